This is an optimization exercise on Yosys and OpenROAD, whose aim is small area, not a production implementation. Where RTL was checked, it was by simulation tests only, not by an equivalence proof against the original. The runs stand in the order in which they began. Some may have run side by side, so a run need not build on the results above it, and the first need not be the original design. The series may have gaps, and a smaller design here may also do less where the tests do not look. The RTL of run 2 was laid out without a check of its function.

[flow/config.mk]
export PLATFORM = sky130hd
export DESIGN_NAME = aesTop
export DESIGN_NICKNAME = aesTop
export VERILOG_FILES = /design/flow/design.v
export SDC_FILE = /design/flow/constraint.sdc
export NUM_CORES = 4
export LEC_CHECK = 0
export CAP_MARGIN = 20
export CORE_MARGIN = 2
export CORE_UTILIZATION = 40
export SLEW_MARGIN = 20
[flow/constraint.sdc]
create_clock -name core_clock -period 25.0 [get_ports {clock}]
set_input_delay 5.0000 -clock core_clock [delete_from_list [all_inputs] [get_ports {clock}]]
set_output_delay 5.0000 -clock core_clock [all_outputs]
set_load 0.01 [all_outputs]
[flow/design.v]
package aesTypesPkg;
	typedef logic [127:0] aesBlock;
	typedef logic [7:0] aesByte;
endpackage
package aesCtrlPkg;
	typedef logic [3:0] stepIndex;
endpackage
module aesSbox (
	input logic [7:0] inByte,
	output logic [7:0] outByte
);
	logic U0, U1, U2, U3, U4, U5, U6, U7;
	logic T1, T2, T3, T4, T5, T6, T7, T8, T9, T10, T11, T12, T13, T14;
	logic T15, T16, T17, T18, T19, T20, T21, T22, T23, T24, T25, T26, T27;
	logic M1, M2, M3, M4, M5, M6, M7, M8, M9, M10, M11, M12, M13, M14, M15;
	logic M16, M17, M18, M19, M20, M21, M22, M23, M24, M25, M26, M27, M28;
	logic M29, M30, M31, M32, M33, M34, M35, M36, M37, M38, M39, M40, M41;
	logic M42, M43, M44, M45, M46, M47, M48, M49, M50, M51, M52, M53, M54;
	logic M55, M56, M57, M58, M59, M60, M61, M62, M63;
	logic L0, L1, L2, L3, L4, L5, L6, L7, L8, L9, L10, L11, L12, L13, L14;
	logic L15, L16, L17, L18, L19, L20, L21, L22, L23, L24, L25, L26, L27;
	logic L28, L29;
	assign {U0, U1, U2, U3, U4, U5, U6, U7} = inByte;
	assign T1 = U0 ^ U3;
	assign T2 = U0 ^ U5;
	assign T3 = U0 ^ U6;
	assign T4 = U3 ^ U5;
	assign T5 = U4 ^ U6;
	assign T6 = T1 ^ T5;
	assign T7 = U1 ^ U2;
	assign T8 = U7 ^ T6;
	assign T9 = U7 ^ T7;
	assign T10 = T6 ^ T7;
	assign T11 = U1 ^ U5;
	assign T12 = U2 ^ U5;
	assign T13 = T3 ^ T4;
	assign T14 = T6 ^ T11;
	assign T15 = T5 ^ T11;
	assign T16 = T5 ^ T12;
	assign T17 = T9 ^ T16;
	assign T18 = U3 ^ U7;
	assign T19 = T7 ^ T18;
	assign T20 = T1 ^ T19;
	assign T21 = U6 ^ U7;
	assign T22 = T7 ^ T21;
	assign T23 = T2 ^ T22;
	assign T24 = T2 ^ T10;
	assign T25 = T20 ^ T17;
	assign T26 = T3 ^ T16;
	assign T27 = T1 ^ T12;
	assign M1 = T13 & T6;
	assign M2 = T23 & T8;
	assign M3 = T14 ^ M1;
	assign M4 = T19 & U7;
	assign M5 = M4 ^ M1;
	assign M6 = T3 & T16;
	assign M7 = T22 & T9;
	assign M8 = T26 ^ M6;
	assign M9 = T20 & T17;
	assign M10 = M9 ^ M6;
	assign M11 = T1 & T15;
	assign M12 = T4 & T27;
	assign M13 = M12 ^ M11;
	assign M14 = T2 & T10;
	assign M15 = M14 ^ M11;
	assign M16 = M3 ^ M2;
	assign M17 = M5 ^ T24;
	assign M18 = M8 ^ M7;
	assign M19 = M10 ^ M15;
	assign M20 = M16 ^ M13;
	assign M21 = M17 ^ M15;
	assign M22 = M18 ^ M13;
	assign M23 = M19 ^ T25;
	assign M24 = M22 ^ M23;
	assign M25 = M22 & M20;
	assign M26 = M21 ^ M25;
	assign M27 = M20 ^ M21;
	assign M28 = M23 ^ M25;
	assign M29 = M28 & M27;
	assign M30 = M26 & M24;
	assign M31 = M20 & M23;
	assign M32 = M27 & M31;
	assign M33 = M27 ^ M25;
	assign M34 = M21 & M22;
	assign M35 = M24 & M34;
	assign M36 = M24 ^ M25;
	assign M37 = M21 ^ M29;
	assign M38 = M32 ^ M33;
	assign M39 = M23 ^ M30;
	assign M40 = M35 ^ M36;
	assign M41 = M38 ^ M40;
	assign M42 = M37 ^ M39;
	assign M43 = M37 ^ M38;
	assign M44 = M39 ^ M40;
	assign M45 = M42 ^ M41;
	assign M46 = M44 & T6;
	assign M47 = M40 & T8;
	assign M48 = M39 & U7;
	assign M49 = M43 & T16;
	assign M50 = M38 & T9;
	assign M51 = M37 & T17;
	assign M52 = M42 & T15;
	assign M53 = M45 & T27;
	assign M54 = M41 & T10;
	assign M55 = M44 & T13;
	assign M56 = M40 & T23;
	assign M57 = M39 & T19;
	assign M58 = M43 & T3;
	assign M59 = M38 & T22;
	assign M60 = M37 & T20;
	assign M61 = M42 & T1;
	assign M62 = M45 & T4;
	assign M63 = M41 & T2;
	assign L0 = M61 ^ M62;
	assign L1 = M50 ^ M56;
	assign L2 = M46 ^ M48;
	assign L3 = M47 ^ M55;
	assign L4 = M54 ^ M58;
	assign L5 = M49 ^ M61;
	assign L6 = M62 ^ L5;
	assign L7 = M46 ^ L3;
	assign L8 = M51 ^ M59;
	assign L9 = M52 ^ M53;
	assign L10 = M53 ^ L4;
	assign L11 = M60 ^ L2;
	assign L12 = M48 ^ M51;
	assign L13 = M50 ^ L0;
	assign L14 = M52 ^ M61;
	assign L15 = M55 ^ L1;
	assign L16 = M56 ^ L0;
	assign L17 = M57 ^ L1;
	assign L18 = M58 ^ L8;
	assign L19 = M63 ^ L4;
	assign L20 = L0 ^ L1;
	assign L21 = L1 ^ L7;
	assign L22 = L3 ^ L12;
	assign L23 = L18 ^ L2;
	assign L24 = L15 ^ L9;
	assign L25 = L6 ^ L10;
	assign L26 = L7 ^ L9;
	assign L27 = L8 ^ L10;
	assign L28 = L11 ^ L14;
	assign L29 = L11 ^ L17;
	assign outByte = {
		L6 ^ L24,
		~(L16 ^ L26),
		~(L19 ^ L28),
		L6 ^ L21,
		L20 ^ L22,
		L25 ^ L29,
		~(L13 ^ L27),
		~(L6 ^ L23)};
endmodule
module aesTop (
	input logic clock,
	input logic reset,
	input logic start,
	input aesTypesPkg::aesBlock plainText,
	input aesTypesPkg::aesBlock key,
	output aesTypesPkg::aesBlock cipherText,
	output logic done
);
	logic busy;
	logic ph;             
	logic [3:0] cnt;      
	logic [3:0] rnd;      
	logic [127:0] st;     
	logic [127:0] ks;     
	logic ld;
	logic isSB, isA, isFinal, lastPass;
	logic useB, gA, mixPh;
	logic [3:0] rot;      
	logic [7:0] rcon;
	assign ld = start & ~busy;
	assign isSB = busy & ~ph;
	assign isA = busy & ph;
	assign isFinal = (rnd == 4'd11);
	assign lastPass = isSB & isFinal & (cnt == 4'd15);
	always_ff @(posedge clock or posedge reset) begin
		if (reset) begin
			busy <= 1'b0;
			done <= 1'b0;
		end else if (ld) begin
			busy <= 1'b1;
			done <= 1'b0;
		end else if (lastPass) begin
			busy <= 1'b0;
			done <= 1'b1;
		end
	end
	always_ff @(posedge clock) begin
		if (ld) begin
			cnt <= 4'd0;
			ph <= 1'b0;
			rnd <= 4'd1;
		end else begin
			cnt <= cnt + 4'd1;
			if (cnt == 4'd15) begin
				ph <= ~ph;
				if (ph)
					rnd <= rnd + 4'd1;
			end
		end
	end
	always_comb begin
		case (rnd)
			4'd1: rcon = 8'h01;
			4'd2: rcon = 8'h02;
			4'd3: rcon = 8'h04;
			4'd4: rcon = 8'h08;
			4'd5: rcon = 8'h10;
			4'd6: rcon = 8'h20;
			4'd7: rcon = 8'h40;
			4'd8: rcon = 8'h80;
			4'd9: rcon = 8'h1b;
			4'd10: rcon = 8'h36;
			default: rcon = 8'h00;
		endcase
	end
	logic [7:0] k0, k7, k15;
	logic [7:0] newKey, keyTail;
	logic [7:0] sbIn, sbOut;
	logic [7:0] s0, x;
	assign k0 = ks[127 -: 8];
	assign k7 = ks[127 - 8*7 -: 8];
	assign k15 = ks[7:0];
	assign s0 = st[127 -: 8];
	assign useB = isSB & (rnd != 4'd1) & (cnt[1:0] != 2'd0);
	assign gA = isA & (cnt[1:0] == 2'd0);
	assign newKey = k0 ^ ({8{useB}} & k15);
	assign x = s0 ^ newKey;
	assign sbIn = isSB ? x : k7;
	aesSbox uSbox (
		.inByte(sbIn),
		.outByte(sbOut)
	);
	assign keyTail = newKey ^ ({8{gA}} & (sbOut ^ ({8{cnt[3:2] == 2'd0}} & rcon)));
	always_ff @(posedge clock) begin
		if (ld)
			ks <= key_rm(key);
		else
			ks <= {ks[119:0], keyTail};
	end
	assign mixPh = isA & (rnd != 4'd10) & (cnt >= 4'd3) & (cnt <= 4'd6);
	always_comb begin
		for (int r = 0; r < 4; r++)
			rot[r] = mixPh | (isA & (cnt < 4'd3) & (4'(r) > cnt));
	end
	logic [7:0] a [4];
	logic [7:0] u [4];
	logic [7:0] mcOut [4];
	logic [7:0] tSum;
	logic [7:0] tailIn;
	always_comb begin
		for (int r = 0; r < 4; r++)
			a[r] = st[127 - 32*r -: 8];
		for (int r = 0; r < 4; r++)
			u[r] = a[r] ^ a[(r + 1) % 4];
		tSum = u[0] ^ u[2];
		for (int r = 0; r < 4; r++)
			mcOut[r] = a[r] ^ ({8{mixPh}} & (tSum ^ xtime(u[r])));
	end
	assign tailIn = isFinal ? x : sbOut;
	logic [127:0] ptRm;
	logic [127:0] stNext;
	assign ptRm = key_rm(plainText);
	always_comb begin
		for (int p = 0; p < 16; p++) begin
			logic [7:0] q, prev, ld8, pass;
			logic run, hold;
			int r, c;
			r = p / 4;
			c = p % 4;
			q = st[127 - 8*p -: 8];
			ld8 = ptRm[127 - 8*p -: 8];
			if (c != 3)
				prev = st[127 - 8*(p + 1) -: 8];
			else if (p != 15)
				prev = isSB ? st[127 - 8*(p + 1) -: 8] : mcOut[r];
			else
				prev = isSB ? tailIn : mcOut[r];
			run = isSB | rot[r];
			hold = ~(ld | run);
			stNext[127 - 8*p -: 8] = ({8{ld}} & ld8) | ({8{run}} & prev) | ({8{hold}} & q);
		end
	end
	always_ff @(posedge clock)
		st <= stNext;
	always_comb begin
		for (int p = 0; p < 16; p++)
			cipherText[127 - 8*((p % 4)*4 + p / 4) -: 8] = st[127 - 8*p -: 8];
	end
	function automatic logic [127:0] key_rm(input logic [127:0] b);
		for (int i = 0; i < 16; i++)
			key_rm[127 - 8*((i % 4)*4 + i / 4) -: 8] = b[127 - 8*i -: 8];
	endfunction
	function automatic logic [7:0] xtime(input logic [7:0] b);
		xtime = {b[6:0], 1'b0} ^ (b[7] ? 8'h1b : 8'h00);
	endfunction
endmodule
[flow/run.sh]
#!/bin/bash
# synth_recipe.tcl (not shown) runs the flow's synth.tcl, then flattens the netlist and writes it again
# the make line also repeats each setting of config.mk as NAME=value (left out here)
make -C /OpenROAD-flow-scripts/flow DESIGN_CONFIG=/design/flow/config.mk WORK_HOME=/design/flow/orfs CLKGATE_MAP_FILE= SYNTH_SCRIPT=/design/flow/synth_recipe.tcl finish
==> summary.txt, run 1 <==
Outcome
  • Status: finished clean

Timing
  • Final Hold Viols: 0
  • Total negative slack: 0 ps
  • Endpoints failing setup: 0
  • Layout Skew: about 32 ps
  • Unrepaired setup endpoints after global routing: no
  • Worst-margin pin slew: 1010 ps
  • Fin. max-slew vios: 0
  • Worst rel slew slack: 0.329
  • Min cycle time layout: approximately 7400 ps
  • Final Cycle Share: 0.296
  • Fmax achieved: 0.135 GHz

Detailed routing
  • First-pass iteration count of the detailed router: 9
  • ANT nets after route: 0
  • Final wirelength: between 40 and 50 mm
  • Via count: between 10000 and 15000
  • Residual DRC count: 0
  • Starting DRT DRC Count: between 1000 and 1500
  • Post-DR vias/cell: about 5.2
  • Routed WL per cell: around 19 µm

Global route
  • Vias in the first global route: roughly 13000
  • Initial antenna violation count: 5
  • Remaining global-route overflow: 0
  • Largest net degree at the start of global routing: 200
  • Total Routing Usage GR: 0.250
  • First-pass GRT wire length: between 70 and 80 mm

Clocking
  • Post-cts sizing count: 0
  • Total CTS buffers: 31
  • Number of clock sinks: 275
  • Reg clk slew, reported paths: ~70 ps
  • Setup bufs post-CTS: 0
  • Clock latency on the worst-skew pair: ~570 ps
  • Clock Path Buffers: 3
  • CTS tree: done
  • # hold bufs at CTS: 0
  • Root buf cell: clkbuf_16
  • H-tree levels: 1

Critical path
  • CP dominant cell by count: xnor2_1
  • Crit path launch: busy
  • Worst-path maximum fanout: 26
  • CP Cell Sequence: nand2b_1 > buf_4 > nor3_2 > buf_4 > a311o_1 > xor2_4 > xnor2_4 > xnor2_1 > inv_1 > ha_1 > xnor3_1 > xnor3_1 > nor2_1 > a211o_1 > a31oi_1 > o32ai_1 > xnor2_1 > xor3_1 > mux2i_1 > xnor2_1 > a21oi_1
  • R2r startpoint: busy
  • Critical Setup Path Class: reg -> reg
  • Cell with the largest stage delay on the worst path: xnor3_1
  • CP bufs+invs: 3
  • Critical Path RT: 25390 ps
  • Family with the most delay on the worst path: XOR/XNOR gates
  • Largest stage delay, worst path: roughly 850 ps
  • Crit end category: flop
  • CP Launch Type: flop
  • Worst Path Arrival: between 7000 and 8000 ps

Die
  • Die W: around 190 µm
  • Die Area: about 0.037 mm²
  • Die H: between 150 and 200 µm
  • Initial core utilization: 0.407
  • Core ar.: around 0.035 mm²
  • Site row count: a little under 70
  • # IOs: approximately 390

Synth
  • Mapped Nets: approximately 2000
  • Post-synth ARST share: 0.00727
  • Cell taking the most area after synthesis: dfxtp_1
  • Unique masters post-synth: 73
  • Sequential fraction of the synthesis area: 0.392
  • Cell with the most instances after synthesis: nand2_1
  • Area share of the largest cell type after synthesis: 0.389
  • Cells after synthesis: about 1700
  • Post-synth EDFFs: 0
  • Synth top area cells: dfxtp_1 39%, nand2_1 14%, xnor2_1 7.0%
  • Synth Register Bits: ~280
  • Ys flop type: dfxtp_1
  • Average size of a mapped cell: just over 8 µm²
  • Post-Syn Area: 0.0141 mm²
  • Synth warn: 5
  • Post-synth top cells: 524 x nand2_1, 273 x dfxtp_1, 112 x xnor2_1

Finish
  • Layout net count: 2307
  • Final Cell Area: between 0.015 and 0.02 mm²
  • Area grow syn2layout: 36.8%
  • Fraction of layout cells with a size suffix above 1: 0.0491

Min path
  • Hold_sp: ks[85]
  • HP Class: reg -> reg

Placement
  • Dpl hpwl: between 30 and 40 mm
  • Placed instance area: 0.0182 mm²
  • Final GP Congestion: approximately 0.88
  • IO Port Bufs: roughly 390

Run
  • Max Cap Violations: 0
-- final cells by class --
| class | instances | area, µm² |
|---|---|---|
| Fill cell | 3278 | 15300 |
| Multi-Input combinational cell | 1261 | 7890 |
| Sequential cell | 275 | 5520 |
| Tap cell | 455 | 569 |
| Antenna cell | 3 | 7.51 |
| Timing Repair Buffer | 401 | 3990 |
| Clock inverter | 7 | 88.8 |
| Clock buffer | 49 | 923 |
| Inverter | 65 | 244 |
-- placed cells by master, fill, tap and decap left out, types with 7 or more instances in the layout --
cell type and instances:
nand2_1 524, nor2_1 50, o21ai_0 65, and3_1 7, mux2i_1 15, nor2b_1 9
xor2_1 50, clkdlybuf4s50_1 387, clkbuf_8 8, xnor2_1 112, a22oi_1 68, dfxtp_1 273
xnor3_1 16, nand2b_1 19, inv_1 65, clkbuf_16 31, nand3_1 20, or3_1 19
a221oi_1 16, and2_1 15, a222oi_1 50, buf_4 13, a21oi_1 61, o22ai_1 8
ha_1 13, nand4_1 7, nor3_1 17, clkbuf_1 10
-- cells by family after synthesis --
| logic type | synth area share |
|---|---|
| simple gates | 0.213 |
| compound gates | 0.170 |
| xor+xnor | 0.150 |
| flops | 0.392 |
| mux | 0.0139 |
| fa+ha+maj | 0.0124 |
| buf+inv | 0.0494 |
-- per-layer routing --
metal,part of all wire,up-vias,global-route usage,wire length [µm]
met5,0.00028,-,0,13
met4,0.019,2,0.0604,915
met3,0.078,63,0.0505,3690
met2,0.45,491,0.406,21400
met1,0.45,6173,0.341,21200
li1,-,6475,-,-
-- through the flow --
stage / hold WS, ps / setup slack (ps) / utilization / instances
floorplan: 399 / 18620 / - / 1714
global placement: 403 / 17520 / 0.527 / 2457
detailed placement: 406 / 17480 / 0.527 / 2457
CTS: 410 / 17630 / 0.556 / 2513
global route: 426 / 17170 / 0.556 / 2514
finish: 407 / 17600 / 0.557 / 2516
-- final timing paths --
check | slack, ps | end | cells after the start
max in group asynchronous | 20280 | busy | 2
max | 17600 | ks[1] | 21
max reg2reg | 17600 | ks[1] | 21
min in group asynchronous | 4590 | done | 2
min | 410 | ks[93] | 2
min reg2reg | 410 | ks[93] | 2
-- flip-flops by register name, summed over array words and instances, names as in the netlist --
signal,cells
busy,1
cnt,4
done,1
ks,128
ph,1
rcon,8
rnd,4
st,128
-- tightest hold or removal path, cell delays in order (launching register included) --
cell and delay [ps]:
dfxtp_1 310, nand2_1 40, nand2_1 50
Power of run 1 is left out: the tool's default activity adds up to more than one toggle a clock period on the data nets, which glitch-free logic cannot reach.
==> inputs of run 2 (changes only) <==
==> flow/design.v (replaced) <==
package aesTypesPkg;
	typedef logic [128-1:0] aesBlock;
	typedef logic [8-1:0] aesByte;
endpackage
package aesCtrlPkg;
	typedef logic [3:0] stepIndex;
endpackage
module gXor (input logic a, input logic b, output logic y);
	assign y = a ^ b;
endmodule
module gXnor (input logic a, input logic b, output logic y);
	assign y = ~(a ^ b);
endmodule
module gNand (input logic a, input logic b, output logic y);
	assign y = ~(a & b);
endmodule
module gNor (input logic a, input logic b, output logic y);
	assign y = ~(a | b);
endmodule
module gNand2b (input logic an, input logic b, output logic y);
	assign y = ~(~an & b);
endmodule
module gMux2i (input logic s, input logic a0, input logic a1, output logic y);
	assign y = ~(s ? a1 : a0);
endmodule
module gO21ai (input logic a1, input logic a2, input logic b1, output logic y);
	assign y = ~((a1 | a2) & b1);
endmodule
module gSel3 (
	input logic a1, input logic a2,
	input logic b1, input logic b2,
	input logic c1, input logic c2,
	output logic y
);
	assign y = (a1 & a2) | (b1 & b2) | (c1 & c2);
endmodule
module gSel5 (
	input logic a1, input logic a2,
	input logic b1, input logic b2,
	input logic c1, input logic c2,
	input logic d1, input logic d2,
	input logic e1, input logic e2,
	output logic y
);
	assign y = (a1 & a2) | (b1 & b2) | (c1 & c2) | (d1 & d2) | (e1 & e2);
endmodule
module gSel4 (
	input logic a1, input logic a2,
	input logic b1, input logic b2,
	input logic c1, input logic c2,
	input logic d1, input logic d2,
	output logic y
);
	assign y = (a1 & a2) | (b1 & b2) | (c1 & c2) | (d1 & d2);
endmodule
module aesSbox (
	input logic [7:0] inByte,
	output logic [7:0] outByteN
);
	logic U0, U1, U2, U3, U4, U5, U6, U7;
	logic T1, T2, T3, T4, T5, T6, T7, T8, T9, T10, T11, T12;
	logic T13, T14, T15, T16, T17, T18, T19, T20, T21, T22, T23, T24;
	logic T25, T26, T27, M1, M2, M3, M4, M5, M6, M7, M8, M9;
	logic M10, M11, M12, M13, M14, M15, M16, M17, M18, M19, M20, M21;
	logic M22, M23, M24, M25, M26, M27, M28, M29, M30, M31, M32, M33;
	logic M34, M35, M36, M37, M38, M39, M40, M41, M42, M43, M44, M45;
	logic M46, M47, M48, M49, M50, M51, M52, M53, M54, M55, M56, M57;
	logic M58, M59, M60, M61, M62, M63, L0, L1, L2, L3, L4, L5;
	logic L6, L7, L8, L9, L10, L11, L12, L13, L14, L15, L16, L17;
	logic L18, L19, L20, L21, L22, L23, L24, L25, L26, L27, L28, L29;
	logic S0, S1, S2, S3, S4, S5, S6, S7;
	assign {U0, U1, U2, U3, U4, U5, U6, U7} = inByte;
	gXor uT1 (.a(U0), .b(U3), .y(T1));
	gXor uT2 (.a(U0), .b(U5), .y(T2));
	gXnor uT3 (.a(U0), .b(U6), .y(T3));
	gXor uT4 (.a(U3), .b(U5), .y(T4));
	gXnor uT5 (.a(U4), .b(U6), .y(T5));
	gXor uT6 (.a(T1), .b(T5), .y(T6));
	gXnor uT7 (.a(U1), .b(U2), .y(T7));
	gXnor uT8 (.a(U7), .b(T6), .y(T8));
	gXnor uT9 (.a(U7), .b(T7), .y(T9));
	gXor uT10 (.a(T6), .b(T7), .y(T10));
	gXnor uT11 (.a(U1), .b(U5), .y(T11));
	gXor uT12 (.a(U2), .b(U5), .y(T12));
	gXor uT13 (.a(T3), .b(T4), .y(T13));
	gXnor uT14 (.a(T6), .b(T11), .y(T14));
	gXor uT15 (.a(T5), .b(T11), .y(T15));
	gXor uT16 (.a(T5), .b(T12), .y(T16));
	gXor uT17 (.a(T9), .b(T16), .y(T17));
	gXor uT18 (.a(U3), .b(U7), .y(T18));
	gXnor uT19 (.a(T7), .b(T18), .y(T19));
	gXnor uT20 (.a(T1), .b(T19), .y(T20));
	gXnor uT21 (.a(U6), .b(U7), .y(T21));
	gXor uT22 (.a(T7), .b(T21), .y(T22));
	gXor uT23 (.a(T2), .b(T22), .y(T23));
	gXor uT24 (.a(T2), .b(T10), .y(T24));
	gXnor uT25 (.a(T20), .b(T17), .y(T25));
	gXnor uT26 (.a(T3), .b(T16), .y(T26));
	gXor uT27 (.a(T1), .b(T12), .y(T27));
	gNor uM1 (.a(T13), .b(T6), .y(M1));
	gNand uM2 (.a(T23), .b(T8), .y(M2));
	gXnor uM3 (.a(T14), .b(M1), .y(M3));
	gNand uM4 (.a(T19), .b(U7), .y(M4));
	gXnor uM5 (.a(M4), .b(M1), .y(M5));
	gNor uM6 (.a(T3), .b(T16), .y(M6));
	gNand uM7 (.a(T22), .b(T9), .y(M7));
	gXor uM8 (.a(T26), .b(M6), .y(M8));
	gNor uM9 (.a(T20), .b(T17), .y(M9));
	gXnor uM10 (.a(M9), .b(M6), .y(M10));
	gNand uM11 (.a(T1), .b(T15), .y(M11));
	gNand uM12 (.a(T4), .b(T27), .y(M12));
	gXor uM13 (.a(M12), .b(M11), .y(M13));
	gNand uM14 (.a(T2), .b(T10), .y(M14));
	gXnor uM15 (.a(M14), .b(M11), .y(M15));
	gXnor uM16 (.a(M3), .b(M2), .y(M16));
	gXor uM17 (.a(M5), .b(T24), .y(M17));
	gXnor uM18 (.a(M8), .b(M7), .y(M18));
	gXnor uM19 (.a(M10), .b(M15), .y(M19));
	gXor uM20 (.a(M16), .b(M13), .y(M20));
	gXnor uM21 (.a(M17), .b(M15), .y(M21));
	gXnor uM22 (.a(M18), .b(M13), .y(M22));
	gXor uM23 (.a(M19), .b(T25), .y(M23));
	gXnor uM24 (.a(M22), .b(M23), .y(M24));
	gNand uM25 (.a(M22), .b(M20), .y(M25));
	gXor uM26 (.a(M21), .b(M25), .y(M26));
	gXnor uM27 (.a(M20), .b(M21), .y(M27));
	gXor uM28 (.a(M23), .b(M25), .y(M28));
	gNor uM29 (.a(M28), .b(M27), .y(M29));
	gNor uM30 (.a(M26), .b(M24), .y(M30));
	gNand uM31 (.a(M20), .b(M23), .y(M31));
	gNor uM32 (.a(M27), .b(M31), .y(M32));
	gXor uM33 (.a(M27), .b(M25), .y(M33));
	gNand uM34 (.a(M21), .b(M22), .y(M34));
	gNor uM35 (.a(M24), .b(M34), .y(M35));
	gXnor uM36 (.a(M24), .b(M25), .y(M36));
	gXnor uM37 (.a(M21), .b(M29), .y(M37));
	gXor uM38 (.a(M32), .b(M33), .y(M38));
	gXor uM39 (.a(M23), .b(M30), .y(M39));
	gXnor uM40 (.a(M35), .b(M36), .y(M40));
	gXor uM41 (.a(M38), .b(M40), .y(M41));
	gXnor uM42 (.a(M37), .b(M39), .y(M42));
	gXor uM43 (.a(M37), .b(M38), .y(M43));
	gXnor uM44 (.a(M39), .b(M40), .y(M44));
	gXor uM45 (.a(M42), .b(M41), .y(M45));
	gNor uM46 (.a(M44), .b(T6), .y(M46));
	gNand uM47 (.a(M40), .b(T8), .y(M47));
	gNand uM48 (.a(M39), .b(U7), .y(M48));
	gNor uM49 (.a(M43), .b(T16), .y(M49));
	gNand uM50 (.a(M38), .b(T9), .y(M50));
	gNor uM51 (.a(M37), .b(T17), .y(M51));
	gNand uM52 (.a(M42), .b(T15), .y(M52));
	gNand uM53 (.a(M45), .b(T27), .y(M53));
	gNand uM54 (.a(M41), .b(T10), .y(M54));
	gNor uM55 (.a(M44), .b(T13), .y(M55));
	gNand uM56 (.a(M40), .b(T23), .y(M56));
	gNand uM57 (.a(M39), .b(T19), .y(M57));
	gNor uM58 (.a(M43), .b(T3), .y(M58));
	gNand uM59 (.a(M38), .b(T22), .y(M59));
	gNor uM60 (.a(M37), .b(T20), .y(M60));
	gNand uM61 (.a(M42), .b(T1), .y(M61));
	gNand uM62 (.a(M45), .b(T4), .y(M62));
	gNand uM63 (.a(M41), .b(T2), .y(M63));
	gXnor uL0 (.a(M61), .b(M62), .y(L0));
	gXnor uL1 (.a(M50), .b(M56), .y(L1));
	gXnor uL2 (.a(M46), .b(M48), .y(L2));
	gXor uL3 (.a(M47), .b(M55), .y(L3));
	gXor uL4 (.a(M54), .b(M58), .y(L4));
	gXnor uL5 (.a(M49), .b(M61), .y(L5));
	gXor uL6 (.a(M62), .b(L5), .y(L6));
	gXnor uL7 (.a(M46), .b(L3), .y(L7));
	gXor uL8 (.a(M51), .b(M59), .y(L8));
	gXnor uL9 (.a(M52), .b(M53), .y(L9));
	gXnor uL10 (.a(M53), .b(L4), .y(L10));
	gXor uL11 (.a(M60), .b(L2), .y(L11));
	gXor uL12 (.a(M48), .b(M51), .y(L12));
	gXor uL13 (.a(M50), .b(L0), .y(L13));
	gXor uL14 (.a(M52), .b(M61), .y(L14));
	gXnor uL15 (.a(M55), .b(L1), .y(L15));
	gXor uL16 (.a(M56), .b(L0), .y(L16));
	gXor uL17 (.a(M57), .b(L1), .y(L17));
	gXnor uL18 (.a(M58), .b(L8), .y(L18));
	gXor uL19 (.a(M63), .b(L4), .y(L19));
	gXnor uL20 (.a(L0), .b(L1), .y(L20));
	gXor uL21 (.a(L1), .b(L7), .y(L21));
	gXnor uL22 (.a(L3), .b(L12), .y(L22));
	gXnor uL23 (.a(L18), .b(L2), .y(L23));
	gXor uL24 (.a(L15), .b(L9), .y(L24));
	gXor uL25 (.a(L6), .b(L10), .y(L25));
	gXor uL26 (.a(L7), .b(L9), .y(L26));
	gXor uL27 (.a(L8), .b(L10), .y(L27));
	gXor uL28 (.a(L11), .b(L14), .y(L28));
	gXnor uL29 (.a(L11), .b(L17), .y(L29));
	gXnor uS0 (.a(L6), .b(L24), .y(S0));
	gXnor uS1 (.a(L16), .b(L26), .y(S1));
	gXor uS2 (.a(L19), .b(L28), .y(S2));
	gXnor uS3 (.a(L6), .b(L21), .y(S3));
	gXnor uS4 (.a(L20), .b(L22), .y(S4));
	gXor uS5 (.a(L25), .b(L29), .y(S5));
	gXor uS6 (.a(L13), .b(L27), .y(S6));
	gXor uS7 (.a(L6), .b(L23), .y(S7));
	assign outByteN = {S0, S1, S2, S3, S4, S5, S6, S7};
endmodule
module aesRoundDatapath (
	input logic [127:0] st,       
	input logic [127:0] ks,       
	input logic [127:0] ptRm,     
	input logic [127:0] keyRm,    
	input logic ld,
	input logic sh,               
	input logic [3:0] run,        
	input logic [3:0] rotId,      
	input logic [3:0] hold,       
	input logic mix,              
	input logic useBn,            
	input logic isSB,
	input logic isFinal,
	input logic gA,               
	input logic [7:0] rcT,        
	output logic [127:0] stD,
	output logic [127:0] ksD
);
	logic [7:0] a0, a1, a2, a3;
	logic [7:0] u0, u1, u2, u3;
	logic [7:0] m0, m1, m2, m3;
	logic [7:0] k0, c7, c15, kb, newKey, xs, xn, sbIn, sbOutN, tailIn;
	logic [7:0] sr, sg, keyTail;
	logic [7:0] s0;
	assign a0 = st[127 -: 8];
	assign a1 = st[95 -: 8];
	assign a2 = st[63 -: 8];
	assign a3 = st[31 -: 8];
	assign s0 = st[127 -: 8];
	assign k0 = ks[127 -: 8];
	assign c7 = ks[127 - 8*7 -: 8];
	assign c15 = ks[7:0];
	gXor uU0_0 (.a(a0[0]), .b(a1[0]), .y(u0[0]));
	gXor uU0_1 (.a(a0[1]), .b(a1[1]), .y(u0[1]));
	gXor uU0_2 (.a(a0[2]), .b(a1[2]), .y(u0[2]));
	gXor uU0_3 (.a(a0[3]), .b(a1[3]), .y(u0[3]));
	gXor uU0_4 (.a(a0[4]), .b(a1[4]), .y(u0[4]));
	gXor uU0_5 (.a(a0[5]), .b(a1[5]), .y(u0[5]));
	gXor uU0_6 (.a(a0[6]), .b(a1[6]), .y(u0[6]));
	gXor uU0_7 (.a(a0[7]), .b(a1[7]), .y(u0[7]));
	gXor uU1_0 (.a(a1[0]), .b(a2[0]), .y(u1[0]));
	gXor uU1_1 (.a(a1[1]), .b(a2[1]), .y(u1[1]));
	gXor uU1_2 (.a(a1[2]), .b(a2[2]), .y(u1[2]));
	gXor uU1_3 (.a(a1[3]), .b(a2[3]), .y(u1[3]));
	gXor uU1_4 (.a(a1[4]), .b(a2[4]), .y(u1[4]));
	gXor uU1_5 (.a(a1[5]), .b(a2[5]), .y(u1[5]));
	gXor uU1_6 (.a(a1[6]), .b(a2[6]), .y(u1[6]));
	gXor uU1_7 (.a(a1[7]), .b(a2[7]), .y(u1[7]));
	gXor uU2_0 (.a(a2[0]), .b(a3[0]), .y(u2[0]));
	gXor uU2_1 (.a(a2[1]), .b(a3[1]), .y(u2[1]));
	gXor uU2_2 (.a(a2[2]), .b(a3[2]), .y(u2[2]));
	gXor uU2_3 (.a(a2[3]), .b(a3[3]), .y(u2[3]));
	gXor uU2_4 (.a(a2[4]), .b(a3[4]), .y(u2[4]));
	gXor uU2_5 (.a(a2[5]), .b(a3[5]), .y(u2[5]));
	gXor uU2_6 (.a(a2[6]), .b(a3[6]), .y(u2[6]));
	gXor uU2_7 (.a(a2[7]), .b(a3[7]), .y(u2[7]));
	gXor uU3_0 (.a(a3[0]), .b(a0[0]), .y(u3[0]));
	gXor uU3_1 (.a(a3[1]), .b(a0[1]), .y(u3[1]));
	gXor uU3_2 (.a(a3[2]), .b(a0[2]), .y(u3[2]));
	gXor uU3_3 (.a(a3[3]), .b(a0[3]), .y(u3[3]));
	gXor uU3_4 (.a(a3[4]), .b(a0[4]), .y(u3[4]));
	gXor uU3_5 (.a(a3[5]), .b(a0[5]), .y(u3[5]));
	gXor uU3_6 (.a(a3[6]), .b(a0[6]), .y(u3[6]));
	gXor uU3_7 (.a(a3[7]), .b(a0[7]), .y(u3[7]));
	logic [7:0] x0, w0;
	assign x0[0] = u0[7];
	gXor uX0_1 (.a(u0[0]), .b(u0[7]), .y(x0[1]));
	assign x0[2] = u0[1];
	gXor uX0_3 (.a(u0[2]), .b(u0[7]), .y(x0[3]));
	gXor uX0_4 (.a(u0[3]), .b(u0[7]), .y(x0[4]));
	assign x0[5] = u0[4];
	assign x0[6] = u0[5];
	assign x0[7] = u0[6];
	gXor uW0_0 (.a(u1[0]), .b(a3[0]), .y(w0[0]));
	gXor uW0_1 (.a(u1[1]), .b(a3[1]), .y(w0[1]));
	gXor uW0_2 (.a(u1[2]), .b(a3[2]), .y(w0[2]));
	gXor uW0_3 (.a(u1[3]), .b(a3[3]), .y(w0[3]));
	gXor uW0_4 (.a(u1[4]), .b(a3[4]), .y(w0[4]));
	gXor uW0_5 (.a(u1[5]), .b(a3[5]), .y(w0[5]));
	gXor uW0_6 (.a(u1[6]), .b(a3[6]), .y(w0[6]));
	gXor uW0_7 (.a(u1[7]), .b(a3[7]), .y(w0[7]));
	gXor uM0_0 (.a(x0[0]), .b(w0[0]), .y(m0[0]));
	gXor uM0_1 (.a(x0[1]), .b(w0[1]), .y(m0[1]));
	gXor uM0_2 (.a(x0[2]), .b(w0[2]), .y(m0[2]));
	gXor uM0_3 (.a(x0[3]), .b(w0[3]), .y(m0[3]));
	gXor uM0_4 (.a(x0[4]), .b(w0[4]), .y(m0[4]));
	gXor uM0_5 (.a(x0[5]), .b(w0[5]), .y(m0[5]));
	gXor uM0_6 (.a(x0[6]), .b(w0[6]), .y(m0[6]));
	gXor uM0_7 (.a(x0[7]), .b(w0[7]), .y(m0[7]));
	logic [7:0] x1, w1;
	assign x1[0] = u1[7];
	gXor uX1_1 (.a(u1[0]), .b(u1[7]), .y(x1[1]));
	assign x1[2] = u1[1];
	gXor uX1_3 (.a(u1[2]), .b(u1[7]), .y(x1[3]));
	gXor uX1_4 (.a(u1[3]), .b(u1[7]), .y(x1[4]));
	assign x1[5] = u1[4];
	assign x1[6] = u1[5];
	assign x1[7] = u1[6];
	gXor uW1_0 (.a(u2[0]), .b(a0[0]), .y(w1[0]));
	gXor uW1_1 (.a(u2[1]), .b(a0[1]), .y(w1[1]));
	gXor uW1_2 (.a(u2[2]), .b(a0[2]), .y(w1[2]));
	gXor uW1_3 (.a(u2[3]), .b(a0[3]), .y(w1[3]));
	gXor uW1_4 (.a(u2[4]), .b(a0[4]), .y(w1[4]));
	gXor uW1_5 (.a(u2[5]), .b(a0[5]), .y(w1[5]));
	gXor uW1_6 (.a(u2[6]), .b(a0[6]), .y(w1[6]));
	gXor uW1_7 (.a(u2[7]), .b(a0[7]), .y(w1[7]));
	gXor uM1_0 (.a(x1[0]), .b(w1[0]), .y(m1[0]));
	gXor uM1_1 (.a(x1[1]), .b(w1[1]), .y(m1[1]));
	gXor uM1_2 (.a(x1[2]), .b(w1[2]), .y(m1[2]));
	gXor uM1_3 (.a(x1[3]), .b(w1[3]), .y(m1[3]));
	gXor uM1_4 (.a(x1[4]), .b(w1[4]), .y(m1[4]));
	gXor uM1_5 (.a(x1[5]), .b(w1[5]), .y(m1[5]));
	gXor uM1_6 (.a(x1[6]), .b(w1[6]), .y(m1[6]));
	gXor uM1_7 (.a(x1[7]), .b(w1[7]), .y(m1[7]));
	logic [7:0] x2, w2;
	assign x2[0] = u2[7];
	gXor uX2_1 (.a(u2[0]), .b(u2[7]), .y(x2[1]));
	assign x2[2] = u2[1];
	gXor uX2_3 (.a(u2[2]), .b(u2[7]), .y(x2[3]));
	gXor uX2_4 (.a(u2[3]), .b(u2[7]), .y(x2[4]));
	assign x2[5] = u2[4];
	assign x2[6] = u2[5];
	assign x2[7] = u2[6];
	gXor uW2_0 (.a(u3[0]), .b(a1[0]), .y(w2[0]));
	gXor uW2_1 (.a(u3[1]), .b(a1[1]), .y(w2[1]));
	gXor uW2_2 (.a(u3[2]), .b(a1[2]), .y(w2[2]));
	gXor uW2_3 (.a(u3[3]), .b(a1[3]), .y(w2[3]));
	gXor uW2_4 (.a(u3[4]), .b(a1[4]), .y(w2[4]));
	gXor uW2_5 (.a(u3[5]), .b(a1[5]), .y(w2[5]));
	gXor uW2_6 (.a(u3[6]), .b(a1[6]), .y(w2[6]));
	gXor uW2_7 (.a(u3[7]), .b(a1[7]), .y(w2[7]));
	gXor uM2_0 (.a(x2[0]), .b(w2[0]), .y(m2[0]));
	gXor uM2_1 (.a(x2[1]), .b(w2[1]), .y(m2[1]));
	gXor uM2_2 (.a(x2[2]), .b(w2[2]), .y(m2[2]));
	gXor uM2_3 (.a(x2[3]), .b(w2[3]), .y(m2[3]));
	gXor uM2_4 (.a(x2[4]), .b(w2[4]), .y(m2[4]));
	gXor uM2_5 (.a(x2[5]), .b(w2[5]), .y(m2[5]));
	gXor uM2_6 (.a(x2[6]), .b(w2[6]), .y(m2[6]));
	gXor uM2_7 (.a(x2[7]), .b(w2[7]), .y(m2[7]));
	logic [7:0] x3, w3;
	assign x3[0] = u3[7];
	gXor uX3_1 (.a(u3[0]), .b(u3[7]), .y(x3[1]));
	assign x3[2] = u3[1];
	gXor uX3_3 (.a(u3[2]), .b(u3[7]), .y(x3[3]));
	gXor uX3_4 (.a(u3[3]), .b(u3[7]), .y(x3[4]));
	assign x3[5] = u3[4];
	assign x3[6] = u3[5];
	assign x3[7] = u3[6];
	gXor uW3_0 (.a(u0[0]), .b(a2[0]), .y(w3[0]));
	gXor uW3_1 (.a(u0[1]), .b(a2[1]), .y(w3[1]));
	gXor uW3_2 (.a(u0[2]), .b(a2[2]), .y(w3[2]));
	gXor uW3_3 (.a(u0[3]), .b(a2[3]), .y(w3[3]));
	gXor uW3_4 (.a(u0[4]), .b(a2[4]), .y(w3[4]));
	gXor uW3_5 (.a(u0[5]), .b(a2[5]), .y(w3[5]));
	gXor uW3_6 (.a(u0[6]), .b(a2[6]), .y(w3[6]));
	gXor uW3_7 (.a(u0[7]), .b(a2[7]), .y(w3[7]));
	gXor uM3_0 (.a(x3[0]), .b(w3[0]), .y(m3[0]));
	gXor uM3_1 (.a(x3[1]), .b(w3[1]), .y(m3[1]));
	gXor uM3_2 (.a(x3[2]), .b(w3[2]), .y(m3[2]));
	gXor uM3_3 (.a(x3[3]), .b(w3[3]), .y(m3[3]));
	gXor uM3_4 (.a(x3[4]), .b(w3[4]), .y(m3[4]));
	gXor uM3_5 (.a(x3[5]), .b(w3[5]), .y(m3[5]));
	gXor uM3_6 (.a(x3[6]), .b(w3[6]), .y(m3[6]));
	gXor uM3_7 (.a(x3[7]), .b(w3[7]), .y(m3[7]));
	gNor uKB_0 (.a(useBn), .b(c15[0]), .y(kb[0]));
	gNor uKB_1 (.a(useBn), .b(c15[1]), .y(kb[1]));
	gNor uKB_2 (.a(useBn), .b(c15[2]), .y(kb[2]));
	gNor uKB_3 (.a(useBn), .b(c15[3]), .y(kb[3]));
	gNor uKB_4 (.a(useBn), .b(c15[4]), .y(kb[4]));
	gNor uKB_5 (.a(useBn), .b(c15[5]), .y(kb[5]));
	gNor uKB_6 (.a(useBn), .b(c15[6]), .y(kb[6]));
	gNor uKB_7 (.a(useBn), .b(c15[7]), .y(kb[7]));
	gXor uNK_0 (.a(k0[0]), .b(kb[0]), .y(newKey[0]));
	gXor uNK_1 (.a(k0[1]), .b(kb[1]), .y(newKey[1]));
	gXor uNK_2 (.a(k0[2]), .b(kb[2]), .y(newKey[2]));
	gXor uNK_3 (.a(k0[3]), .b(kb[3]), .y(newKey[3]));
	gXor uNK_4 (.a(k0[4]), .b(kb[4]), .y(newKey[4]));
	gXor uNK_5 (.a(k0[5]), .b(kb[5]), .y(newKey[5]));
	gXor uNK_6 (.a(k0[6]), .b(kb[6]), .y(newKey[6]));
	gXor uNK_7 (.a(k0[7]), .b(kb[7]), .y(newKey[7]));
	gXnor uXN_0 (.a(s0[0]), .b(newKey[0]), .y(xn[0]));
	gXnor uXN_1 (.a(s0[1]), .b(newKey[1]), .y(xn[1]));
	gXnor uXN_2 (.a(s0[2]), .b(newKey[2]), .y(xn[2]));
	gXnor uXN_3 (.a(s0[3]), .b(newKey[3]), .y(xn[3]));
	gXnor uXN_4 (.a(s0[4]), .b(newKey[4]), .y(xn[4]));
	gXnor uXN_5 (.a(s0[5]), .b(newKey[5]), .y(xn[5]));
	gXnor uXN_6 (.a(s0[6]), .b(newKey[6]), .y(xn[6]));
	gXnor uXN_7 (.a(s0[7]), .b(newKey[7]), .y(xn[7]));
	gMux2i uSI_0 (.s(isSB), .a0(c7[0]), .a1(xn[0]), .y(sbIn[0]));
	gMux2i uSI_1 (.s(isSB), .a0(c7[1]), .a1(xn[1]), .y(sbIn[1]));
	gMux2i uSI_2 (.s(isSB), .a0(c7[2]), .a1(xn[2]), .y(sbIn[2]));
	gMux2i uSI_3 (.s(isSB), .a0(c7[3]), .a1(xn[3]), .y(sbIn[3]));
	gMux2i uSI_4 (.s(isSB), .a0(c7[4]), .a1(xn[4]), .y(sbIn[4]));
	gMux2i uSI_5 (.s(isSB), .a0(c7[5]), .a1(xn[5]), .y(sbIn[5]));
	gMux2i uSI_6 (.s(isSB), .a0(c7[6]), .a1(xn[6]), .y(sbIn[6]));
	gMux2i uSI_7 (.s(isSB), .a0(c7[7]), .a1(xn[7]), .y(sbIn[7]));
	aesSbox uSbox (.inByte(sbIn), .outByteN(sbOutN));
	gMux2i uTI_0 (.s(isFinal), .a0(sbOutN[0]), .a1(xn[0]), .y(tailIn[0]));
	gMux2i uTI_1 (.s(isFinal), .a0(sbOutN[1]), .a1(xn[1]), .y(tailIn[1]));
	gMux2i uTI_2 (.s(isFinal), .a0(sbOutN[2]), .a1(xn[2]), .y(tailIn[2]));
	gMux2i uTI_3 (.s(isFinal), .a0(sbOutN[3]), .a1(xn[3]), .y(tailIn[3]));
	gMux2i uTI_4 (.s(isFinal), .a0(sbOutN[4]), .a1(xn[4]), .y(tailIn[4]));
	gMux2i uTI_5 (.s(isFinal), .a0(sbOutN[5]), .a1(xn[5]), .y(tailIn[5]));
	gMux2i uTI_6 (.s(isFinal), .a0(sbOutN[6]), .a1(xn[6]), .y(tailIn[6]));
	gMux2i uTI_7 (.s(isFinal), .a0(sbOutN[7]), .a1(xn[7]), .y(tailIn[7]));
	gXnor uRC_0 (.a(sbOutN[0]), .b(rcT[0]), .y(sr[0]));
	gXnor uRC_1 (.a(sbOutN[1]), .b(rcT[1]), .y(sr[1]));
	gXnor uRC_2 (.a(sbOutN[2]), .b(rcT[2]), .y(sr[2]));
	gXnor uRC_3 (.a(sbOutN[3]), .b(rcT[3]), .y(sr[3]));
	gXnor uRC_4 (.a(sbOutN[4]), .b(rcT[4]), .y(sr[4]));
	gXnor uRC_5 (.a(sbOutN[5]), .b(rcT[5]), .y(sr[5]));
	gXnor uRC_6 (.a(sbOutN[6]), .b(rcT[6]), .y(sr[6]));
	gXnor uRC_7 (.a(sbOutN[7]), .b(rcT[7]), .y(sr[7]));
	gNand uGA_0 (.a(gA), .b(sr[0]), .y(sg[0]));
	gNand uGA_1 (.a(gA), .b(sr[1]), .y(sg[1]));
	gNand uGA_2 (.a(gA), .b(sr[2]), .y(sg[2]));
	gNand uGA_3 (.a(gA), .b(sr[3]), .y(sg[3]));
	gNand uGA_4 (.a(gA), .b(sr[4]), .y(sg[4]));
	gNand uGA_5 (.a(gA), .b(sr[5]), .y(sg[5]));
	gNand uGA_6 (.a(gA), .b(sr[6]), .y(sg[6]));
	gNand uGA_7 (.a(gA), .b(sr[7]), .y(sg[7]));
	gXnor uKT_0 (.a(newKey[0]), .b(sg[0]), .y(keyTail[0]));
	gXnor uKT_1 (.a(newKey[1]), .b(sg[1]), .y(keyTail[1]));
	gXnor uKT_2 (.a(newKey[2]), .b(sg[2]), .y(keyTail[2]));
	gXnor uKT_3 (.a(newKey[3]), .b(sg[3]), .y(keyTail[3]));
	gXnor uKT_4 (.a(newKey[4]), .b(sg[4]), .y(keyTail[4]));
	gXnor uKT_5 (.a(newKey[5]), .b(sg[5]), .y(keyTail[5]));
	gXnor uKT_6 (.a(newKey[6]), .b(sg[6]), .y(keyTail[6]));
	gXnor uKT_7 (.a(newKey[7]), .b(sg[7]), .y(keyTail[7]));
	logic [7:0] kin0, kld0, kq0;
	assign kld0 = keyRm[127 -: 8];
	assign kin0 = ks[119 -: 8];
	logic [7:0] kn0;
	gNand uKN0_0 (.a(ld), .b(kld0[0]), .y(kn0[0]));
	gNand uKN0_1 (.a(ld), .b(kld0[1]), .y(kn0[1]));
	gNand uKN0_2 (.a(ld), .b(kld0[2]), .y(kn0[2]));
	gNand uKN0_3 (.a(ld), .b(kld0[3]), .y(kn0[3]));
	gNand uKN0_4 (.a(ld), .b(kld0[4]), .y(kn0[4]));
	gNand uKN0_5 (.a(ld), .b(kld0[5]), .y(kn0[5]));
	gNand uKN0_6 (.a(ld), .b(kld0[6]), .y(kn0[6]));
	gNand uKN0_7 (.a(ld), .b(kld0[7]), .y(kn0[7]));
	gO21ai uK0_0 (.a1(ld), .a2(kin0[0]), .b1(kn0[0]), .y(kq0[0]));
	gO21ai uK0_1 (.a1(ld), .a2(kin0[1]), .b1(kn0[1]), .y(kq0[1]));
	gO21ai uK0_2 (.a1(ld), .a2(kin0[2]), .b1(kn0[2]), .y(kq0[2]));
	gO21ai uK0_3 (.a1(ld), .a2(kin0[3]), .b1(kn0[3]), .y(kq0[3]));
	gO21ai uK0_4 (.a1(ld), .a2(kin0[4]), .b1(kn0[4]), .y(kq0[4]));
	gO21ai uK0_5 (.a1(ld), .a2(kin0[5]), .b1(kn0[5]), .y(kq0[5]));
	gO21ai uK0_6 (.a1(ld), .a2(kin0[6]), .b1(kn0[6]), .y(kq0[6]));
	gO21ai uK0_7 (.a1(ld), .a2(kin0[7]), .b1(kn0[7]), .y(kq0[7]));
	assign ksD[127 -: 8] = kq0;
	logic [7:0] kin1, kld1, kq1;
	assign kld1 = keyRm[119 -: 8];
	assign kin1 = ks[111 -: 8];
	gMux2i uK1_0 (.s(ld), .a0(kin1[0]), .a1(kld1[0]), .y(kq1[0]));
	gMux2i uK1_1 (.s(ld), .a0(kin1[1]), .a1(kld1[1]), .y(kq1[1]));
	gMux2i uK1_2 (.s(ld), .a0(kin1[2]), .a1(kld1[2]), .y(kq1[2]));
	gMux2i uK1_3 (.s(ld), .a0(kin1[3]), .a1(kld1[3]), .y(kq1[3]));
	gMux2i uK1_4 (.s(ld), .a0(kin1[4]), .a1(kld1[4]), .y(kq1[4]));
	gMux2i uK1_5 (.s(ld), .a0(kin1[5]), .a1(kld1[5]), .y(kq1[5]));
	gMux2i uK1_6 (.s(ld), .a0(kin1[6]), .a1(kld1[6]), .y(kq1[6]));
	gMux2i uK1_7 (.s(ld), .a0(kin1[7]), .a1(kld1[7]), .y(kq1[7]));
	assign ksD[119 -: 8] = kq1;
	logic [7:0] kin2, kld2, kq2;
	assign kld2 = keyRm[111 -: 8];
	assign kin2 = ks[103 -: 8];
	logic [7:0] kn2;
	gNand uKN2_0 (.a(ld), .b(kld2[0]), .y(kn2[0]));
	gNand uKN2_1 (.a(ld), .b(kld2[1]), .y(kn2[1]));
	gNand uKN2_2 (.a(ld), .b(kld2[2]), .y(kn2[2]));
	gNand uKN2_3 (.a(ld), .b(kld2[3]), .y(kn2[3]));
	gNand uKN2_4 (.a(ld), .b(kld2[4]), .y(kn2[4]));
	gNand uKN2_5 (.a(ld), .b(kld2[5]), .y(kn2[5]));
	gNand uKN2_6 (.a(ld), .b(kld2[6]), .y(kn2[6]));
	gNand uKN2_7 (.a(ld), .b(kld2[7]), .y(kn2[7]));
	gO21ai uK2_0 (.a1(ld), .a2(kin2[0]), .b1(kn2[0]), .y(kq2[0]));
	gO21ai uK2_1 (.a1(ld), .a2(kin2[1]), .b1(kn2[1]), .y(kq2[1]));
	gO21ai uK2_2 (.a1(ld), .a2(kin2[2]), .b1(kn2[2]), .y(kq2[2]));
	gO21ai uK2_3 (.a1(ld), .a2(kin2[3]), .b1(kn2[3]), .y(kq2[3]));
	gO21ai uK2_4 (.a1(ld), .a2(kin2[4]), .b1(kn2[4]), .y(kq2[4]));
	gO21ai uK2_5 (.a1(ld), .a2(kin2[5]), .b1(kn2[5]), .y(kq2[5]));
	gO21ai uK2_6 (.a1(ld), .a2(kin2[6]), .b1(kn2[6]), .y(kq2[6]));
	gO21ai uK2_7 (.a1(ld), .a2(kin2[7]), .b1(kn2[7]), .y(kq2[7]));
	assign ksD[111 -: 8] = kq2;
	logic [7:0] kin3, kld3, kq3;
	assign kld3 = keyRm[103 -: 8];
	assign kin3 = ks[95 -: 8];
	gMux2i uK3_0 (.s(ld), .a0(kin3[0]), .a1(kld3[0]), .y(kq3[0]));
	gMux2i uK3_1 (.s(ld), .a0(kin3[1]), .a1(kld3[1]), .y(kq3[1]));
	gMux2i uK3_2 (.s(ld), .a0(kin3[2]), .a1(kld3[2]), .y(kq3[2]));
	gMux2i uK3_3 (.s(ld), .a0(kin3[3]), .a1(kld3[3]), .y(kq3[3]));
	gMux2i uK3_4 (.s(ld), .a0(kin3[4]), .a1(kld3[4]), .y(kq3[4]));
	gMux2i uK3_5 (.s(ld), .a0(kin3[5]), .a1(kld3[5]), .y(kq3[5]));
	gMux2i uK3_6 (.s(ld), .a0(kin3[6]), .a1(kld3[6]), .y(kq3[6]));
	gMux2i uK3_7 (.s(ld), .a0(kin3[7]), .a1(kld3[7]), .y(kq3[7]));
	assign ksD[103 -: 8] = kq3;
	logic [7:0] kin4, kld4, kq4;
	assign kld4 = keyRm[95 -: 8];
	assign kin4 = ks[87 -: 8];
	logic [7:0] kn4;
	gNand uKN4_0 (.a(ld), .b(kld4[0]), .y(kn4[0]));
	gNand uKN4_1 (.a(ld), .b(kld4[1]), .y(kn4[1]));
	gNand uKN4_2 (.a(ld), .b(kld4[2]), .y(kn4[2]));
	gNand uKN4_3 (.a(ld), .b(kld4[3]), .y(kn4[3]));
	gNand uKN4_4 (.a(ld), .b(kld4[4]), .y(kn4[4]));
	gNand uKN4_5 (.a(ld), .b(kld4[5]), .y(kn4[5]));
	gNand uKN4_6 (.a(ld), .b(kld4[6]), .y(kn4[6]));
	gNand uKN4_7 (.a(ld), .b(kld4[7]), .y(kn4[7]));
	gO21ai uK4_0 (.a1(ld), .a2(kin4[0]), .b1(kn4[0]), .y(kq4[0]));
	gO21ai uK4_1 (.a1(ld), .a2(kin4[1]), .b1(kn4[1]), .y(kq4[1]));
	gO21ai uK4_2 (.a1(ld), .a2(kin4[2]), .b1(kn4[2]), .y(kq4[2]));
	gO21ai uK4_3 (.a1(ld), .a2(kin4[3]), .b1(kn4[3]), .y(kq4[3]));
	gO21ai uK4_4 (.a1(ld), .a2(kin4[4]), .b1(kn4[4]), .y(kq4[4]));
	gO21ai uK4_5 (.a1(ld), .a2(kin4[5]), .b1(kn4[5]), .y(kq4[5]));
	gO21ai uK4_6 (.a1(ld), .a2(kin4[6]), .b1(kn4[6]), .y(kq4[6]));
	gO21ai uK4_7 (.a1(ld), .a2(kin4[7]), .b1(kn4[7]), .y(kq4[7]));
	assign ksD[95 -: 8] = kq4;
	logic [7:0] kin5, kld5, kq5;
	assign kld5 = keyRm[87 -: 8];
	assign kin5 = ks[79 -: 8];
	gMux2i uK5_0 (.s(ld), .a0(kin5[0]), .a1(kld5[0]), .y(kq5[0]));
	gMux2i uK5_1 (.s(ld), .a0(kin5[1]), .a1(kld5[1]), .y(kq5[1]));
	gMux2i uK5_2 (.s(ld), .a0(kin5[2]), .a1(kld5[2]), .y(kq5[2]));
	gMux2i uK5_3 (.s(ld), .a0(kin5[3]), .a1(kld5[3]), .y(kq5[3]));
	gMux2i uK5_4 (.s(ld), .a0(kin5[4]), .a1(kld5[4]), .y(kq5[4]));
	gMux2i uK5_5 (.s(ld), .a0(kin5[5]), .a1(kld5[5]), .y(kq5[5]));
	gMux2i uK5_6 (.s(ld), .a0(kin5[6]), .a1(kld5[6]), .y(kq5[6]));
	gMux2i uK5_7 (.s(ld), .a0(kin5[7]), .a1(kld5[7]), .y(kq5[7]));
	assign ksD[87 -: 8] = kq5;
	logic [7:0] kin6, kld6, kq6;
	assign kld6 = keyRm[79 -: 8];
	assign kin6 = ks[71 -: 8];
	logic [7:0] kn6;
	gNand uKN6_0 (.a(ld), .b(kld6[0]), .y(kn6[0]));
	gNand uKN6_1 (.a(ld), .b(kld6[1]), .y(kn6[1]));
	gNand uKN6_2 (.a(ld), .b(kld6[2]), .y(kn6[2]));
	gNand uKN6_3 (.a(ld), .b(kld6[3]), .y(kn6[3]));
	gNand uKN6_4 (.a(ld), .b(kld6[4]), .y(kn6[4]));
	gNand uKN6_5 (.a(ld), .b(kld6[5]), .y(kn6[5]));
	gNand uKN6_6 (.a(ld), .b(kld6[6]), .y(kn6[6]));
	gNand uKN6_7 (.a(ld), .b(kld6[7]), .y(kn6[7]));
	gO21ai uK6_0 (.a1(ld), .a2(kin6[0]), .b1(kn6[0]), .y(kq6[0]));
	gO21ai uK6_1 (.a1(ld), .a2(kin6[1]), .b1(kn6[1]), .y(kq6[1]));
	gO21ai uK6_2 (.a1(ld), .a2(kin6[2]), .b1(kn6[2]), .y(kq6[2]));
	gO21ai uK6_3 (.a1(ld), .a2(kin6[3]), .b1(kn6[3]), .y(kq6[3]));
	gO21ai uK6_4 (.a1(ld), .a2(kin6[4]), .b1(kn6[4]), .y(kq6[4]));
	gO21ai uK6_5 (.a1(ld), .a2(kin6[5]), .b1(kn6[5]), .y(kq6[5]));
	gO21ai uK6_6 (.a1(ld), .a2(kin6[6]), .b1(kn6[6]), .y(kq6[6]));
	gO21ai uK6_7 (.a1(ld), .a2(kin6[7]), .b1(kn6[7]), .y(kq6[7]));
	assign ksD[79 -: 8] = kq6;
	logic [7:0] kin7, kld7, kq7;
	assign kld7 = keyRm[71 -: 8];
	assign kin7 = ks[63 -: 8];
	gMux2i uK7_0 (.s(ld), .a0(kin7[0]), .a1(kld7[0]), .y(kq7[0]));
	gMux2i uK7_1 (.s(ld), .a0(kin7[1]), .a1(kld7[1]), .y(kq7[1]));
	gMux2i uK7_2 (.s(ld), .a0(kin7[2]), .a1(kld7[2]), .y(kq7[2]));
	gMux2i uK7_3 (.s(ld), .a0(kin7[3]), .a1(kld7[3]), .y(kq7[3]));
	gMux2i uK7_4 (.s(ld), .a0(kin7[4]), .a1(kld7[4]), .y(kq7[4]));
	gMux2i uK7_5 (.s(ld), .a0(kin7[5]), .a1(kld7[5]), .y(kq7[5]));
	gMux2i uK7_6 (.s(ld), .a0(kin7[6]), .a1(kld7[6]), .y(kq7[6]));
	gMux2i uK7_7 (.s(ld), .a0(kin7[7]), .a1(kld7[7]), .y(kq7[7]));
	assign ksD[71 -: 8] = kq7;
	logic [7:0] kin8, kld8, kq8;
	assign kld8 = keyRm[63 -: 8];
	assign kin8 = ks[55 -: 8];
	logic [7:0] kn8;
	gNand uKN8_0 (.a(ld), .b(kld8[0]), .y(kn8[0]));
	gNand uKN8_1 (.a(ld), .b(kld8[1]), .y(kn8[1]));
	gNand uKN8_2 (.a(ld), .b(kld8[2]), .y(kn8[2]));
	gNand uKN8_3 (.a(ld), .b(kld8[3]), .y(kn8[3]));
	gNand uKN8_4 (.a(ld), .b(kld8[4]), .y(kn8[4]));
	gNand uKN8_5 (.a(ld), .b(kld8[5]), .y(kn8[5]));
	gNand uKN8_6 (.a(ld), .b(kld8[6]), .y(kn8[6]));
	gNand uKN8_7 (.a(ld), .b(kld8[7]), .y(kn8[7]));
	gO21ai uK8_0 (.a1(ld), .a2(kin8[0]), .b1(kn8[0]), .y(kq8[0]));
	gO21ai uK8_1 (.a1(ld), .a2(kin8[1]), .b1(kn8[1]), .y(kq8[1]));
	gO21ai uK8_2 (.a1(ld), .a2(kin8[2]), .b1(kn8[2]), .y(kq8[2]));
	gO21ai uK8_3 (.a1(ld), .a2(kin8[3]), .b1(kn8[3]), .y(kq8[3]));
	gO21ai uK8_4 (.a1(ld), .a2(kin8[4]), .b1(kn8[4]), .y(kq8[4]));
	gO21ai uK8_5 (.a1(ld), .a2(kin8[5]), .b1(kn8[5]), .y(kq8[5]));
	gO21ai uK8_6 (.a1(ld), .a2(kin8[6]), .b1(kn8[6]), .y(kq8[6]));
	gO21ai uK8_7 (.a1(ld), .a2(kin8[7]), .b1(kn8[7]), .y(kq8[7]));
	assign ksD[63 -: 8] = kq8;
	logic [7:0] kin9, kld9, kq9;
	assign kld9 = keyRm[55 -: 8];
	assign kin9 = ks[47 -: 8];
	gMux2i uK9_0 (.s(ld), .a0(kin9[0]), .a1(kld9[0]), .y(kq9[0]));
	gMux2i uK9_1 (.s(ld), .a0(kin9[1]), .a1(kld9[1]), .y(kq9[1]));
	gMux2i uK9_2 (.s(ld), .a0(kin9[2]), .a1(kld9[2]), .y(kq9[2]));
	gMux2i uK9_3 (.s(ld), .a0(kin9[3]), .a1(kld9[3]), .y(kq9[3]));
	gMux2i uK9_4 (.s(ld), .a0(kin9[4]), .a1(kld9[4]), .y(kq9[4]));
	gMux2i uK9_5 (.s(ld), .a0(kin9[5]), .a1(kld9[5]), .y(kq9[5]));
	gMux2i uK9_6 (.s(ld), .a0(kin9[6]), .a1(kld9[6]), .y(kq9[6]));
	gMux2i uK9_7 (.s(ld), .a0(kin9[7]), .a1(kld9[7]), .y(kq9[7]));
	assign ksD[55 -: 8] = kq9;
	logic [7:0] kin10, kld10, kq10;
	assign kld10 = keyRm[47 -: 8];
	assign kin10 = ks[39 -: 8];
	logic [7:0] kn10;
	gNand uKN10_0 (.a(ld), .b(kld10[0]), .y(kn10[0]));
	gNand uKN10_1 (.a(ld), .b(kld10[1]), .y(kn10[1]));
	gNand uKN10_2 (.a(ld), .b(kld10[2]), .y(kn10[2]));
	gNand uKN10_3 (.a(ld), .b(kld10[3]), .y(kn10[3]));
	gNand uKN10_4 (.a(ld), .b(kld10[4]), .y(kn10[4]));
	gNand uKN10_5 (.a(ld), .b(kld10[5]), .y(kn10[5]));
	gNand uKN10_6 (.a(ld), .b(kld10[6]), .y(kn10[6]));
	gNand uKN10_7 (.a(ld), .b(kld10[7]), .y(kn10[7]));
	gO21ai uK10_0 (.a1(ld), .a2(kin10[0]), .b1(kn10[0]), .y(kq10[0]));
	gO21ai uK10_1 (.a1(ld), .a2(kin10[1]), .b1(kn10[1]), .y(kq10[1]));
	gO21ai uK10_2 (.a1(ld), .a2(kin10[2]), .b1(kn10[2]), .y(kq10[2]));
	gO21ai uK10_3 (.a1(ld), .a2(kin10[3]), .b1(kn10[3]), .y(kq10[3]));
	gO21ai uK10_4 (.a1(ld), .a2(kin10[4]), .b1(kn10[4]), .y(kq10[4]));
	gO21ai uK10_5 (.a1(ld), .a2(kin10[5]), .b1(kn10[5]), .y(kq10[5]));
	gO21ai uK10_6 (.a1(ld), .a2(kin10[6]), .b1(kn10[6]), .y(kq10[6]));
	gO21ai uK10_7 (.a1(ld), .a2(kin10[7]), .b1(kn10[7]), .y(kq10[7]));
	assign ksD[47 -: 8] = kq10;
	logic [7:0] kin11, kld11, kq11;
	assign kld11 = keyRm[39 -: 8];
	assign kin11 = ks[31 -: 8];
	gMux2i uK11_0 (.s(ld), .a0(kin11[0]), .a1(kld11[0]), .y(kq11[0]));
	gMux2i uK11_1 (.s(ld), .a0(kin11[1]), .a1(kld11[1]), .y(kq11[1]));
	gMux2i uK11_2 (.s(ld), .a0(kin11[2]), .a1(kld11[2]), .y(kq11[2]));
	gMux2i uK11_3 (.s(ld), .a0(kin11[3]), .a1(kld11[3]), .y(kq11[3]));
	gMux2i uK11_4 (.s(ld), .a0(kin11[4]), .a1(kld11[4]), .y(kq11[4]));
	gMux2i uK11_5 (.s(ld), .a0(kin11[5]), .a1(kld11[5]), .y(kq11[5]));
	gMux2i uK11_6 (.s(ld), .a0(kin11[6]), .a1(kld11[6]), .y(kq11[6]));
	gMux2i uK11_7 (.s(ld), .a0(kin11[7]), .a1(kld11[7]), .y(kq11[7]));
	assign ksD[39 -: 8] = kq11;
	logic [7:0] kin12, kld12, kq12;
	assign kld12 = keyRm[31 -: 8];
	assign kin12 = ks[23 -: 8];
	logic [7:0] kn12;
	gNand uKN12_0 (.a(ld), .b(kld12[0]), .y(kn12[0]));
	gNand uKN12_1 (.a(ld), .b(kld12[1]), .y(kn12[1]));
	gNand uKN12_2 (.a(ld), .b(kld12[2]), .y(kn12[2]));
	gNand uKN12_3 (.a(ld), .b(kld12[3]), .y(kn12[3]));
	gNand uKN12_4 (.a(ld), .b(kld12[4]), .y(kn12[4]));
	gNand uKN12_5 (.a(ld), .b(kld12[5]), .y(kn12[5]));
	gNand uKN12_6 (.a(ld), .b(kld12[6]), .y(kn12[6]));
	gNand uKN12_7 (.a(ld), .b(kld12[7]), .y(kn12[7]));
	gO21ai uK12_0 (.a1(ld), .a2(kin12[0]), .b1(kn12[0]), .y(kq12[0]));
	gO21ai uK12_1 (.a1(ld), .a2(kin12[1]), .b1(kn12[1]), .y(kq12[1]));
	gO21ai uK12_2 (.a1(ld), .a2(kin12[2]), .b1(kn12[2]), .y(kq12[2]));
	gO21ai uK12_3 (.a1(ld), .a2(kin12[3]), .b1(kn12[3]), .y(kq12[3]));
	gO21ai uK12_4 (.a1(ld), .a2(kin12[4]), .b1(kn12[4]), .y(kq12[4]));
	gO21ai uK12_5 (.a1(ld), .a2(kin12[5]), .b1(kn12[5]), .y(kq12[5]));
	gO21ai uK12_6 (.a1(ld), .a2(kin12[6]), .b1(kn12[6]), .y(kq12[6]));
	gO21ai uK12_7 (.a1(ld), .a2(kin12[7]), .b1(kn12[7]), .y(kq12[7]));
	assign ksD[31 -: 8] = kq12;
	logic [7:0] kin13, kld13, kq13;
	assign kld13 = keyRm[23 -: 8];
	assign kin13 = ks[15 -: 8];
	gMux2i uK13_0 (.s(ld), .a0(kin13[0]), .a1(kld13[0]), .y(kq13[0]));
	gMux2i uK13_1 (.s(ld), .a0(kin13[1]), .a1(kld13[1]), .y(kq13[1]));
	gMux2i uK13_2 (.s(ld), .a0(kin13[2]), .a1(kld13[2]), .y(kq13[2]));
	gMux2i uK13_3 (.s(ld), .a0(kin13[3]), .a1(kld13[3]), .y(kq13[3]));
	gMux2i uK13_4 (.s(ld), .a0(kin13[4]), .a1(kld13[4]), .y(kq13[4]));
	gMux2i uK13_5 (.s(ld), .a0(kin13[5]), .a1(kld13[5]), .y(kq13[5]));
	gMux2i uK13_6 (.s(ld), .a0(kin13[6]), .a1(kld13[6]), .y(kq13[6]));
	gMux2i uK13_7 (.s(ld), .a0(kin13[7]), .a1(kld13[7]), .y(kq13[7]));
	assign ksD[23 -: 8] = kq13;
	logic [7:0] kin14, kld14, kq14;
	assign kld14 = keyRm[15 -: 8];
	assign kin14 = ks[7 -: 8];
	logic [7:0] kn14;
	gNand uKN14_0 (.a(ld), .b(kld14[0]), .y(kn14[0]));
	gNand uKN14_1 (.a(ld), .b(kld14[1]), .y(kn14[1]));
	gNand uKN14_2 (.a(ld), .b(kld14[2]), .y(kn14[2]));
	gNand uKN14_3 (.a(ld), .b(kld14[3]), .y(kn14[3]));
	gNand uKN14_4 (.a(ld), .b(kld14[4]), .y(kn14[4]));
	gNand uKN14_5 (.a(ld), .b(kld14[5]), .y(kn14[5]));
	gNand uKN14_6 (.a(ld), .b(kld14[6]), .y(kn14[6]));
	gNand uKN14_7 (.a(ld), .b(kld14[7]), .y(kn14[7]));
	gO21ai uK14_0 (.a1(ld), .a2(kin14[0]), .b1(kn14[0]), .y(kq14[0]));
	gO21ai uK14_1 (.a1(ld), .a2(kin14[1]), .b1(kn14[1]), .y(kq14[1]));
	gO21ai uK14_2 (.a1(ld), .a2(kin14[2]), .b1(kn14[2]), .y(kq14[2]));
	gO21ai uK14_3 (.a1(ld), .a2(kin14[3]), .b1(kn14[3]), .y(kq14[3]));
	gO21ai uK14_4 (.a1(ld), .a2(kin14[4]), .b1(kn14[4]), .y(kq14[4]));
	gO21ai uK14_5 (.a1(ld), .a2(kin14[5]), .b1(kn14[5]), .y(kq14[5]));
	gO21ai uK14_6 (.a1(ld), .a2(kin14[6]), .b1(kn14[6]), .y(kq14[6]));
	gO21ai uK14_7 (.a1(ld), .a2(kin14[7]), .b1(kn14[7]), .y(kq14[7]));
	assign ksD[15 -: 8] = kq14;
	logic [7:0] kin15, kld15, kq15;
	assign kld15 = keyRm[7 -: 8];
	assign kin15 = keyTail;
	gMux2i uK15_0 (.s(ld), .a0(kin15[0]), .a1(kld15[0]), .y(kq15[0]));
	gMux2i uK15_1 (.s(ld), .a0(kin15[1]), .a1(kld15[1]), .y(kq15[1]));
	gMux2i uK15_2 (.s(ld), .a0(kin15[2]), .a1(kld15[2]), .y(kq15[2]));
	gMux2i uK15_3 (.s(ld), .a0(kin15[3]), .a1(kld15[3]), .y(kq15[3]));
	gMux2i uK15_4 (.s(ld), .a0(kin15[4]), .a1(kld15[4]), .y(kq15[4]));
	gMux2i uK15_5 (.s(ld), .a0(kin15[5]), .a1(kld15[5]), .y(kq15[5]));
	gMux2i uK15_6 (.s(ld), .a0(kin15[6]), .a1(kld15[6]), .y(kq15[6]));
	gMux2i uK15_7 (.s(ld), .a0(kin15[7]), .a1(kld15[7]), .y(kq15[7]));
	assign ksD[7 -: 8] = kq15;
	logic [7:0] sq0, sld0, scur0, snext0;
	assign sld0 = ptRm[127 -: 8];
	assign scur0 = st[127 -: 8];
	assign snext0 = st[119 -: 8];
	gSel3 uS0_0 (.a1(ld), .a2(sld0[0]), .b1(run[0]), .b2(snext0[0]), .c1(hold[0]), .c2(scur0[0]), .y(sq0[0]));
	gSel3 uS0_1 (.a1(ld), .a2(sld0[1]), .b1(run[0]), .b2(snext0[1]), .c1(hold[0]), .c2(scur0[1]), .y(sq0[1]));
	gSel3 uS0_2 (.a1(ld), .a2(sld0[2]), .b1(run[0]), .b2(snext0[2]), .c1(hold[0]), .c2(scur0[2]), .y(sq0[2]));
	gSel3 uS0_3 (.a1(ld), .a2(sld0[3]), .b1(run[0]), .b2(snext0[3]), .c1(hold[0]), .c2(scur0[3]), .y(sq0[3]));
	gSel3 uS0_4 (.a1(ld), .a2(sld0[4]), .b1(run[0]), .b2(snext0[4]), .c1(hold[0]), .c2(scur0[4]), .y(sq0[4]));
	gSel3 uS0_5 (.a1(ld), .a2(sld0[5]), .b1(run[0]), .b2(snext0[5]), .c1(hold[0]), .c2(scur0[5]), .y(sq0[5]));
	gSel3 uS0_6 (.a1(ld), .a2(sld0[6]), .b1(run[0]), .b2(snext0[6]), .c1(hold[0]), .c2(scur0[6]), .y(sq0[6]));
	gSel3 uS0_7 (.a1(ld), .a2(sld0[7]), .b1(run[0]), .b2(snext0[7]), .c1(hold[0]), .c2(scur0[7]), .y(sq0[7]));
	assign stD[127 -: 8] = sq0;
	logic [7:0] sq1, sld1, scur1, snext1;
	assign sld1 = ptRm[119 -: 8];
	assign scur1 = st[119 -: 8];
	assign snext1 = st[111 -: 8];
	gSel3 uS1_0 (.a1(ld), .a2(sld1[0]), .b1(run[0]), .b2(snext1[0]), .c1(hold[0]), .c2(scur1[0]), .y(sq1[0]));
	gSel3 uS1_1 (.a1(ld), .a2(sld1[1]), .b1(run[0]), .b2(snext1[1]), .c1(hold[0]), .c2(scur1[1]), .y(sq1[1]));
	gSel3 uS1_2 (.a1(ld), .a2(sld1[2]), .b1(run[0]), .b2(snext1[2]), .c1(hold[0]), .c2(scur1[2]), .y(sq1[2]));
	gSel3 uS1_3 (.a1(ld), .a2(sld1[3]), .b1(run[0]), .b2(snext1[3]), .c1(hold[0]), .c2(scur1[3]), .y(sq1[3]));
	gSel3 uS1_4 (.a1(ld), .a2(sld1[4]), .b1(run[0]), .b2(snext1[4]), .c1(hold[0]), .c2(scur1[4]), .y(sq1[4]));
	gSel3 uS1_5 (.a1(ld), .a2(sld1[5]), .b1(run[0]), .b2(snext1[5]), .c1(hold[0]), .c2(scur1[5]), .y(sq1[5]));
	gSel3 uS1_6 (.a1(ld), .a2(sld1[6]), .b1(run[0]), .b2(snext1[6]), .c1(hold[0]), .c2(scur1[6]), .y(sq1[6]));
	gSel3 uS1_7 (.a1(ld), .a2(sld1[7]), .b1(run[0]), .b2(snext1[7]), .c1(hold[0]), .c2(scur1[7]), .y(sq1[7]));
	assign stD[119 -: 8] = sq1;
	logic [7:0] sq2, sld2, scur2, snext2;
	assign sld2 = ptRm[111 -: 8];
	assign scur2 = st[111 -: 8];
	assign snext2 = st[103 -: 8];
	gSel3 uS2_0 (.a1(ld), .a2(sld2[0]), .b1(run[0]), .b2(snext2[0]), .c1(hold[0]), .c2(scur2[0]), .y(sq2[0]));
	gSel3 uS2_1 (.a1(ld), .a2(sld2[1]), .b1(run[0]), .b2(snext2[1]), .c1(hold[0]), .c2(scur2[1]), .y(sq2[1]));
	gSel3 uS2_2 (.a1(ld), .a2(sld2[2]), .b1(run[0]), .b2(snext2[2]), .c1(hold[0]), .c2(scur2[2]), .y(sq2[2]));
	gSel3 uS2_3 (.a1(ld), .a2(sld2[3]), .b1(run[0]), .b2(snext2[3]), .c1(hold[0]), .c2(scur2[3]), .y(sq2[3]));
	gSel3 uS2_4 (.a1(ld), .a2(sld2[4]), .b1(run[0]), .b2(snext2[4]), .c1(hold[0]), .c2(scur2[4]), .y(sq2[4]));
	gSel3 uS2_5 (.a1(ld), .a2(sld2[5]), .b1(run[0]), .b2(snext2[5]), .c1(hold[0]), .c2(scur2[5]), .y(sq2[5]));
	gSel3 uS2_6 (.a1(ld), .a2(sld2[6]), .b1(run[0]), .b2(snext2[6]), .c1(hold[0]), .c2(scur2[6]), .y(sq2[6]));
	gSel3 uS2_7 (.a1(ld), .a2(sld2[7]), .b1(run[0]), .b2(snext2[7]), .c1(hold[0]), .c2(scur2[7]), .y(sq2[7]));
	assign stD[111 -: 8] = sq2;
	logic [7:0] sq3, sld3, scur3, snext3;
	assign sld3 = ptRm[103 -: 8];
	assign scur3 = st[103 -: 8];
	assign snext3 = st[95 -: 8];
	gSel4 uS3_0 (.a1(ld), .a2(sld3[0]), .b1(sh), .b2(snext3[0]), .c1(mix), .c2(m0[0]), .d1(hold[0]), .d2(scur3[0]), .y(sq3[0]));
	gSel4 uS3_1 (.a1(ld), .a2(sld3[1]), .b1(sh), .b2(snext3[1]), .c1(mix), .c2(m0[1]), .d1(hold[0]), .d2(scur3[1]), .y(sq3[1]));
	gSel4 uS3_2 (.a1(ld), .a2(sld3[2]), .b1(sh), .b2(snext3[2]), .c1(mix), .c2(m0[2]), .d1(hold[0]), .d2(scur3[2]), .y(sq3[2]));
	gSel4 uS3_3 (.a1(ld), .a2(sld3[3]), .b1(sh), .b2(snext3[3]), .c1(mix), .c2(m0[3]), .d1(hold[0]), .d2(scur3[3]), .y(sq3[3]));
	gSel4 uS3_4 (.a1(ld), .a2(sld3[4]), .b1(sh), .b2(snext3[4]), .c1(mix), .c2(m0[4]), .d1(hold[0]), .d2(scur3[4]), .y(sq3[4]));
	gSel4 uS3_5 (.a1(ld), .a2(sld3[5]), .b1(sh), .b2(snext3[5]), .c1(mix), .c2(m0[5]), .d1(hold[0]), .d2(scur3[5]), .y(sq3[5]));
	gSel4 uS3_6 (.a1(ld), .a2(sld3[6]), .b1(sh), .b2(snext3[6]), .c1(mix), .c2(m0[6]), .d1(hold[0]), .d2(scur3[6]), .y(sq3[6]));
	gSel4 uS3_7 (.a1(ld), .a2(sld3[7]), .b1(sh), .b2(snext3[7]), .c1(mix), .c2(m0[7]), .d1(hold[0]), .d2(scur3[7]), .y(sq3[7]));
	assign stD[103 -: 8] = sq3;
	logic [7:0] sq4, sld4, scur4, snext4;
	assign sld4 = ptRm[95 -: 8];
	assign scur4 = st[95 -: 8];
	assign snext4 = st[87 -: 8];
	gSel3 uS4_0 (.a1(ld), .a2(sld4[0]), .b1(run[1]), .b2(snext4[0]), .c1(hold[1]), .c2(scur4[0]), .y(sq4[0]));
	gSel3 uS4_1 (.a1(ld), .a2(sld4[1]), .b1(run[1]), .b2(snext4[1]), .c1(hold[1]), .c2(scur4[1]), .y(sq4[1]));
	gSel3 uS4_2 (.a1(ld), .a2(sld4[2]), .b1(run[1]), .b2(snext4[2]), .c1(hold[1]), .c2(scur4[2]), .y(sq4[2]));
	gSel3 uS4_3 (.a1(ld), .a2(sld4[3]), .b1(run[1]), .b2(snext4[3]), .c1(hold[1]), .c2(scur4[3]), .y(sq4[3]));
	gSel3 uS4_4 (.a1(ld), .a2(sld4[4]), .b1(run[1]), .b2(snext4[4]), .c1(hold[1]), .c2(scur4[4]), .y(sq4[4]));
	gSel3 uS4_5 (.a1(ld), .a2(sld4[5]), .b1(run[1]), .b2(snext4[5]), .c1(hold[1]), .c2(scur4[5]), .y(sq4[5]));
	gSel3 uS4_6 (.a1(ld), .a2(sld4[6]), .b1(run[1]), .b2(snext4[6]), .c1(hold[1]), .c2(scur4[6]), .y(sq4[6]));
	gSel3 uS4_7 (.a1(ld), .a2(sld4[7]), .b1(run[1]), .b2(snext4[7]), .c1(hold[1]), .c2(scur4[7]), .y(sq4[7]));
	assign stD[95 -: 8] = sq4;
	logic [7:0] sq5, sld5, scur5, snext5;
	assign sld5 = ptRm[87 -: 8];
	assign scur5 = st[87 -: 8];
	assign snext5 = st[79 -: 8];
	gSel3 uS5_0 (.a1(ld), .a2(sld5[0]), .b1(run[1]), .b2(snext5[0]), .c1(hold[1]), .c2(scur5[0]), .y(sq5[0]));
	gSel3 uS5_1 (.a1(ld), .a2(sld5[1]), .b1(run[1]), .b2(snext5[1]), .c1(hold[1]), .c2(scur5[1]), .y(sq5[1]));
	gSel3 uS5_2 (.a1(ld), .a2(sld5[2]), .b1(run[1]), .b2(snext5[2]), .c1(hold[1]), .c2(scur5[2]), .y(sq5[2]));
	gSel3 uS5_3 (.a1(ld), .a2(sld5[3]), .b1(run[1]), .b2(snext5[3]), .c1(hold[1]), .c2(scur5[3]), .y(sq5[3]));
	gSel3 uS5_4 (.a1(ld), .a2(sld5[4]), .b1(run[1]), .b2(snext5[4]), .c1(hold[1]), .c2(scur5[4]), .y(sq5[4]));
	gSel3 uS5_5 (.a1(ld), .a2(sld5[5]), .b1(run[1]), .b2(snext5[5]), .c1(hold[1]), .c2(scur5[5]), .y(sq5[5]));
	gSel3 uS5_6 (.a1(ld), .a2(sld5[6]), .b1(run[1]), .b2(snext5[6]), .c1(hold[1]), .c2(scur5[6]), .y(sq5[6]));
	gSel3 uS5_7 (.a1(ld), .a2(sld5[7]), .b1(run[1]), .b2(snext5[7]), .c1(hold[1]), .c2(scur5[7]), .y(sq5[7]));
	assign stD[87 -: 8] = sq5;
	logic [7:0] sq6, sld6, scur6, snext6;
	assign sld6 = ptRm[79 -: 8];
	assign scur6 = st[79 -: 8];
	assign snext6 = st[71 -: 8];
	gSel3 uS6_0 (.a1(ld), .a2(sld6[0]), .b1(run[1]), .b2(snext6[0]), .c1(hold[1]), .c2(scur6[0]), .y(sq6[0]));
	gSel3 uS6_1 (.a1(ld), .a2(sld6[1]), .b1(run[1]), .b2(snext6[1]), .c1(hold[1]), .c2(scur6[1]), .y(sq6[1]));
	gSel3 uS6_2 (.a1(ld), .a2(sld6[2]), .b1(run[1]), .b2(snext6[2]), .c1(hold[1]), .c2(scur6[2]), .y(sq6[2]));
	gSel3 uS6_3 (.a1(ld), .a2(sld6[3]), .b1(run[1]), .b2(snext6[3]), .c1(hold[1]), .c2(scur6[3]), .y(sq6[3]));
	gSel3 uS6_4 (.a1(ld), .a2(sld6[4]), .b1(run[1]), .b2(snext6[4]), .c1(hold[1]), .c2(scur6[4]), .y(sq6[4]));
	gSel3 uS6_5 (.a1(ld), .a2(sld6[5]), .b1(run[1]), .b2(snext6[5]), .c1(hold[1]), .c2(scur6[5]), .y(sq6[5]));
	gSel3 uS6_6 (.a1(ld), .a2(sld6[6]), .b1(run[1]), .b2(snext6[6]), .c1(hold[1]), .c2(scur6[6]), .y(sq6[6]));
	gSel3 uS6_7 (.a1(ld), .a2(sld6[7]), .b1(run[1]), .b2(snext6[7]), .c1(hold[1]), .c2(scur6[7]), .y(sq6[7]));
	assign stD[79 -: 8] = sq6;
	logic [7:0] sq7, sld7, scur7, snext7;
	assign sld7 = ptRm[71 -: 8];
	assign scur7 = st[71 -: 8];
	assign snext7 = st[63 -: 8];
	gSel5 uS7_0 (.a1(ld), .a2(sld7[0]), .b1(sh), .b2(snext7[0]), .c1(rotId[1]), .c2(a1[0]), .d1(mix), .d2(m1[0]), .e1(hold[1]), .e2(scur7[0]), .y(sq7[0]));
	gSel5 uS7_1 (.a1(ld), .a2(sld7[1]), .b1(sh), .b2(snext7[1]), .c1(rotId[1]), .c2(a1[1]), .d1(mix), .d2(m1[1]), .e1(hold[1]), .e2(scur7[1]), .y(sq7[1]));
	gSel5 uS7_2 (.a1(ld), .a2(sld7[2]), .b1(sh), .b2(snext7[2]), .c1(rotId[1]), .c2(a1[2]), .d1(mix), .d2(m1[2]), .e1(hold[1]), .e2(scur7[2]), .y(sq7[2]));
	gSel5 uS7_3 (.a1(ld), .a2(sld7[3]), .b1(sh), .b2(snext7[3]), .c1(rotId[1]), .c2(a1[3]), .d1(mix), .d2(m1[3]), .e1(hold[1]), .e2(scur7[3]), .y(sq7[3]));
	gSel5 uS7_4 (.a1(ld), .a2(sld7[4]), .b1(sh), .b2(snext7[4]), .c1(rotId[1]), .c2(a1[4]), .d1(mix), .d2(m1[4]), .e1(hold[1]), .e2(scur7[4]), .y(sq7[4]));
	gSel5 uS7_5 (.a1(ld), .a2(sld7[5]), .b1(sh), .b2(snext7[5]), .c1(rotId[1]), .c2(a1[5]), .d1(mix), .d2(m1[5]), .e1(hold[1]), .e2(scur7[5]), .y(sq7[5]));
	gSel5 uS7_6 (.a1(ld), .a2(sld7[6]), .b1(sh), .b2(snext7[6]), .c1(rotId[1]), .c2(a1[6]), .d1(mix), .d2(m1[6]), .e1(hold[1]), .e2(scur7[6]), .y(sq7[6]));
	gSel5 uS7_7 (.a1(ld), .a2(sld7[7]), .b1(sh), .b2(snext7[7]), .c1(rotId[1]), .c2(a1[7]), .d1(mix), .d2(m1[7]), .e1(hold[1]), .e2(scur7[7]), .y(sq7[7]));
	assign stD[71 -: 8] = sq7;
	logic [7:0] sq8, sld8, scur8, snext8;
	assign sld8 = ptRm[63 -: 8];
	assign scur8 = st[63 -: 8];
	assign snext8 = st[55 -: 8];
	gSel3 uS8_0 (.a1(ld), .a2(sld8[0]), .b1(run[2]), .b2(snext8[0]), .c1(hold[2]), .c2(scur8[0]), .y(sq8[0]));
	gSel3 uS8_1 (.a1(ld), .a2(sld8[1]), .b1(run[2]), .b2(snext8[1]), .c1(hold[2]), .c2(scur8[1]), .y(sq8[1]));
	gSel3 uS8_2 (.a1(ld), .a2(sld8[2]), .b1(run[2]), .b2(snext8[2]), .c1(hold[2]), .c2(scur8[2]), .y(sq8[2]));
	gSel3 uS8_3 (.a1(ld), .a2(sld8[3]), .b1(run[2]), .b2(snext8[3]), .c1(hold[2]), .c2(scur8[3]), .y(sq8[3]));
	gSel3 uS8_4 (.a1(ld), .a2(sld8[4]), .b1(run[2]), .b2(snext8[4]), .c1(hold[2]), .c2(scur8[4]), .y(sq8[4]));
	gSel3 uS8_5 (.a1(ld), .a2(sld8[5]), .b1(run[2]), .b2(snext8[5]), .c1(hold[2]), .c2(scur8[5]), .y(sq8[5]));
	gSel3 uS8_6 (.a1(ld), .a2(sld8[6]), .b1(run[2]), .b2(snext8[6]), .c1(hold[2]), .c2(scur8[6]), .y(sq8[6]));
	gSel3 uS8_7 (.a1(ld), .a2(sld8[7]), .b1(run[2]), .b2(snext8[7]), .c1(hold[2]), .c2(scur8[7]), .y(sq8[7]));
	assign stD[63 -: 8] = sq8;
	logic [7:0] sq9, sld9, scur9, snext9;
	assign sld9 = ptRm[55 -: 8];
	assign scur9 = st[55 -: 8];
	assign snext9 = st[47 -: 8];
	gSel3 uS9_0 (.a1(ld), .a2(sld9[0]), .b1(run[2]), .b2(snext9[0]), .c1(hold[2]), .c2(scur9[0]), .y(sq9[0]));
	gSel3 uS9_1 (.a1(ld), .a2(sld9[1]), .b1(run[2]), .b2(snext9[1]), .c1(hold[2]), .c2(scur9[1]), .y(sq9[1]));
	gSel3 uS9_2 (.a1(ld), .a2(sld9[2]), .b1(run[2]), .b2(snext9[2]), .c1(hold[2]), .c2(scur9[2]), .y(sq9[2]));
	gSel3 uS9_3 (.a1(ld), .a2(sld9[3]), .b1(run[2]), .b2(snext9[3]), .c1(hold[2]), .c2(scur9[3]), .y(sq9[3]));
	gSel3 uS9_4 (.a1(ld), .a2(sld9[4]), .b1(run[2]), .b2(snext9[4]), .c1(hold[2]), .c2(scur9[4]), .y(sq9[4]));
	gSel3 uS9_5 (.a1(ld), .a2(sld9[5]), .b1(run[2]), .b2(snext9[5]), .c1(hold[2]), .c2(scur9[5]), .y(sq9[5]));
	gSel3 uS9_6 (.a1(ld), .a2(sld9[6]), .b1(run[2]), .b2(snext9[6]), .c1(hold[2]), .c2(scur9[6]), .y(sq9[6]));
	gSel3 uS9_7 (.a1(ld), .a2(sld9[7]), .b1(run[2]), .b2(snext9[7]), .c1(hold[2]), .c2(scur9[7]), .y(sq9[7]));
	assign stD[55 -: 8] = sq9;
	logic [7:0] sq10, sld10, scur10, snext10;
	assign sld10 = ptRm[47 -: 8];
	assign scur10 = st[47 -: 8];
	assign snext10 = st[39 -: 8];
	gSel3 uS10_0 (.a1(ld), .a2(sld10[0]), .b1(run[2]), .b2(snext10[0]), .c1(hold[2]), .c2(scur10[0]), .y(sq10[0]));
	gSel3 uS10_1 (.a1(ld), .a2(sld10[1]), .b1(run[2]), .b2(snext10[1]), .c1(hold[2]), .c2(scur10[1]), .y(sq10[1]));
	gSel3 uS10_2 (.a1(ld), .a2(sld10[2]), .b1(run[2]), .b2(snext10[2]), .c1(hold[2]), .c2(scur10[2]), .y(sq10[2]));
	gSel3 uS10_3 (.a1(ld), .a2(sld10[3]), .b1(run[2]), .b2(snext10[3]), .c1(hold[2]), .c2(scur10[3]), .y(sq10[3]));
	gSel3 uS10_4 (.a1(ld), .a2(sld10[4]), .b1(run[2]), .b2(snext10[4]), .c1(hold[2]), .c2(scur10[4]), .y(sq10[4]));
	gSel3 uS10_5 (.a1(ld), .a2(sld10[5]), .b1(run[2]), .b2(snext10[5]), .c1(hold[2]), .c2(scur10[5]), .y(sq10[5]));
	gSel3 uS10_6 (.a1(ld), .a2(sld10[6]), .b1(run[2]), .b2(snext10[6]), .c1(hold[2]), .c2(scur10[6]), .y(sq10[6]));
	gSel3 uS10_7 (.a1(ld), .a2(sld10[7]), .b1(run[2]), .b2(snext10[7]), .c1(hold[2]), .c2(scur10[7]), .y(sq10[7]));
	assign stD[47 -: 8] = sq10;
	logic [7:0] sq11, sld11, scur11, snext11;
	assign sld11 = ptRm[39 -: 8];
	assign scur11 = st[39 -: 8];
	assign snext11 = st[31 -: 8];
	gSel5 uS11_0 (.a1(ld), .a2(sld11[0]), .b1(sh), .b2(snext11[0]), .c1(rotId[2]), .c2(a2[0]), .d1(mix), .d2(m2[0]), .e1(hold[2]), .e2(scur11[0]), .y(sq11[0]));
	gSel5 uS11_1 (.a1(ld), .a2(sld11[1]), .b1(sh), .b2(snext11[1]), .c1(rotId[2]), .c2(a2[1]), .d1(mix), .d2(m2[1]), .e1(hold[2]), .e2(scur11[1]), .y(sq11[1]));
	gSel5 uS11_2 (.a1(ld), .a2(sld11[2]), .b1(sh), .b2(snext11[2]), .c1(rotId[2]), .c2(a2[2]), .d1(mix), .d2(m2[2]), .e1(hold[2]), .e2(scur11[2]), .y(sq11[2]));
	gSel5 uS11_3 (.a1(ld), .a2(sld11[3]), .b1(sh), .b2(snext11[3]), .c1(rotId[2]), .c2(a2[3]), .d1(mix), .d2(m2[3]), .e1(hold[2]), .e2(scur11[3]), .y(sq11[3]));
	gSel5 uS11_4 (.a1(ld), .a2(sld11[4]), .b1(sh), .b2(snext11[4]), .c1(rotId[2]), .c2(a2[4]), .d1(mix), .d2(m2[4]), .e1(hold[2]), .e2(scur11[4]), .y(sq11[4]));
	gSel5 uS11_5 (.a1(ld), .a2(sld11[5]), .b1(sh), .b2(snext11[5]), .c1(rotId[2]), .c2(a2[5]), .d1(mix), .d2(m2[5]), .e1(hold[2]), .e2(scur11[5]), .y(sq11[5]));
	gSel5 uS11_6 (.a1(ld), .a2(sld11[6]), .b1(sh), .b2(snext11[6]), .c1(rotId[2]), .c2(a2[6]), .d1(mix), .d2(m2[6]), .e1(hold[2]), .e2(scur11[6]), .y(sq11[6]));
	gSel5 uS11_7 (.a1(ld), .a2(sld11[7]), .b1(sh), .b2(snext11[7]), .c1(rotId[2]), .c2(a2[7]), .d1(mix), .d2(m2[7]), .e1(hold[2]), .e2(scur11[7]), .y(sq11[7]));
	assign stD[39 -: 8] = sq11;
	logic [7:0] sq12, sld12, scur12, snext12;
	assign sld12 = ptRm[31 -: 8];
	assign scur12 = st[31 -: 8];
	assign snext12 = st[23 -: 8];
	gSel3 uS12_0 (.a1(ld), .a2(sld12[0]), .b1(run[3]), .b2(snext12[0]), .c1(hold[3]), .c2(scur12[0]), .y(sq12[0]));
	gSel3 uS12_1 (.a1(ld), .a2(sld12[1]), .b1(run[3]), .b2(snext12[1]), .c1(hold[3]), .c2(scur12[1]), .y(sq12[1]));
	gSel3 uS12_2 (.a1(ld), .a2(sld12[2]), .b1(run[3]), .b2(snext12[2]), .c1(hold[3]), .c2(scur12[2]), .y(sq12[2]));
	gSel3 uS12_3 (.a1(ld), .a2(sld12[3]), .b1(run[3]), .b2(snext12[3]), .c1(hold[3]), .c2(scur12[3]), .y(sq12[3]));
	gSel3 uS12_4 (.a1(ld), .a2(sld12[4]), .b1(run[3]), .b2(snext12[4]), .c1(hold[3]), .c2(scur12[4]), .y(sq12[4]));
	gSel3 uS12_5 (.a1(ld), .a2(sld12[5]), .b1(run[3]), .b2(snext12[5]), .c1(hold[3]), .c2(scur12[5]), .y(sq12[5]));
	gSel3 uS12_6 (.a1(ld), .a2(sld12[6]), .b1(run[3]), .b2(snext12[6]), .c1(hold[3]), .c2(scur12[6]), .y(sq12[6]));
	gSel3 uS12_7 (.a1(ld), .a2(sld12[7]), .b1(run[3]), .b2(snext12[7]), .c1(hold[3]), .c2(scur12[7]), .y(sq12[7]));
	assign stD[31 -: 8] = sq12;
	logic [7:0] sq13, sld13, scur13, snext13;
	assign sld13 = ptRm[23 -: 8];
	assign scur13 = st[23 -: 8];
	assign snext13 = st[15 -: 8];
	gSel3 uS13_0 (.a1(ld), .a2(sld13[0]), .b1(run[3]), .b2(snext13[0]), .c1(hold[3]), .c2(scur13[0]), .y(sq13[0]));
	gSel3 uS13_1 (.a1(ld), .a2(sld13[1]), .b1(run[3]), .b2(snext13[1]), .c1(hold[3]), .c2(scur13[1]), .y(sq13[1]));
	gSel3 uS13_2 (.a1(ld), .a2(sld13[2]), .b1(run[3]), .b2(snext13[2]), .c1(hold[3]), .c2(scur13[2]), .y(sq13[2]));
	gSel3 uS13_3 (.a1(ld), .a2(sld13[3]), .b1(run[3]), .b2(snext13[3]), .c1(hold[3]), .c2(scur13[3]), .y(sq13[3]));
	gSel3 uS13_4 (.a1(ld), .a2(sld13[4]), .b1(run[3]), .b2(snext13[4]), .c1(hold[3]), .c2(scur13[4]), .y(sq13[4]));
	gSel3 uS13_5 (.a1(ld), .a2(sld13[5]), .b1(run[3]), .b2(snext13[5]), .c1(hold[3]), .c2(scur13[5]), .y(sq13[5]));
	gSel3 uS13_6 (.a1(ld), .a2(sld13[6]), .b1(run[3]), .b2(snext13[6]), .c1(hold[3]), .c2(scur13[6]), .y(sq13[6]));
	gSel3 uS13_7 (.a1(ld), .a2(sld13[7]), .b1(run[3]), .b2(snext13[7]), .c1(hold[3]), .c2(scur13[7]), .y(sq13[7]));
	assign stD[23 -: 8] = sq13;
	logic [7:0] sq14, sld14, scur14, snext14;
	assign sld14 = ptRm[15 -: 8];
	assign scur14 = st[15 -: 8];
	assign snext14 = st[7 -: 8];
	gSel3 uS14_0 (.a1(ld), .a2(sld14[0]), .b1(run[3]), .b2(snext14[0]), .c1(hold[3]), .c2(scur14[0]), .y(sq14[0]));
	gSel3 uS14_1 (.a1(ld), .a2(sld14[1]), .b1(run[3]), .b2(snext14[1]), .c1(hold[3]), .c2(scur14[1]), .y(sq14[1]));
	gSel3 uS14_2 (.a1(ld), .a2(sld14[2]), .b1(run[3]), .b2(snext14[2]), .c1(hold[3]), .c2(scur14[2]), .y(sq14[2]));
	gSel3 uS14_3 (.a1(ld), .a2(sld14[3]), .b1(run[3]), .b2(snext14[3]), .c1(hold[3]), .c2(scur14[3]), .y(sq14[3]));
	gSel3 uS14_4 (.a1(ld), .a2(sld14[4]), .b1(run[3]), .b2(snext14[4]), .c1(hold[3]), .c2(scur14[4]), .y(sq14[4]));
	gSel3 uS14_5 (.a1(ld), .a2(sld14[5]), .b1(run[3]), .b2(snext14[5]), .c1(hold[3]), .c2(scur14[5]), .y(sq14[5]));
	gSel3 uS14_6 (.a1(ld), .a2(sld14[6]), .b1(run[3]), .b2(snext14[6]), .c1(hold[3]), .c2(scur14[6]), .y(sq14[6]));
	gSel3 uS14_7 (.a1(ld), .a2(sld14[7]), .b1(run[3]), .b2(snext14[7]), .c1(hold[3]), .c2(scur14[7]), .y(sq14[7]));
	assign stD[15 -: 8] = sq14;
	logic [7:0] sq15, sld15, scur15, snext15;
	assign sld15 = ptRm[7 -: 8];
	assign scur15 = st[7 -: 8];
	assign snext15 = tailIn;
	gSel5 uS15_0 (.a1(ld), .a2(sld15[0]), .b1(sh), .b2(snext15[0]), .c1(rotId[3]), .c2(a3[0]), .d1(mix), .d2(m3[0]), .e1(hold[3]), .e2(scur15[0]), .y(sq15[0]));
	gSel5 uS15_1 (.a1(ld), .a2(sld15[1]), .b1(sh), .b2(snext15[1]), .c1(rotId[3]), .c2(a3[1]), .d1(mix), .d2(m3[1]), .e1(hold[3]), .e2(scur15[1]), .y(sq15[1]));
	gSel5 uS15_2 (.a1(ld), .a2(sld15[2]), .b1(sh), .b2(snext15[2]), .c1(rotId[3]), .c2(a3[2]), .d1(mix), .d2(m3[2]), .e1(hold[3]), .e2(scur15[2]), .y(sq15[2]));
	gSel5 uS15_3 (.a1(ld), .a2(sld15[3]), .b1(sh), .b2(snext15[3]), .c1(rotId[3]), .c2(a3[3]), .d1(mix), .d2(m3[3]), .e1(hold[3]), .e2(scur15[3]), .y(sq15[3]));
	gSel5 uS15_4 (.a1(ld), .a2(sld15[4]), .b1(sh), .b2(snext15[4]), .c1(rotId[3]), .c2(a3[4]), .d1(mix), .d2(m3[4]), .e1(hold[3]), .e2(scur15[4]), .y(sq15[4]));
	gSel5 uS15_5 (.a1(ld), .a2(sld15[5]), .b1(sh), .b2(snext15[5]), .c1(rotId[3]), .c2(a3[5]), .d1(mix), .d2(m3[5]), .e1(hold[3]), .e2(scur15[5]), .y(sq15[5]));
	gSel5 uS15_6 (.a1(ld), .a2(sld15[6]), .b1(sh), .b2(snext15[6]), .c1(rotId[3]), .c2(a3[6]), .d1(mix), .d2(m3[6]), .e1(hold[3]), .e2(scur15[6]), .y(sq15[6]));
	gSel5 uS15_7 (.a1(ld), .a2(sld15[7]), .b1(sh), .b2(snext15[7]), .c1(rotId[3]), .c2(a3[7]), .d1(mix), .d2(m3[7]), .e1(hold[3]), .e2(scur15[7]), .y(sq15[7]));
	assign stD[7 -: 8] = sq15;
endmodule
module aesTop (
	input logic clock,
	input logic reset,
	input logic start,
	input aesTypesPkg::aesBlock plainText,
	input aesTypesPkg::aesBlock key,
	output aesTypesPkg::aesBlock cipherText,
	output logic done
);
	logic busy;
	logic ph;                       
	aesCtrlPkg::stepIndex cnt;      
	logic [3:0] rnd;                
	logic [127:0] st;               
	logic [127:0] ks;               
	logic [127:0] stD, ksD;
	logic [127:0] ptRm, keyRm;
	logic ld, isSB, isA, isFinal, lastPass;
	logic useBn, gA, mix, sh;
	logic [3:0] rotId, run, hold;
	logic [7:0] rcon, rcT;
	assign ld = start & ~busy;
	assign isSB = busy & ~ph;
	assign isA = busy & ph;
	assign isFinal = (rnd == 4'd11);
	assign lastPass = isSB & isFinal & (cnt == 4'd15);
	always_ff @(posedge clock or posedge reset) begin
		if (reset) begin
			busy <= 1'b0;
			done <= 1'b0;
		end else if (ld) begin
			busy <= 1'b1;
			done <= 1'b0;
		end else if (lastPass) begin
			busy <= 1'b0;
			done <= 1'b1;
		end
	end
	always_ff @(posedge clock) begin
		if (ld) begin
			cnt <= 4'd0;
			ph <= 1'b0;
			rnd <= 4'd1;
		end else begin
			cnt <= cnt + 4'd1;
			if (cnt == 4'd15) begin
				ph <= ~ph;
				if (ph)
					rnd <= rnd + 4'd1;
			end
		end
	end
	assign rcon = {
		rnd == 4'd8,
		rnd == 4'd7,
		(rnd == 4'd6) | (rnd == 4'd10),
		(rnd == 4'd5) | (rnd == 4'd9) | (rnd == 4'd10),
		(rnd == 4'd4) | (rnd == 4'd9),
		(rnd == 4'd3) | (rnd == 4'd10),
		(rnd == 4'd2) | (rnd == 4'd9) | (rnd == 4'd10),
		(rnd == 4'd1) | (rnd == 4'd9)};
	assign useBn = ~(isSB & (rnd != 4'd1) & (cnt[1:0] != 2'd0));
	assign gA = isA & (cnt[1:0] == 2'd0);
	assign rcT = (cnt[3:2] == 2'd0) ? rcon : 8'h00;
	assign sh = isSB;
	assign mix = isA & (rnd != 4'd10) & (cnt >= 4'd3) & (cnt <= 4'd6);
	always_comb begin
		for (int r = 0; r < 4; r++) begin
			rotId[r] = isA & (cnt < 4'(r));
			run[r] = sh | rotId[r] | mix;
			hold[r] = ~(ld | run[r]);
		end
	end
	always_comb begin
		for (int i = 0; i < 16; i++) begin
			ptRm[127 - 8*((i % 4)*4 + i / 4) -: 8] = plainText[127 - 8*i -: 8];
			keyRm[127 - 8*((i % 4)*4 + i / 4) -: 8] = key[127 - 8*i -: 8];
			cipherText[127 - 8*i -: 8] = st[127 - 8*((i % 4)*4 + i / 4) -: 8];
		end
	end
	aesRoundDatapath uDatapath (
		.st(st),
		.ks(ks),
		.ptRm(ptRm),
		.keyRm(keyRm),
		.ld(ld),
		.sh(sh),
		.run(run),
		.rotId(rotId),
		.hold(hold),
		.mix(mix),
		.useBn(useBn),
		.isSB(isSB),
		.isFinal(isFinal),
		.gA(gA),
		.rcT(rcT),
		.stD(stD),
		.ksD(ksD)
	);
	always_ff @(posedge clock) begin
		st <= stD;
		ks <= ksD;
	end
endmodule
==> flow/flow/run.sh (new file) <==
#!/bin/bash
# The standard layout, with each port buffered by the smallest buffer cell and
# a clock tree of small buffers without dummy loads.
set -euo pipefail
export BUFFER_PORTS_ARGS="-buffer_cell sky130_fd_sc_hd__buf_1"
export CTS_ARGS="-sink_clustering_enable -repair_clock_nets -buf_list {sky130_fd_sc_hd__clkbuf_4 sky130_fd_sc_hd__clkbuf_8} -root_buf sky130_fd_sc_hd__clkbuf_8 -sink_clustering_size 14 -sink_clustering_max_diameter 60 -dont_use_dummy_load"
bash standard.sh > std_flow.log 2>&1
==> flow/standard.sh (new file) <==
#!/bin/bash
# synth_recipe.tcl (not shown) runs the flow's synth.tcl, then flattens the netlist and writes it again
# the make line also repeats each setting of config.mk as NAME=value (left out here)
make -C /OpenROAD-flow-scripts/flow DESIGN_CONFIG=/design/flow/config.mk WORK_HOME=/design/flow/orfs CLKGATE_MAP_FILE= SYNTH_SCRIPT=/design/flow/synth_recipe.tcl "${@:-finish}"
--- a/flow/config.mk
+++ b/flow/config.mk
@@ -8,4 +8,6 @@
 export CAP_MARGIN = 20
 export CORE_MARGIN = 2
-export CORE_UTILIZATION = 40
+export CORE_UTILIZATION = 50
 export SLEW_MARGIN = 20
+export SYNTH_HIERARCHICAL = 1
+export SYNTH_MINIMUM_KEEP_SIZE = 0
removed: flow/run.sh
==> run 2 against run 1 <==
Utilization increased by 5.3 points; final area decreased by 28%; register-to-register slack got worse by 340 ps; clock-buffer cell count decreased by 23; routed wire length decreased by 25%; area after synthesis decreased by 18%; clock skew increased by 33 ps; hold slack got worse by 36 ps.
==> summary.txt, run 2 <==
Die
  • Die H: about 160 µm
  • Core ar.: roughly 0.023 mm²
  • Die Area: about 0.024 mm²
  • Site row count: 55
  • # IOs: just under 400
  • Die W: around 160 µm
  • Initial core utilization: 0.511

Clocking
  • CTS tree: done
  • Post-cts sizing count: 0
  • Root buf cell: clkbuf_8
  • H-tree levels: 1
  • Number of clock sinks: 267
  • Clock latency on the worst-skew pair: around 570 ps
  • Setup bufs post-CTS: 0
  • Reg clk slew, reported paths: around 90 ps
  • Total CTS buffers: 26
  • # hold bufs at CTS: 0
  • Clock Path Buffers: 3

Finish
  • Fraction of layout cells with a size suffix above 1: 0.0302
  • Commonest non-fill, non-tap cells in the layout: 387 x buf_1, 265 x dfxtp_1, 167 x xor2_1
  • Post-route insts no fill: ~1800
  • Post-Route Utilization: 0.609
  • Most common cell after layout, fill and taps aside: buf_1
  • Layout net count: around 1800
  • Area grow syn2layout: 19.3%

Timing
  • Worst rel slew slack: 0.329
  • Endpoints failing setup: 0
  • Layout Skew: roughly 65 ps
  • Post-route setup slack: around 17000 ps
  • Unrepaired setup endpoints after global routing: no
  • Min cycle time layout: between 7000 and 8000 ps
  • Fmax achieved: ~0.13 GHz
  • Final Cycle Share: 0.310
  • Worst-margin pin slew: approximately 1000 ps
  • Total negative slack: 0 ps
  • Final Hold Viols: 0
  • Fin. max-slew vios: 0

Global route
  • Vias in the first global route: between 9000 and 10000
  • Largest net degree at the start of global routing: 165
  • First-pass GRT wire length: about 52 mm
  • Total Routing Usage GR: 0.274
  • Initial antenna violation count: 4
  • Remaining global-route overflow: 0

Min path
  • Hold_sp: ks[62]
  • WHS Path Cells: 1
  • HP Class: reg -> reg

Critical path
  • R2r startpoint: rnd[1]
  • Worst-path maximum fanout: 8
  • Critical Setup Path Class: reg -> reg
  • FF-to-FF setup slack: ~17000 ps
  • Crit path launch: rnd[1]
  • Crit end category: flop
  • CP Launch Type: flop
  • R2r worst-path depth: 27
  • Worst Path Arrival: roughly 8000 ps
  • Critical Path RT: 25410 ps

Outcome
  • Status: finished clean

Synth
  • Cells after synthesis: approximately 1100
  • Average size of a mapped cell: a little over 10 µm²
  • Mapped Nets: 1408
  • Synth warn: 7
  • Post-Syn Area: roughly 0.012 mm²

Detailed routing
  • Residual DRC count: 0
  • Final wirelength: 35.5 mm
  • ANT nets after route: 0
  • Post-DR vias/cell: approximately 5.5
  • Routed WL per cell: approximately 19 µm
  • First-pass iteration count of the detailed router: 8
  • Starting DRT DRC Count: 1137
  • Via count: between 10000 and 15000

Placement
  • IO Port Bufs: around 390
  • Cells after DPL: ~1800
  • DP Worst Slack: around 17000 ps
  • Dpl hpwl: roughly 26 mm
  • Final GP Congestion: 0.862

Run
  • Max Cap Violations: 0
-- run 2: path summary, 6_finish.rpt --
path                           to
min in group asynchronous    done
max in group asynchronous    busy
max                         ks[2]
min reg2reg                ks[70]
min                        ks[70]
max reg2reg                 ks[2]
-- run 2: per-layer routing --
layer	wire length, µm	vias to the layer above	part of all wire	GRT usage
met5	13	-	0.00037	0
met4	929	2	0.026	0.0848
met3	3030	65	0.086	0.0678
met2	17300	438	0.49	0.476
met1	14100	4775	0.40	0.334
li1	-	4938	-	-
-- run 2: worst max-delay path, stage by stage (launching register included) --
cell	delay, ps
dfxtp_1	400
inv_1	90
ha_1	260
a311o_1	570
nor2_1	190
xor2_1	330
xnor2_1	160
mux2i_1	460
xor2_1	510
xor2_1	510
xor2_1	330
nand2_1	110
xnor2_1	290
xnor2_1	170
xor2_1	380
xnor2_1	190
xnor2_1	170
xnor2_1	410
xor2_1	310
xor2_1	210
nand2_1	120
xor2_1	440
xor2_1	220
xor2_1	240
xnor2_1	150
nand2_1	90
xnor2_1	180
mux2i_1	90
-- run 2: final cells by class --
cell class | count | area, µm²
clock buffers | 26 | 358
well taps | 285 | 357
inverters | 107 | 409
diodes | 3 | 7.51
fillers | 2157 | 8840
repair buffers | 399 | 1560
multi-input cells | 756 | 5750
flip-flops and latches | 267 | 5360
-- run 2: metrics by stage --
step / hold WS, ps / instance area [µm²]
after floorplan: 387 / 11600
after global placement: 389 / 13400
after detailed placement: 392 / 13400
after CTS: 378 / 13800
after global routing: 408 / 13800
final: 371 / 13800
Power of run 2 is left out for the same reason.
==> inputs of run 3 (changes only) <==
--- a/flow/design.v
+++ b/flow/design.v
@@ -35,14 +35,4 @@
 	assign y = (a1 & a2) | (b1 & b2) | (c1 & c2);
 endmodule
-module gSel5 (
-	input logic a1, input logic a2,
-	input logic b1, input logic b2,
-	input logic c1, input logic c2,
-	input logic d1, input logic d2,
-	input logic e1, input logic e2,
-	output logic y
-);
-	assign y = (a1 & a2) | (b1 & b2) | (c1 & c2) | (d1 & d2) | (e1 & e2);
-endmodule
 module gSel4 (
 	input logic a1, input logic a2,
@@ -209,5 +199,5 @@
 	input logic sh,               
 	input logic [3:0] run,        
-	input logic [3:0] rotId,      
+	input logic [3:0] rot,        
 	input logic [3:0] hold,       
 	input logic mix,              
@@ -221,5 +211,7 @@
 );
 	logic [7:0] a0, a1, a2, a3;
-	logic [7:0] u0, u1, u2, u3;
+	logic [7:0] u0, u1, u2, u3, tS;
+	logic [7:0] d0, d1, d2, d3;
+	logic [7:0] g0, g1, g2, g3;
 	logic [7:0] m0, m1, m2, m3;
 	logic [7:0] k0, c7, c15, kb, newKey, xs, xn, sbIn, sbOutN, tailIn;
@@ -266,5 +258,13 @@
 	gXor uU3_6 (.a(a3[6]), .b(a0[6]), .y(u3[6]));
 	gXor uU3_7 (.a(a3[7]), .b(a0[7]), .y(u3[7]));
-	logic [7:0] x0, w0;
+	gXor uT_0 (.a(u0[0]), .b(u2[0]), .y(tS[0]));
+	gXor uT_1 (.a(u0[1]), .b(u2[1]), .y(tS[1]));
+	gXor uT_2 (.a(u0[2]), .b(u2[2]), .y(tS[2]));
+	gXor uT_3 (.a(u0[3]), .b(u2[3]), .y(tS[3]));
+	gXor uT_4 (.a(u0[4]), .b(u2[4]), .y(tS[4]));
+	gXor uT_5 (.a(u0[5]), .b(u2[5]), .y(tS[5]));
+	gXor uT_6 (.a(u0[6]), .b(u2[6]), .y(tS[6]));
+	gXor uT_7 (.a(u0[7]), .b(u2[7]), .y(tS[7]));
+	logic [7:0] x0;
 	assign x0[0] = u0[7];
 	gXor uX0_1 (.a(u0[0]), .b(u0[7]), .y(x0[1]));
@@ -275,21 +275,29 @@
 	assign x0[6] = u0[5];
 	assign x0[7] = u0[6];
-	gXor uW0_0 (.a(u1[0]), .b(a3[0]), .y(w0[0]));
-	gXor uW0_1 (.a(u1[1]), .b(a3[1]), .y(w0[1]));
-	gXor uW0_2 (.a(u1[2]), .b(a3[2]), .y(w0[2]));
-	gXor uW0_3 (.a(u1[3]), .b(a3[3]), .y(w0[3]));
-	gXor uW0_4 (.a(u1[4]), .b(a3[4]), .y(w0[4]));
-	gXor uW0_5 (.a(u1[5]), .b(a3[5]), .y(w0[5]));
-	gXor uW0_6 (.a(u1[6]), .b(a3[6]), .y(w0[6]));
-	gXor uW0_7 (.a(u1[7]), .b(a3[7]), .y(w0[7]));
-	gXor uM0_0 (.a(x0[0]), .b(w0[0]), .y(m0[0]));
-	gXor uM0_1 (.a(x0[1]), .b(w0[1]), .y(m0[1]));
-	gXor uM0_2 (.a(x0[2]), .b(w0[2]), .y(m0[2]));
-	gXor uM0_3 (.a(x0[3]), .b(w0[3]), .y(m0[3]));
-	gXor uM0_4 (.a(x0[4]), .b(w0[4]), .y(m0[4]));
-	gXor uM0_5 (.a(x0[5]), .b(w0[5]), .y(m0[5]));
-	gXor uM0_6 (.a(x0[6]), .b(w0[6]), .y(m0[6]));
-	gXor uM0_7 (.a(x0[7]), .b(w0[7]), .y(m0[7]));
-	logic [7:0] x1, w1;
+	gXor uD0_0 (.a(tS[0]), .b(x0[0]), .y(d0[0]));
+	gXor uD0_1 (.a(tS[1]), .b(x0[1]), .y(d0[1]));
+	gXor uD0_2 (.a(tS[2]), .b(x0[2]), .y(d0[2]));
+	gXor uD0_3 (.a(tS[3]), .b(x0[3]), .y(d0[3]));
+	gXor uD0_4 (.a(tS[4]), .b(x0[4]), .y(d0[4]));
+	gXor uD0_5 (.a(tS[5]), .b(x0[5]), .y(d0[5]));
+	gXor uD0_6 (.a(tS[6]), .b(x0[6]), .y(d0[6]));
+	gXor uD0_7 (.a(tS[7]), .b(x0[7]), .y(d0[7]));
+	gNand uG0_0 (.a(mix), .b(d0[0]), .y(g0[0]));
+	gNand uG0_1 (.a(mix), .b(d0[1]), .y(g0[1]));
+	gNand uG0_2 (.a(mix), .b(d0[2]), .y(g0[2]));
+	gNand uG0_3 (.a(mix), .b(d0[3]), .y(g0[3]));
+	gNand uG0_4 (.a(mix), .b(d0[4]), .y(g0[4]));
+	gNand uG0_5 (.a(mix), .b(d0[5]), .y(g0[5]));
+	gNand uG0_6 (.a(mix), .b(d0[6]), .y(g0[6]));
+	gNand uG0_7 (.a(mix), .b(d0[7]), .y(g0[7]));
+	gXnor uM0_0 (.a(a0[0]), .b(g0[0]), .y(m0[0]));
+	gXnor uM0_1 (.a(a0[1]), .b(g0[1]), .y(m0[1]));
+	gXnor uM0_2 (.a(a0[2]), .b(g0[2]), .y(m0[2]));
+	gXnor uM0_3 (.a(a0[3]), .b(g0[3]), .y(m0[3]));
+	gXnor uM0_4 (.a(a0[4]), .b(g0[4]), .y(m0[4]));
+	gXnor uM0_5 (.a(a0[5]), .b(g0[5]), .y(m0[5]));
+	gXnor uM0_6 (.a(a0[6]), .b(g0[6]), .y(m0[6]));
+	gXnor uM0_7 (.a(a0[7]), .b(g0[7]), .y(m0[7]));
+	logic [7:0] x1;
 	assign x1[0] = u1[7];
 	gXor uX1_1 (.a(u1[0]), .b(u1[7]), .y(x1[1]));
@@ -300,21 +308,29 @@
 	assign x1[6] = u1[5];
 	assign x1[7] = u1[6];
-	gXor uW1_0 (.a(u2[0]), .b(a0[0]), .y(w1[0]));
-	gXor uW1_1 (.a(u2[1]), .b(a0[1]), .y(w1[1]));
-	gXor uW1_2 (.a(u2[2]), .b(a0[2]), .y(w1[2]));
-	gXor uW1_3 (.a(u2[3]), .b(a0[3]), .y(w1[3]));
-	gXor uW1_4 (.a(u2[4]), .b(a0[4]), .y(w1[4]));
-	gXor uW1_5 (.a(u2[5]), .b(a0[5]), .y(w1[5]));
-	gXor uW1_6 (.a(u2[6]), .b(a0[6]), .y(w1[6]));
-	gXor uW1_7 (.a(u2[7]), .b(a0[7]), .y(w1[7]));
-	gXor uM1_0 (.a(x1[0]), .b(w1[0]), .y(m1[0]));
-	gXor uM1_1 (.a(x1[1]), .b(w1[1]), .y(m1[1]));
-	gXor uM1_2 (.a(x1[2]), .b(w1[2]), .y(m1[2]));
-	gXor uM1_3 (.a(x1[3]), .b(w1[3]), .y(m1[3]));
-	gXor uM1_4 (.a(x1[4]), .b(w1[4]), .y(m1[4]));
-	gXor uM1_5 (.a(x1[5]), .b(w1[5]), .y(m1[5]));
-	gXor uM1_6 (.a(x1[6]), .b(w1[6]), .y(m1[6]));
-	gXor uM1_7 (.a(x1[7]), .b(w1[7]), .y(m1[7]));
-	logic [7:0] x2, w2;
+	gXor uD1_0 (.a(tS[0]), .b(x1[0]), .y(d1[0]));
+	gXor uD1_1 (.a(tS[1]), .b(x1[1]), .y(d1[1]));
+	gXor uD1_2 (.a(tS[2]), .b(x1[2]), .y(d1[2]));
+	gXor uD1_3 (.a(tS[3]), .b(x1[3]), .y(d1[3]));
+	gXor uD1_4 (.a(tS[4]), .b(x1[4]), .y(d1[4]));
+	gXor uD1_5 (.a(tS[5]), .b(x1[5]), .y(d1[5]));
+	gXor uD1_6 (.a(tS[6]), .b(x1[6]), .y(d1[6]));
+	gXor uD1_7 (.a(tS[7]), .b(x1[7]), .y(d1[7]));
+	gNand uG1_0 (.a(mix), .b(d1[0]), .y(g1[0]));
+	gNand uG1_1 (.a(mix), .b(d1[1]), .y(g1[1]));
+	gNand uG1_2 (.a(mix), .b(d1[2]), .y(g1[2]));
+	gNand uG1_3 (.a(mix), .b(d1[3]), .y(g1[3]));
+	gNand uG1_4 (.a(mix), .b(d1[4]), .y(g1[4]));
+	gNand uG1_5 (.a(mix), .b(d1[5]), .y(g1[5]));
+	gNand uG1_6 (.a(mix), .b(d1[6]), .y(g1[6]));
+	gNand uG1_7 (.a(mix), .b(d1[7]), .y(g1[7]));
+	gXnor uM1_0 (.a(a1[0]), .b(g1[0]), .y(m1[0]));
+	gXnor uM1_1 (.a(a1[1]), .b(g1[1]), .y(m1[1]));
+	gXnor uM1_2 (.a(a1[2]), .b(g1[2]), .y(m1[2]));
+	gXnor uM1_3 (.a(a1[3]), .b(g1[3]), .y(m1[3]));
+	gXnor uM1_4 (.a(a1[4]), .b(g1[4]), .y(m1[4]));
+	gXnor uM1_5 (.a(a1[5]), .b(g1[5]), .y(m1[5]));
+	gXnor uM1_6 (.a(a1[6]), .b(g1[6]), .y(m1[6]));
+	gXnor uM1_7 (.a(a1[7]), .b(g1[7]), .y(m1[7]));
+	logic [7:0] x2;
 	assign x2[0] = u2[7];
 	gXor uX2_1 (.a(u2[0]), .b(u2[7]), .y(x2[1]));
@@ -325,21 +341,29 @@
 	assign x2[6] = u2[5];
 	assign x2[7] = u2[6];
-	gXor uW2_0 (.a(u3[0]), .b(a1[0]), .y(w2[0]));
-	gXor uW2_1 (.a(u3[1]), .b(a1[1]), .y(w2[1]));
-	gXor uW2_2 (.a(u3[2]), .b(a1[2]), .y(w2[2]));
-	gXor uW2_3 (.a(u3[3]), .b(a1[3]), .y(w2[3]));
-	gXor uW2_4 (.a(u3[4]), .b(a1[4]), .y(w2[4]));
-	gXor uW2_5 (.a(u3[5]), .b(a1[5]), .y(w2[5]));
-	gXor uW2_6 (.a(u3[6]), .b(a1[6]), .y(w2[6]));
-	gXor uW2_7 (.a(u3[7]), .b(a1[7]), .y(w2[7]));
-	gXor uM2_0 (.a(x2[0]), .b(w2[0]), .y(m2[0]));
-	gXor uM2_1 (.a(x2[1]), .b(w2[1]), .y(m2[1]));
-	gXor uM2_2 (.a(x2[2]), .b(w2[2]), .y(m2[2]));
-	gXor uM2_3 (.a(x2[3]), .b(w2[3]), .y(m2[3]));
-	gXor uM2_4 (.a(x2[4]), .b(w2[4]), .y(m2[4]));
-	gXor uM2_5 (.a(x2[5]), .b(w2[5]), .y(m2[5]));
-	gXor uM2_6 (.a(x2[6]), .b(w2[6]), .y(m2[6]));
-	gXor uM2_7 (.a(x2[7]), .b(w2[7]), .y(m2[7]));
-	logic [7:0] x3, w3;
+	gXor uD2_0 (.a(tS[0]), .b(x2[0]), .y(d2[0]));
+	gXor uD2_1 (.a(tS[1]), .b(x2[1]), .y(d2[1]));
+	gXor uD2_2 (.a(tS[2]), .b(x2[2]), .y(d2[2]));
+	gXor uD2_3 (.a(tS[3]), .b(x2[3]), .y(d2[3]));
+	gXor uD2_4 (.a(tS[4]), .b(x2[4]), .y(d2[4]));
+	gXor uD2_5 (.a(tS[5]), .b(x2[5]), .y(d2[5]));
+	gXor uD2_6 (.a(tS[6]), .b(x2[6]), .y(d2[6]));
+	gXor uD2_7 (.a(tS[7]), .b(x2[7]), .y(d2[7]));
+	gNand uG2_0 (.a(mix), .b(d2[0]), .y(g2[0]));
+	gNand uG2_1 (.a(mix), .b(d2[1]), .y(g2[1]));
+	gNand uG2_2 (.a(mix), .b(d2[2]), .y(g2[2]));
+	gNand uG2_3 (.a(mix), .b(d2[3]), .y(g2[3]));
+	gNand uG2_4 (.a(mix), .b(d2[4]), .y(g2[4]));
+	gNand uG2_5 (.a(mix), .b(d2[5]), .y(g2[5]));
+	gNand uG2_6 (.a(mix), .b(d2[6]), .y(g2[6]));
+	gNand uG2_7 (.a(mix), .b(d2[7]), .y(g2[7]));
+	gXnor uM2_0 (.a(a2[0]), .b(g2[0]), .y(m2[0]));
+	gXnor uM2_1 (.a(a2[1]), .b(g2[1]), .y(m2[1]));
+	gXnor uM2_2 (.a(a2[2]), .b(g2[2]), .y(m2[2]));
+	gXnor uM2_3 (.a(a2[3]), .b(g2[3]), .y(m2[3]));
+	gXnor uM2_4 (.a(a2[4]), .b(g2[4]), .y(m2[4]));
+	gXnor uM2_5 (.a(a2[5]), .b(g2[5]), .y(m2[5]));
+	gXnor uM2_6 (.a(a2[6]), .b(g2[6]), .y(m2[6]));
+	gXnor uM2_7 (.a(a2[7]), .b(g2[7]), .y(m2[7]));
+	logic [7:0] x3;
 	assign x3[0] = u3[7];
 	gXor uX3_1 (.a(u3[0]), .b(u3[7]), .y(x3[1]));
@@ -350,20 +374,28 @@
 	assign x3[6] = u3[5];
 	assign x3[7] = u3[6];
-	gXor uW3_0 (.a(u0[0]), .b(a2[0]), .y(w3[0]));
-	gXor uW3_1 (.a(u0[1]), .b(a2[1]), .y(w3[1]));
-	gXor uW3_2 (.a(u0[2]), .b(a2[2]), .y(w3[2]));
-	gXor uW3_3 (.a(u0[3]), .b(a2[3]), .y(w3[3]));
-	gXor uW3_4 (.a(u0[4]), .b(a2[4]), .y(w3[4]));
-	gXor uW3_5 (.a(u0[5]), .b(a2[5]), .y(w3[5]));
-	gXor uW3_6 (.a(u0[6]), .b(a2[6]), .y(w3[6]));
-	gXor uW3_7 (.a(u0[7]), .b(a2[7]), .y(w3[7]));
-	gXor uM3_0 (.a(x3[0]), .b(w3[0]), .y(m3[0]));
-	gXor uM3_1 (.a(x3[1]), .b(w3[1]), .y(m3[1]));
-	gXor uM3_2 (.a(x3[2]), .b(w3[2]), .y(m3[2]));
-	gXor uM3_3 (.a(x3[3]), .b(w3[3]), .y(m3[3]));
-	gXor uM3_4 (.a(x3[4]), .b(w3[4]), .y(m3[4]));
-	gXor uM3_5 (.a(x3[5]), .b(w3[5]), .y(m3[5]));
-	gXor uM3_6 (.a(x3[6]), .b(w3[6]), .y(m3[6]));
-	gXor uM3_7 (.a(x3[7]), .b(w3[7]), .y(m3[7]));
+	gXor uD3_0 (.a(tS[0]), .b(x3[0]), .y(d3[0]));
+	gXor uD3_1 (.a(tS[1]), .b(x3[1]), .y(d3[1]));
+	gXor uD3_2 (.a(tS[2]), .b(x3[2]), .y(d3[2]));
+	gXor uD3_3 (.a(tS[3]), .b(x3[3]), .y(d3[3]));
+	gXor uD3_4 (.a(tS[4]), .b(x3[4]), .y(d3[4]));
+	gXor uD3_5 (.a(tS[5]), .b(x3[5]), .y(d3[5]));
+	gXor uD3_6 (.a(tS[6]), .b(x3[6]), .y(d3[6]));
+	gXor uD3_7 (.a(tS[7]), .b(x3[7]), .y(d3[7]));
+	gNand uG3_0 (.a(mix), .b(d3[0]), .y(g3[0]));
+	gNand uG3_1 (.a(mix), .b(d3[1]), .y(g3[1]));
+	gNand uG3_2 (.a(mix), .b(d3[2]), .y(g3[2]));
+	gNand uG3_3 (.a(mix), .b(d3[3]), .y(g3[3]));
+	gNand uG3_4 (.a(mix), .b(d3[4]), .y(g3[4]));
+	gNand uG3_5 (.a(mix), .b(d3[5]), .y(g3[5]));
+	gNand uG3_6 (.a(mix), .b(d3[6]), .y(g3[6]));
+	gNand uG3_7 (.a(mix), .b(d3[7]), .y(g3[7]));
+	gXnor uM3_0 (.a(a3[0]), .b(g3[0]), .y(m3[0]));
+	gXnor uM3_1 (.a(a3[1]), .b(g3[1]), .y(m3[1]));
+	gXnor uM3_2 (.a(a3[2]), .b(g3[2]), .y(m3[2]));
+	gXnor uM3_3 (.a(a3[3]), .b(g3[3]), .y(m3[3]));
+	gXnor uM3_4 (.a(a3[4]), .b(g3[4]), .y(m3[4]));
+	gXnor uM3_5 (.a(a3[5]), .b(g3[5]), .y(m3[5]));
+	gXnor uM3_6 (.a(a3[6]), .b(g3[6]), .y(m3[6]));
+	gXnor uM3_7 (.a(a3[7]), .b(g3[7]), .y(m3[7]));
 	gNor uKB_0 (.a(useBn), .b(c15[0]), .y(kb[0]));
 	gNor uKB_1 (.a(useBn), .b(c15[1]), .y(kb[1]));
@@ -738,12 +770,12 @@
 	assign scur3 = st[103 -: 8];
 	assign snext3 = st[95 -: 8];
-	gSel4 uS3_0 (.a1(ld), .a2(sld3[0]), .b1(sh), .b2(snext3[0]), .c1(mix), .c2(m0[0]), .d1(hold[0]), .d2(scur3[0]), .y(sq3[0]));
-	gSel4 uS3_1 (.a1(ld), .a2(sld3[1]), .b1(sh), .b2(snext3[1]), .c1(mix), .c2(m0[1]), .d1(hold[0]), .d2(scur3[1]), .y(sq3[1]));
-	gSel4 uS3_2 (.a1(ld), .a2(sld3[2]), .b1(sh), .b2(snext3[2]), .c1(mix), .c2(m0[2]), .d1(hold[0]), .d2(scur3[2]), .y(sq3[2]));
-	gSel4 uS3_3 (.a1(ld), .a2(sld3[3]), .b1(sh), .b2(snext3[3]), .c1(mix), .c2(m0[3]), .d1(hold[0]), .d2(scur3[3]), .y(sq3[3]));
-	gSel4 uS3_4 (.a1(ld), .a2(sld3[4]), .b1(sh), .b2(snext3[4]), .c1(mix), .c2(m0[4]), .d1(hold[0]), .d2(scur3[4]), .y(sq3[4]));
-	gSel4 uS3_5 (.a1(ld), .a2(sld3[5]), .b1(sh), .b2(snext3[5]), .c1(mix), .c2(m0[5]), .d1(hold[0]), .d2(scur3[5]), .y(sq3[5]));
-	gSel4 uS3_6 (.a1(ld), .a2(sld3[6]), .b1(sh), .b2(snext3[6]), .c1(mix), .c2(m0[6]), .d1(hold[0]), .d2(scur3[6]), .y(sq3[6]));
-	gSel4 uS3_7 (.a1(ld), .a2(sld3[7]), .b1(sh), .b2(snext3[7]), .c1(mix), .c2(m0[7]), .d1(hold[0]), .d2(scur3[7]), .y(sq3[7]));
+	gSel4 uS3_0 (.a1(ld), .a2(sld3[0]), .b1(sh), .b2(snext3[0]), .c1(rot[0]), .c2(m0[0]), .d1(hold[0]), .d2(scur3[0]), .y(sq3[0]));
+	gSel4 uS3_1 (.a1(ld), .a2(sld3[1]), .b1(sh), .b2(snext3[1]), .c1(rot[0]), .c2(m0[1]), .d1(hold[0]), .d2(scur3[1]), .y(sq3[1]));
+	gSel4 uS3_2 (.a1(ld), .a2(sld3[2]), .b1(sh), .b2(snext3[2]), .c1(rot[0]), .c2(m0[2]), .d1(hold[0]), .d2(scur3[2]), .y(sq3[2]));
+	gSel4 uS3_3 (.a1(ld), .a2(sld3[3]), .b1(sh), .b2(snext3[3]), .c1(rot[0]), .c2(m0[3]), .d1(hold[0]), .d2(scur3[3]), .y(sq3[3]));
+	gSel4 uS3_4 (.a1(ld), .a2(sld3[4]), .b1(sh), .b2(snext3[4]), .c1(rot[0]), .c2(m0[4]), .d1(hold[0]), .d2(scur3[4]), .y(sq3[4]));
+	gSel4 uS3_5 (.a1(ld), .a2(sld3[5]), .b1(sh), .b2(snext3[5]), .c1(rot[0]), .c2(m0[5]), .d1(hold[0]), .d2(scur3[5]), .y(sq3[5]));
+	gSel4 uS3_6 (.a1(ld), .a2(sld3[6]), .b1(sh), .b2(snext3[6]), .c1(rot[0]), .c2(m0[6]), .d1(hold[0]), .d2(scur3[6]), .y(sq3[6]));
+	gSel4 uS3_7 (.a1(ld), .a2(sld3[7]), .b1(sh), .b2(snext3[7]), .c1(rot[0]), .c2(m0[7]), .d1(hold[0]), .d2(scur3[7]), .y(sq3[7]));
 	assign stD[103 -: 8] = sq3;
 	logic [7:0] sq4, sld4, scur4, snext4;
@@ -790,12 +822,12 @@
 	assign scur7 = st[71 -: 8];
 	assign snext7 = st[63 -: 8];
-	gSel5 uS7_0 (.a1(ld), .a2(sld7[0]), .b1(sh), .b2(snext7[0]), .c1(rotId[1]), .c2(a1[0]), .d1(mix), .d2(m1[0]), .e1(hold[1]), .e2(scur7[0]), .y(sq7[0]));
-	gSel5 uS7_1 (.a1(ld), .a2(sld7[1]), .b1(sh), .b2(snext7[1]), .c1(rotId[1]), .c2(a1[1]), .d1(mix), .d2(m1[1]), .e1(hold[1]), .e2(scur7[1]), .y(sq7[1]));
-	gSel5 uS7_2 (.a1(ld), .a2(sld7[2]), .b1(sh), .b2(snext7[2]), .c1(rotId[1]), .c2(a1[2]), .d1(mix), .d2(m1[2]), .e1(hold[1]), .e2(scur7[2]), .y(sq7[2]));
-	gSel5 uS7_3 (.a1(ld), .a2(sld7[3]), .b1(sh), .b2(snext7[3]), .c1(rotId[1]), .c2(a1[3]), .d1(mix), .d2(m1[3]), .e1(hold[1]), .e2(scur7[3]), .y(sq7[3]));
-	gSel5 uS7_4 (.a1(ld), .a2(sld7[4]), .b1(sh), .b2(snext7[4]), .c1(rotId[1]), .c2(a1[4]), .d1(mix), .d2(m1[4]), .e1(hold[1]), .e2(scur7[4]), .y(sq7[4]));
-	gSel5 uS7_5 (.a1(ld), .a2(sld7[5]), .b1(sh), .b2(snext7[5]), .c1(rotId[1]), .c2(a1[5]), .d1(mix), .d2(m1[5]), .e1(hold[1]), .e2(scur7[5]), .y(sq7[5]));
-	gSel5 uS7_6 (.a1(ld), .a2(sld7[6]), .b1(sh), .b2(snext7[6]), .c1(rotId[1]), .c2(a1[6]), .d1(mix), .d2(m1[6]), .e1(hold[1]), .e2(scur7[6]), .y(sq7[6]));
-	gSel5 uS7_7 (.a1(ld), .a2(sld7[7]), .b1(sh), .b2(snext7[7]), .c1(rotId[1]), .c2(a1[7]), .d1(mix), .d2(m1[7]), .e1(hold[1]), .e2(scur7[7]), .y(sq7[7]));
+	gSel4 uS7_0 (.a1(ld), .a2(sld7[0]), .b1(sh), .b2(snext7[0]), .c1(rot[1]), .c2(m1[0]), .d1(hold[1]), .d2(scur7[0]), .y(sq7[0]));
+	gSel4 uS7_1 (.a1(ld), .a2(sld7[1]), .b1(sh), .b2(snext7[1]), .c1(rot[1]), .c2(m1[1]), .d1(hold[1]), .d2(scur7[1]), .y(sq7[1]));
+	gSel4 uS7_2 (.a1(ld), .a2(sld7[2]), .b1(sh), .b2(snext7[2]), .c1(rot[1]), .c2(m1[2]), .d1(hold[1]), .d2(scur7[2]), .y(sq7[2]));
+	gSel4 uS7_3 (.a1(ld), .a2(sld7[3]), .b1(sh), .b2(snext7[3]), .c1(rot[1]), .c2(m1[3]), .d1(hold[1]), .d2(scur7[3]), .y(sq7[3]));
+	gSel4 uS7_4 (.a1(ld), .a2(sld7[4]), .b1(sh), .b2(snext7[4]), .c1(rot[1]), .c2(m1[4]), .d1(hold[1]), .d2(scur7[4]), .y(sq7[4]));
+	gSel4 uS7_5 (.a1(ld), .a2(sld7[5]), .b1(sh), .b2(snext7[5]), .c1(rot[1]), .c2(m1[5]), .d1(hold[1]), .d2(scur7[5]), .y(sq7[5]));
+	gSel4 uS7_6 (.a1(ld), .a2(sld7[6]), .b1(sh), .b2(snext7[6]), .c1(rot[1]), .c2(m1[6]), .d1(hold[1]), .d2(scur7[6]), .y(sq7[6]));
+	gSel4 uS7_7 (.a1(ld), .a2(sld7[7]), .b1(sh), .b2(snext7[7]), .c1(rot[1]), .c2(m1[7]), .d1(hold[1]), .d2(scur7[7]), .y(sq7[7]));
 	assign stD[71 -: 8] = sq7;
 	logic [7:0] sq8, sld8, scur8, snext8;
@@ -842,12 +874,12 @@
 	assign scur11 = st[39 -: 8];
 	assign snext11 = st[31 -: 8];
-	gSel5 uS11_0 (.a1(ld), .a2(sld11[0]), .b1(sh), .b2(snext11[0]), .c1(rotId[2]), .c2(a2[0]), .d1(mix), .d2(m2[0]), .e1(hold[2]), .e2(scur11[0]), .y(sq11[0]));
-	gSel5 uS11_1 (.a1(ld), .a2(sld11[1]), .b1(sh), .b2(snext11[1]), .c1(rotId[2]), .c2(a2[1]), .d1(mix), .d2(m2[1]), .e1(hold[2]), .e2(scur11[1]), .y(sq11[1]));
-	gSel5 uS11_2 (.a1(ld), .a2(sld11[2]), .b1(sh), .b2(snext11[2]), .c1(rotId[2]), .c2(a2[2]), .d1(mix), .d2(m2[2]), .e1(hold[2]), .e2(scur11[2]), .y(sq11[2]));
-	gSel5 uS11_3 (.a1(ld), .a2(sld11[3]), .b1(sh), .b2(snext11[3]), .c1(rotId[2]), .c2(a2[3]), .d1(mix), .d2(m2[3]), .e1(hold[2]), .e2(scur11[3]), .y(sq11[3]));
-	gSel5 uS11_4 (.a1(ld), .a2(sld11[4]), .b1(sh), .b2(snext11[4]), .c1(rotId[2]), .c2(a2[4]), .d1(mix), .d2(m2[4]), .e1(hold[2]), .e2(scur11[4]), .y(sq11[4]));
-	gSel5 uS11_5 (.a1(ld), .a2(sld11[5]), .b1(sh), .b2(snext11[5]), .c1(rotId[2]), .c2(a2[5]), .d1(mix), .d2(m2[5]), .e1(hold[2]), .e2(scur11[5]), .y(sq11[5]));
-	gSel5 uS11_6 (.a1(ld), .a2(sld11[6]), .b1(sh), .b2(snext11[6]), .c1(rotId[2]), .c2(a2[6]), .d1(mix), .d2(m2[6]), .e1(hold[2]), .e2(scur11[6]), .y(sq11[6]));
-	gSel5 uS11_7 (.a1(ld), .a2(sld11[7]), .b1(sh), .b2(snext11[7]), .c1(rotId[2]), .c2(a2[7]), .d1(mix), .d2(m2[7]), .e1(hold[2]), .e2(scur11[7]), .y(sq11[7]));
+	gSel4 uS11_0 (.a1(ld), .a2(sld11[0]), .b1(sh), .b2(snext11[0]), .c1(rot[2]), .c2(m2[0]), .d1(hold[2]), .d2(scur11[0]), .y(sq11[0]));
+	gSel4 uS11_1 (.a1(ld), .a2(sld11[1]), .b1(sh), .b2(snext11[1]), .c1(rot[2]), .c2(m2[1]), .d1(hold[2]), .d2(scur11[1]), .y(sq11[1]));
+	gSel4 uS11_2 (.a1(ld), .a2(sld11[2]), .b1(sh), .b2(snext11[2]), .c1(rot[2]), .c2(m2[2]), .d1(hold[2]), .d2(scur11[2]), .y(sq11[2]));
+	gSel4 uS11_3 (.a1(ld), .a2(sld11[3]), .b1(sh), .b2(snext11[3]), .c1(rot[2]), .c2(m2[3]), .d1(hold[2]), .d2(scur11[3]), .y(sq11[3]));
+	gSel4 uS11_4 (.a1(ld), .a2(sld11[4]), .b1(sh), .b2(snext11[4]), .c1(rot[2]), .c2(m2[4]), .d1(hold[2]), .d2(scur11[4]), .y(sq11[4]));
+	gSel4 uS11_5 (.a1(ld), .a2(sld11[5]), .b1(sh), .b2(snext11[5]), .c1(rot[2]), .c2(m2[5]), .d1(hold[2]), .d2(scur11[5]), .y(sq11[5]));
+	gSel4 uS11_6 (.a1(ld), .a2(sld11[6]), .b1(sh), .b2(snext11[6]), .c1(rot[2]), .c2(m2[6]), .d1(hold[2]), .d2(scur11[6]), .y(sq11[6]));
+	gSel4 uS11_7 (.a1(ld), .a2(sld11[7]), .b1(sh), .b2(snext11[7]), .c1(rot[2]), .c2(m2[7]), .d1(hold[2]), .d2(scur11[7]), .y(sq11[7]));
 	assign stD[39 -: 8] = sq11;
 	logic [7:0] sq12, sld12, scur12, snext12;
@@ -894,12 +926,12 @@
 	assign scur15 = st[7 -: 8];
 	assign snext15 = tailIn;
-	gSel5 uS15_0 (.a1(ld), .a2(sld15[0]), .b1(sh), .b2(snext15[0]), .c1(rotId[3]), .c2(a3[0]), .d1(mix), .d2(m3[0]), .e1(hold[3]), .e2(scur15[0]), .y(sq15[0]));
-	gSel5 uS15_1 (.a1(ld), .a2(sld15[1]), .b1(sh), .b2(snext15[1]), .c1(rotId[3]), .c2(a3[1]), .d1(mix), .d2(m3[1]), .e1(hold[3]), .e2(scur15[1]), .y(sq15[1]));
-	gSel5 uS15_2 (.a1(ld), .a2(sld15[2]), .b1(sh), .b2(snext15[2]), .c1(rotId[3]), .c2(a3[2]), .d1(mix), .d2(m3[2]), .e1(hold[3]), .e2(scur15[2]), .y(sq15[2]));
-	gSel5 uS15_3 (.a1(ld), .a2(sld15[3]), .b1(sh), .b2(snext15[3]), .c1(rotId[3]), .c2(a3[3]), .d1(mix), .d2(m3[3]), .e1(hold[3]), .e2(scur15[3]), .y(sq15[3]));
-	gSel5 uS15_4 (.a1(ld), .a2(sld15[4]), .b1(sh), .b2(snext15[4]), .c1(rotId[3]), .c2(a3[4]), .d1(mix), .d2(m3[4]), .e1(hold[3]), .e2(scur15[4]), .y(sq15[4]));
-	gSel5 uS15_5 (.a1(ld), .a2(sld15[5]), .b1(sh), .b2(snext15[5]), .c1(rotId[3]), .c2(a3[5]), .d1(mix), .d2(m3[5]), .e1(hold[3]), .e2(scur15[5]), .y(sq15[5]));
-	gSel5 uS15_6 (.a1(ld), .a2(sld15[6]), .b1(sh), .b2(snext15[6]), .c1(rotId[3]), .c2(a3[6]), .d1(mix), .d2(m3[6]), .e1(hold[3]), .e2(scur15[6]), .y(sq15[6]));
-	gSel5 uS15_7 (.a1(ld), .a2(sld15[7]), .b1(sh), .b2(snext15[7]), .c1(rotId[3]), .c2(a3[7]), .d1(mix), .d2(m3[7]), .e1(hold[3]), .e2(scur15[7]), .y(sq15[7]));
+	gSel4 uS15_0 (.a1(ld), .a2(sld15[0]), .b1(sh), .b2(snext15[0]), .c1(rot[3]), .c2(m3[0]), .d1(hold[3]), .d2(scur15[0]), .y(sq15[0]));
+	gSel4 uS15_1 (.a1(ld), .a2(sld15[1]), .b1(sh), .b2(snext15[1]), .c1(rot[3]), .c2(m3[1]), .d1(hold[3]), .d2(scur15[1]), .y(sq15[1]));
+	gSel4 uS15_2 (.a1(ld), .a2(sld15[2]), .b1(sh), .b2(snext15[2]), .c1(rot[3]), .c2(m3[2]), .d1(hold[3]), .d2(scur15[2]), .y(sq15[2]));
+	gSel4 uS15_3 (.a1(ld), .a2(sld15[3]), .b1(sh), .b2(snext15[3]), .c1(rot[3]), .c2(m3[3]), .d1(hold[3]), .d2(scur15[3]), .y(sq15[3]));
+	gSel4 uS15_4 (.a1(ld), .a2(sld15[4]), .b1(sh), .b2(snext15[4]), .c1(rot[3]), .c2(m3[4]), .d1(hold[3]), .d2(scur15[4]), .y(sq15[4]));
+	gSel4 uS15_5 (.a1(ld), .a2(sld15[5]), .b1(sh), .b2(snext15[5]), .c1(rot[3]), .c2(m3[5]), .d1(hold[3]), .d2(scur15[5]), .y(sq15[5]));
+	gSel4 uS15_6 (.a1(ld), .a2(sld15[6]), .b1(sh), .b2(snext15[6]), .c1(rot[3]), .c2(m3[6]), .d1(hold[3]), .d2(scur15[6]), .y(sq15[6]));
+	gSel4 uS15_7 (.a1(ld), .a2(sld15[7]), .b1(sh), .b2(snext15[7]), .c1(rot[3]), .c2(m3[7]), .d1(hold[3]), .d2(scur15[7]), .y(sq15[7]));
 	assign stD[7 -: 8] = sq15;
 endmodule
@@ -923,5 +955,5 @@
 	logic ld, isSB, isA, isFinal, lastPass;
 	logic useBn, gA, mix, sh;
-	logic [3:0] rotId, run, hold;
+	logic [3:0] rot, run, hold;
 	logic [7:0] rcon, rcT;
 	assign ld = start & ~busy;
@@ -972,6 +1004,6 @@
 	always_comb begin
 		for (int r = 0; r < 4; r++) begin
-			rotId[r] = isA & (cnt < 4'(r));
-			run[r] = sh | rotId[r] | mix;
+			rot[r] = mix | (isA & (cnt < 4'd3) & (4'(r) > cnt));
+			run[r] = sh | rot[r];
 			hold[r] = ~(ld | run[r]);
 		end
@@ -992,5 +1024,5 @@
 		.sh(sh),
 		.run(run),
-		.rotId(rotId),
+		.rot(rot),
 		.hold(hold),
 		.mix(mix),
==> run 3 against run 2 <==
Still clean on timing, DRC and antenna; routed wire length shrank 2.2%; clock skew shrank 30 ps; sequential share of layout area shrank 0.32 points; die area grew 1.2%; register-to-register slack gained 340 ps; first-iteration DRC count grew 0.70%.
==> summary.txt, run 3 <==
Timing
  • Fin. max-slew vios: 0
  • Worst rel slew slack: 0.285
  • Worst-margin pin slew: 1070 ps
  • Total negative slack: 0 ps
  • Fmax achieved: around 0.14 GHz
  • Final Cycle Share: 0.296
  • Endpoints failing setup: 0
  • Layout Skew: 34.7 ps
  • Min cycle time layout: roughly 7400 ps
  • Unrepaired setup endpoints after global routing: no
  • Final Hold Viols: 0

Clocking
  • Clock latency on the worst-skew pair: around 570 ps
  • CTS tree: done
  • Number of clock sinks: 267
  • Root buf cell: clkbuf_8
  • Post-cts sizing count: 0
  • Setup bufs post-CTS: 0
  • Reg clk slew, reported paths: 80 ps
  • H-tree levels: 1
  • Total CTS buffers: 25
  • Clock Path Buffers: 3
  • # hold bufs at CTS: 0

Synth
  • Sequential fraction of the synthesis area: 0.457
  • Area share of the largest cell type after synthesis: 0.453
  • Cell taking the most area after synthesis: dfxtp_1
  • Ys flop type: dfxtp_1
  • Post-synth EDFFs: 0
  • Synth top area cells: dfxtp_1 45%, xor2_1 11%, a222oi_1 8.2%
  • Post-synth top cells: 265 x dfxtp_1, 164 x nand2_1, 142 x xor2_1
  • Cells after synthesis: roughly 1200
  • Post-Syn Area: roughly 0.012 mm²
  • Synth Register Bits: 267
  • Average size of a mapped cell: around 9.9 µm²
  • Synth warn: 7
  • Mapped Nets: about 1500
  • Post-synth ARST share: 0.00749
  • Cell with the most instances after synthesis: dfxtp_1
  • Unique masters post-synth: 37

Die
  • Die W: between 150 and 200 µm
  • Site row count: 56
  • # IOs: just under 400
  • Initial core utilization: 0.504
  • Die H: ~160 µm
  • Core ar.: between 0.02 and 0.025 mm²
  • Die Area: 0.0247 mm²

Finish
  • Layout net count: between 1500 and 2000
  • Area grow syn2layout: 18.8%
  • Post-route insts no fill: ~1900
  • Commonest non-fill, non-tap cells in the layout: 387 x buf_1, 265 x dfxtp_1, 164 x nand2_1
  • Most common cell after layout, fill and taps aside: buf_1
  • Filler cell count: 2233
  • Fraction of layout cells with a size suffix above 1: 0.0276

Outcome
  • Status: finished clean

Critical path
  • Cell with the largest stage delay on the worst path: o21ai_0
  • CP Launch Type: flop
  • CP bufs+invs: 2
  • CP dominant cell by count: xor2_1
  • Crit end category: flop
  • Largest stage delay, worst path: between 500 and 600 ps
  • Critical Setup Path Class: reg -> reg
  • Critical Path RT: 25410 ps
  • Worst-path maximum fanout: 5
  • Worst Path Arrival: slightly below 8000 ps
  • Family with the most delay on the worst path: XOR/XNOR gates

Global route
  • Initial antenna violation count: 3
  • Total Routing Usage GR: 0.264
  • First-pass GRT wire length: around 51 mm
  • Vias in the first global route: between 9000 and 10000
  • Largest net degree at the start of global routing: around 180
  • Remaining global-route overflow: 0

Placement
  • Final GP Congestion: ~0.86
  • Dpl hpwl: around 25 mm
  • IO Port Bufs: around 390
  • Cells after DPL: about 1900

Detailed routing
  • Routed WL per cell: 18.1 µm
  • First-pass iteration count of the detailed router: 7
  • Residual DRC count: 0
  • ANT nets after route: 0
  • Via count: about 10000
  • Final wirelength: 34.7 mm
  • Post-DR vias/cell: 5.30
  • Starting DRT DRC Count: between 1000 and 1500

Min path
  • HP Class: reg -> reg

Run
  • Max Cap Violations: 0
[run 3: changes by cell type in the layout (fill, tap and decap cells not counted), moves of 2 or more]
cell and delta:
inv_1 -2, a22oi_1 +24, a222oi_1 -24, nand2_1 +35
buf_4 -2, nor2_1 +2, nor3b_2 +2, xor2_1 -25
nor4_2 -3, or2_1 -2, xnor2_1 +33
[run 3: per-module statistics from Yosys (local to each module, per instance), a selection]
module	flip-flops and latches	copies in the design	area [µm²]	cells inside
aesSbox	0	1	60.1	8
aesTop	267	1	5940	358
gMux2i	0	80	10.0	1
gNand	0	125	3.75	1
gNor	0	21	3.75	1
gO21ai	0	64	5.00	1
gSel3	0	96	13.8	2
gSel4	0	32	18.8	3
gXnor	0	101	8.76	1
gXor	0	141	8.76	1
[run 3: final cells by class]
| class | instances | area [µm²] | share of cell area |
|---|---|---|---|
| timing repair buffer | 396 | 1520 | 0.109 |
| sequential | 267 | 5360 | 0.385 |
| inverter | 106 | 408 | 0.0293 |
| multi-input combinational | 801 | 5880 | 0.423 |
| antenna | 2 | 5.00 | 0.000360 |
| clock buffer | 25 | 344 | 0.0247 |
| tap | 319 | 399 | 0.0287 |
[run 3: routing by layer]
metal  wire (µm)  global-route usage  vias to the layer above  part of all wire
li1            -                   -                     5003                 -
met5          16                   0                        -           0.00046
met4         850              0.0775                        2             0.025
met1       14800               0.339                     4719              0.43
met3        2240              0.0476                       57             0.065
met2       16800               0.455                      376              0.48
[run 3: final timing paths]
path,from,end,slack (ps),cells after the start
max,rnd[1],ks[2],17600,29
min,ks[97],ks[105],390,1
max reg2reg,rnd[1],ks[2],17600,29
min reg2reg,ks[97],ks[105],390,1
max in group asynchronous,reset,busy,20650,2
min in group asynchronous,reset,done,4250,2
[run 3: cell families after synthesis]
| family | Yosys count | share of synthesized area |
|---|---|---|
| simple gates | 228 | 0.0810 |
| compound gates | 239 | 0.159 |
| flops | 267 | 0.457 |
| buf+inv | 118 | 0.0422 |
| fa+ha+maj | 7 | 0.00748 |
| xor+xnor | 246 | 0.184 |
| mux | 81 | 0.0692 |
[run 3: worst reg2reg max path, delay by kind of cell (launching register included)]
family	cells	cell delay, ps
buf+inv	2	340
compound gates	1	570
xor+xnor	17	4650
fa+ha+maj	1	220
flops	1	350
mux	2	470
simple gates	6	690
[run 3: stage by stage]
step / utilization / cell area (µm²) / hold WS, ps / worst slack, ps
2_1_floorplan: - / 11700 / 387 / 12860
3_3_place_gp: 0.583 / 13600 / 388 / 17560
3_5_place_dp: 0.583 / 13600 / 393 / 17530
4_1_cts: 0.598 / 13900 / 390 / 17570
5_1_grt: 0.598 / 13900 / 412 / 16800
6_report: 0.598 / 13900 / 389 / 17600
Power of run 3 is left out for the same reason.
==> inputs of run 4 (changes only) <==
--- a/flow/design.v
+++ b/flow/design.v
@@ -35,4 +35,14 @@
 	assign y = (a1 & a2) | (b1 & b2) | (c1 & c2);
 endmodule
+module gSel5 (
+	input logic a1, input logic a2,
+	input logic b1, input logic b2,
+	input logic c1, input logic c2,
+	input logic d1, input logic d2,
+	input logic e1, input logic e2,
+	output logic y
+);
+	assign y = (a1 & a2) | (b1 & b2) | (c1 & c2) | (d1 & d2) | (e1 & e2);
+endmodule
 module gSel4 (
 	input logic a1, input logic a2,
@@ -199,5 +209,5 @@
 	input logic sh,               
 	input logic [3:0] run,        
-	input logic [3:0] rot,        
+	input logic [3:0] rotId,      
 	input logic [3:0] hold,       
 	input logic mix,              
@@ -205,16 +215,14 @@
 	input logic isSB,
 	input logic isFinal,
-	input logic gA,               
-	input logic [7:0] rcT,        
+	input logic gAn,              
+	input logic [7:0] rcTn,       
 	output logic [127:0] stD,
 	output logic [127:0] ksD
 );
 	logic [7:0] a0, a1, a2, a3;
-	logic [7:0] u0, u1, u2, u3, tS;
-	logic [7:0] d0, d1, d2, d3;
-	logic [7:0] g0, g1, g2, g3;
+	logic [7:0] u0, u1, u2, u3;
 	logic [7:0] m0, m1, m2, m3;
 	logic [7:0] k0, c7, c15, kb, newKey, xs, xn, sbIn, sbOutN, tailIn;
-	logic [7:0] sr, sg, keyTail;
+	logic [7:0] sg, keyTail;
 	logic [7:0] s0;
 	assign a0 = st[127 -: 8];
@@ -258,13 +266,5 @@
 	gXor uU3_6 (.a(a3[6]), .b(a0[6]), .y(u3[6]));
 	gXor uU3_7 (.a(a3[7]), .b(a0[7]), .y(u3[7]));
-	gXor uT_0 (.a(u0[0]), .b(u2[0]), .y(tS[0]));
-	gXor uT_1 (.a(u0[1]), .b(u2[1]), .y(tS[1]));
-	gXor uT_2 (.a(u0[2]), .b(u2[2]), .y(tS[2]));
-	gXor uT_3 (.a(u0[3]), .b(u2[3]), .y(tS[3]));
-	gXor uT_4 (.a(u0[4]), .b(u2[4]), .y(tS[4]));
-	gXor uT_5 (.a(u0[5]), .b(u2[5]), .y(tS[5]));
-	gXor uT_6 (.a(u0[6]), .b(u2[6]), .y(tS[6]));
-	gXor uT_7 (.a(u0[7]), .b(u2[7]), .y(tS[7]));
-	logic [7:0] x0;
+	logic [7:0] x0, w0;
 	assign x0[0] = u0[7];
 	gXor uX0_1 (.a(u0[0]), .b(u0[7]), .y(x0[1]));
@@ -275,29 +275,21 @@
 	assign x0[6] = u0[5];
 	assign x0[7] = u0[6];
-	gXor uD0_0 (.a(tS[0]), .b(x0[0]), .y(d0[0]));
-	gXor uD0_1 (.a(tS[1]), .b(x0[1]), .y(d0[1]));
-	gXor uD0_2 (.a(tS[2]), .b(x0[2]), .y(d0[2]));
-	gXor uD0_3 (.a(tS[3]), .b(x0[3]), .y(d0[3]));
-	gXor uD0_4 (.a(tS[4]), .b(x0[4]), .y(d0[4]));
-	gXor uD0_5 (.a(tS[5]), .b(x0[5]), .y(d0[5]));
-	gXor uD0_6 (.a(tS[6]), .b(x0[6]), .y(d0[6]));
-	gXor uD0_7 (.a(tS[7]), .b(x0[7]), .y(d0[7]));
-	gNand uG0_0 (.a(mix), .b(d0[0]), .y(g0[0]));
-	gNand uG0_1 (.a(mix), .b(d0[1]), .y(g0[1]));
-	gNand uG0_2 (.a(mix), .b(d0[2]), .y(g0[2]));
-	gNand uG0_3 (.a(mix), .b(d0[3]), .y(g0[3]));
-	gNand uG0_4 (.a(mix), .b(d0[4]), .y(g0[4]));
-	gNand uG0_5 (.a(mix), .b(d0[5]), .y(g0[5]));
-	gNand uG0_6 (.a(mix), .b(d0[6]), .y(g0[6]));
-	gNand uG0_7 (.a(mix), .b(d0[7]), .y(g0[7]));
-	gXnor uM0_0 (.a(a0[0]), .b(g0[0]), .y(m0[0]));
-	gXnor uM0_1 (.a(a0[1]), .b(g0[1]), .y(m0[1]));
-	gXnor uM0_2 (.a(a0[2]), .b(g0[2]), .y(m0[2]));
-	gXnor uM0_3 (.a(a0[3]), .b(g0[3]), .y(m0[3]));
-	gXnor uM0_4 (.a(a0[4]), .b(g0[4]), .y(m0[4]));
-	gXnor uM0_5 (.a(a0[5]), .b(g0[5]), .y(m0[5]));
-	gXnor uM0_6 (.a(a0[6]), .b(g0[6]), .y(m0[6]));
-	gXnor uM0_7 (.a(a0[7]), .b(g0[7]), .y(m0[7]));
-	logic [7:0] x1;
+	gXor uW0_0 (.a(u1[0]), .b(a3[0]), .y(w0[0]));
+	gXor uW0_1 (.a(u1[1]), .b(a3[1]), .y(w0[1]));
+	gXor uW0_2 (.a(u1[2]), .b(a3[2]), .y(w0[2]));
+	gXor uW0_3 (.a(u1[3]), .b(a3[3]), .y(w0[3]));
+	gXor uW0_4 (.a(u1[4]), .b(a3[4]), .y(w0[4]));
+	gXor uW0_5 (.a(u1[5]), .b(a3[5]), .y(w0[5]));
+	gXor uW0_6 (.a(u1[6]), .b(a3[6]), .y(w0[6]));
+	gXor uW0_7 (.a(u1[7]), .b(a3[7]), .y(w0[7]));
+	gXor uM0_0 (.a(x0[0]), .b(w0[0]), .y(m0[0]));
+	gXor uM0_1 (.a(x0[1]), .b(w0[1]), .y(m0[1]));
+	gXor uM0_2 (.a(x0[2]), .b(w0[2]), .y(m0[2]));
+	gXor uM0_3 (.a(x0[3]), .b(w0[3]), .y(m0[3]));
+	gXor uM0_4 (.a(x0[4]), .b(w0[4]), .y(m0[4]));
+	gXor uM0_5 (.a(x0[5]), .b(w0[5]), .y(m0[5]));
+	gXor uM0_6 (.a(x0[6]), .b(w0[6]), .y(m0[6]));
+	gXor uM0_7 (.a(x0[7]), .b(w0[7]), .y(m0[7]));
+	logic [7:0] x1, w1;
 	assign x1[0] = u1[7];
 	gXor uX1_1 (.a(u1[0]), .b(u1[7]), .y(x1[1]));
@@ -308,29 +300,21 @@
 	assign x1[6] = u1[5];
 	assign x1[7] = u1[6];
-	gXor uD1_0 (.a(tS[0]), .b(x1[0]), .y(d1[0]));
-	gXor uD1_1 (.a(tS[1]), .b(x1[1]), .y(d1[1]));
-	gXor uD1_2 (.a(tS[2]), .b(x1[2]), .y(d1[2]));
-	gXor uD1_3 (.a(tS[3]), .b(x1[3]), .y(d1[3]));
-	gXor uD1_4 (.a(tS[4]), .b(x1[4]), .y(d1[4]));
-	gXor uD1_5 (.a(tS[5]), .b(x1[5]), .y(d1[5]));
-	gXor uD1_6 (.a(tS[6]), .b(x1[6]), .y(d1[6]));
-	gXor uD1_7 (.a(tS[7]), .b(x1[7]), .y(d1[7]));
-	gNand uG1_0 (.a(mix), .b(d1[0]), .y(g1[0]));
-	gNand uG1_1 (.a(mix), .b(d1[1]), .y(g1[1]));
-	gNand uG1_2 (.a(mix), .b(d1[2]), .y(g1[2]));
-	gNand uG1_3 (.a(mix), .b(d1[3]), .y(g1[3]));
-	gNand uG1_4 (.a(mix), .b(d1[4]), .y(g1[4]));
-	gNand uG1_5 (.a(mix), .b(d1[5]), .y(g1[5]));
-	gNand uG1_6 (.a(mix), .b(d1[6]), .y(g1[6]));
-	gNand uG1_7 (.a(mix), .b(d1[7]), .y(g1[7]));
-	gXnor uM1_0 (.a(a1[0]), .b(g1[0]), .y(m1[0]));
-	gXnor uM1_1 (.a(a1[1]), .b(g1[1]), .y(m1[1]));
-	gXnor uM1_2 (.a(a1[2]), .b(g1[2]), .y(m1[2]));
-	gXnor uM1_3 (.a(a1[3]), .b(g1[3]), .y(m1[3]));
-	gXnor uM1_4 (.a(a1[4]), .b(g1[4]), .y(m1[4]));
-	gXnor uM1_5 (.a(a1[5]), .b(g1[5]), .y(m1[5]));
-	gXnor uM1_6 (.a(a1[6]), .b(g1[6]), .y(m1[6]));
-	gXnor uM1_7 (.a(a1[7]), .b(g1[7]), .y(m1[7]));
-	logic [7:0] x2;
+	gXor uW1_0 (.a(u2[0]), .b(a0[0]), .y(w1[0]));
+	gXor uW1_1 (.a(u2[1]), .b(a0[1]), .y(w1[1]));
+	gXor uW1_2 (.a(u2[2]), .b(a0[2]), .y(w1[2]));
+	gXor uW1_3 (.a(u2[3]), .b(a0[3]), .y(w1[3]));
+	gXor uW1_4 (.a(u2[4]), .b(a0[4]), .y(w1[4]));
+	gXor uW1_5 (.a(u2[5]), .b(a0[5]), .y(w1[5]));
+	gXor uW1_6 (.a(u2[6]), .b(a0[6]), .y(w1[6]));
+	gXor uW1_7 (.a(u2[7]), .b(a0[7]), .y(w1[7]));
+	gXor uM1_0 (.a(x1[0]), .b(w1[0]), .y(m1[0]));
+	gXor uM1_1 (.a(x1[1]), .b(w1[1]), .y(m1[1]));
+	gXor uM1_2 (.a(x1[2]), .b(w1[2]), .y(m1[2]));
+	gXor uM1_3 (.a(x1[3]), .b(w1[3]), .y(m1[3]));
+	gXor uM1_4 (.a(x1[4]), .b(w1[4]), .y(m1[4]));
+	gXor uM1_5 (.a(x1[5]), .b(w1[5]), .y(m1[5]));
+	gXor uM1_6 (.a(x1[6]), .b(w1[6]), .y(m1[6]));
+	gXor uM1_7 (.a(x1[7]), .b(w1[7]), .y(m1[7]));
+	logic [7:0] x2, w2;
 	assign x2[0] = u2[7];
 	gXor uX2_1 (.a(u2[0]), .b(u2[7]), .y(x2[1]));
@@ -341,29 +325,21 @@
 	assign x2[6] = u2[5];
 	assign x2[7] = u2[6];
-	gXor uD2_0 (.a(tS[0]), .b(x2[0]), .y(d2[0]));
-	gXor uD2_1 (.a(tS[1]), .b(x2[1]), .y(d2[1]));
-	gXor uD2_2 (.a(tS[2]), .b(x2[2]), .y(d2[2]));
-	gXor uD2_3 (.a(tS[3]), .b(x2[3]), .y(d2[3]));
-	gXor uD2_4 (.a(tS[4]), .b(x2[4]), .y(d2[4]));
-	gXor uD2_5 (.a(tS[5]), .b(x2[5]), .y(d2[5]));
-	gXor uD2_6 (.a(tS[6]), .b(x2[6]), .y(d2[6]));
-	gXor uD2_7 (.a(tS[7]), .b(x2[7]), .y(d2[7]));
-	gNand uG2_0 (.a(mix), .b(d2[0]), .y(g2[0]));
-	gNand uG2_1 (.a(mix), .b(d2[1]), .y(g2[1]));
-	gNand uG2_2 (.a(mix), .b(d2[2]), .y(g2[2]));
-	gNand uG2_3 (.a(mix), .b(d2[3]), .y(g2[3]));
-	gNand uG2_4 (.a(mix), .b(d2[4]), .y(g2[4]));
-	gNand uG2_5 (.a(mix), .b(d2[5]), .y(g2[5]));
-	gNand uG2_6 (.a(mix), .b(d2[6]), .y(g2[6]));
-	gNand uG2_7 (.a(mix), .b(d2[7]), .y(g2[7]));
-	gXnor uM2_0 (.a(a2[0]), .b(g2[0]), .y(m2[0]));
-	gXnor uM2_1 (.a(a2[1]), .b(g2[1]), .y(m2[1]));
-	gXnor uM2_2 (.a(a2[2]), .b(g2[2]), .y(m2[2]));
-	gXnor uM2_3 (.a(a2[3]), .b(g2[3]), .y(m2[3]));
-	gXnor uM2_4 (.a(a2[4]), .b(g2[4]), .y(m2[4]));
-	gXnor uM2_5 (.a(a2[5]), .b(g2[5]), .y(m2[5]));
-	gXnor uM2_6 (.a(a2[6]), .b(g2[6]), .y(m2[6]));
-	gXnor uM2_7 (.a(a2[7]), .b(g2[7]), .y(m2[7]));
-	logic [7:0] x3;
+	gXor uW2_0 (.a(u3[0]), .b(a1[0]), .y(w2[0]));
+	gXor uW2_1 (.a(u3[1]), .b(a1[1]), .y(w2[1]));
+	gXor uW2_2 (.a(u3[2]), .b(a1[2]), .y(w2[2]));
+	gXor uW2_3 (.a(u3[3]), .b(a1[3]), .y(w2[3]));
+	gXor uW2_4 (.a(u3[4]), .b(a1[4]), .y(w2[4]));
+	gXor uW2_5 (.a(u3[5]), .b(a1[5]), .y(w2[5]));
+	gXor uW2_6 (.a(u3[6]), .b(a1[6]), .y(w2[6]));
+	gXor uW2_7 (.a(u3[7]), .b(a1[7]), .y(w2[7]));
+	gXor uM2_0 (.a(x2[0]), .b(w2[0]), .y(m2[0]));
+	gXor uM2_1 (.a(x2[1]), .b(w2[1]), .y(m2[1]));
+	gXor uM2_2 (.a(x2[2]), .b(w2[2]), .y(m2[2]));
+	gXor uM2_3 (.a(x2[3]), .b(w2[3]), .y(m2[3]));
+	gXor uM2_4 (.a(x2[4]), .b(w2[4]), .y(m2[4]));
+	gXor uM2_5 (.a(x2[5]), .b(w2[5]), .y(m2[5]));
+	gXor uM2_6 (.a(x2[6]), .b(w2[6]), .y(m2[6]));
+	gXor uM2_7 (.a(x2[7]), .b(w2[7]), .y(m2[7]));
+	logic [7:0] x3, w3;
 	assign x3[0] = u3[7];
 	gXor uX3_1 (.a(u3[0]), .b(u3[7]), .y(x3[1]));
@@ -374,36 +350,28 @@
 	assign x3[6] = u3[5];
 	assign x3[7] = u3[6];
-	gXor uD3_0 (.a(tS[0]), .b(x3[0]), .y(d3[0]));
-	gXor uD3_1 (.a(tS[1]), .b(x3[1]), .y(d3[1]));
-	gXor uD3_2 (.a(tS[2]), .b(x3[2]), .y(d3[2]));
-	gXor uD3_3 (.a(tS[3]), .b(x3[3]), .y(d3[3]));
-	gXor uD3_4 (.a(tS[4]), .b(x3[4]), .y(d3[4]));
-	gXor uD3_5 (.a(tS[5]), .b(x3[5]), .y(d3[5]));
-	gXor uD3_6 (.a(tS[6]), .b(x3[6]), .y(d3[6]));
-	gXor uD3_7 (.a(tS[7]), .b(x3[7]), .y(d3[7]));
-	gNand uG3_0 (.a(mix), .b(d3[0]), .y(g3[0]));
-	gNand uG3_1 (.a(mix), .b(d3[1]), .y(g3[1]));
-	gNand uG3_2 (.a(mix), .b(d3[2]), .y(g3[2]));
-	gNand uG3_3 (.a(mix), .b(d3[3]), .y(g3[3]));
-	gNand uG3_4 (.a(mix), .b(d3[4]), .y(g3[4]));
-	gNand uG3_5 (.a(mix), .b(d3[5]), .y(g3[5]));
-	gNand uG3_6 (.a(mix), .b(d3[6]), .y(g3[6]));
-	gNand uG3_7 (.a(mix), .b(d3[7]), .y(g3[7]));
-	gXnor uM3_0 (.a(a3[0]), .b(g3[0]), .y(m3[0]));
-	gXnor uM3_1 (.a(a3[1]), .b(g3[1]), .y(m3[1]));
-	gXnor uM3_2 (.a(a3[2]), .b(g3[2]), .y(m3[2]));
-	gXnor uM3_3 (.a(a3[3]), .b(g3[3]), .y(m3[3]));
-	gXnor uM3_4 (.a(a3[4]), .b(g3[4]), .y(m3[4]));
-	gXnor uM3_5 (.a(a3[5]), .b(g3[5]), .y(m3[5]));
-	gXnor uM3_6 (.a(a3[6]), .b(g3[6]), .y(m3[6]));
-	gXnor uM3_7 (.a(a3[7]), .b(g3[7]), .y(m3[7]));
-	gNor uKB_0 (.a(useBn), .b(c15[0]), .y(kb[0]));
-	gNor uKB_1 (.a(useBn), .b(c15[1]), .y(kb[1]));
-	gNor uKB_2 (.a(useBn), .b(c15[2]), .y(kb[2]));
-	gNor uKB_3 (.a(useBn), .b(c15[3]), .y(kb[3]));
-	gNor uKB_4 (.a(useBn), .b(c15[4]), .y(kb[4]));
-	gNor uKB_5 (.a(useBn), .b(c15[5]), .y(kb[5]));
-	gNor uKB_6 (.a(useBn), .b(c15[6]), .y(kb[6]));
-	gNor uKB_7 (.a(useBn), .b(c15[7]), .y(kb[7]));
+	gXor uW3_0 (.a(u0[0]), .b(a2[0]), .y(w3[0]));
+	gXor uW3_1 (.a(u0[1]), .b(a2[1]), .y(w3[1]));
+	gXor uW3_2 (.a(u0[2]), .b(a2[2]), .y(w3[2]));
+	gXor uW3_3 (.a(u0[3]), .b(a2[3]), .y(w3[3]));
+	gXor uW3_4 (.a(u0[4]), .b(a2[4]), .y(w3[4]));
+	gXor uW3_5 (.a(u0[5]), .b(a2[5]), .y(w3[5]));
+	gXor uW3_6 (.a(u0[6]), .b(a2[6]), .y(w3[6]));
+	gXor uW3_7 (.a(u0[7]), .b(a2[7]), .y(w3[7]));
+	gXor uM3_0 (.a(x3[0]), .b(w3[0]), .y(m3[0]));
+	gXor uM3_1 (.a(x3[1]), .b(w3[1]), .y(m3[1]));
+	gXor uM3_2 (.a(x3[2]), .b(w3[2]), .y(m3[2]));
+	gXor uM3_3 (.a(x3[3]), .b(w3[3]), .y(m3[3]));
+	gXor uM3_4 (.a(x3[4]), .b(w3[4]), .y(m3[4]));
+	gXor uM3_5 (.a(x3[5]), .b(w3[5]), .y(m3[5]));
+	gXor uM3_6 (.a(x3[6]), .b(w3[6]), .y(m3[6]));
+	gXor uM3_7 (.a(x3[7]), .b(w3[7]), .y(m3[7]));
+	gO21ai uKB_0 (.a1(useBn), .a2(c15[0]), .b1(rcTn[0]), .y(kb[0]));
+	gO21ai uKB_1 (.a1(useBn), .a2(c15[1]), .b1(rcTn[1]), .y(kb[1]));
+	gO21ai uKB_2 (.a1(useBn), .a2(c15[2]), .b1(rcTn[2]), .y(kb[2]));
+	gO21ai uKB_3 (.a1(useBn), .a2(c15[3]), .b1(rcTn[3]), .y(kb[3]));
+	gO21ai uKB_4 (.a1(useBn), .a2(c15[4]), .b1(rcTn[4]), .y(kb[4]));
+	gO21ai uKB_5 (.a1(useBn), .a2(c15[5]), .b1(rcTn[5]), .y(kb[5]));
+	gO21ai uKB_6 (.a1(useBn), .a2(c15[6]), .b1(rcTn[6]), .y(kb[6]));
+	gO21ai uKB_7 (.a1(useBn), .a2(c15[7]), .b1(rcTn[7]), .y(kb[7]));
 	gXor uNK_0 (.a(k0[0]), .b(kb[0]), .y(newKey[0]));
 	gXor uNK_1 (.a(k0[1]), .b(kb[1]), .y(newKey[1]));
@@ -439,28 +407,20 @@
 	gMux2i uTI_6 (.s(isFinal), .a0(sbOutN[6]), .a1(xn[6]), .y(tailIn[6]));
 	gMux2i uTI_7 (.s(isFinal), .a0(sbOutN[7]), .a1(xn[7]), .y(tailIn[7]));
-	gXnor uRC_0 (.a(sbOutN[0]), .b(rcT[0]), .y(sr[0]));
-	gXnor uRC_1 (.a(sbOutN[1]), .b(rcT[1]), .y(sr[1]));
-	gXnor uRC_2 (.a(sbOutN[2]), .b(rcT[2]), .y(sr[2]));
-	gXnor uRC_3 (.a(sbOutN[3]), .b(rcT[3]), .y(sr[3]));
-	gXnor uRC_4 (.a(sbOutN[4]), .b(rcT[4]), .y(sr[4]));
-	gXnor uRC_5 (.a(sbOutN[5]), .b(rcT[5]), .y(sr[5]));
-	gXnor uRC_6 (.a(sbOutN[6]), .b(rcT[6]), .y(sr[6]));
-	gXnor uRC_7 (.a(sbOutN[7]), .b(rcT[7]), .y(sr[7]));
-	gNand uGA_0 (.a(gA), .b(sr[0]), .y(sg[0]));
-	gNand uGA_1 (.a(gA), .b(sr[1]), .y(sg[1]));
-	gNand uGA_2 (.a(gA), .b(sr[2]), .y(sg[2]));
-	gNand uGA_3 (.a(gA), .b(sr[3]), .y(sg[3]));
-	gNand uGA_4 (.a(gA), .b(sr[4]), .y(sg[4]));
-	gNand uGA_5 (.a(gA), .b(sr[5]), .y(sg[5]));
-	gNand uGA_6 (.a(gA), .b(sr[6]), .y(sg[6]));
-	gNand uGA_7 (.a(gA), .b(sr[7]), .y(sg[7]));
-	gXnor uKT_0 (.a(newKey[0]), .b(sg[0]), .y(keyTail[0]));
-	gXnor uKT_1 (.a(newKey[1]), .b(sg[1]), .y(keyTail[1]));
-	gXnor uKT_2 (.a(newKey[2]), .b(sg[2]), .y(keyTail[2]));
-	gXnor uKT_3 (.a(newKey[3]), .b(sg[3]), .y(keyTail[3]));
-	gXnor uKT_4 (.a(newKey[4]), .b(sg[4]), .y(keyTail[4]));
-	gXnor uKT_5 (.a(newKey[5]), .b(sg[5]), .y(keyTail[5]));
-	gXnor uKT_6 (.a(newKey[6]), .b(sg[6]), .y(keyTail[6]));
-	gXnor uKT_7 (.a(newKey[7]), .b(sg[7]), .y(keyTail[7]));
+	gNor uGA_0 (.a(gAn), .b(sbOutN[0]), .y(sg[0]));
+	gNor uGA_1 (.a(gAn), .b(sbOutN[1]), .y(sg[1]));
+	gNor uGA_2 (.a(gAn), .b(sbOutN[2]), .y(sg[2]));
+	gNor uGA_3 (.a(gAn), .b(sbOutN[3]), .y(sg[3]));
+	gNor uGA_4 (.a(gAn), .b(sbOutN[4]), .y(sg[4]));
+	gNor uGA_5 (.a(gAn), .b(sbOutN[5]), .y(sg[5]));
+	gNor uGA_6 (.a(gAn), .b(sbOutN[6]), .y(sg[6]));
+	gNor uGA_7 (.a(gAn), .b(sbOutN[7]), .y(sg[7]));
+	gXor uKT_0 (.a(newKey[0]), .b(sg[0]), .y(keyTail[0]));
+	gXor uKT_1 (.a(newKey[1]), .b(sg[1]), .y(keyTail[1]));
+	gXor uKT_2 (.a(newKey[2]), .b(sg[2]), .y(keyTail[2]));
+	gXor uKT_3 (.a(newKey[3]), .b(sg[3]), .y(keyTail[3]));
+	gXor uKT_4 (.a(newKey[4]), .b(sg[4]), .y(keyTail[4]));
+	gXor uKT_5 (.a(newKey[5]), .b(sg[5]), .y(keyTail[5]));
+	gXor uKT_6 (.a(newKey[6]), .b(sg[6]), .y(keyTail[6]));
+	gXor uKT_7 (.a(newKey[7]), .b(sg[7]), .y(keyTail[7]));
 	logic [7:0] kin0, kld0, kq0;
 	assign kld0 = keyRm[127 -: 8];
@@ -770,12 +730,12 @@
 	assign scur3 = st[103 -: 8];
 	assign snext3 = st[95 -: 8];
-	gSel4 uS3_0 (.a1(ld), .a2(sld3[0]), .b1(sh), .b2(snext3[0]), .c1(rot[0]), .c2(m0[0]), .d1(hold[0]), .d2(scur3[0]), .y(sq3[0]));
-	gSel4 uS3_1 (.a1(ld), .a2(sld3[1]), .b1(sh), .b2(snext3[1]), .c1(rot[0]), .c2(m0[1]), .d1(hold[0]), .d2(scur3[1]), .y(sq3[1]));
-	gSel4 uS3_2 (.a1(ld), .a2(sld3[2]), .b1(sh), .b2(snext3[2]), .c1(rot[0]), .c2(m0[2]), .d1(hold[0]), .d2(scur3[2]), .y(sq3[2]));
-	gSel4 uS3_3 (.a1(ld), .a2(sld3[3]), .b1(sh), .b2(snext3[3]), .c1(rot[0]), .c2(m0[3]), .d1(hold[0]), .d2(scur3[3]), .y(sq3[3]));
-	gSel4 uS3_4 (.a1(ld), .a2(sld3[4]), .b1(sh), .b2(snext3[4]), .c1(rot[0]), .c2(m0[4]), .d1(hold[0]), .d2(scur3[4]), .y(sq3[4]));
-	gSel4 uS3_5 (.a1(ld), .a2(sld3[5]), .b1(sh), .b2(snext3[5]), .c1(rot[0]), .c2(m0[5]), .d1(hold[0]), .d2(scur3[5]), .y(sq3[5]));
-	gSel4 uS3_6 (.a1(ld), .a2(sld3[6]), .b1(sh), .b2(snext3[6]), .c1(rot[0]), .c2(m0[6]), .d1(hold[0]), .d2(scur3[6]), .y(sq3[6]));
-	gSel4 uS3_7 (.a1(ld), .a2(sld3[7]), .b1(sh), .b2(snext3[7]), .c1(rot[0]), .c2(m0[7]), .d1(hold[0]), .d2(scur3[7]), .y(sq3[7]));
+	gSel4 uS3_0 (.a1(ld), .a2(sld3[0]), .b1(sh), .b2(snext3[0]), .c1(mix), .c2(m0[0]), .d1(hold[0]), .d2(scur3[0]), .y(sq3[0]));
+	gSel4 uS3_1 (.a1(ld), .a2(sld3[1]), .b1(sh), .b2(snext3[1]), .c1(mix), .c2(m0[1]), .d1(hold[0]), .d2(scur3[1]), .y(sq3[1]));
+	gSel4 uS3_2 (.a1(ld), .a2(sld3[2]), .b1(sh), .b2(snext3[2]), .c1(mix), .c2(m0[2]), .d1(hold[0]), .d2(scur3[2]), .y(sq3[2]));
+	gSel4 uS3_3 (.a1(ld), .a2(sld3[3]), .b1(sh), .b2(snext3[3]), .c1(mix), .c2(m0[3]), .d1(hold[0]), .d2(scur3[3]), .y(sq3[3]));
+	gSel4 uS3_4 (.a1(ld), .a2(sld3[4]), .b1(sh), .b2(snext3[4]), .c1(mix), .c2(m0[4]), .d1(hold[0]), .d2(scur3[4]), .y(sq3[4]));
+	gSel4 uS3_5 (.a1(ld), .a2(sld3[5]), .b1(sh), .b2(snext3[5]), .c1(mix), .c2(m0[5]), .d1(hold[0]), .d2(scur3[5]), .y(sq3[5]));
+	gSel4 uS3_6 (.a1(ld), .a2(sld3[6]), .b1(sh), .b2(snext3[6]), .c1(mix), .c2(m0[6]), .d1(hold[0]), .d2(scur3[6]), .y(sq3[6]));
+	gSel4 uS3_7 (.a1(ld), .a2(sld3[7]), .b1(sh), .b2(snext3[7]), .c1(mix), .c2(m0[7]), .d1(hold[0]), .d2(scur3[7]), .y(sq3[7]));
 	assign stD[103 -: 8] = sq3;
 	logic [7:0] sq4, sld4, scur4, snext4;
@@ -822,12 +782,12 @@
 	assign scur7 = st[71 -: 8];
 	assign snext7 = st[63 -: 8];
-	gSel4 uS7_0 (.a1(ld), .a2(sld7[0]), .b1(sh), .b2(snext7[0]), .c1(rot[1]), .c2(m1[0]), .d1(hold[1]), .d2(scur7[0]), .y(sq7[0]));
-	gSel4 uS7_1 (.a1(ld), .a2(sld7[1]), .b1(sh), .b2(snext7[1]), .c1(rot[1]), .c2(m1[1]), .d1(hold[1]), .d2(scur7[1]), .y(sq7[1]));
-	gSel4 uS7_2 (.a1(ld), .a2(sld7[2]), .b1(sh), .b2(snext7[2]), .c1(rot[1]), .c2(m1[2]), .d1(hold[1]), .d2(scur7[2]), .y(sq7[2]));
-	gSel4 uS7_3 (.a1(ld), .a2(sld7[3]), .b1(sh), .b2(snext7[3]), .c1(rot[1]), .c2(m1[3]), .d1(hold[1]), .d2(scur7[3]), .y(sq7[3]));
-	gSel4 uS7_4 (.a1(ld), .a2(sld7[4]), .b1(sh), .b2(snext7[4]), .c1(rot[1]), .c2(m1[4]), .d1(hold[1]), .d2(scur7[4]), .y(sq7[4]));
-	gSel4 uS7_5 (.a1(ld), .a2(sld7[5]), .b1(sh), .b2(snext7[5]), .c1(rot[1]), .c2(m1[5]), .d1(hold[1]), .d2(scur7[5]), .y(sq7[5]));
-	gSel4 uS7_6 (.a1(ld), .a2(sld7[6]), .b1(sh), .b2(snext7[6]), .c1(rot[1]), .c2(m1[6]), .d1(hold[1]), .d2(scur7[6]), .y(sq7[6]));
-	gSel4 uS7_7 (.a1(ld), .a2(sld7[7]), .b1(sh), .b2(snext7[7]), .c1(rot[1]), .c2(m1[7]), .d1(hold[1]), .d2(scur7[7]), .y(sq7[7]));
+	gSel5 uS7_0 (.a1(ld), .a2(sld7[0]), .b1(sh), .b2(snext7[0]), .c1(rotId[1]), .c2(a1[0]), .d1(mix), .d2(m1[0]), .e1(hold[1]), .e2(scur7[0]), .y(sq7[0]));
+	gSel5 uS7_1 (.a1(ld), .a2(sld7[1]), .b1(sh), .b2(snext7[1]), .c1(rotId[1]), .c2(a1[1]), .d1(mix), .d2(m1[1]), .e1(hold[1]), .e2(scur7[1]), .y(sq7[1]));
+	gSel5 uS7_2 (.a1(ld), .a2(sld7[2]), .b1(sh), .b2(snext7[2]), .c1(rotId[1]), .c2(a1[2]), .d1(mix), .d2(m1[2]), .e1(hold[1]), .e2(scur7[2]), .y(sq7[2]));
+	gSel5 uS7_3 (.a1(ld), .a2(sld7[3]), .b1(sh), .b2(snext7[3]), .c1(rotId[1]), .c2(a1[3]), .d1(mix), .d2(m1[3]), .e1(hold[1]), .e2(scur7[3]), .y(sq7[3]));
+	gSel5 uS7_4 (.a1(ld), .a2(sld7[4]), .b1(sh), .b2(snext7[4]), .c1(rotId[1]), .c2(a1[4]), .d1(mix), .d2(m1[4]), .e1(hold[1]), .e2(scur7[4]), .y(sq7[4]));
+	gSel5 uS7_5 (.a1(ld), .a2(sld7[5]), .b1(sh), .b2(snext7[5]), .c1(rotId[1]), .c2(a1[5]), .d1(mix), .d2(m1[5]), .e1(hold[1]), .e2(scur7[5]), .y(sq7[5]));
+	gSel5 uS7_6 (.a1(ld), .a2(sld7[6]), .b1(sh), .b2(snext7[6]), .c1(rotId[1]), .c2(a1[6]), .d1(mix), .d2(m1[6]), .e1(hold[1]), .e2(scur7[6]), .y(sq7[6]));
+	gSel5 uS7_7 (.a1(ld), .a2(sld7[7]), .b1(sh), .b2(snext7[7]), .c1(rotId[1]), .c2(a1[7]), .d1(mix), .d2(m1[7]), .e1(hold[1]), .e2(scur7[7]), .y(sq7[7]));
 	assign stD[71 -: 8] = sq7;
 	logic [7:0] sq8, sld8, scur8, snext8;
@@ -874,12 +834,12 @@
 	assign scur11 = st[39 -: 8];
 	assign snext11 = st[31 -: 8];
-	gSel4 uS11_0 (.a1(ld), .a2(sld11[0]), .b1(sh), .b2(snext11[0]), .c1(rot[2]), .c2(m2[0]), .d1(hold[2]), .d2(scur11[0]), .y(sq11[0]));
-	gSel4 uS11_1 (.a1(ld), .a2(sld11[1]), .b1(sh), .b2(snext11[1]), .c1(rot[2]), .c2(m2[1]), .d1(hold[2]), .d2(scur11[1]), .y(sq11[1]));
-	gSel4 uS11_2 (.a1(ld), .a2(sld11[2]), .b1(sh), .b2(snext11[2]), .c1(rot[2]), .c2(m2[2]), .d1(hold[2]), .d2(scur11[2]), .y(sq11[2]));
-	gSel4 uS11_3 (.a1(ld), .a2(sld11[3]), .b1(sh), .b2(snext11[3]), .c1(rot[2]), .c2(m2[3]), .d1(hold[2]), .d2(scur11[3]), .y(sq11[3]));
-	gSel4 uS11_4 (.a1(ld), .a2(sld11[4]), .b1(sh), .b2(snext11[4]), .c1(rot[2]), .c2(m2[4]), .d1(hold[2]), .d2(scur11[4]), .y(sq11[4]));
-	gSel4 uS11_5 (.a1(ld), .a2(sld11[5]), .b1(sh), .b2(snext11[5]), .c1(rot[2]), .c2(m2[5]), .d1(hold[2]), .d2(scur11[5]), .y(sq11[5]));
-	gSel4 uS11_6 (.a1(ld), .a2(sld11[6]), .b1(sh), .b2(snext11[6]), .c1(rot[2]), .c2(m2[6]), .d1(hold[2]), .d2(scur11[6]), .y(sq11[6]));
-	gSel4 uS11_7 (.a1(ld), .a2(sld11[7]), .b1(sh), .b2(snext11[7]), .c1(rot[2]), .c2(m2[7]), .d1(hold[2]), .d2(scur11[7]), .y(sq11[7]));
+	gSel5 uS11_0 (.a1(ld), .a2(sld11[0]), .b1(sh), .b2(snext11[0]), .c1(rotId[2]), .c2(a2[0]), .d1(mix), .d2(m2[0]), .e1(hold[2]), .e2(scur11[0]), .y(sq11[0]));
+	gSel5 uS11_1 (.a1(ld), .a2(sld11[1]), .b1(sh), .b2(snext11[1]), .c1(rotId[2]), .c2(a2[1]), .d1(mix), .d2(m2[1]), .e1(hold[2]), .e2(scur11[1]), .y(sq11[1]));
+	gSel5 uS11_2 (.a1(ld), .a2(sld11[2]), .b1(sh), .b2(snext11[2]), .c1(rotId[2]), .c2(a2[2]), .d1(mix), .d2(m2[2]), .e1(hold[2]), .e2(scur11[2]), .y(sq11[2]));
+	gSel5 uS11_3 (.a1(ld), .a2(sld11[3]), .b1(sh), .b2(snext11[3]), .c1(rotId[2]), .c2(a2[3]), .d1(mix), .d2(m2[3]), .e1(hold[2]), .e2(scur11[3]), .y(sq11[3]));
+	gSel5 uS11_4 (.a1(ld), .a2(sld11[4]), .b1(sh), .b2(snext11[4]), .c1(rotId[2]), .c2(a2[4]), .d1(mix), .d2(m2[4]), .e1(hold[2]), .e2(scur11[4]), .y(sq11[4]));
+	gSel5 uS11_5 (.a1(ld), .a2(sld11[5]), .b1(sh), .b2(snext11[5]), .c1(rotId[2]), .c2(a2[5]), .d1(mix), .d2(m2[5]), .e1(hold[2]), .e2(scur11[5]), .y(sq11[5]));
+	gSel5 uS11_6 (.a1(ld), .a2(sld11[6]), .b1(sh), .b2(snext11[6]), .c1(rotId[2]), .c2(a2[6]), .d1(mix), .d2(m2[6]), .e1(hold[2]), .e2(scur11[6]), .y(sq11[6]));
+	gSel5 uS11_7 (.a1(ld), .a2(sld11[7]), .b1(sh), .b2(snext11[7]), .c1(rotId[2]), .c2(a2[7]), .d1(mix), .d2(m2[7]), .e1(hold[2]), .e2(scur11[7]), .y(sq11[7]));
 	assign stD[39 -: 8] = sq11;
 	logic [7:0] sq12, sld12, scur12, snext12;
@@ -926,12 +886,12 @@
 	assign scur15 = st[7 -: 8];
 	assign snext15 = tailIn;
-	gSel4 uS15_0 (.a1(ld), .a2(sld15[0]), .b1(sh), .b2(snext15[0]), .c1(rot[3]), .c2(m3[0]), .d1(hold[3]), .d2(scur15[0]), .y(sq15[0]));
-	gSel4 uS15_1 (.a1(ld), .a2(sld15[1]), .b1(sh), .b2(snext15[1]), .c1(rot[3]), .c2(m3[1]), .d1(hold[3]), .d2(scur15[1]), .y(sq15[1]));
-	gSel4 uS15_2 (.a1(ld), .a2(sld15[2]), .b1(sh), .b2(snext15[2]), .c1(rot[3]), .c2(m3[2]), .d1(hold[3]), .d2(scur15[2]), .y(sq15[2]));
-	gSel4 uS15_3 (.a1(ld), .a2(sld15[3]), .b1(sh), .b2(snext15[3]), .c1(rot[3]), .c2(m3[3]), .d1(hold[3]), .d2(scur15[3]), .y(sq15[3]));
-	gSel4 uS15_4 (.a1(ld), .a2(sld15[4]), .b1(sh), .b2(snext15[4]), .c1(rot[3]), .c2(m3[4]), .d1(hold[3]), .d2(scur15[4]), .y(sq15[4]));
-	gSel4 uS15_5 (.a1(ld), .a2(sld15[5]), .b1(sh), .b2(snext15[5]), .c1(rot[3]), .c2(m3[5]), .d1(hold[3]), .d2(scur15[5]), .y(sq15[5]));
-	gSel4 uS15_6 (.a1(ld), .a2(sld15[6]), .b1(sh), .b2(snext15[6]), .c1(rot[3]), .c2(m3[6]), .d1(hold[3]), .d2(scur15[6]), .y(sq15[6]));
-	gSel4 uS15_7 (.a1(ld), .a2(sld15[7]), .b1(sh), .b2(snext15[7]), .c1(rot[3]), .c2(m3[7]), .d1(hold[3]), .d2(scur15[7]), .y(sq15[7]));
+	gSel5 uS15_0 (.a1(ld), .a2(sld15[0]), .b1(sh), .b2(snext15[0]), .c1(rotId[3]), .c2(a3[0]), .d1(mix), .d2(m3[0]), .e1(hold[3]), .e2(scur15[0]), .y(sq15[0]));
+	gSel5 uS15_1 (.a1(ld), .a2(sld15[1]), .b1(sh), .b2(snext15[1]), .c1(rotId[3]), .c2(a3[1]), .d1(mix), .d2(m3[1]), .e1(hold[3]), .e2(scur15[1]), .y(sq15[1]));
+	gSel5 uS15_2 (.a1(ld), .a2(sld15[2]), .b1(sh), .b2(snext15[2]), .c1(rotId[3]), .c2(a3[2]), .d1(mix), .d2(m3[2]), .e1(hold[3]), .e2(scur15[2]), .y(sq15[2]));
+	gSel5 uS15_3 (.a1(ld), .a2(sld15[3]), .b1(sh), .b2(snext15[3]), .c1(rotId[3]), .c2(a3[3]), .d1(mix), .d2(m3[3]), .e1(hold[3]), .e2(scur15[3]), .y(sq15[3]));
+	gSel5 uS15_4 (.a1(ld), .a2(sld15[4]), .b1(sh), .b2(snext15[4]), .c1(rotId[3]), .c2(a3[4]), .d1(mix), .d2(m3[4]), .e1(hold[3]), .e2(scur15[4]), .y(sq15[4]));
+	gSel5 uS15_5 (.a1(ld), .a2(sld15[5]), .b1(sh), .b2(snext15[5]), .c1(rotId[3]), .c2(a3[5]), .d1(mix), .d2(m3[5]), .e1(hold[3]), .e2(scur15[5]), .y(sq15[5]));
+	gSel5 uS15_6 (.a1(ld), .a2(sld15[6]), .b1(sh), .b2(snext15[6]), .c1(rotId[3]), .c2(a3[6]), .d1(mix), .d2(m3[6]), .e1(hold[3]), .e2(scur15[6]), .y(sq15[6]));
+	gSel5 uS15_7 (.a1(ld), .a2(sld15[7]), .b1(sh), .b2(snext15[7]), .c1(rotId[3]), .c2(a3[7]), .d1(mix), .d2(m3[7]), .e1(hold[3]), .e2(scur15[7]), .y(sq15[7]));
 	assign stD[7 -: 8] = sq15;
 endmodule
@@ -946,7 +906,7 @@
 );
 	logic busy;
-	logic ph;                       
-	aesCtrlPkg::stepIndex cnt;      
-	logic [3:0] rnd;                
+	logic [8:0] q;                  
+	logic [3:0] rnd, cnt;
+	logic ph;
 	logic [127:0] st;               
 	logic [127:0] ks;               
@@ -954,12 +914,16 @@
 	logic [127:0] ptRm, keyRm;
 	logic ld, isSB, isA, isFinal, lastPass;
-	logic useBn, gA, mix, sh;
-	logic [3:0] rot, run, hold;
-	logic [7:0] rcon, rcT;
+	logic useBn, gAn, mix, sh, isSBx;
+	logic [3:0] rotId, run, hold;
+	logic [7:0] rcon, rcTn;
+	assign rnd = q[8:5];
+	assign ph = q[4];
+	assign cnt = q[3:0];
 	assign ld = start & ~busy;
 	assign isSB = busy & ~ph;
 	assign isA = busy & ph;
-	assign isFinal = (rnd == 4'd11);
-	assign lastPass = isSB & isFinal & (cnt == 4'd15);
+	assign isSBx = ~ph;             
+	assign isFinal = rnd[3] & rnd[1] & rnd[0];
+	assign lastPass = busy & (q == 9'd367);
 	always_ff @(posedge clock or posedge reset) begin
 		if (reset) begin
@@ -975,16 +939,8 @@
 	end
 	always_ff @(posedge clock) begin
-		if (ld) begin
-			cnt <= 4'd0;
-			ph <= 1'b0;
-			rnd <= 4'd1;
-		end else begin
-			cnt <= cnt + 4'd1;
-			if (cnt == 4'd15) begin
-				ph <= ~ph;
-				if (ph)
-					rnd <= rnd + 4'd1;
-			end
-		end
+		if (busy)
+			q <= q + 9'd1;
+		else
+			q <= 9'd32;
 	end
 	assign rcon = {
@@ -997,13 +953,13 @@
 		(rnd == 4'd2) | (rnd == 4'd9) | (rnd == 4'd10),
 		(rnd == 4'd1) | (rnd == 4'd9)};
-	assign useBn = ~(isSB & (rnd != 4'd1) & (cnt[1:0] != 2'd0));
-	assign gA = isA & (cnt[1:0] == 2'd0);
-	assign rcT = (cnt[3:2] == 2'd0) ? rcon : 8'h00;
+	assign useBn = ~(isSBx & (rnd[3:1] != 3'd0) & (cnt[1:0] != 2'd0));
+	assign gAn = ~(ph & (cnt[1:0] == 2'd0));
+	assign rcTn = ~((ph & (cnt == 4'd0)) ? rcon : 8'h00);
 	assign sh = isSB;
-	assign mix = isA & (rnd != 4'd10) & (cnt >= 4'd3) & (cnt <= 4'd6);
+	assign mix = isA & ~(rnd[3] & rnd[1] & ~rnd[0]) & ~cnt[3] & (cnt[2] ^ (cnt[1] & cnt[0]));
 	always_comb begin
 		for (int r = 0; r < 4; r++) begin
-			rot[r] = mix | (isA & (cnt < 4'd3) & (4'(r) > cnt));
-			run[r] = sh | rot[r];
+			rotId[r] = isA & (cnt < 4'(r));
+			run[r] = sh | rotId[r] | mix;
 			hold[r] = ~(ld | run[r]);
 		end
@@ -1024,12 +980,12 @@
 		.sh(sh),
 		.run(run),
-		.rot(rot),
+		.rotId(rotId),
 		.hold(hold),
 		.mix(mix),
 		.useBn(useBn),
-		.isSB(isSB),
+		.isSB(isSBx),
 		.isFinal(isFinal),
-		.gA(gA),
-		.rcT(rcT),
+		.gAn(gAn),
+		.rcTn(rcTn),
 		.stD(stD),
 		.ksD(ksD)
==> run 4 against run 3 <==
Flip-flop and latch count unchanged; clock skew up 22 ps; routed wire length down 3.2%; fmax down 0.61%; first-iteration DRC count up 3.6%; sequential share of layout area up 0.77 points; largest cell class unchanged.
==> summary.txt, run 4 <==
Critical path
  • Critical Setup Path Class: in -> reg
  • Worst Path Arrival: between 7000 and 8000 ps
  • Cell with the largest stage delay on the worst path: buf_4
  • CP Launch Type: input port
  • Family with the most delay on the worst path: buffers and inverters
  • CP dominant cell by count: buf_4
  • CP bufs+invs: 4
  • FF-to-FF setup slack: ~18000 ps
  • Crit end category: flop
  • Critical Path RT: 25490 ps
  • Largest stage delay, worst path: 880 ps
  • Worst-path maximum fanout: roughly 150
  • CP Cell Sequence: buf_1 > nand2b_1 > inv_8 > buf_4 > buf_4 > mux2i_1

Die
  • Site row count: 55
  • Die Area: 0.0243 mm²
  • Die H: 156 µm
  • Core ar.: about 0.023 mm²
  • # IOs: 388
  • Die W: 156 µm
  • Initial core utilization: 0.509

Finish
  • Filler cell count: around 2200
  • Fraction of layout cells with a size suffix above 1: 0.0252
  • Commonest non-fill, non-tap cells in the layout: 387 x buf_1, 265 x dfxtp_1, 175 x xor2_1
  • Area grow syn2layout: 18.5%
  • Post-Route Utilization: 0.602
  • Most common cell after layout, fill and taps aside: buf_1
  • Layout net count: 1810

Global route
  • Remaining global-route overflow: 0
  • Initial antenna violation count: 1
  • Vias in the first global route: 9097
  • Total Routing Usage GR: 0.259
  • First-pass GRT wire length: 49.5 mm
  • Largest net degree at the start of global routing: 150

Clocking
  • Root buf cell: clkbuf_8
  • Total CTS buffers: 24
  • CTS tree: done
  • Clock Path Buffers: 3
  • Post-cts sizing count: 0
  • # hold bufs at CTS: 0
  • H-tree levels: 1
  • Number of clock sinks: between 200 and 300
  • Reg clk slew, reported paths: approximately 90 ps
  • Setup bufs post-CTS: 0
  • Clock latency on the worst-skew pair: around 570 ps

Timing
  • Worst rel slew slack: 0.282
  • Endpoints failing setup: 0
  • Post-route setup slack: approximately 18000 ps
  • Fmax achieved: 0.134 GHz
  • Layout Skew: between 50 and 60 ps
  • Unrepaired setup endpoints after global routing: no
  • Worst-margin pin slew: about 1100 ps
  • Final Hold Viols: 0
  • Total negative slack: 0 ps
  • Final Cycle Share: 0.298
  • Fin. max-slew vios: 0
  • Min cycle time layout: around 7400 ps

Detailed routing
  • ANT nets after route: 0
  • Starting DRT DRC Count: 1186
  • First-pass iteration count of the detailed router: 9
  • Residual DRC count: 0
  • Final wirelength: ~34 mm
  • Routed WL per cell: around 18 µm
  • Post-DR vias/cell: between 5 and 6
  • Via count: a little over 10000

Min path
  • HP Class: reg -> reg

Synth
  • Average size of a mapped cell: 10.1 µm²
  • Cells after synthesis: 1143
  • Mapped Nets: around 1400
  • Post-Syn Area: 0.0115 mm²
  • Synth warn: 7

Placement
  • IO Port Bufs: 387
  • Final GP Congestion: between 0.9 and 1
  • Dpl hpwl: between 20 and 25 mm
  • DP Worst Slack: 16900 ps

Run
  • Max Cap Violations: 0

Outcome
  • Status: finished clean
-- run 4: area by class of cell --
class	instances	area [µm²]	share of cell area
Timing Repair Buffer	395	1510	0.111
Tap cell	285	357	0.0261
Inverter	105	402	0.0294
Sequential cell	267	5360	0.393
Antenna cell	2	5.00	0.000367
Clock buffer	24	330	0.0242
Multi-Input combinational cell	755	5680	0.416
-- run 4: worst register-to-register path, delay by kind of cell, from the launching register on --
| kind | cells | cell delay, ps |
|---|---|---|
| compound gates | 2 | 290 |
| buf+inv | 1 | 100 |
| mux | 2 | 490 |
| flops | 1 | 370 |
| fa+ha+maj | 1 | 190 |
| xor+xnor | 16 | 4670 |
| simple gates | 6 | 1140 |
-- run 4: metal layers --
| metal | routed length (µm) | global-route usage | share of wire | up-vias |
|---|---|---|---|---|
| li1 | - | - | - | 4924 |
| met1 | 14000 | 0.332 | 0.42 | 4693 |
| met2 | 16000 | 0.438 | 0.48 | 414 |
| met3 | 2350 | 0.0525 | 0.070 | 76 |
| met4 | 1180 | 0.0843 | 0.035 | 2 |
| met5 | 18 | 0 | 0.00054 | - |
-- run 4: worst paths after layout --
path	from	end	cells after the start
worst max-delay path	start	ks[103]	6
worst min-delay path	ks[118]	ks[126]	1
worst max register to register	q[0]	st[2]	28
worst min register to register	ks[118]	ks[126]	1
max in group asynchronous	reset	busy	2
min in group asynchronous	reset	done	2
-- run 4: per-stage QoR --
step           instance area, µm²  hold slack, ps  cells
4_1_cts                     13600             393   1831
3_5_place_dp                13300             393   1807
2_1_floorplan               11500             387   1143
5_1_grt                     13600             405   1831
3_3_place_gp                13300             389   1807
6_report                    13600             391   1833
Power of run 4 is left out for the same reason.
==> inputs of run 5 (changes only) <==
==> flow/flow/run.sh (replaced) <==
#!/bin/bash
# The standard layout, with each port buffered by the smallest buffer cell and
# a clock tree of small buffers without dummy loads.
set -euo pipefail
export BUFFER_PORTS_ARGS="-buffer_cell sky130_fd_sc_hd__buf_1"
export CTS_ARGS="-sink_clustering_enable -repair_clock_nets -buf_list {sky130_fd_sc_hd__clkbuf_4 sky130_fd_sc_hd__clkbuf_8} -root_buf sky130_fd_sc_hd__clkbuf_8 -sink_clustering_size 17 -sink_clustering_max_diameter 60 -dont_use_dummy_load"
bash standard.sh > std_flow.log 2>&1
--- a/flow/config.mk
+++ b/flow/config.mk
@@ -6,8 +6,8 @@
 export NUM_CORES = 4
 export LEC_CHECK = 0
-export CAP_MARGIN = 20
+export CAP_MARGIN = 5
 export CORE_MARGIN = 2
-export CORE_UTILIZATION = 50
-export SLEW_MARGIN = 20
+export CORE_UTILIZATION = 55
+export SLEW_MARGIN = 5
 export SYNTH_HIERARCHICAL = 1
 export SYNTH_MINIMUM_KEEP_SIZE = 0
==> run 5 against run 4 <==
Final cell count down 0.82%; area after synthesis unchanged; sequential share of layout area up 0.10 points; first-iteration DRC count down 15%; fmax down 2.7%; non-clock buffer count up 1; die area down 8.9%; critical path depth up 1; setup slack worse by 200 ps; utilization up 6.6 points; largest cell class unchanged; highest routed layer is now met4.
==> summary.txt, run 5 <==
Critical path
  • Critical Path RT: between 20000 and 30000 ps
  • Worst R2R End: st[2]
  • FF-to-FF setup slack: roughly 17000 ps
  • Worst-path maximum fanout: about 140
  • Worst Path Arrival: 8090 ps
  • Crit path launch: start
  • R2r worst-path depth: 28
  • R2r startpoint: q[1]
  • CP Launch Type: input port
  • Crit end category: flop
  • Critical Setup Path Class: in -> reg

Detailed routing
  • ANT nets after route: 0
  • Via count: ~10000
  • Post-DR vias/cell: between 5 and 6
  • Final wirelength: 34.0 mm
  • Residual DRC count: 0
  • Starting DRT DRC Count: between 1000 and 1500
  • First-pass iteration count of the detailed router: 7
  • Routed WL per cell: ~19 µm

Clocking
  • CTS tree: done
  • Setup bufs post-CTS: 0
  • Reg clk slew, reported paths: 100 ps
  • Total CTS buffers: 22
  • H-tree levels: 1
  • Number of clock sinks: about 270
  • Root buf cell: clkbuf_8
  • Clock latency on the worst-skew pair: between 500 and 600 ps
  • # hold bufs at CTS: 0
  • Clock Path Buffers: 3
  • Post-cts sizing count: 0

Finish
  • Layout net count: between 1500 and 2000
  • Area grow syn2layout: 18.1%
  • Footprint of the multi-input gates: 0.00568 mm²
  • Register area: approximately 0.0054 mm²
  • Filler cell count: ~1800
  • Fraction of layout cells with a size suffix above 1: 0.0246
  • Most common cell after layout, fill and taps aside: buf_1
  • Commonest non-fill, non-tap cells in the layout: 387 x buf_1, 265 x dfxtp_1, 175 x xor2_1

Synth
  • Post-Syn Area: ~0.012 mm²
  • Synth warn: 7
  • Average size of a mapped cell: around 10 µm²
  • Mapped Nets: approximately 1400
  • Cells after synthesis: roughly 1100

Timing
  • Endpoints failing setup: 0
  • Worst-margin pin slew: 1140 ps
  • Layout Skew: roughly 50 ps
  • Total negative slack: 0 ps
  • Worst rel slew slack: 0.236
  • Final Cycle Share: 0.306
  • Fin. max-slew vios: 0
  • Min cycle time layout: between 7000 and 8000 ps
  • Fmax achieved: 0.131 GHz
  • Final Hold Viols: 0
  • Unrepaired setup endpoints after global routing: no

Die
  • # IOs: ~390
  • Core ar.: between 0.02 and 0.025 mm²
  • Die Area: about 0.022 mm²
  • Initial core utilization: 0.565
  • Site row count: 52
  • Die H: 149 µm
  • Die W: between 100 and 150 µm

Outcome
  • Status: finished clean

Global route
  • Remaining global-route overflow: 0
  • Initial antenna violation count: 3
  • Largest net degree at the start of global routing: between 100 and 150
  • First-pass GRT wire length: between 50 and 60 mm
  • Total Routing Usage GR: 0.293
  • Vias in the first global route: about 9400

Min path
  • WHS Path Cells: 1
  • HP Class: reg -> reg
  • Worst hold endpoint: ks[56]
  • Hold_sp: ks[48]

Run
  • Max Cap Violations: 0

Placement
  • Dpl hpwl: 25.5 mm
  • IO Port Bufs: a little under 400
  • Final GP Congestion: 0.890
## run 5: layer usage
metal | global-route usage | up-vias | wire length (µm)
li1 | - | 4924 | -
met1 | 0.369 | 4716 | 13800
met2 | 0.499 | 427 | 16200
met3 | 0.0540 | 75 | 2810
met4 | 0.117 | 0 | 1160
met5 | 0 | - | 0
## run 5: how the worst max path moves through the flow
stage | slack, ps | endpoint | cells past startpoint
5_1_grt | 16640 | st[2] | 28
6_report | 17350 | st[0] | 7
3_5_place_dp | 16860 | st[78] | 7
3_3_place_gp | 16920 | st[2] | 7
2_1_floorplan | 13460 | st[0] | 4
4_1_cts | 17400 | st[0] | 7
## run 5: final cells by class
type	instances	area share
Inverter	105	0.0295
Multi-Input combinational cell	755	0.417
Timing Repair Buffer	396	0.112
Clock buffer	22	0.0223
Sequential cell	267	0.394
Antenna cell	3	0.000552
Tap cell	270	0.0248
## run 5: through the flow
stage	cell area (µm²)	util	worst slack, ps	std cells	hold slack, ps
6_report	13600	0.668	17350	1818	369
3_5_place_dp	13300	0.653	16860	1793	396
4_1_cts	13600	0.668	17400	1815	369
2_1_floorplan	11500	-	13460	1143	387
3_3_place_gp	13300	0.653	16920	1793	389
5_1_grt	13600	0.668	16640	1817	377
## run 5: critical path: stages
cell      delay (ps)
buf_1             90
nand2b_1         160
inv_8            590
buf_4            960
buf_4            810
a222oi_1         250
nand2_1          100
Power of run 5 is left out for the same reason.
==> inputs of run 6 (changes only) <==
--- a/flow/design.v
+++ b/flow/design.v
@@ -24,4 +24,7 @@
 	assign y = ~(s ? a1 : a0);
 endmodule
+module gO22ai (input logic a1, input logic a2, input logic b1, input logic b2, output logic y);
+	assign y = ~((a1 | a2) & (b1 | b2));
+endmodule
 module gO21ai (input logic a1, input logic a2, input logic b1, output logic y);
 	assign y = ~((a1 | a2) & b1);
@@ -207,5 +210,9 @@
 	input logic [127:0] keyRm,    
 	input logic ld,
-	input logic sh,               
+	input logic ldn,              
+	input logic sh,
+	input logic shn,              
+	input logic mixn,             
+	input logic hold0n,           
 	input logic [3:0] run,        
 	input logic [3:0] rotId,      
@@ -214,5 +221,7 @@
 	input logic useBn,            
 	input logic isSB,
+	input logic isSBn,
 	input logic isFinal,
+	input logic isFinaln,
 	input logic gAn,              
 	input logic [7:0] rcTn,       
@@ -390,21 +399,21 @@
 	gXnor uXN_6 (.a(s0[6]), .b(newKey[6]), .y(xn[6]));
 	gXnor uXN_7 (.a(s0[7]), .b(newKey[7]), .y(xn[7]));
-	gMux2i uSI_0 (.s(isSB), .a0(c7[0]), .a1(xn[0]), .y(sbIn[0]));
-	gMux2i uSI_1 (.s(isSB), .a0(c7[1]), .a1(xn[1]), .y(sbIn[1]));
-	gMux2i uSI_2 (.s(isSB), .a0(c7[2]), .a1(xn[2]), .y(sbIn[2]));
-	gMux2i uSI_3 (.s(isSB), .a0(c7[3]), .a1(xn[3]), .y(sbIn[3]));
-	gMux2i uSI_4 (.s(isSB), .a0(c7[4]), .a1(xn[4]), .y(sbIn[4]));
-	gMux2i uSI_5 (.s(isSB), .a0(c7[5]), .a1(xn[5]), .y(sbIn[5]));
-	gMux2i uSI_6 (.s(isSB), .a0(c7[6]), .a1(xn[6]), .y(sbIn[6]));
-	gMux2i uSI_7 (.s(isSB), .a0(c7[7]), .a1(xn[7]), .y(sbIn[7]));
+	gO22ai uSI_0 (.a1(isSB), .a2(c7[0]), .b1(isSBn), .b2(xn[0]), .y(sbIn[0]));
+	gO22ai uSI_1 (.a1(isSB), .a2(c7[1]), .b1(isSBn), .b2(xn[1]), .y(sbIn[1]));
+	gO22ai uSI_2 (.a1(isSB), .a2(c7[2]), .b1(isSBn), .b2(xn[2]), .y(sbIn[2]));
+	gO22ai uSI_3 (.a1(isSB), .a2(c7[3]), .b1(isSBn), .b2(xn[3]), .y(sbIn[3]));
+	gO22ai uSI_4 (.a1(isSB), .a2(c7[4]), .b1(isSBn), .b2(xn[4]), .y(sbIn[4]));
+	gO22ai uSI_5 (.a1(isSB), .a2(c7[5]), .b1(isSBn), .b2(xn[5]), .y(sbIn[5]));
+	gO22ai uSI_6 (.a1(isSB), .a2(c7[6]), .b1(isSBn), .b2(xn[6]), .y(sbIn[6]));
+	gO22ai uSI_7 (.a1(isSB), .a2(c7[7]), .b1(isSBn), .b2(xn[7]), .y(sbIn[7]));
 	aesSbox uSbox (.inByte(sbIn), .outByteN(sbOutN));
-	gMux2i uTI_0 (.s(isFinal), .a0(sbOutN[0]), .a1(xn[0]), .y(tailIn[0]));
-	gMux2i uTI_1 (.s(isFinal), .a0(sbOutN[1]), .a1(xn[1]), .y(tailIn[1]));
-	gMux2i uTI_2 (.s(isFinal), .a0(sbOutN[2]), .a1(xn[2]), .y(tailIn[2]));
-	gMux2i uTI_3 (.s(isFinal), .a0(sbOutN[3]), .a1(xn[3]), .y(tailIn[3]));
-	gMux2i uTI_4 (.s(isFinal), .a0(sbOutN[4]), .a1(xn[4]), .y(tailIn[4]));
-	gMux2i uTI_5 (.s(isFinal), .a0(sbOutN[5]), .a1(xn[5]), .y(tailIn[5]));
-	gMux2i uTI_6 (.s(isFinal), .a0(sbOutN[6]), .a1(xn[6]), .y(tailIn[6]));
-	gMux2i uTI_7 (.s(isFinal), .a0(sbOutN[7]), .a1(xn[7]), .y(tailIn[7]));
+	gO22ai uTI_0 (.a1(isFinal), .a2(sbOutN[0]), .b1(isFinaln), .b2(xn[0]), .y(tailIn[0]));
+	gO22ai uTI_1 (.a1(isFinal), .a2(sbOutN[1]), .b1(isFinaln), .b2(xn[1]), .y(tailIn[1]));
+	gO22ai uTI_2 (.a1(isFinal), .a2(sbOutN[2]), .b1(isFinaln), .b2(xn[2]), .y(tailIn[2]));
+	gO22ai uTI_3 (.a1(isFinal), .a2(sbOutN[3]), .b1(isFinaln), .b2(xn[3]), .y(tailIn[3]));
+	gO22ai uTI_4 (.a1(isFinal), .a2(sbOutN[4]), .b1(isFinaln), .b2(xn[4]), .y(tailIn[4]));
+	gO22ai uTI_5 (.a1(isFinal), .a2(sbOutN[5]), .b1(isFinaln), .b2(xn[5]), .y(tailIn[5]));
+	gO22ai uTI_6 (.a1(isFinal), .a2(sbOutN[6]), .b1(isFinaln), .b2(xn[6]), .y(tailIn[6]));
+	gO22ai uTI_7 (.a1(isFinal), .a2(sbOutN[7]), .b1(isFinaln), .b2(xn[7]), .y(tailIn[7]));
 	gNor uGA_0 (.a(gAn), .b(sbOutN[0]), .y(sg[0]));
 	gNor uGA_1 (.a(gAn), .b(sbOutN[1]), .y(sg[1]));
@@ -447,12 +456,12 @@
 	assign kld1 = keyRm[119 -: 8];
 	assign kin1 = ks[111 -: 8];
-	gMux2i uK1_0 (.s(ld), .a0(kin1[0]), .a1(kld1[0]), .y(kq1[0]));
-	gMux2i uK1_1 (.s(ld), .a0(kin1[1]), .a1(kld1[1]), .y(kq1[1]));
-	gMux2i uK1_2 (.s(ld), .a0(kin1[2]), .a1(kld1[2]), .y(kq1[2]));
-	gMux2i uK1_3 (.s(ld), .a0(kin1[3]), .a1(kld1[3]), .y(kq1[3]));
-	gMux2i uK1_4 (.s(ld), .a0(kin1[4]), .a1(kld1[4]), .y(kq1[4]));
-	gMux2i uK1_5 (.s(ld), .a0(kin1[5]), .a1(kld1[5]), .y(kq1[5]));
-	gMux2i uK1_6 (.s(ld), .a0(kin1[6]), .a1(kld1[6]), .y(kq1[6]));
-	gMux2i uK1_7 (.s(ld), .a0(kin1[7]), .a1(kld1[7]), .y(kq1[7]));
+	gO22ai uK1_0 (.a1(ld), .a2(kin1[0]), .b1(ldn), .b2(kld1[0]), .y(kq1[0]));
+	gO22ai uK1_1 (.a1(ld), .a2(kin1[1]), .b1(ldn), .b2(kld1[1]), .y(kq1[1]));
+	gO22ai uK1_2 (.a1(ld), .a2(kin1[2]), .b1(ldn), .b2(kld1[2]), .y(kq1[2]));
+	gO22ai uK1_3 (.a1(ld), .a2(kin1[3]), .b1(ldn), .b2(kld1[3]), .y(kq1[3]));
+	gO22ai uK1_4 (.a1(ld), .a2(kin1[4]), .b1(ldn), .b2(kld1[4]), .y(kq1[4]));
+	gO22ai uK1_5 (.a1(ld), .a2(kin1[5]), .b1(ldn), .b2(kld1[5]), .y(kq1[5]));
+	gO22ai uK1_6 (.a1(ld), .a2(kin1[6]), .b1(ldn), .b2(kld1[6]), .y(kq1[6]));
+	gO22ai uK1_7 (.a1(ld), .a2(kin1[7]), .b1(ldn), .b2(kld1[7]), .y(kq1[7]));
 	assign ksD[119 -: 8] = kq1;
 	logic [7:0] kin2, kld2, kq2;
@@ -480,12 +489,12 @@
 	assign kld3 = keyRm[103 -: 8];
 	assign kin3 = ks[95 -: 8];
-	gMux2i uK3_0 (.s(ld), .a0(kin3[0]), .a1(kld3[0]), .y(kq3[0]));
-	gMux2i uK3_1 (.s(ld), .a0(kin3[1]), .a1(kld3[1]), .y(kq3[1]));
-	gMux2i uK3_2 (.s(ld), .a0(kin3[2]), .a1(kld3[2]), .y(kq3[2]));
-	gMux2i uK3_3 (.s(ld), .a0(kin3[3]), .a1(kld3[3]), .y(kq3[3]));
-	gMux2i uK3_4 (.s(ld), .a0(kin3[4]), .a1(kld3[4]), .y(kq3[4]));
-	gMux2i uK3_5 (.s(ld), .a0(kin3[5]), .a1(kld3[5]), .y(kq3[5]));
-	gMux2i uK3_6 (.s(ld), .a0(kin3[6]), .a1(kld3[6]), .y(kq3[6]));
-	gMux2i uK3_7 (.s(ld), .a0(kin3[7]), .a1(kld3[7]), .y(kq3[7]));
+	gO22ai uK3_0 (.a1(ld), .a2(kin3[0]), .b1(ldn), .b2(kld3[0]), .y(kq3[0]));
+	gO22ai uK3_1 (.a1(ld), .a2(kin3[1]), .b1(ldn), .b2(kld3[1]), .y(kq3[1]));
+	gO22ai uK3_2 (.a1(ld), .a2(kin3[2]), .b1(ldn), .b2(kld3[2]), .y(kq3[2]));
+	gO22ai uK3_3 (.a1(ld), .a2(kin3[3]), .b1(ldn), .b2(kld3[3]), .y(kq3[3]));
+	gO22ai uK3_4 (.a1(ld), .a2(kin3[4]), .b1(ldn), .b2(kld3[4]), .y(kq3[4]));
+	gO22ai uK3_5 (.a1(ld), .a2(kin3[5]), .b1(ldn), .b2(kld3[5]), .y(kq3[5]));
+	gO22ai uK3_6 (.a1(ld), .a2(kin3[6]), .b1(ldn), .b2(kld3[6]), .y(kq3[6]));
+	gO22ai uK3_7 (.a1(ld), .a2(kin3[7]), .b1(ldn), .b2(kld3[7]), .y(kq3[7]));
 	assign ksD[103 -: 8] = kq3;
 	logic [7:0] kin4, kld4, kq4;
@@ -513,12 +522,12 @@
 	assign kld5 = keyRm[87 -: 8];
 	assign kin5 = ks[79 -: 8];
-	gMux2i uK5_0 (.s(ld), .a0(kin5[0]), .a1(kld5[0]), .y(kq5[0]));
-	gMux2i uK5_1 (.s(ld), .a0(kin5[1]), .a1(kld5[1]), .y(kq5[1]));
-	gMux2i uK5_2 (.s(ld), .a0(kin5[2]), .a1(kld5[2]), .y(kq5[2]));
-	gMux2i uK5_3 (.s(ld), .a0(kin5[3]), .a1(kld5[3]), .y(kq5[3]));
-	gMux2i uK5_4 (.s(ld), .a0(kin5[4]), .a1(kld5[4]), .y(kq5[4]));
-	gMux2i uK5_5 (.s(ld), .a0(kin5[5]), .a1(kld5[5]), .y(kq5[5]));
-	gMux2i uK5_6 (.s(ld), .a0(kin5[6]), .a1(kld5[6]), .y(kq5[6]));
-	gMux2i uK5_7 (.s(ld), .a0(kin5[7]), .a1(kld5[7]), .y(kq5[7]));
+	gO22ai uK5_0 (.a1(ld), .a2(kin5[0]), .b1(ldn), .b2(kld5[0]), .y(kq5[0]));
+	gO22ai uK5_1 (.a1(ld), .a2(kin5[1]), .b1(ldn), .b2(kld5[1]), .y(kq5[1]));
+	gO22ai uK5_2 (.a1(ld), .a2(kin5[2]), .b1(ldn), .b2(kld5[2]), .y(kq5[2]));
+	gO22ai uK5_3 (.a1(ld), .a2(kin5[3]), .b1(ldn), .b2(kld5[3]), .y(kq5[3]));
+	gO22ai uK5_4 (.a1(ld), .a2(kin5[4]), .b1(ldn), .b2(kld5[4]), .y(kq5[4]));
+	gO22ai uK5_5 (.a1(ld), .a2(kin5[5]), .b1(ldn), .b2(kld5[5]), .y(kq5[5]));
+	gO22ai uK5_6 (.a1(ld), .a2(kin5[6]), .b1(ldn), .b2(kld5[6]), .y(kq5[6]));
+	gO22ai uK5_7 (.a1(ld), .a2(kin5[7]), .b1(ldn), .b2(kld5[7]), .y(kq5[7]));
 	assign ksD[87 -: 8] = kq5;
 	logic [7:0] kin6, kld6, kq6;
@@ -546,12 +555,12 @@
 	assign kld7 = keyRm[71 -: 8];
 	assign kin7 = ks[63 -: 8];
-	gMux2i uK7_0 (.s(ld), .a0(kin7[0]), .a1(kld7[0]), .y(kq7[0]));
-	gMux2i uK7_1 (.s(ld), .a0(kin7[1]), .a1(kld7[1]), .y(kq7[1]));
-	gMux2i uK7_2 (.s(ld), .a0(kin7[2]), .a1(kld7[2]), .y(kq7[2]));
-	gMux2i uK7_3 (.s(ld), .a0(kin7[3]), .a1(kld7[3]), .y(kq7[3]));
-	gMux2i uK7_4 (.s(ld), .a0(kin7[4]), .a1(kld7[4]), .y(kq7[4]));
-	gMux2i uK7_5 (.s(ld), .a0(kin7[5]), .a1(kld7[5]), .y(kq7[5]));
-	gMux2i uK7_6 (.s(ld), .a0(kin7[6]), .a1(kld7[6]), .y(kq7[6]));
-	gMux2i uK7_7 (.s(ld), .a0(kin7[7]), .a1(kld7[7]), .y(kq7[7]));
+	gO22ai uK7_0 (.a1(ld), .a2(kin7[0]), .b1(ldn), .b2(kld7[0]), .y(kq7[0]));
+	gO22ai uK7_1 (.a1(ld), .a2(kin7[1]), .b1(ldn), .b2(kld7[1]), .y(kq7[1]));
+	gO22ai uK7_2 (.a1(ld), .a2(kin7[2]), .b1(ldn), .b2(kld7[2]), .y(kq7[2]));
+	gO22ai uK7_3 (.a1(ld), .a2(kin7[3]), .b1(ldn), .b2(kld7[3]), .y(kq7[3]));
+	gO22ai uK7_4 (.a1(ld), .a2(kin7[4]), .b1(ldn), .b2(kld7[4]), .y(kq7[4]));
+	gO22ai uK7_5 (.a1(ld), .a2(kin7[5]), .b1(ldn), .b2(kld7[5]), .y(kq7[5]));
+	gO22ai uK7_6 (.a1(ld), .a2(kin7[6]), .b1(ldn), .b2(kld7[6]), .y(kq7[6]));
+	gO22ai uK7_7 (.a1(ld), .a2(kin7[7]), .b1(ldn), .b2(kld7[7]), .y(kq7[7]));
 	assign ksD[71 -: 8] = kq7;
 	logic [7:0] kin8, kld8, kq8;
@@ -579,12 +588,12 @@
 	assign kld9 = keyRm[55 -: 8];
 	assign kin9 = ks[47 -: 8];
-	gMux2i uK9_0 (.s(ld), .a0(kin9[0]), .a1(kld9[0]), .y(kq9[0]));
-	gMux2i uK9_1 (.s(ld), .a0(kin9[1]), .a1(kld9[1]), .y(kq9[1]));
-	gMux2i uK9_2 (.s(ld), .a0(kin9[2]), .a1(kld9[2]), .y(kq9[2]));
-	gMux2i uK9_3 (.s(ld), .a0(kin9[3]), .a1(kld9[3]), .y(kq9[3]));
-	gMux2i uK9_4 (.s(ld), .a0(kin9[4]), .a1(kld9[4]), .y(kq9[4]));
-	gMux2i uK9_5 (.s(ld), .a0(kin9[5]), .a1(kld9[5]), .y(kq9[5]));
-	gMux2i uK9_6 (.s(ld), .a0(kin9[6]), .a1(kld9[6]), .y(kq9[6]));
-	gMux2i uK9_7 (.s(ld), .a0(kin9[7]), .a1(kld9[7]), .y(kq9[7]));
+	gO22ai uK9_0 (.a1(ld), .a2(kin9[0]), .b1(ldn), .b2(kld9[0]), .y(kq9[0]));
+	gO22ai uK9_1 (.a1(ld), .a2(kin9[1]), .b1(ldn), .b2(kld9[1]), .y(kq9[1]));
+	gO22ai uK9_2 (.a1(ld), .a2(kin9[2]), .b1(ldn), .b2(kld9[2]), .y(kq9[2]));
+	gO22ai uK9_3 (.a1(ld), .a2(kin9[3]), .b1(ldn), .b2(kld9[3]), .y(kq9[3]));
+	gO22ai uK9_4 (.a1(ld), .a2(kin9[4]), .b1(ldn), .b2(kld9[4]), .y(kq9[4]));
+	gO22ai uK9_5 (.a1(ld), .a2(kin9[5]), .b1(ldn), .b2(kld9[5]), .y(kq9[5]));
+	gO22ai uK9_6 (.a1(ld), .a2(kin9[6]), .b1(ldn), .b2(kld9[6]), .y(kq9[6]));
+	gO22ai uK9_7 (.a1(ld), .a2(kin9[7]), .b1(ldn), .b2(kld9[7]), .y(kq9[7]));
 	assign ksD[55 -: 8] = kq9;
 	logic [7:0] kin10, kld10, kq10;
@@ -612,12 +621,12 @@
 	assign kld11 = keyRm[39 -: 8];
 	assign kin11 = ks[31 -: 8];
-	gMux2i uK11_0 (.s(ld), .a0(kin11[0]), .a1(kld11[0]), .y(kq11[0]));
-	gMux2i uK11_1 (.s(ld), .a0(kin11[1]), .a1(kld11[1]), .y(kq11[1]));
-	gMux2i uK11_2 (.s(ld), .a0(kin11[2]), .a1(kld11[2]), .y(kq11[2]));
-	gMux2i uK11_3 (.s(ld), .a0(kin11[3]), .a1(kld11[3]), .y(kq11[3]));
-	gMux2i uK11_4 (.s(ld), .a0(kin11[4]), .a1(kld11[4]), .y(kq11[4]));
-	gMux2i uK11_5 (.s(ld), .a0(kin11[5]), .a1(kld11[5]), .y(kq11[5]));
-	gMux2i uK11_6 (.s(ld), .a0(kin11[6]), .a1(kld11[6]), .y(kq11[6]));
-	gMux2i uK11_7 (.s(ld), .a0(kin11[7]), .a1(kld11[7]), .y(kq11[7]));
+	gO22ai uK11_0 (.a1(ld), .a2(kin11[0]), .b1(ldn), .b2(kld11[0]), .y(kq11[0]));
+	gO22ai uK11_1 (.a1(ld), .a2(kin11[1]), .b1(ldn), .b2(kld11[1]), .y(kq11[1]));
+	gO22ai uK11_2 (.a1(ld), .a2(kin11[2]), .b1(ldn), .b2(kld11[2]), .y(kq11[2]));
+	gO22ai uK11_3 (.a1(ld), .a2(kin11[3]), .b1(ldn), .b2(kld11[3]), .y(kq11[3]));
+	gO22ai uK11_4 (.a1(ld), .a2(kin11[4]), .b1(ldn), .b2(kld11[4]), .y(kq11[4]));
+	gO22ai uK11_5 (.a1(ld), .a2(kin11[5]), .b1(ldn), .b2(kld11[5]), .y(kq11[5]));
+	gO22ai uK11_6 (.a1(ld), .a2(kin11[6]), .b1(ldn), .b2(kld11[6]), .y(kq11[6]));
+	gO22ai uK11_7 (.a1(ld), .a2(kin11[7]), .b1(ldn), .b2(kld11[7]), .y(kq11[7]));
 	assign ksD[39 -: 8] = kq11;
 	logic [7:0] kin12, kld12, kq12;
@@ -645,12 +654,12 @@
 	assign kld13 = keyRm[23 -: 8];
 	assign kin13 = ks[15 -: 8];
-	gMux2i uK13_0 (.s(ld), .a0(kin13[0]), .a1(kld13[0]), .y(kq13[0]));
-	gMux2i uK13_1 (.s(ld), .a0(kin13[1]), .a1(kld13[1]), .y(kq13[1]));
-	gMux2i uK13_2 (.s(ld), .a0(kin13[2]), .a1(kld13[2]), .y(kq13[2]));
-	gMux2i uK13_3 (.s(ld), .a0(kin13[3]), .a1(kld13[3]), .y(kq13[3]));
-	gMux2i uK13_4 (.s(ld), .a0(kin13[4]), .a1(kld13[4]), .y(kq13[4]));
-	gMux2i uK13_5 (.s(ld), .a0(kin13[5]), .a1(kld13[5]), .y(kq13[5]));
-	gMux2i uK13_6 (.s(ld), .a0(kin13[6]), .a1(kld13[6]), .y(kq13[6]));
-	gMux2i uK13_7 (.s(ld), .a0(kin13[7]), .a1(kld13[7]), .y(kq13[7]));
+	gO22ai uK13_0 (.a1(ld), .a2(kin13[0]), .b1(ldn), .b2(kld13[0]), .y(kq13[0]));
+	gO22ai uK13_1 (.a1(ld), .a2(kin13[1]), .b1(ldn), .b2(kld13[1]), .y(kq13[1]));
+	gO22ai uK13_2 (.a1(ld), .a2(kin13[2]), .b1(ldn), .b2(kld13[2]), .y(kq13[2]));
+	gO22ai uK13_3 (.a1(ld), .a2(kin13[3]), .b1(ldn), .b2(kld13[3]), .y(kq13[3]));
+	gO22ai uK13_4 (.a1(ld), .a2(kin13[4]), .b1(ldn), .b2(kld13[4]), .y(kq13[4]));
+	gO22ai uK13_5 (.a1(ld), .a2(kin13[5]), .b1(ldn), .b2(kld13[5]), .y(kq13[5]));
+	gO22ai uK13_6 (.a1(ld), .a2(kin13[6]), .b1(ldn), .b2(kld13[6]), .y(kq13[6]));
+	gO22ai uK13_7 (.a1(ld), .a2(kin13[7]), .b1(ldn), .b2(kld13[7]), .y(kq13[7]));
 	assign ksD[23 -: 8] = kq13;
 	logic [7:0] kin14, kld14, kq14;
@@ -678,12 +687,12 @@
 	assign kld15 = keyRm[7 -: 8];
 	assign kin15 = keyTail;
-	gMux2i uK15_0 (.s(ld), .a0(kin15[0]), .a1(kld15[0]), .y(kq15[0]));
-	gMux2i uK15_1 (.s(ld), .a0(kin15[1]), .a1(kld15[1]), .y(kq15[1]));
-	gMux2i uK15_2 (.s(ld), .a0(kin15[2]), .a1(kld15[2]), .y(kq15[2]));
-	gMux2i uK15_3 (.s(ld), .a0(kin15[3]), .a1(kld15[3]), .y(kq15[3]));
-	gMux2i uK15_4 (.s(ld), .a0(kin15[4]), .a1(kld15[4]), .y(kq15[4]));
-	gMux2i uK15_5 (.s(ld), .a0(kin15[5]), .a1(kld15[5]), .y(kq15[5]));
-	gMux2i uK15_6 (.s(ld), .a0(kin15[6]), .a1(kld15[6]), .y(kq15[6]));
-	gMux2i uK15_7 (.s(ld), .a0(kin15[7]), .a1(kld15[7]), .y(kq15[7]));
+	gO22ai uK15_0 (.a1(ld), .a2(kin15[0]), .b1(ldn), .b2(kld15[0]), .y(kq15[0]));
+	gO22ai uK15_1 (.a1(ld), .a2(kin15[1]), .b1(ldn), .b2(kld15[1]), .y(kq15[1]));
+	gO22ai uK15_2 (.a1(ld), .a2(kin15[2]), .b1(ldn), .b2(kld15[2]), .y(kq15[2]));
+	gO22ai uK15_3 (.a1(ld), .a2(kin15[3]), .b1(ldn), .b2(kld15[3]), .y(kq15[3]));
+	gO22ai uK15_4 (.a1(ld), .a2(kin15[4]), .b1(ldn), .b2(kld15[4]), .y(kq15[4]));
+	gO22ai uK15_5 (.a1(ld), .a2(kin15[5]), .b1(ldn), .b2(kld15[5]), .y(kq15[5]));
+	gO22ai uK15_6 (.a1(ld), .a2(kin15[6]), .b1(ldn), .b2(kld15[6]), .y(kq15[6]));
+	gO22ai uK15_7 (.a1(ld), .a2(kin15[7]), .b1(ldn), .b2(kld15[7]), .y(kq15[7]));
 	assign ksD[7 -: 8] = kq15;
 	logic [7:0] sq0, sld0, scur0, snext0;
@@ -730,12 +739,29 @@
 	assign scur3 = st[103 -: 8];
 	assign snext3 = st[95 -: 8];
-	gSel4 uS3_0 (.a1(ld), .a2(sld3[0]), .b1(sh), .b2(snext3[0]), .c1(mix), .c2(m0[0]), .d1(hold[0]), .d2(scur3[0]), .y(sq3[0]));
-	gSel4 uS3_1 (.a1(ld), .a2(sld3[1]), .b1(sh), .b2(snext3[1]), .c1(mix), .c2(m0[1]), .d1(hold[0]), .d2(scur3[1]), .y(sq3[1]));
-	gSel4 uS3_2 (.a1(ld), .a2(sld3[2]), .b1(sh), .b2(snext3[2]), .c1(mix), .c2(m0[2]), .d1(hold[0]), .d2(scur3[2]), .y(sq3[2]));
-	gSel4 uS3_3 (.a1(ld), .a2(sld3[3]), .b1(sh), .b2(snext3[3]), .c1(mix), .c2(m0[3]), .d1(hold[0]), .d2(scur3[3]), .y(sq3[3]));
-	gSel4 uS3_4 (.a1(ld), .a2(sld3[4]), .b1(sh), .b2(snext3[4]), .c1(mix), .c2(m0[4]), .d1(hold[0]), .d2(scur3[4]), .y(sq3[4]));
-	gSel4 uS3_5 (.a1(ld), .a2(sld3[5]), .b1(sh), .b2(snext3[5]), .c1(mix), .c2(m0[5]), .d1(hold[0]), .d2(scur3[5]), .y(sq3[5]));
-	gSel4 uS3_6 (.a1(ld), .a2(sld3[6]), .b1(sh), .b2(snext3[6]), .c1(mix), .c2(m0[6]), .d1(hold[0]), .d2(scur3[6]), .y(sq3[6]));
-	gSel4 uS3_7 (.a1(ld), .a2(sld3[7]), .b1(sh), .b2(snext3[7]), .c1(mix), .c2(m0[7]), .d1(hold[0]), .d2(scur3[7]), .y(sq3[7]));
+	logic [7:0] sp3, sr3;
+	gO22ai uSP3_0 (.a1(ldn), .a2(sld3[0]), .b1(shn), .b2(snext3[0]), .y(sp3[0]));
+	gO22ai uSP3_1 (.a1(ldn), .a2(sld3[1]), .b1(shn), .b2(snext3[1]), .y(sp3[1]));
+	gO22ai uSP3_2 (.a1(ldn), .a2(sld3[2]), .b1(shn), .b2(snext3[2]), .y(sp3[2]));
+	gO22ai uSP3_3 (.a1(ldn), .a2(sld3[3]), .b1(shn), .b2(snext3[3]), .y(sp3[3]));
+	gO22ai uSP3_4 (.a1(ldn), .a2(sld3[4]), .b1(shn), .b2(snext3[4]), .y(sp3[4]));
+	gO22ai uSP3_5 (.a1(ldn), .a2(sld3[5]), .b1(shn), .b2(snext3[5]), .y(sp3[5]));
+	gO22ai uSP3_6 (.a1(ldn), .a2(sld3[6]), .b1(shn), .b2(snext3[6]), .y(sp3[6]));
+	gO22ai uSP3_7 (.a1(ldn), .a2(sld3[7]), .b1(shn), .b2(snext3[7]), .y(sp3[7]));
+	gO22ai uSR3_0 (.a1(mixn), .a2(m0[0]), .b1(hold0n), .b2(scur3[0]), .y(sr3[0]));
+	gO22ai uSR3_1 (.a1(mixn), .a2(m0[1]), .b1(hold0n), .b2(scur3[1]), .y(sr3[1]));
+	gO22ai uSR3_2 (.a1(mixn), .a2(m0[2]), .b1(hold0n), .b2(scur3[2]), .y(sr3[2]));
+	gO22ai uSR3_3 (.a1(mixn), .a2(m0[3]), .b1(hold0n), .b2(scur3[3]), .y(sr3[3]));
+	gO22ai uSR3_4 (.a1(mixn), .a2(m0[4]), .b1(hold0n), .b2(scur3[4]), .y(sr3[4]));
+	gO22ai uSR3_5 (.a1(mixn), .a2(m0[5]), .b1(hold0n), .b2(scur3[5]), .y(sr3[5]));
+	gO22ai uSR3_6 (.a1(mixn), .a2(m0[6]), .b1(hold0n), .b2(scur3[6]), .y(sr3[6]));
+	gO22ai uSR3_7 (.a1(mixn), .a2(m0[7]), .b1(hold0n), .b2(scur3[7]), .y(sr3[7]));
+	gNor uS3_0 (.a(sp3[0]), .b(sr3[0]), .y(sq3[0]));
+	gNor uS3_1 (.a(sp3[1]), .b(sr3[1]), .y(sq3[1]));
+	gNor uS3_2 (.a(sp3[2]), .b(sr3[2]), .y(sq3[2]));
+	gNor uS3_3 (.a(sp3[3]), .b(sr3[3]), .y(sq3[3]));
+	gNor uS3_4 (.a(sp3[4]), .b(sr3[4]), .y(sq3[4]));
+	gNor uS3_5 (.a(sp3[5]), .b(sr3[5]), .y(sq3[5]));
+	gNor uS3_6 (.a(sp3[6]), .b(sr3[6]), .y(sq3[6]));
+	gNor uS3_7 (.a(sp3[7]), .b(sr3[7]), .y(sq3[7]));
 	assign stD[103 -: 8] = sq3;
 	logic [7:0] sq4, sld4, scur4, snext4;
@@ -978,5 +1004,9 @@
 		.keyRm(keyRm),
 		.ld(ld),
+		.ldn(~ld),
 		.sh(sh),
+		.shn(~sh),
+		.mixn(~mix),
+		.hold0n(~hold[0]),
 		.run(run),
 		.rotId(rotId),
@@ -985,5 +1015,7 @@
 		.useBn(useBn),
 		.isSB(isSBx),
+		.isSBn(~isSBx),
 		.isFinal(isFinal),
+		.isFinaln(~isFinal),
 		.gAn(gAn),
 		.rcTn(rcTn),
--- a/flow/config.mk
+++ b/flow/config.mk
@@ -8,5 +8,5 @@
 export CAP_MARGIN = 5
 export CORE_MARGIN = 2
-export CORE_UTILIZATION = 55
+export CORE_UTILIZATION = 50
 export SLEW_MARGIN = 5
 export SYNTH_HIERARCHICAL = 1
==> run 6 against run 5 <==
Clock skew shrank 8.6 ps; die area up 7.6%; final area decreased by 1.8%; critical path depth stayed put; register-to-register slack worse by 300 ps; via count grew 2.3%; global-route usage decreased by 0.36 points; area after synthesis decreased by 2.0%; flip-flop and latch count stayed put; clock-buffer cell count down 1; highest routed layer unchanged.
==> summary.txt, run 6 <==
Placement
  • Final GP Congestion: 0.930
  • Dpl hpwl: between 20 and 30 mm
  • IO Port Bufs: around 390

Finish
  • Commonest non-fill, non-tap cells in the layout: 387 x buf_1, 265 x dfxtp_1, 175 x xor2_1
  • Layout net count: roughly 1800
  • Most common cell after layout, fill and taps aside: buf_1
  • Fraction of layout cells with a size suffix above 1: 0.0265
  • Area grow syn2layout: 18.4%
  • Filler cell count: just over 2000

Clocking
  • Post-cts sizing count: 0
  • Number of clock sinks: 267
  • # hold bufs at CTS: 0
  • CTS tree: done
  • Clock Path Buffers: 3
  • Setup bufs post-CTS: 0
  • Reg clk slew, reported paths: 100 ps
  • Clock latency on the worst-skew pair: around 550 ps
  • Root buf cell: clkbuf_8
  • Total CTS buffers: 21
  • H-tree levels: 1

Global route
  • Largest net degree at the start of global routing: 126
  • Total Routing Usage GR: 0.289
  • Remaining global-route overflow: 0
  • Initial antenna violation count: 0
  • First-pass GRT wire length: ~55 mm
  • Vias in the first global route: 10000

Synth
  • Cells after synthesis: 1147
  • Mapped Nets: roughly 1400
  • Average size of a mapped cell: slightly below 10 µm²
  • Synth warn: 7
  • Post-Syn Area: 0.0113 mm²

Critical path
  • FF-to-FF setup slack: 17140 ps
  • Crit end category: flop
  • CP Launch Type: input port
  • Worst Path Arrival: 8420 ps
  • Worst-path maximum fanout: between 100 and 150
  • Critical Path RT: 25500 ps
  • Critical Setup Path Class: in -> reg

Timing
  • Worst rel slew slack: 0.255
  • Min cycle time layout: a little under 8000 ps
  • Worst-margin pin slew: between 1000 and 1500 ps
  • Total negative slack: 0 ps
  • Fin. max-slew vios: 0
  • Final Cycle Share: 0.317
  • Endpoints failing setup: 0
  • Layout Skew: slightly above 40 ps
  • Unrepaired setup endpoints after global routing: no
  • Final Hold Viols: 0
  • Fmax achieved: 0.126 GHz

Detailed routing
  • Post-DR vias/cell: around 5.7
  • Routed WL per cell: between 15 and 20 µm
  • Starting DRT DRC Count: 1261
  • Final wirelength: 35.5 mm
  • ANT nets after route: 0
  • First-pass iteration count of the detailed router: 7
  • Via count: ~10000
  • Residual DRC count: 0

Die
  • Die Area: about 0.024 mm²
  • Initial core utilization: 0.514
  • # IOs: approximately 390
  • Site row count: 54
  • Core ar.: 0.0220 mm²
  • Die W: 154 µm
  • Die H: about 150 µm

Outcome
  • Status: finished clean

Min path
  • HP Class: reg -> reg

Run
  • Max Cap Violations: 0
## run 6: final timing paths
kind | depth (start not counted) | to | startpoint
max | 7 | st[10] | start
min | 1 | ks[24] | ks[16]
max reg2reg | 26 | ks[2] | q[4]
min reg2reg | 1 | ks[24] | ks[16]
max in group asynchronous | 2 | busy | reset
min in group asynchronous | 2 | done | reset
## run 6: final cells by class
| type | count | area (µm²) | area share |
|---|---|---|---|
| multi-input cells | 756 | 5430 | 0.407 |
| well taps | 280 | 350 | 0.0262 |
| inverters | 106 | 405 | 0.0303 |
| repair buffers | 396 | 1520 | 0.114 |
| flip-flops and latches | 267 | 5360 | 0.401 |
| clock buffers | 21 | 289 | 0.0216 |
| diodes | 2 | 5.00 | 0.000375 |
## run 6: layer usage
metal / global-route usage / up-vias / share of wire
met1: 0.388 / 4863 / 0.43
li1: - / 5003 / -
met2: 0.483 / 464 / 0.46
met3: 0.0516 / 48 / 0.085
met5: 0 / - / 0
met4: 0.0797 / 0 / 0.023
## run 6: per-stage QoR
| stage | instance area (µm²) | util | setup WS [ps] | std cells | hold slack (ps) |
|---|---|---|---|---|---|
| 6_report | 13400 | 0.608 | 17080 | 1828 | 363 |
| 4_1_cts | 13400 | 0.608 | 17040 | 1826 | 360 |
| 2_1_floorplan | 11300 | - | 13260 | 1147 | 393 |
| 5_1_grt | 13400 | 0.608 | 16410 | 1826 | 375 |
| 3_3_place_gp | 13100 | 0.595 | 16500 | 1805 | 394 |
| 3_5_place_dp | 13100 | 0.595 | 16470 | 1805 | 398 |
## run 6: critical path: stages
cell	delay, ps
buf_1	140
nand2b_4	520
inv_8	720
buf_4	960
buf_4	680
a222oi_1	230
inv_1	90
Power of run 6 is left out for the same reason.
==> inputs of run 7 (changes only) <==
==> flow/flow/run.sh (replaced) <==
#!/bin/bash
# The standard layout, with each port buffered by the smallest buffer cell and
# a clock tree of small buffers without dummy loads.
set -euo pipefail
export BUFFER_PORTS_ARGS="-buffer_cell sky130_fd_sc_hd__buf_1"
export CTS_ARGS="-sink_clustering_enable -repair_clock_nets -buf_list {sky130_fd_sc_hd__clkbuf_4 sky130_fd_sc_hd__clkbuf_8} -root_buf sky130_fd_sc_hd__clkbuf_8 -sink_clustering_size 14 -sink_clustering_max_diameter 60 -dont_use_dummy_load"
bash standard.sh > std_flow.log 2>&1
--- a/flow/config.mk
+++ b/flow/config.mk
@@ -6,8 +6,8 @@
 export NUM_CORES = 4
 export LEC_CHECK = 0
-export CAP_MARGIN = 5
+export CAP_MARGIN = 20
 export CORE_MARGIN = 2
 export CORE_UTILIZATION = 50
-export SLEW_MARGIN = 5
+export SLEW_MARGIN = 20
 export SYNTH_HIERARCHICAL = 1
 export SYNTH_MINIMUM_KEEP_SIZE = 0
==> run 7 against run 6 <==
Clock skew grew 2.2 ps; flip-flop and latch count is the same; register-to-register slack lost 20 ps; clock-buffer cell count increased by 4; final cell count is 0.22% higher; critical path depth is 19 higher; final area grew 0.44%; synthesized cell count unchanged; utilization rose by 0.27 points; fmax is 0.57% higher; largest cell class unchanged.
==> summary.txt, run 7 <==
Synth
  • Mapped Nets: approximately 1400
  • Synth warn: 7
  • Post-Syn Area: approximately 0.011 mm²
  • Average size of a mapped cell: between 9 and 10 µm²
  • Cells after synthesis: about 1100

Critical path
  • Critical Setup Path Class: reg -> reg
  • CP bufs+invs: 0
  • Critical Path RT: 25450 ps
  • Critical path depth: 26
  • CP Launch Type: flop
  • R2r worst-path depth: 26
  • Worst-path maximum fanout: 16
  • CP dominant cell by count: xor2_1
  • Largest stage delay, worst path: about 740 ps
  • Crit end category: flop
  • Cell with the largest stage delay on the worst path: dfxtp_1
  • Worst Path Arrival: around 8300 ps
  • Family with the most delay on the worst path: XOR/XNOR gates

Global route
  • Largest net degree at the start of global routing: 126
  • Total Routing Usage GR: 0.290
  • Vias in the first global route: 10000
  • First-pass GRT wire length: 55.1 mm
  • Remaining global-route overflow: 0
  • Initial antenna violation count: 0

Run
  • Max Cap Violations: 0

Detailed routing
  • First-pass iteration count of the detailed router: 7
  • Via count: roughly 10000
  • ANT nets after route: 0
  • Routed WL per cell: ~19 µm
  • Residual DRC count: 0
  • Starting DRT DRC Count: 1245
  • Final wirelength: 35.5 mm
  • Post-DR vias/cell: ~5.7

Finish
  • Fraction of layout cells with a size suffix above 1: 0.0290
  • Area grow syn2layout: 18.9%
  • Commonest non-fill, non-tap cells in the layout: 387 x buf_1, 265 x dfxtp_1, 175 x xor2_1
  • Filler cell count: ~2100
  • Layout net count: approximately 1800
  • Most common cell after layout, fill and taps aside: buf_1
  • Register area: between 0.005 and 0.006 mm²
  • Footprint of the multi-input gates: between 0.005 and 0.006 mm²
  • Final Cell Area: ~0.013 mm²
  • Post-Route Utilization: 0.611

Timing
  • Endpoints failing setup: 0
  • Worst-margin pin slew: between 1000 and 1500 ps
  • Min cycle time layout: 7880 ps
  • Final Hold Viols: 0
  • Total negative slack: 0 ps
  • Worst rel slew slack: 0.331
  • Layout Skew: roughly 43 ps
  • Fin. max-slew vios: 0
  • Final Cycle Share: 0.315
  • Fmax achieved: between 0.1 and 0.15 GHz
  • Unrepaired setup endpoints after global routing: no

Die
  • Die Area: approximately 0.024 mm²
  • Initial core utilization: 0.514
  • Core ar.: approximately 0.022 mm²
  • # IOs: ~390
  • Die H: around 150 µm
  • Die W: between 150 and 200 µm
  • Site row count: between 50 and 60

Clocking
  • H-tree levels: 1
  • Clock Path Buffers: 3
  • Post-cts sizing count: 0
  • Clock latency on the worst-skew pair: approximately 550 ps
  • # hold bufs at CTS: 0
  • Number of clock sinks: about 270
  • Reg clk slew, reported paths: 100 ps
  • Root buf cell: clkbuf_8
  • CTS tree: done
  • Setup bufs post-CTS: 0
  • Total CTS buffers: 25

Min path
  • HP Class: reg -> reg
  • WHS Path Cells: 1

Placement
  • IO Port Bufs: just under 400
  • Final GP Congestion: 0.930
  • Placed instance area: approximately 0.013 mm²
  • Dpl hpwl: ~26 mm

Outcome
  • Status: finished clean
-- run 7: worst paths after layout --
| kind | end | slack, ps | from |
|---|---|---|---|
| worst max register to register | ks[2] | 17120 | q[4] |
| worst max-delay path | ks[2] | 17120 | q[4] |
| worst min register to register | ks[24] | 350 | ks[16] |
| min in group asynchronous | busy | 4270 | reset |
| max in group asynchronous | busy | 20620 | reset |
| worst min-delay path | ks[24] | 350 | ks[16] |
-- run 7: through the flow --
| stage | setup slack, ps | hold slack [ps] | cells |
|---|---|---|---|
| 5_1_grt | 16420 | 373 | 1830 |
| 4_1_cts | 17060 | 351 | 1830 |
| 6_report | 17120 | 350 | 1832 |
| 2_1_floorplan | 13260 | 393 | 1147 |
| 3_5_place_dp | 16470 | 398 | 1805 |
| 3_3_place_gp | 16500 | 394 | 1805 |
-- run 7: area by class of cell --
type                    instances  area share
diodes                          2    0.000373
clock buffers                  25      0.0256
inverters                     106      0.0302
multi-input cells             756       0.405
flip-flops and latches        267       0.399
well taps                     280      0.0261
repair buffers                396       0.114
-- run 7: per-layer routing --
metal	vias to the layer above	global-route usage	routed length (µm)
met5	-	0	0
met4	0	0.0846	834
met3	46	0.0566	3100
met2	477	0.480	16500
met1	4877	0.388	15100
li1	5013	-	-
Power of run 7 is left out for the same reason.
==> inputs of run 8 (changes only) <==
--- a/flow/design.v
+++ b/flow/design.v
@@ -922,52 +922,45 @@
 	assign stD[7 -: 8] = sq15;
 endmodule
-module aesTop (
-	input logic clock,
-	input logic reset,
+module aesSequencer (
 	input logic start,
-	input aesTypesPkg::aesBlock plainText,
-	input aesTypesPkg::aesBlock key,
-	output aesTypesPkg::aesBlock cipherText,
-	output logic done
+	input logic busy,
+	input logic [8:0] q,
+	output logic ld,
+	output logic ldn,
+	output logic sh,
+	output logic shn,
+	output logic [3:0] run,
+	output logic [3:0] rotId,
+	output logic [3:0] hold,
+	output logic hold0n,
+	output logic mix,
+	output logic mixn,
+	output logic useBn,
+	output logic isSB,
+	output logic isSBn,
+	output logic isFinal,
+	output logic isFinaln,
+	output logic gAn,
+	output logic [7:0] rcTn,
+	output logic lastPass,
+	output logic [8:0] qNext
 );
-	logic busy;
-	logic [8:0] q;                  
 	logic [3:0] rnd, cnt;
-	logic ph;
-	logic [127:0] st;               
-	logic [127:0] ks;               
-	logic [127:0] stD, ksD;
-	logic [127:0] ptRm, keyRm;
-	logic ld, isSB, isA, isFinal, lastPass;
-	logic useBn, gAn, mix, sh, isSBx;
-	logic [3:0] rotId, run, hold;
-	logic [7:0] rcon, rcTn;
+	logic ph, isA;
+	logic [7:0] rcon;
 	assign rnd = q[8:5];
 	assign ph = q[4];
 	assign cnt = q[3:0];
 	assign ld = start & ~busy;
-	assign isSB = busy & ~ph;
+	assign ldn = ~ld;
+	assign sh = busy & ~ph;
+	assign shn = ~sh;
 	assign isA = busy & ph;
-	assign isSBx = ~ph;             
+	assign isSB = ~ph;              
+	assign isSBn = ph;
 	assign isFinal = rnd[3] & rnd[1] & rnd[0];
+	assign isFinaln = ~isFinal;
 	assign lastPass = busy & (q == 9'd367);
-	always_ff @(posedge clock or posedge reset) begin
-		if (reset) begin
-			busy <= 1'b0;
-			done <= 1'b0;
-		end else if (ld) begin
-			busy <= 1'b1;
-			done <= 1'b0;
-		end else if (lastPass) begin
-			busy <= 1'b0;
-			done <= 1'b1;
-		end
-	end
-	always_ff @(posedge clock) begin
-		if (busy)
-			q <= q + 9'd1;
-		else
-			q <= 9'd32;
-	end
+	assign qNext = busy ? q + 9'd1 : 9'd32;
 	assign rcon = {
 		rnd == 4'd8,
@@ -979,9 +972,9 @@
 		(rnd == 4'd2) | (rnd == 4'd9) | (rnd == 4'd10),
 		(rnd == 4'd1) | (rnd == 4'd9)};
-	assign useBn = ~(isSBx & (rnd[3:1] != 3'd0) & (cnt[1:0] != 2'd0));
+	assign useBn = ~(~ph & (rnd[3:1] != 3'd0) & (cnt[1:0] != 2'd0));
 	assign gAn = ~(ph & (cnt[1:0] == 2'd0));
 	assign rcTn = ~((ph & (cnt == 4'd0)) ? rcon : 8'h00);
-	assign sh = isSB;
 	assign mix = isA & ~(rnd[3] & rnd[1] & ~rnd[0]) & ~cnt[3] & (cnt[2] ^ (cnt[1] & cnt[0]));
+	assign mixn = ~mix;
 	always_comb begin
 		for (int r = 0; r < 4; r++) begin
@@ -991,4 +984,63 @@
 		end
 	end
+	assign hold0n = ~hold[0];
+endmodule
+module aesTop (
+	input logic clock,
+	input logic reset,
+	input logic start,
+	input aesTypesPkg::aesBlock plainText,
+	input aesTypesPkg::aesBlock key,
+	output aesTypesPkg::aesBlock cipherText,
+	output logic done
+);
+	logic busy;
+	logic [8:0] q, qNext;           
+	logic [127:0] st;               
+	logic [127:0] ks;               
+	logic [127:0] stD, ksD;
+	logic [127:0] ptRm, keyRm;
+	logic ld, ldn, isFinal, isFinaln, lastPass;
+	logic useBn, gAn, mix, mixn, sh, shn, isSBx, isSBn, hold0n;
+	logic [3:0] rotId, run, hold;
+	logic [7:0] rcTn;
+	aesSequencer uSequencer (
+		.start(start),
+		.busy(busy),
+		.q(q),
+		.ld(ld),
+		.ldn(ldn),
+		.sh(sh),
+		.shn(shn),
+		.run(run),
+		.rotId(rotId),
+		.hold(hold),
+		.hold0n(hold0n),
+		.mix(mix),
+		.mixn(mixn),
+		.useBn(useBn),
+		.isSB(isSBx),
+		.isSBn(isSBn),
+		.isFinal(isFinal),
+		.isFinaln(isFinaln),
+		.gAn(gAn),
+		.rcTn(rcTn),
+		.lastPass(lastPass),
+		.qNext(qNext)
+	);
+	always_ff @(posedge clock or posedge reset) begin
+		if (reset) begin
+			busy <= 1'b0;
+			done <= 1'b0;
+		end else if (ld) begin
+			busy <= 1'b1;
+			done <= 1'b0;
+		end else if (lastPass) begin
+			busy <= 1'b0;
+			done <= 1'b1;
+		end
+	end
+	always_ff @(posedge clock)
+		q <= qNext;
 	always_comb begin
 		for (int i = 0; i < 16; i++) begin
@@ -1004,9 +1056,9 @@
 		.keyRm(keyRm),
 		.ld(ld),
-		.ldn(~ld),
+		.ldn(ldn),
 		.sh(sh),
-		.shn(~sh),
-		.mixn(~mix),
-		.hold0n(~hold[0]),
+		.shn(shn),
+		.mixn(mixn),
+		.hold0n(hold0n),
 		.run(run),
 		.rotId(rotId),
@@ -1015,7 +1067,7 @@
 		.useBn(useBn),
 		.isSB(isSBx),
-		.isSBn(~isSBx),
+		.isSBn(isSBn),
 		.isFinal(isFinal),
-		.isFinaln(~isFinal),
+		.isFinaln(isFinaln),
 		.gAn(gAn),
 		.rcTn(rcTn),
==> flow/flow/run.sh (replaced) <==
#!/bin/bash
# The standard layout, with each port buffered by the smallest buffer cell and
# a clock tree of small buffers without dummy loads.
set -euo pipefail
export BUFFER_PORTS_ARGS="-buffer_cell sky130_fd_sc_hd__buf_1"
export CTS_ARGS="-sink_clustering_enable -repair_clock_nets -buf_list {sky130_fd_sc_hd__clkbuf_4 sky130_fd_sc_hd__clkbuf_8} -root_buf sky130_fd_sc_hd__clkbuf_8 -sink_clustering_size 17 -sink_clustering_max_diameter 60 -dont_use_dummy_load"
bash standard.sh > std_flow.log 2>&1
--- a/flow/config.mk
+++ b/flow/config.mk
@@ -6,8 +6,8 @@
 export NUM_CORES = 4
 export LEC_CHECK = 0
-export CAP_MARGIN = 20
+export CAP_MARGIN = 5
 export CORE_MARGIN = 2
 export CORE_UTILIZATION = 50
-export SLEW_MARGIN = 20
+export SLEW_MARGIN = 5
 export SYNTH_HIERARCHICAL = 1
 export SYNTH_MINIMUM_KEEP_SIZE = 0
==> run 8 against run 7 <==
Area after synthesis decreased by 0.72%; synthesized cell count about the same; first-iteration DRC count grew 11%; highest routed layer unchanged; fmax rose by 5.9%; utilization is 0.32 points lower; critical path depth unchanged; die area is 0.70% lower; critical endpoint is now ks[3]; still clean on timing, DRC and antenna; final area decreased by 0.83%; clock-buffer cell count is 3 lower; sequential share of layout area is 0.33 points higher; final cell count barely moved; flip-flop and latch count stayed put.
==> summary.txt, run 8 <==
Global route
  • Largest net degree at the start of global routing: about 210
  • Total Routing Usage GR: 0.284
  • Remaining global-route overflow: 0
  • First-pass GRT wire length: 53.9 mm
  • Vias in the first global route: 9706
  • Initial antenna violation count: 0

Detailed routing
  • Final wirelength: about 36 mm
  • First-pass iteration count of the detailed router: 9
  • Routed WL per cell: 19.5 µm
  • ANT nets after route: 0
  • Starting DRT DRC Count: ~1400
  • Via count: about 10000
  • Residual DRC count: 0
  • Post-DR vias/cell: between 5 and 6

Critical path
  • Largest stage delay, worst path: ~800 ps
  • Crit end category: flop
  • Critical Path RT: about 25000 ps
  • Worst-path maximum fanout: 20
  • CP Launch Type: flop
  • CP dominant cell by count: xnor2_1
  • Critical Setup Path Class: reg -> reg
  • CP bufs+invs: 0
  • Worst Path Arrival: approximately 8000 ps
  • Cell with the largest stage delay on the worst path: dfxtp_1
  • Family with the most delay on the worst path: XOR/XNOR gates

Timing
  • Final Cycle Share: 0.298
  • Worst-margin pin slew: 1200 ps
  • Fin. max-slew vios: 0
  • Total negative slack: 0 ps
  • Post-route setup slack: 17560 ps
  • Min cycle time layout: 7440 ps
  • Unrepaired setup endpoints after global routing: no
  • Fmax achieved: roughly 0.13 GHz
  • Endpoints failing setup: 0
  • Final Hold Viols: 0
  • Worst rel slew slack: 0.198
  • Layout Skew: 46.4 ps

Placement
  • Cells after DPL: around 1800
  • IO Port Bufs: around 390
  • Final GP Congestion: just over 0.9
  • DP Worst Slack: around 17000 ps
  • Dpl hpwl: about 26 mm

Clocking
  • Total CTS buffers: 22
  • Root buf cell: clkbuf_8
  • Clock latency on the worst-skew pair: 540 ps
  • Setup bufs post-CTS: 0
  • Number of clock sinks: approximately 270
  • Reg clk slew, reported paths: 100 ps
  • CTS tree: done
  • H-tree levels: 1
  • Clock Path Buffers: 3
  • Post-cts sizing count: 0
  • # hold bufs at CTS: 0

Finish
  • Layout net count: about 1800
  • Post-Route Utilization: 0.608
  • Fraction of layout cells with a size suffix above 1: 0.0258
  • Most common cell after layout, fill and taps aside: buf_1
  • Post-route insts no fill: approximately 1800
  • Commonest non-fill, non-tap cells in the layout: 387 x buf_1, 265 x dfxtp_1, 177 x xor2_1
  • Area grow syn2layout: 18.7%

Die
  • Die W: ~150 µm
  • Site row count: 54
  • Die H: 154 µm
  • # IOs: between 300 and 400
  • Die Area: approximately 0.024 mm²
  • Initial core utilization: 0.512
  • Core ar.: 0.0219 mm²

Synth
  • Average size of a mapped cell: 9.76 µm²
  • Cells after synthesis: 1148
  • Post-Syn Area: about 0.011 mm²
  • Mapped Nets: roughly 1400
  • Synth warn: 8

Run
  • Max Cap Violations: 0

Outcome
  • Status: finished clean

Min path
  • HP Class: reg -> reg
## run 8: worst register-to-register path, cell delays in order, from the launching register on
cell      delay [ps]
dfxtp_1          800
nand2b_1         200
nor3b_1          310
o21ai_0          140
o21ai_1          110
xor2_1           250
xnor2_1          140
o22ai_1          440
xor2_1           480
xor2_1           480
xor2_1           330
nand2_1          110
xnor2_1          270
xnor2_1          170
xor2_1           370
xnor2_1          200
xnor2_1          170
xnor2_1          400
xor2_1           320
xor2_1           220
nand2_1          130
xnor2_1          400
xnor2_1          140
xnor2_1          270
nor2_1           130
xor2_1           180
o22ai_1          100
## run 8: final timing paths
check | start | cells past startpoint | to | slack, ps
worst max-delay path | q[4] | 26 | ks[3] | 17560
worst min-delay path | ks[107] | 1 | ks[115] | 400
max in group asynchronous | reset | 2 | busy | 20610
min in group asynchronous | reset | 2 | done | 4280
worst max register to register | q[4] | 26 | ks[3] | 17560
worst min register to register | ks[107] | 1 | ks[115] | 400
## run 8: layer usage
metal	up-vias	wire length [µm]	GRT usage	share of wire
li1	5029	-	-	-
met5	-	0	0	0
met3	41	3440	0.0555	0.097
met2	503	16300	0.459	0.46
met1	4860	15200	0.390	0.43
met4	0	697	0.0730	0.020
## run 8: per-stage QoR
stage | hold WS [ps] | instance area [µm²]
floorplan | 393 | 11200
global placement | 395 | 13000
detailed placement | 397 | 13000
CTS | 394 | 13300
global route | 408 | 13300
finish | 397 | 13300
## run 8: layout make-up
| cell class | instances | area, µm² |
|---|---|---|
| Sequential cell | 267 | 5360 |
| Inverter | 106 | 405 |
| Timing Repair Buffer | 395 | 1510 |
| Tap cell | 280 | 350 |
| Clock buffer | 22 | 303 |
| Fill cell | 2074 | 8580 |
| Multi-Input combinational cell | 760 | 5380 |
| Antenna cell | 1 | 2.50 |
Power of run 8 is left out for the same reason.
==> inputs of run 9 (changes only) <==
==> flow/flow/run.sh (replaced) <==
#!/bin/bash
# The standard layout, with each port buffered by the smallest buffer cell and
# a clock tree of small buffers without dummy loads.
set -euo pipefail
export BUFFER_PORTS_ARGS="-buffer_cell sky130_fd_sc_hd__buf_1"
export CTS_ARGS="-sink_clustering_enable -repair_clock_nets -buf_list {sky130_fd_sc_hd__clkbuf_4 sky130_fd_sc_hd__clkbuf_8} -root_buf sky130_fd_sc_hd__clkbuf_8 -sink_clustering_size 18 -sink_clustering_max_diameter 100 -dont_use_dummy_load"
bash standard.sh > std_flow.log 2>&1
==> run 9 against run 8 <==
Die area stayed put; final cell count is 0.16% lower; largest cell class unchanged; hold slack better by 2.7 ps; still clean; setup slack worse by 19 ps; highest routed layer unchanged; utilization is 0.24 points lower.
==> summary.txt, run 9 <==
Detailed routing
  • WL met2: between 15 and 20 mm
  • First-pass iteration count of the detailed router: 7
  • Residual DRC count: 0
  • Starting DRT DRC Count: about 1500
  • Top layer in use: met4
  • Final wirelength: roughly 36 mm
  • Post-DR vias/cell: 5.68
  • DRT met1 WL: between 15 and 20 mm
  • ANT nets after route: 0
  • Wire length on met3: between 3 and 4 mm
  • Via count: approximately 10000
  • Routed WL per cell: about 20 µm

Critical path
  • Cell with the largest stage delay on the worst path: dfxtp_1
  • CP dominant cell by count: xor2_1
  • FF-to-FF setup slack: 17540 ps
  • CP bufs+invs: 0
  • CP Launch Type: flop
  • Worst-path maximum fanout: 20
  • Worst Path Arrival: approximately 7900 ps
  • Largest stage delay, worst path: slightly above 800 ps
  • Family with the most delay on the worst path: XOR/XNOR gates
  • Crit end category: flop
  • Critical Setup Path Class: reg -> reg
  • Critical Path RT: 25410 ps

Placement
  • Dpl hpwl: between 20 and 30 mm
  • Final GP Congestion: about 0.9
  • IO Port Bufs: 387
  • Placed instance area: between 0.01 and 0.015 mm²

Global route
  • Remaining global-route overflow: 0
  • First-pass GRT wire length: 53.8 mm
  • Initial antenna violation count: 1
  • Total Routing Usage GR: 0.284
  • Vias in the first global route: 9631
  • Largest net degree at the start of global routing: 211

Die
  • Site row count: 54
  • Die H: roughly 150 µm
  • Die Area: 0.0236 mm²
  • Initial core utilization: 0.512
  • # IOs: around 390
  • Die W: 154 µm
  • Core ar.: 0.0219 mm²

Synth
  • Mapped Nets: around 1400
  • Post-Syn Area: around 0.011 mm²
  • Average size of a mapped cell: around 9.8 µm²
  • Cells after synthesis: 1148
  • Synth warn: 8

Clocking
  • Root buf cell: clkbuf_8
  • Clock Path Buffers: 3
  • Post-cts sizing count: 0
  • Reg clk slew, reported paths: between 100 and 150 ps
  • Setup bufs post-CTS: 0
  • Number of clock sinks: 267
  • CTS tree: done
  • Clock latency on the worst-skew pair: approximately 540 ps
  • H-tree levels: 1
  • # hold bufs at CTS: 0
  • Total CTS buffers: 18

Timing
  • Final hold slack: around 400 ps
  • Min cycle time layout: between 7000 and 8000 ps
  • Endpoints failing setup: 0
  • Layout Skew: ~26 ps
  • Final Hold Viols: 0
  • Fin. max-slew vios: 0
  • Worst rel slew slack: 0.190
  • Total negative slack: 0 ps
  • Unrepaired setup endpoints after global routing: no
  • Final Cycle Share: 0.298
  • Worst-margin pin slew: 1220 ps
  • Fmax achieved: about 0.13 GHz

Finish
  • Filler cell count: about 2100
  • Commonest non-fill, non-tap cells in the layout: 387 x buf_1, 265 x dfxtp_1, 177 x xor2_1
  • Layout net count: between 1500 and 2000
  • Fraction of layout cells with a size suffix above 1: 0.0233
  • Most common cell after layout, fill and taps aside: buf_1
  • Post-Route Utilization: 0.605
  • Final Cell Area: around 0.013 mm²
  • Area grow syn2layout: 18.3%

Run
  • Max Cap Violations: 0

Min path
  • HP Class: reg -> reg

Outcome
  • Status: finished clean
## run 9: per-stage QoR
stage,std cells,worst slack [ps]
after floorplan,1148,13270
after global placement,1808,17390
after detailed placement,1808,17370
after CTS,1826,17640
after global routing,1826,16780
final,1828,17540
## run 9: per-layer routing
layer,vias to the layer above,global-route usage
met5,-,0
met4,0,0.0730
met3,46,0.0513
met2,473,0.460
met1,4853,0.393
li1,5007,-
## run 9: final timing paths
kind / from / end / cells past startpoint
worst max-delay path: q[4] / st[1] / 26
worst min-delay path: ks[115] / ks[123] / 1
worst max register to register: q[4] / st[1] / 26
worst min register to register: ks[115] / ks[123] / 1
max in group asynchronous: reset / busy / 2
min in group asynchronous: reset / done / 2
## run 9: final cells by class
type                    instances  area [µm²]  area share
multi-input cells             760        5380       0.406
flip-flops and latches        267        5360       0.404
repair buffers                395        1510       0.114
inverters                     106         405      0.0306
well taps                     280         350      0.0264
clock buffers                  18         248      0.0187
diodes                          2        5.00    0.000378
Power of run 9 is left out for the same reason.
==> inputs of run 10 (changes only) <==
--- a/flow/config.mk
+++ b/flow/config.mk
@@ -6,8 +6,8 @@
 export NUM_CORES = 4
 export LEC_CHECK = 0
-export CAP_MARGIN = 5
+export CAP_MARGIN = 0
 export CORE_MARGIN = 2
 export CORE_UTILIZATION = 50
-export SLEW_MARGIN = 5
+export SLEW_MARGIN = 0
 export SYNTH_HIERARCHICAL = 1
 export SYNTH_MINIMUM_KEEP_SIZE = 0
==> run 10 against run 9 <==
Final cell count stayed put; area after synthesis did not move; fmax unchanged; register-to-register slack about the same; non-clock buffer count did not move; largest cell class unchanged; flip-flop and latch count did not move; highest routed layer unchanged; clock skew is the same; still clean; first-iteration DRC count stayed put; setup slack did not move; final area is the same; die area did not move; hold slack did not move.
==> summary.txt, run 10 <==
Die
  • Die Area: between 0.02 and 0.025 mm²
  • Core ar.: ~0.022 mm²
  • Die W: roughly 150 µm
  • Die H: between 150 and 200 µm
  • Initial core utilization: 0.512
  • Site row count: between 50 and 60
  • # IOs: ~390

Global route
  • Largest net degree at the start of global routing: ~210
  • GRT met2 Usage: 0.460
  • Global route hottest layer: met2
  • Initial antenna violation count: 1
  • Grt met1 use: 0.393
  • Total Routing Usage GR: 0.284
  • First-pass GRT wire length: between 50 and 60 mm
  • GR Util met3: 0.0513
  • Vias in the first global route: between 9000 and 10000
  • Remaining global-route overflow: 0

Timing
  • Unrepaired setup endpoints after global routing: no
  • Endpoints failing setup: 0
  • Worst rel slew slack: 0.190
  • Total negative slack: 0 ps
  • Layout Skew: approximately 26 ps
  • Worst-margin pin slew: between 1000 and 1500 ps
  • Final Hold Viols: 0
  • Min cycle time layout: roughly 7500 ps
  • Fin. max-slew vios: 0
  • Fmax achieved: 0.134 GHz
  • Final Cycle Share: 0.298

Clocking
  • Number of clock sinks: roughly 270
  • Clock Path Buffers: 3
  • Root buf cell: clkbuf_8
  • Reg clk slew, reported paths: 120 ps
  • # hold bufs at CTS: 0
  • Setup bufs post-CTS: 0
  • Total CTS buffers: 18
  • H-tree levels: 1
  • Clock latency on the worst-skew pair: about 540 ps
  • Post-cts sizing count: 0
  • CTS tree: done

Run
  • Max Cap Violations: 0

Synth
  • Cells after synthesis: approximately 1100
  • Synth warn: 8
  • Post-Syn Area: around 0.011 mm²
  • Mapped Nets: 1409
  • Average size of a mapped cell: just under 10 µm²

Critical path
  • Critical Path RT: about 25000 ps
  • Critical Setup Path Class: reg -> reg
  • Worst-path maximum fanout: 20
  • CP Launch Type: flop
  • Crit end category: flop
  • Worst Path Arrival: around 7900 ps

Detailed routing
  • Routed WL per cell: around 20 µm
  • First-pass iteration count of the detailed router: 7
  • Post-DR vias/cell: 5.68
  • Final wirelength: approximately 36 mm
  • Starting DRT DRC Count: ~1500
  • Via count: 10400
  • ANT nets after route: 0
  • Residual DRC count: 0

Finish
  • Filler cell count: ~2100
  • Layout net count: between 1500 and 2000
  • Register area: around 0.0054 mm²
  • Fraction of layout cells with a size suffix above 1: 0.0233
  • Footprint of the multi-input gates: around 0.0054 mm²
  • Area grow syn2layout: 18.3%
  • Commonest non-fill, non-tap cells in the layout: 387 x buf_1, 265 x dfxtp_1, 177 x xor2_1
  • Most common cell after layout, fill and taps aside: buf_1

Placement
  • Dpl hpwl: 25.9 mm
  • Final GP Congestion: between 0.9 and 1
  • IO Port Bufs: 387

Outcome
  • Status: finished clean

Min path
  • HP Class: reg -> reg
## run 10: cell counts in the layout (fill, tap and decap cells not counted)
Identical to the previous run, type by type.
## run 10: layout make-up
class                           count  share of cell area
Multi-Input combinational cell    760               0.406
Tap cell                          280              0.0264
Inverter                          106              0.0306
Sequential cell                   267               0.404
Clock buffer                       18              0.0187
Antenna cell                        2            0.000378
Timing Repair Buffer              395               0.114
## run 10: per-layer routing
layer  routed length, µm  vias up  share of wire
met4                 728        0          0.020
met5                   0        -              0
met1               15500     4853           0.43
met2               16300      473           0.46
li1                    -     5007              -
met3                3210       46          0.090
## run 10: worst max-delay path, stage by stage, from the launching register on
cell	delay (ps)
dfxtp_1	820
nand2b_1	190
nor3b_1	310
o21ai_0	140
o21ai_1	110
xor2_1	250
xnor2_1	140
o22ai_1	440
xor2_1	480
xor2_1	490
xor2_1	330
nand2_1	110
xnor2_1	270
xnor2_1	170
xor2_1	370
xnor2_1	200
xnor2_1	170
xnor2_1	400
xor2_1	320
xor2_1	220
nand2_1	130
xnor2_1	390
xor2_1	210
xor2_1	250
o22ai_1	160
a22oi_1	180
nand2_1	70
## run 10: through the flow
stage	hold WS [ps]	utilization	setup slack (ps)	instance area, µm²	cells
after detailed placement	397	0.594	17370	13000	1808
final	400	0.605	17540	13300	1828
after global routing	421	0.605	16780	13200	1826
after CTS	399	0.605	17640	13200	1826
after floorplan	393	-	13270	11200	1148
after global placement	395	0.594	17390	13000	1808
## run 10: path summary, 6_finish.rpt
kind | slack [ps] | from | end | cells past startpoint
max | 17540 | q[4] | st[1] | 26
min | 400 | ks[115] | ks[123] | 1
max reg2reg | 17540 | q[4] | st[1] | 26
min reg2reg | 400 | ks[115] | ks[123] | 1
max in group asynchronous | 20590 | reset | busy | 2
min in group asynchronous | 4280 | reset | done | 2
Power of run 10 is left out for the same reason.

[what the ideal ports hide]
Ports are ideal in the flow. The routed layouts listed here were re-timed in OpenROAD.
Step 1: set_driving_cell puts a clkbuf_16 on clock and a buf_2 on each other input, an assumption about the parent block.
Step 2 adds t to the input delays and takes it off the output delays; t is the mean of the earliest and latest rising clock arrival at the registers after step 1. Input paths then give back, and output paths get back, about the clock's delay inside the block.
Slacks: ideal / step 1 / step 2; pairs: ideal / step 1.
| run | shift t [ns] | setup slack, ns | hold WS [ns] | worst setup path after step 2 | worst register clock-pin slew, ns |
|---|---|---|---|---|---|
| run 1 | 0.609 | 17.596 / 17.596 / 17.375 | 0.407 / 0.407 / 0.407 | input to register | 0.07 / 0.07 |
| run 2 | 0.586 | 17.258 / 17.258 / 17.031 | 0.371 / 0.371 / 0.371 | input to register | 0.09 / 0.09 |
| run 3 | 0.597 | 17.597 / 17.597 / 17.433 | 0.389 / 0.389 / 0.389 | input to register | 0.09 / 0.09 |
| run 4 | 0.589 | 17.552 / 17.547 / 16.958 | 0.391 / 0.391 / 0.391 | input to register | 0.09 / 0.09 |
| run 5 | 0.561 | 17.348 / 17.350 / 16.789 | 0.369 / 0.369 / 0.369 | input to register | 0.11 / 0.11 |
| run 6 | 0.577 | 17.076 / 17.089 / 16.512 | 0.363 / 0.363 / 0.363 | input to register | 0.11 / 0.11 |
| run 7 | 0.583 | 17.121 / 17.121 / 16.773 | 0.350 / 0.350 / 0.350 | input to register | 0.10 / 0.10 |
| run 8 | 0.559 | 17.558 / 17.558 / 17.419 | 0.397 / 0.397 / 0.397 | input to register | 0.10 / 0.10 |
| run 9 | 0.573 | 17.539 / 17.539 / 17.437 | 0.400 / 0.400 / 0.400 | input to register | 0.12 / 0.12 |
| run 10 | 0.573 | 17.539 / 17.539 / 17.437 | 0.400 / 0.400 / 0.400 | input to register | 0.12 / 0.12 |
After both steps setup and hold are still met in every run listed. The setup slack of run 4, which loses most, moves by -0.005 ns with the drivers and by -0.594 ns with both steps.
